From an optimization exercise on the open Yosys and OpenROAD flow, aimed at small area and a short achievable clock period; shortcuts taken in it are not production practice.
Where RTL was checked, it was by simulation tests only, not by an equivalence proof against the original.
Runs are listed by start time; runs that overlapped did not see each other's results, and the first one shown may already differ from the original design.
Some runs may be left out. An edit can pass the tests and still lose a function that they never use.
No functional check of the RTL was part of runs 4, 5, 10 and 12.
No activity file was given, so power comes from the tool's default toggle rates.

===== flow/run.sh =====
#!/bin/bash
# synth_recipe.tcl (not shown) runs the flow's synth.tcl, then flattens the netlist and writes it again
# the make line also repeats each setting of config.mk as NAME=value (left out here)
make -C /OpenROAD-flow-scripts/flow DESIGN_CONFIG=/design/flow/config.mk WORK_HOME=/design/flow/orfs CLKGATE_MAP_FILE= SYNTH_SCRIPT=/design/flow/synth_recipe.tcl finish

===== flow/config.mk =====
export PLATFORM = sky130hd
export DESIGN_NAME = dma_fifo
export DESIGN_NICKNAME = dma_fifo
export VERILOG_FILES = /design/flow/design.v
export SDC_FILE = /design/flow/constraint.sdc
export NUM_CORES = 4
export LEC_CHECK = 0
export CAP_MARGIN = 20
export CORE_MARGIN = 2
export CORE_UTILIZATION = 40
export SLEW_MARGIN = 20

===== flow/constraint.sdc =====
create_clock -name core_clock -period 4.0 [get_ports {clk}]
set_input_delay 0.8000 -clock core_clock [delete_from_list [all_inputs] [get_ports {clk}]]
set_output_delay 0.8000 -clock core_clock [all_outputs]
set_load 0.01 [all_outputs]

===== flow/design.v =====
module dma_fifo #(
  parameter int DATA_WIDTH = 32,
  parameter int DEPTH      = 64
) (
  input  logic                    clk,
  input  logic                    rst,
  input  logic                    flush,
  input  logic                    fifo_wen,
  input  logic [DATA_WIDTH-1:0]   fifo_wdata,
  input  logic                    fifo_rden,
  output logic [DATA_WIDTH-1:0]   fifo_rdata,
  output logic                    fifo_is_empty,
  output logic                    fifo_is_full,
  output logic [$clog2(DEPTH):0]  fifo_count,
  output logic                    ovf,
  output logic                    udf
);
  localparam int ADDR_W = $clog2(DEPTH);
  logic [DATA_WIDTH-1:0] mem_q [DEPTH];
  logic [ADDR_W:0]       wr_ptr_q, wr_ptr_d;
  logic [ADDR_W:0]       rd_ptr_q, rd_ptr_d;
  logic [DATA_WIDTH-1:0] rdata_q, rdata_d;
  logic                  ovf_q, ovf_d;
  logic                  udf_q, udf_d;
  logic                  full_s, empty_s, wr_acc_s, rd_acc_s;
  logic [ADDR_W:0]       count_s;
  always_comb begin
    empty_s  = (wr_ptr_q == rd_ptr_q);
    full_s   = (wr_ptr_q[ADDR_W] != rd_ptr_q[ADDR_W]) &&
               (wr_ptr_q[ADDR_W-1:0] == rd_ptr_q[ADDR_W-1:0]);
    count_s  = wr_ptr_q - rd_ptr_q;
    wr_acc_s = fifo_wen  & ~full_s  & ~flush;
    rd_acc_s = fifo_rden & ~empty_s & ~flush;
  end
  always_comb begin
    wr_ptr_d = wr_ptr_q;
    rd_ptr_d = rd_ptr_q;
    rdata_d  = rdata_q;
    ovf_d    = ovf_q;
    udf_d    = udf_q;
    if (flush) begin
      wr_ptr_d = {(ADDR_W+1){1'b0}};
      rd_ptr_d = {(ADDR_W+1){1'b0}};
      ovf_d    = 1'b0;
      udf_d    = 1'b0;
    end else begin
      if (wr_acc_s) begin
        wr_ptr_d = wr_ptr_q + {{ADDR_W{1'b0}}, 1'b1};
      end else begin
        wr_ptr_d = wr_ptr_q;
      end
      if (rd_acc_s) begin
        rd_ptr_d = rd_ptr_q + {{ADDR_W{1'b0}}, 1'b1};
        rdata_d  = mem_q[rd_ptr_q[ADDR_W-1:0]];
      end else begin
        rd_ptr_d = rd_ptr_q;
        rdata_d  = rdata_q;
      end
      ovf_d = ovf_q | (fifo_wen  & full_s);
      udf_d = udf_q | (fifo_rden & empty_s);
    end
  end
  always_ff @(posedge clk) begin
    if (rst) begin
      wr_ptr_q <= {(ADDR_W+1){1'b0}};
      rd_ptr_q <= {(ADDR_W+1){1'b0}};
      rdata_q  <= {DATA_WIDTH{1'b0}};
      ovf_q    <= 1'b0;
      udf_q    <= 1'b0;
    end else begin
      wr_ptr_q <= wr_ptr_d;
      rd_ptr_q <= rd_ptr_d;
      rdata_q  <= rdata_d;
      ovf_q    <= ovf_d;
      udf_q    <= udf_d;
    end
  end
  always_ff @(posedge clk) begin
    if (wr_acc_s && !rst) begin
      mem_q[wr_ptr_q[ADDR_W-1:0]] <= fifo_wdata;
    end
  end
  assign fifo_rdata    = rdata_q;
  assign fifo_is_empty = empty_s;
  assign fifo_is_full  = full_s;
  assign fifo_count    = count_s;
  assign ovf           = ovf_q;
  assign udf           = udf_q;
endmodule

==> reports/metrics.cfg, run 1 <==
[die]
rows = 165
dieWidth_um = 454
start_util = 0.401
die_area_mm2 = 0.206
chipHeight_um = 454
core_area_mm2 = 0.201
pin_count = 80

[critical_path]
crit_arrival_ps = 3020
critical_path_class = flip-flop to primary output
worst_setup_path_start_kind = flip-flop
worstPathRequired_ps = 3200
critPathCaptureType = primary output
worstPathMaxFanout = 6

[timing]
slew_headroom = 0.292
setup_viol = 0
drv_slew = 0
skew_ps = 19.9
timing.final.hold_violations = 0
finalCritPeriodShare = 0.955
worst_pin_slew_ps = 1060
fmax_ghz = 0.262
rsz0062_at_grt = no
fin_crit_ps = 3820

[drt]
routed_via_density = 5.66
antenna_violating_nets_post_route = 0
drt_iter0_markers = 4459
num_vias = 39300
wl_um = 202000
firstDrtPassIters = 8
wl_per_cell_um = 29.1
drc = 0

[flow_run]
max_cap_violations = 0

[placed_design]
dp_hpwl_um = 116000
dpl.cell_count = 6554
place.gp.congestion = 0.810
place_area_mm2 = 0.0861
numPortBuffers = 79

[grt]
use_met3 = 0.0379
grt_pass1_vias = 39700
grt_pass1_wl_um = 290000
busiest_layer = met2
grt_usage = 0.197
grt_max_degree = 116
grt.met1_usage = 0.271
grt-ovfl-total = 0
antenna_found_initial = 14
gr-usage-met2 = 0.320

[yosys]
yosysSeqAreaShare = 0.773
yosys.area.top_type = edfxtp_1
yosysMostFrequentCell = edfxtp_1
yosysWarningCount = 1
ys_types = 60
synth_edf_count = 2048
ys.flop_type = edfxtp_1
synth_nets = 3848
syn_inst = 3802
synth_top_area_frac = 0.761
ys_seq_elements = 2096
syn_area_mm2 = 0.0808
synthTopCellsByCount = edfxtp_1 (2048), mux4_2 (411), mux2i_1 (247), nand2_1 (206), nor2_1 (148)
netlist_top_cells_area = edfxtp_1 (76%), mux4_2 (11%), mux2i_1 (3.1%), dfxtp_1 (1.2%), nand2_1 (0.96%)
avgSynthCellArea_um2 = 21.3
synthArstFlopShare = 0

[status]
status = finished clean

[finish]
finalNetCount = 4141
post-route-cell-area_mm2 = 0.0927
areaGrowthSynthToFinish_pct = 14.6
drive_gt1_frac = 0.241
fin_cells = 6946
nFillCells = 16800
finalCoreUtilization = 0.460

[clocking]
clk_pin_slew_ps = 60
cts_tree = built
clockBufferDepth = 3
numCtsBuffers = 207
clk_latency_ps = 830
cts.htree.levels = 4
cts_num_sinks = 2096
cts-root-buf = clkbuf_16

[power]
p_per_area_mw_per_mm2 = 470
leakagePower_nw = 28.4
peakVddDrop_mv = 0.459
finalPower_mw = 43.5

[min_path]
hold_class = input port to flip-flop

-- critical path, cell delays in order (launching register included) --
cell,delay (ps)
dfxtp_1,340
clkinv_1,200
ha_1,440
nand4_1,250
nor3_1,240
buf_4,200
clkdlybuf4s50_1,540
-- layout make-up --
class,instances,area (µm²),share of cell area
flip-flops and latches,2096,62500,0.674
multi-input cells,1493,17300,0.187
diodes,7,17.5,0.000189
clock inverters,105,837,0.00903
inverters,13,56.3,0.000608
well taps,2672,3340,0.0361
repair buffers,284,2980,0.0322
clock buffers,276,5610,0.0606
-- per-layer routing --
| metal | part of all wire | wire (µm) |
|---|---|---|
| met5 | 0.000079 | 16 |
| met3 | 0.069 | 14000 |
| met4 | 0.024 | 4880 |
| met1 | 0.42 | 84200 |
| met2 | 0.49 | 98800 |
-- cells in the final DEF, fill, tap and decap left out, types with 8 or more instances in the layout --
cell type | Yosys | final
edfxtp_1 | 2048 | 2048
mux4_2 | 411 | 411
mux2i_1 | 247 | 247
clkbuf_16 | 0 | 209
nand2_1 | 206 | 206
buf_4 | 40 | 161
nor2_1 | 148 | 82
nor2_4 | 0 | 64
buf_12 | 7 | 57
clkbuf_1 | 37 | 54
o21ai_0 | 51 | 51
clkinv_1 | 3 | 50
a221oi_1 | 50 | 50
a21oi_1 | 43 | 43
clkdlybuf4s50_1 | 0 | 43
dfxtp_1 | 48 | 41
o22ai_1 | 40 | 40
a211oi_1 | 39 | 39
clkinv_2 | 0 | 32
a22oi_1 | 29 | 29
nand3_1 | 20 | 20
o221ai_1 | 18 | 18
mux4_1 | 18 | 18
buf_2 | 57 | 17
nand4_1 | 14 | 14
nor3_1 | 15 | 14
a31oi_1 | 13 | 13
clkbuf_8 | 3 | 13
o211ai_1 | 12 | 12
and3_1 | 11 | 11
bufinv_16 | 0 | 11
xnor2_1 | 11 | 10
mux2_2 | 10 | 10
a2111oi_0 | 10 | 10
inv_6 | 0 | 9
o21ai_1 | 9 | 9
ha_1 | 8 | 8
-- stage by stage --
stage	hold slack (ps)	setup WS, ps	setup TNS, ps
after global routing	335	33.4	0
final	363	182	0
after detailed placement	463	376	0
after floorplan	502	-350	-526130
after global placement	456	241	0
after CTS	291	29.3	0
-- flip-flops by register name, summed over array words and instances (netlist names) --
signal	flops
mem_q	2048
rdata_q	32
rd_ptr_q	7
wr_ptr_q	7
ovf_q	1
udf_q	1
-- report_power, final --
group          internal, mW  switching [mW]  leakage, nW
clock network          10.5            8.01         3.16
registers              24.1          0.0267         18.8
logic                 0.240           0.625         6.45
-- logic make-up (layout without fill, tap and decap cells) --
family | count (synthesis) | count (layout) | share of synthesized area
flip-flops | 2096 | 2096 | 0.773
XOR/XNOR | 18 | 18 | 0.00195
multiplexers | 686 | 686 | 0.152
other | 0 | 7 | 0
adder cells (fa/ha/maj) | 9 | 9 | 0.00149
AO/OA/AOI/OAI | 341 | 341 | 0.0295
buffers and inverters | 213 | 678 | 0.0194
AND/OR/NAND/NOR | 439 | 439 | 0.0226
-- path summary, 6_finish.rpt --
path,startpoint,to,slack (ps),cells past startpoint
hold reg to reg,udf_q,udf_q,470,2
setup reg to reg,rd_ptr_q[1],rdata_q[28],630,9
hold / removal,fifo_wdata[1],mem_q[27][1],360,1
setup / recovery,rd_ptr_q[5],fifo_is_full,180,6
-- timing repair --
item,in CTS,in global routing
hold buffers,0,0
gates resized for setup,8,3
endpoints found under the setup margin,4,4
setup buffers,0,1
pin swaps,0,2
cloned,2,0
==> run 2: changes to the inputs <==
==> flow/design.v (replaced) <==
module dma_fifo_hold (
  input  logic en,
  input  logic en_n,
  input  logic d,
  input  logic q,
  output logic y
);
  assign y = (en & d) | (en_n & q);
endmodule
module dma_fifo_aoi222 (
  input  logic a1, a2, b1, b2, c1, c2,
  output logic y
);
  assign y = ~((a1 & a2) | (b1 & b2) | (c1 & c2));
endmodule
module dma_fifo #(
  parameter int DATA_WIDTH = 32,
  parameter int DEPTH      = 64
) (
  input  logic                    clk,
  input  logic                    rst,
  input  logic                    flush,
  input  logic                    fifo_wen,
  input  logic [DATA_WIDTH-1:0]   fifo_wdata,
  input  logic                    fifo_rden,
  output logic [DATA_WIDTH-1:0]   fifo_rdata,
  output logic                    fifo_is_empty,
  output logic                    fifo_is_full,
  output logic [$clog2(DEPTH):0]  fifo_count,
  output logic                    ovf,
  output logic                    udf
);
  localparam int ADDR_W = $clog2(DEPTH);
  localparam int NGRP   = (DEPTH - 1) / 3;
  logic [DEPTH-1:0][DATA_WIDTH-1:0] mem_q, mem_d;
  logic [ADDR_W-1:0]     wr_ptr_q, rd_ptr_q;
  logic [ADDR_W:0]       count_q;
  logic                  empty_q, full_q, ovf_q, udf_q;
  logic [DATA_WIDTH-1:0] rdata_q;
  logic                  wr_acc, rd_acc, clr, wr_mem;
  logic [DEPTH-1:0]      wen, wen_n, rsel;
  logic [NGRP-1:0][DATA_WIDTH-1:0]   grp_n;
  logic [DATA_WIDTH-1:0] rd_word, last_w;
  assign clr    = rst | flush;
  assign wr_acc = fifo_wen  & ~full_q  & ~flush;
  assign rd_acc = fifo_rden & ~empty_q & ~flush;
  assign wr_mem = fifo_wen & ~full_q;
  always_comb begin
    for (int i = 0; i < DEPTH; i++) begin
      wen[i]   = wr_mem & (wr_ptr_q == ADDR_W'(i));
      wen_n[i] = ~wen[i];
      rsel[i]  = (rd_ptr_q == ADDR_W'(i));
    end
  end
  for (genvar i = 0; i < DEPTH; i++) begin : g_row
    for (genvar j = 0; j < DATA_WIDTH; j++) begin : g_bit
      dma_fifo_hold u_hold (
        .en(wen[i]), .en_n(wen_n[i]), .d(fifo_wdata[j]), .q(mem_q[i][j]), .y(mem_d[i][j])
      );
    end
  end
  always_ff @(posedge clk) mem_q <= mem_d;
  for (genvar k = 0; k < NGRP; k++) begin : g_grp
    for (genvar j = 0; j < DATA_WIDTH; j++) begin : g_bit
      dma_fifo_aoi222 u_aoi (
        .a1(mem_q[3*k][j]),   .a2(rsel[3*k]),
        .b1(mem_q[3*k+1][j]), .b2(rsel[3*k+1]),
        .c1(mem_q[3*k+2][j]), .c2(rsel[3*k+2]),
        .y(grp_n[k][j])
      );
    end
  end
  assign last_w = mem_q[DEPTH-1] & {DATA_WIDTH{rsel[DEPTH-1]}};
  always_comb begin
    rd_word = last_w;
    for (int k = 0; k < NGRP; k++) rd_word = rd_word | ~grp_n[k];
  end
  always_ff @(posedge clk) begin
    if (clr) begin
      wr_ptr_q <= '0;
      rd_ptr_q <= '0;
      count_q  <= '0;
      empty_q  <= 1'b1;
      full_q   <= 1'b0;
      ovf_q    <= 1'b0;
      udf_q    <= 1'b0;
    end else begin
      if (wr_acc) wr_ptr_q <= wr_ptr_q + 1'b1;
      if (rd_acc) rd_ptr_q <= rd_ptr_q + 1'b1;
      if (wr_acc & ~rd_acc) count_q <= count_q + 1'b1;
      else if (rd_acc & ~wr_acc) count_q <= count_q - 1'b1;
      empty_q <= ~wr_acc & (empty_q | (rd_acc & (count_q == 7'd1)));
      full_q  <= ~rd_acc & (full_q  | (wr_acc & (count_q == 7'd63)));
      ovf_q   <= ovf_q | (fifo_wen  & full_q);
      udf_q   <= udf_q | (fifo_rden & empty_q);
    end
  end
  always_ff @(posedge clk) begin
    if (rst)         rdata_q <= '0;
    else if (rd_acc) rdata_q <= rd_word;
  end
  assign fifo_rdata    = rdata_q;
  assign fifo_is_empty = empty_q;
  assign fifo_is_full  = full_q;
  assign fifo_count    = count_q;
  assign ovf           = ovf_q;
  assign udf           = udf_q;
endmodule
--- a/flow/config.mk
+++ b/flow/config.mk
@@ -9,3 +9,5 @@
 export CORE_MARGIN = 2
-export CORE_UTILIZATION = 40
+export CORE_UTILIZATION = 60
 export SLEW_MARGIN = 20
+export SYNTH_HIERARCHICAL = 1
+export SYNTH_MINIMUM_KEEP_SIZE = 0
==> reports/metrics.cfg, run 2 <==
[status]
status = finished clean

[critical_path]
path_buf_inv = 2
crit_family = simple AND/OR/NAND/NOR gates
reg2regPathDepth = 10
worstReg2RegStart = rd_ptr_q[0]
critical_path_class = flip-flop to flip-flop
slowest_delay_ps = 600
rr_endpoint = rdata_q[0]
cp.depth = 10
worstPathRequired_ps = 4690
critPathCaptureType = flip-flop
regToRegSetupSlack_ps = 120
worstPathMaxFanout = 22
crit_arrival_ps = 4570
crit_chain = inv_1, ha_1, nand2_1, nor2_4, buf_4, a222oi_1, nand4_1, or4_1, a2111oi_0, nor3_1
worst_setup_path_start_kind = flip-flop
worst_path_max_delay_cell = or4_1
crit_path_start = rd_ptr_q[0]
crit_end = rdata_q[0]

[yosys]
synth_nets = 5599
syn_inst = 5550
ys.flop_type = dfxtp_1
yosys.area.top_type = dfxtp_1
ys_types = 37
syn_area_mm2 = 0.0707
avgSynthCellArea_um2 = 12.7
synthArstFlopShare = 0
synth_edf_count = 0
synth_top_area_frac = 0.596
yosysMostFrequentCell = dfxtp_1
yosysWarningCount = 7
synthTopCellsByCount = dfxtp_1 (2103), a22o_1 (2048), a222oi_1 (672), nor2_1 (152), nand4_1 (132)
netlist_top_cells_area = dfxtp_1 (60%), a22o_1 (25%), a222oi_1 (9.5%), nand4_1 (1.2%), nor2_1 (0.81%)
ys_seq_elements = 2103
yosysSeqAreaShare = 0.596

[timing]
finalCritPeriodShare = 0.970
setup-tns-final_ps = 0
worst_pin_slew_ps = 1270
setup_viol = 0
drv_slew = 0
fmax_ghz = 0.258
slew_headroom = 0.155
rsz0062_at_grt = no
fin_crit_ps = 3880
timing.final.hold_violations = 0
skew_ps = 18.1

[clocking]
clk_latency_ps = 830
cts_tree = built
post-cts-setup-buffers = 0
cts-root-buf = clkbuf_16
cts_num_sinks = 2103
cts.htree.levels = 4
clockBufferDepth = 3
ctsHoldBuffers = 0
numCtsBuffers = 197
clk_pin_slew_ps = 70

[finish]
final_cell_mix = dfxtp_1 (2103), a22o_1 (2048), a222oi_1 (672)
largest_reg_flops = 2048
multi_input_area_mm2 = 0.0286
nFillCells = 8341
fin_cells = 7788
finalNetCount = 6147
ff_latch_area_mm2 = 0.0421
areaGrowthSynthToFinish_pct = 17.2
final_common_cell = dfxtp_1
drive_gt1_frac = 0.123

[placed_design]
dp_hpwl_um = 164000
numPortBuffers = 79
place.gp.congestion = 0.945
dpl.cell_count = 7422

[grt]
antenna_found_initial = 20
grt_pass1_wl_um = 404000
grt_pass1_vias = 58300
grt-ovfl-total = 0
grt_max_degree = 65
grt_usage = 0.445

[drt]
firstDrtPassIters = 14
highest_layer = met5
routed_via_density = 7.99
met2WireLength_um = 114000
num_vias = 62200
wl_met1_um = 107000
antenna_violating_nets_post_route = 0
wl_per_cell_um = 36.0
wl_um = 280000
wl_met3_um = 42300
drc = 0
drt_iter0_markers = 12600

[die]
pin_count = 80
die_area_mm2 = 0.121
rows = 125
start_util = 0.606
dieWidth_um = 347
chipHeight_um = 347
core_area_mm2 = 0.117

[power]
leakagePower_nw = 31.6
p_per_area_mw_per_mm2 = 503
peakVddDrop_mv = 0.472

[min_path]
hp-start = fifo_wdata[4]
hold_class = input port to flip-flop

[flow_run]
max_cap_violations = 0

[run 2: Yosys stat by module, one instance, submodules excluded]
module / cells / times used / flops+latches
dma_fifo: 2830 / 1 / 2103
dma_fifo_aoi222: 1 / 672 / 0
dma_fifo_hold: 1 / 2048 / 0
[run 2: layout make-up]
class | count | share of cell area
clock inverter | 67 | 0.00866
multi-input combinational | 3367 | 0.345
tap | 1524 | 0.0230
clock buffer | 288 | 0.0717
sequential | 2103 | 0.509
timing repair buffer | 389 | 0.0406
antenna | 10 | 0.000302
inverter | 40 | 0.00181
[run 2: per-layer routing]
metal  global-route usage  up-vias
li1                     -    25400
met1                0.605    30800
met2                0.624     5088
met3                0.150      878
met4                0.238       16
met5                    0        -
[run 2: worst register-to-register path, cell delays in order (launching register included)]
cell	delay [ps]
dfxtp_1	430
inv_1	110
ha_1	260
nand2_1	380
nor2_4	250
buf_4	270
a222oi_1	380
nand4_1	550
or4_1	610
a2111oi_0	420
nor3_1	80
[run 2: worst min-delay path by stage]
stage | to | slack, ps | depth (start not counted)
finish | mem_q[1732] | 390 | 2
global placement | udf_q | 450 | 2
global route | mem_q[1796] | 390 | 2
CTS | mem_q[1764] | 330 | 2
detailed placement | mem_q[2020] | 450 | 1
floorplan | mem_q[2016] | 440 | 1
[run 2: repair_timing]
action | in CTS | in global routing
endpoints found under the hold margin | 0 | 0
setup endpoints to repair | 0 | 1
resized for setup | 0 | 1
[run 2: report_power, final]
part	total (mW)	internal [mW]	switching, mW
Sequential	21.3	21.1	0.131
Combinational	1.11	0.315	0.795
Clock	19.3	11.1	8.12
Total	41.6	32.6	9.05
[run 2: cells by family (layout without fill, tap and decap cells)]
family	Yosys count	after routing	synth area share
DFF	2103	2103	0.596
xor gates and xnor gates	14	14	0.00174
other	0	10	0
and+or+nand+nor	565	565	0.0410
muxes	1	1	0.000142
AOI/OAI and AO/OA	2775	2775	0.355
buffers and inverters	80	784	0.00434
adders and majority gates	12	12	0.00212
[run 2: per-stage QoR]
stage	power, mW	setup WS, ps	instance area, µm²	utilization	hold slack (ps)
floorplan	22.0	890	70700	-	435
global placement	22.7	211	76000	0.653	448
detailed placement	22.8	271	76100	0.653	451
CTS	41.6	254	82700	0.710	333
global route	42.5	10.5	82800	0.710	385
finish	41.6	118	82800	0.710	386
==> run 3: changes to the inputs <==
--- a/flow/config.mk
+++ b/flow/config.mk
@@ -10,2 +10,3 @@
 export CORE_UTILIZATION = 60
+export SETUP_SLACK_MARGIN = 1.6
 export SLEW_MARGIN = 20
==> reports/metrics.cfg, run 3 <==
[flow_run]
max_cap_violations = 0

[timing]
finalCritPeriodShare = 0.938
fmax_ghz = 0.266
hold_ws_ps = 469
setup_ws_ps = 247
setup-tns-final_ps = 0
slew_headroom = 0.211
fin_crit_ps = 3750
drv_slew = 0
timing.final.hold_violations = 0
skew_ps = 21.3
rsz0062_at_grt = yes
setup_viol = 0
worst_pin_slew_ps = 1180

[yosys]
yosysWarningCount = 7
synthTopCellsByCount = dfxtp_1 (2103), a22o_1 (2048), a222oi_1 (672), nor2_1 (152), nand4_1 (132)
synthArstFlopShare = 0
yosysSeqAreaShare = 0.596
syn_inst = 5550
yosysMostFrequentCell = dfxtp_1
synth_edf_count = 0
synth_nets = 5599
synth_top_area_frac = 0.596
ys.flop_type = dfxtp_1
netlist_top_cells_area = dfxtp_1 (60%), a22o_1 (25%), a222oi_1 (9.5%), nand4_1 (1.2%), nor2_1 (0.81%)
avgSynthCellArea_um2 = 12.7
yosys.area.top_type = dfxtp_1
ys_types = 37
ys_seq_elements = 2103
syn_area_mm2 = 0.0707

[drt]
num_vias = 63200
drc = 0
wl_um = 290000
routed_via_density = 7.92
antenna_violating_nets_post_route = 0
wl_per_cell_um = 36.4
firstDrtPassIters = 11
drt_iter0_markers = 12700

[critical_path]
critical_path_class = flip-flop to flip-flop
crit_arrival_ps = 4440
worst_setup_path_start_kind = flip-flop
worstPathMaxFanout = 5
critPathCaptureType = flip-flop
worstPathRequired_ps = 4690

[power]
leakagePower_nw = 32.9
peakVddDrop_mv = 0.494
finalPower_mw = 42.4
p_per_area_mw_per_mm2 = 489

[grt]
grt_usage = 0.454
grt-ovfl-total = 0
grt_pass1_wl_um = 410000
grt_pass1_vias = 58800
antenna_found_initial = 17
grt_max_degree = 65

[die]
chipHeight_um = 347
die_area_mm2 = 0.121
core_area_mm2 = 0.117
rows = 125
start_util = 0.606
pin_count = 80
dieWidth_um = 347

[finish]
nFillCells = 7709
fin_cells = 7974
drive_gt1_frac = 0.180
post-route-cell-area_mm2 = 0.0868
largest_reg_flops = 2048
areaGrowthSynthToFinish_pct = 22.8
final_cell_mix = dfxtp_1 (2084), a22o_1 (2048), a222oi_1 (672)
final_common_cell = dfxtp_1
finalCoreUtilization = 0.745
finalNetCount = 6328

[placed_design]
dpl.cell_count = 7376
place.gp.congestion = 0.975
numPortBuffers = 79
place_ws_ps = 60.8
dp_hpwl_um = 163000
place_area_mm2 = 0.0767

[clocking]
cts-root-buf = clkbuf_16
cts_tree = built
cts.htree.levels = 4
clk_latency_ps = 840
cts_num_sinks = 2103
clockBufferDepth = 3
numCtsBuffers = 198
ctsHoldBuffers = 0
clk_pin_slew_ps = 60

[status]
status = finished clean

[min_path]
hold_class = flip-flop to flip-flop

[run 3: cell families (layout without fill, tap and decap cells)]
| logic type | after synthesis | after routing | share of synthesized area |
|---|---|---|---|
| compound gates | 2775 | 2775 | 0.355 |
| flops | 2103 | 2103 | 0.596 |
| buf+inv | 80 | 950 | 0.00434 |
| mux | 1 | 1 | 0.000142 |
| xor+xnor | 14 | 14 | 0.00174 |
| other cells | 0 | 9 | 0 |
| simple gates | 565 | 586 | 0.0410 |
| fa+ha+maj | 12 | 12 | 0.00212 |
[run 3: critical path, stage by stage (launching register included)]
cell and delay, ps:
dfxtp_4 410, inv_4 60, ha_4 230, nand3_4 170, nor2_4 90, a222oi_1 440, nand4_1 990, or4_1 860
a21oi_2 160, buf_4 130, a211oi_2 50
[run 3: report_power, final]
| part | switching, mW | internal (mW) |
|---|---|---|
| Clock | 8.24 | 11.6 |
| Combinational | 0.914 | 0.368 |
| Sequential | 0.130 | 21.1 |
[run 3: metal layers]
layer,part of all wire,wire [µm],up-vias,global-route usage
met5,0.00037,106,-,0
met4,0.071,20500,16,0.284
met3,0.15,43100,1098,0.153
met2,0.42,121000,5232,0.643
met1,0.37,106000,31000,0.594
li1,-,-,25800,-
[run 3: final timing paths]
path / from / endpoint / slack [ps] / cells past startpoint
max: rd_ptr_q[0] / rdata_q[24] / 250 / 10
min: mem_q[824] / mem_q[824] / 470 / 1
max reg2reg: rd_ptr_q[0] / rdata_q[24] / 250 / 10
min reg2reg: mem_q[824] / mem_q[824] / 470 / 1
[run 3: layout make-up]
type	count	area (µm²)	share of cell area
Timing Repair inverter	15	113	0.00130
Timing Repair Buffer	533	5010	0.0577
Antenna cell	9	22.5	0.000259
Sequential cell	2103	42100	0.486
Multi-Input combinational cell	3388	30400	0.351
Tap cell	1524	1910	0.0220
Inverter	40	280	0.00323
Clock buffer	302	6070	0.0700
Clock inverter	60	801	0.00923
[run 3: per-module statistics from Yosys, one instance, submodules excluded]
module | cells inside | area, µm² | flops+latches
dma_fifo | 2830 | 46000 | 2103
dma_fifo_aoi222 | 1 | 10.0 | 0
dma_fifo_hold | 1 | 8.76 | 0
[run 3: timing repair]
action | 4_1_cts | 5_1_grt
resized for setup | 248 | 84
setup buffers | 92 | 95
pin swaps | 130 | 149
cloned | 27 | 12
setup endpoints to repair | 1468 | 970
==> run 4: changes to the inputs <==
--- a/flow/design.v
+++ b/flow/design.v
@@ -14,2 +14,20 @@
   assign y = ~((a1 & a2) | (b1 & b2) | (c1 & c2));
+endmodule
+module dma_fifo_nand4 (
+  input  logic a, b, c, d,
+  output logic y
+);
+  assign y = ~(a & b & c & d);
+endmodule
+module dma_fifo_nand3 (
+  input  logic a, b, c,
+  output logic y
+);
+  assign y = ~(a & b & c);
+endmodule
+module dma_fifo_nor3 (
+  input  logic a, b, c,
+  output logic y
+);
+  assign y = ~(a | b | c);
 endmodule
@@ -32,7 +50,7 @@
 );
-  localparam int ADDR_W = $clog2(DEPTH);
-  localparam int NGRP   = (DEPTH - 1) / 3;
+  localparam int NGRP = 21;
   logic [DEPTH-1:0][DATA_WIDTH-1:0] mem_q, mem_d;
-  logic [ADDR_W-1:0]     wr_ptr_q, rd_ptr_q;
-  logic [ADDR_W:0]       count_q;
+  logic [3:0]            wp0_q, wp1_q, wp2_q;
+  logic [3:0]            rp0_q, rp1_q, rp2_q;
+  logic [6:0]            count_q;
   logic                  empty_q, full_q, ovf_q, udf_q;
@@ -41,4 +59,6 @@
   logic [DEPTH-1:0]      wen, wen_n, rsel;
-  logic [NGRP-1:0][DATA_WIDTH-1:0]   grp_n;
-  logic [DATA_WIDTH-1:0] rd_word, last_w;
+  logic [NGRP:0][DATA_WIDTH-1:0] grp_n;    
+  logic [5:0][DATA_WIDTH-1:0]    part;     
+  logic [1:0][DATA_WIDTH-1:0]    half_n;   
+  logic [DATA_WIDTH-1:0] rd_word;
   assign clr    = rst | flush;
@@ -47,8 +67,6 @@
   assign wr_mem = fifo_wen & ~full_q;
-  always_comb begin
-    for (int i = 0; i < DEPTH; i++) begin
-      wen[i]   = wr_mem & (wr_ptr_q == ADDR_W'(i));
-      wen_n[i] = ~wen[i];
-      rsel[i]  = (rd_ptr_q == ADDR_W'(i));
-    end
+  for (genvar i = 0; i < DEPTH; i++) begin : g_sel
+    assign wen[i]   = wr_mem & wp0_q[i % 4] & wp1_q[(i / 4) % 4] & wp2_q[i / 16];
+    assign wen_n[i] = ~wen[i];
+    assign rsel[i]  = rp0_q[i % 4] & rp1_q[(i / 4) % 4] & rp2_q[i / 16];
   end
@@ -62,4 +80,4 @@
   always_ff @(posedge clk) mem_q <= mem_d;
-  for (genvar k = 0; k < NGRP; k++) begin : g_grp
-    for (genvar j = 0; j < DATA_WIDTH; j++) begin : g_bit
+  for (genvar j = 0; j < DATA_WIDTH; j++) begin : g_rd
+    for (genvar k = 0; k < NGRP; k++) begin : g_grp
       dma_fifo_aoi222 u_aoi (
@@ -71,7 +89,22 @@
     end
-  end
-  assign last_w = mem_q[DEPTH-1] & {DATA_WIDTH{rsel[DEPTH-1]}};
-  always_comb begin
-    rd_word = last_w;
-    for (int k = 0; k < NGRP; k++) rd_word = rd_word | ~grp_n[k];
+    assign grp_n[NGRP][j] = ~(mem_q[DEPTH-1][j] & rsel[DEPTH-1]);
+    for (genvar k = 0; k < 4; k++) begin : g_n4
+      dma_fifo_nand4 u_n4 (
+        .a(grp_n[4*k][j]), .b(grp_n[4*k+1][j]), .c(grp_n[4*k+2][j]), .d(grp_n[4*k+3][j]),
+        .y(part[k][j])
+      );
+    end
+    for (genvar k = 0; k < 2; k++) begin : g_n3
+      dma_fifo_nand3 u_n3 (
+        .a(grp_n[16+3*k][j]), .b(grp_n[17+3*k][j]), .c(grp_n[18+3*k][j]),
+        .y(part[4+k][j])
+      );
+    end
+    for (genvar k = 0; k < 2; k++) begin : g_o3
+      dma_fifo_nor3 u_o3 (
+        .a(part[3*k][j]), .b(part[3*k+1][j]), .c(part[3*k+2][j]),
+        .y(half_n[k][j])
+      );
+    end
+    assign rd_word[j] = ~(half_n[0][j] & half_n[1][j]);
   end
@@ -79,12 +112,28 @@
     if (clr) begin
-      wr_ptr_q <= '0;
-      rd_ptr_q <= '0;
-      count_q  <= '0;
-      empty_q  <= 1'b1;
-      full_q   <= 1'b0;
-      ovf_q    <= 1'b0;
-      udf_q    <= 1'b0;
+      wp0_q   <= 4'b0001;
+      wp1_q   <= 4'b0001;
+      wp2_q   <= 4'b0001;
+      rp0_q   <= 4'b0001;
+      rp1_q   <= 4'b0001;
+      rp2_q   <= 4'b0001;
+      count_q <= '0;
+      empty_q <= 1'b1;
+      full_q  <= 1'b0;
+      ovf_q   <= 1'b0;
+      udf_q   <= 1'b0;
     end else begin
-      if (wr_acc) wr_ptr_q <= wr_ptr_q + 1'b1;
-      if (rd_acc) rd_ptr_q <= rd_ptr_q + 1'b1;
+      if (wr_acc) begin
+        wp0_q <= {wp0_q[2:0], wp0_q[3]};
+        if (wp0_q[3]) begin
+          wp1_q <= {wp1_q[2:0], wp1_q[3]};
+          if (wp1_q[3]) wp2_q <= {wp2_q[2:0], wp2_q[3]};
+        end
+      end
+      if (rd_acc) begin
+        rp0_q <= {rp0_q[2:0], rp0_q[3]};
+        if (rp0_q[3]) begin
+          rp1_q <= {rp1_q[2:0], rp1_q[3]};
+          if (rp1_q[3]) rp2_q <= {rp2_q[2:0], rp2_q[3]};
+        end
+      end
       if (wr_acc & ~rd_acc) count_q <= count_q + 1'b1;
--- a/flow/config.mk
+++ b/flow/config.mk
@@ -9,4 +9,3 @@
 export CORE_MARGIN = 2
-export CORE_UTILIZATION = 60
-export SETUP_SLACK_MARGIN = 1.6
+export CORE_UTILIZATION = 50
 export SLEW_MARGIN = 20
==> reports/metrics.cfg, run 4 <==
[critical_path]
critPathCaptureType = flip-flop
worst_setup_path_start_kind = flip-flop
worstPathMaxFanout = 18
critical_path_class = flip-flop to flip-flop
slowest_delay_ps = 830
crit_arrival_ps = 4160
cp.depth = 5
reg2regPathDepth = 5
worst_path_max_delay_cell = a222oi_1
crit_family = simple AND/OR/NAND/NOR gates
path_buf_inv = 0
worstPathRequired_ps = 4660
crit_chain = and3_1, a222oi_1, nand4_1, nor3_2, a311oi_1

[grt]
grt_usage = 0.366
grt_pass1_wl_um = 400000
antenna_found_initial = 4
grt-ovfl-total = 0
grt_max_degree = 67
grt_pass1_vias = 56400

[timing]
fin_crit_ps = 3500
setup_viol = 0
slew_headroom = 0.203
rsz0062_at_grt = no
worst_pin_slew_ps = 1190
setup-tns-final_ps = 0
drv_slew = 0
skew_ps = 25.0
fmax_ghz = 0.286
timing.final.hold_violations = 0
finalCritPeriodShare = 0.876

[drt]
antenna_violating_nets_post_route = 0
firstDrtPassIters = 14
wl_per_cell_um = 33.7
wl_um = 278000
num_vias = 60200
drc = 0
routed_via_density = 7.31
drt_iter0_markers = 11100

[yosys]
yosys.area.top_type = dfxtp_1
synth_top_area_frac = 0.595
synth_edf_count = 0
syn_inst = 5561
ys_seq_elements = 2115
yosysSeqAreaShare = 0.595
avgSynthCellArea_um2 = 12.8
syn_area_mm2 = 0.0712
synthTopCellsByCount = dfxtp_1 (2115), a22o_1 (2048), a222oi_1 (672), nand4_1 (130), nand2_1 (113)
synth_nets = 5602
netlist_top_cells_area = dfxtp_1 (59%), a22o_1 (25%), a222oi_1 (9.5%), nand4_1 (1.1%), nor3_2 (0.90%)
yosysMostFrequentCell = dfxtp_1
ys.flop_type = dfxtp_1
ys_types = 40
synthArstFlopShare = 0
yosysWarningCount = 7

[placed_design]
numPortBuffers = 79
place_area_mm2 = 0.0771
dp_hpwl_um = 167000
place.gp.congestion = 0.889

[die]
core_area_mm2 = 0.141
chipHeight_um = 381
dieWidth_um = 381
start_util = 0.503
pin_count = 80
die_area_mm2 = 0.145
rows = 138

[min_path]
hold_class = input port to flip-flop
whs_path_depth = 2

[clocking]
cts_tree = built
cts-root-buf = clkbuf_16
cts_num_sinks = 2115
post-cts-setup-buffers = 0
clk_latency_ps = 830
clockBufferDepth = 3
numCtsBuffers = 207
cts.htree.levels = 4
clk_pin_slew_ps = 60
cts_resized = 0
ctsHoldBuffers = 0

[finish]
largest_reg_flops = 2048
areaGrowthSynthToFinish_pct = 18.5
final_cell_mix = dfxtp_1 (2115), a22o_1 (2048), a222oi_1 (672)
final_common_cell = dfxtp_1
finalNetCount = 6208
post-route-cell-area_mm2 = 0.0843
nFillCells = 11400
drive_gt1_frac = 0.129

[power]
power_switching_mw = 9.31
peakVddDrop_mv = 0.472
clkPwrFrac = 0.477
leakagePower_nw = 32.8
switching_share = 0.217
p_per_area_mw_per_mm2 = 509
comb_power_share = 0.025
p_int_mw = 33.6
pwr-share-seq = 0.498

[flow_run]
max_cap_violations = 0

[status]
status = finished clean

[run 4: changes by cell type after synthesis, sizes merged, moves of 30 or more]
| cell | previous run | this run |
|---|---|---|
| a311oi | 0 | 32 |
| and3 | 6 | 78 |
| inv | 40 | 70 |
| nand3 | 16 | 72 |
| nor2 | 152 | 55 |
| nor3 | 34 | 68 |
| or4 | 34 | 2 |
[run 4: area by class of cell]
type                       instances  area, µm²  share of cell area
inverter                          70        263             0.00312
tap                             1890       2360              0.0280
antenna                            1       2.50           0.0000297
multi-input combinational       3330      28400               0.337
clock buffer                     309       6330              0.0750
sequential                      2115      42300               0.502
clock inverter                    76        878              0.0104
timing repair buffer             443       3750              0.0445
[run 4: cells by family (layout without fill, tap and decap cells)]
| group | after synthesis | after routing | share of synthesized area |
|---|---|---|---|
| other cells | 0 | 1 | 0 |
| flops | 2115 | 2115 | 0.595 |
| compound gates | 2775 | 2775 | 0.352 |
| fa+ha+maj | 4 | 4 | 0.000703 |
| mux | 10 | 10 | 0.00141 |
| buf+inv | 116 | 898 | 0.00629 |
| simple gates | 535 | 535 | 0.0435 |
| xor+xnor | 6 | 6 | 0.000738 |
[run 4: power by group through the flow]
stage | Combinational (mW) | Sequential (mW) | Clock [mW]
finish | 1.06 | 21.4 | 20.5
floorplan | 0.322 | 21.8 | 0
CTS | 1.04 | 21.4 | 20.7
detailed placement | 1.03 | 21.8 | 0
global route | 1.09 | 21.4 | 21.5
global placement | 1.02 | 21.8 | 0
[run 4: final timing paths]
check | from | end | slack [ps]
worst max-delay path | rp2_q[1] | rdata_q[11] | 500
worst min-delay path | fifo_wdata[5] | mem_q[1829] | 390
worst max register to register | rp2_q[1] | rdata_q[11] | 500
worst min register to register | ovf_q | ovf_q | 460
[run 4: routing by layer]
layer,track usage,vias to the layer above,wire length (µm)
met5,0,-,13
met4,0.166,2,13600
met3,0.0858,526,31700
met2,0.527,3818,117000
met1,0.519,30300,115000
li1,-,25600,-
[run 4: per-module statistics from Yosys (local to each module, per instance)]
module	times used	cell area (µm²)	flip-flops and latches	cells
dma_fifo	1	44700	2115	2585
dma_fifo_aoi222	672	10.0	0	1
dma_fifo_nor3	64	10.0	0	1
dma_fifo_hold	2048	8.76	0	1
dma_fifo_nand4	128	6.26	0	1
dma_fifo_nand3	64	5.00	0	1
[run 4: stage by stage]
step	hold WS [ps]	setup slack [ps]	total power [mW]	instances	utilization
CTS	337	578	43.1	8233	0.596
detailed placement	452	585	22.9	7848	0.545
global placement	446	617	22.9	7848	0.545
finish	391	497	42.9	8234	0.596
global route	359	579	44.0	8233	0.596
floorplan	439	1060	22.1	5561	-
==> run 5: changes to the inputs <==
--- a/flow/config.mk
+++ b/flow/config.mk
@@ -10,2 +10,3 @@
 export CORE_UTILIZATION = 50
+export CTS_BUF_LIST = sky130_fd_sc_hd__clkbuf_8
 export SLEW_MARGIN = 20
==> reports/metrics.cfg, run 5 <==
[grt]
grt_pass1_vias = 57500
grt-ovfl-total = 0
grt_max_degree = 67
antenna_found_initial = 6
grt_pass1_wl_um = 403000
grt_usage = 0.368

[status]
status = finished clean

[drt]
antenna_violating_nets_post_route = 0
drc = 0
wl_per_cell_um = 33.1
drt_iter0_markers = 11100
num_vias = 60800
wl_um = 280000
firstDrtPassIters = 13
routed_via_density = 7.19

[yosys]
synth_top_area_frac = 0.595
netlist_top_cells_area = dfxtp_1 (59%), a22o_1 (25%), a222oi_1 (9.5%), nand4_1 (1.1%), nor3_2 (0.90%)
yosysSeqAreaShare = 0.595
yosys.area.top_type = dfxtp_1
avgSynthCellArea_um2 = 12.8
synth_nets = 5602
syn_area_mm2 = 0.0712
yosysWarningCount = 7
ys_types = 40
synthArstFlopShare = 0
yosysMostFrequentCell = dfxtp_1
syn_inst = 5561
synthTopCellsByCount = dfxtp_1 (2115), a22o_1 (2048), a222oi_1 (672), nand4_1 (130), nand2_1 (113)
ys_seq_elements = 2115
ys.flop_type = dfxtp_1
synth_edf_count = 0

[finish]
areaGrowthSynthToFinish_pct = 18.1
largest_reg_flops = 2048
finalCoreUtilization = 0.594
final_cell_mix = dfxtp_1 (2115), a22o_1 (2048), a222oi_1 (672)
nFillCells = 11500
final_common_cell = dfxtp_1
ff_latch_area_mm2 = 0.0423
multi_input_area_mm2 = 0.0284
finalNetCount = 6352
drive_gt1_frac = 0.147

[die]
chipHeight_um = 381
die_area_mm2 = 0.145
start_util = 0.503
pin_count = 80
rows = 138
core_area_mm2 = 0.141
dieWidth_um = 381

[placed_design]
place_ws_ps = 585
dp_hpwl_um = 167000
place.gp.congestion = 0.889
numPortBuffers = 79

[timing]
timing.final.hold_violations = 0
worst_pin_slew_ps = 1210
fmax_ghz = 0.283
setup-tns-final_ps = 0
rsz0062_at_grt = no
finalCritPeriodShare = 0.882
slew_headroom = 0.191
fin_crit_ps = 3530
setup_ws_ps = 472
drv_slew = 0
skew_ps = 46.9
setup_viol = 0

[clocking]
cts_resized = 0
ctsHoldBuffers = 0
post-cts-setup-buffers = 0
cts_num_sinks = 2115
cts.htree.levels = 5
clk_pin_slew_ps = 60
cts_tree = built
clk_latency_ps = 1040
cts-root-buf = clkbuf_8
numCtsBuffers = 351
clockBufferDepth = 4

[min_path]
hold_class = input port to flip-flop

[critical_path]
critical_path_class = flip-flop to flip-flop
worst_setup_path_start_kind = flip-flop
critPathCaptureType = flip-flop
worstPathRequired_ps = 4850
worstPathMaxFanout = 18
crit_arrival_ps = 4380

[flow_run]
max_cap_violations = 0

[power]
leakagePower_nw = 33.2
p_per_area_mw_per_mm2 = 493
peakVddDrop_mv = 0.433

## run 5: cell families after synthesis
group           share of synthesized area
compound gates                      0.352
flops                               0.595
simple gates                       0.0435
buf+inv                           0.00629
mux                               0.00141
xor+xnor                         0.000738
fa+ha+maj                        0.000703
## run 5: critical path: stages, from the launching register on
cell,delay [ps]
dfxtp_1,570
and3_1,640
a222oi_1,880
nand4_1,580
nor3_2,510
a311oi_1,160
## run 5: per-layer routing
layer	vias up	track usage	wire length, µm
met5	-	0	13
met1	30400	0.523	117000
met4	2	0.185	14800
li1	25900	-	-
met3	607	0.0825	30900
met2	3921	0.524	117000
## run 5: layout make-up
class | instances | share of cell area
flip-flops and latches | 2115 | 0.504
diodes | 2 | 0.0000595
clock buffers | 459 | 0.0752
multi-input cells | 3330 | 0.338
clock inverters | 141 | 0.00759
well taps | 1890 | 0.0281
inverters | 70 | 0.00313
repair buffers | 443 | 0.0446
## run 5: through the flow
stage | hold WS (ps) | cells | cell area, µm² | total power [mW]
floorplan | 439 | 5561 | 71200 | 22.1
detailed placement | 452 | 7848 | 77100 | 22.9
global placement | 446 | 7848 | 77100 | 22.9
finish | 162 | 8450 | 84100 | 41.4
CTS | 118 | 8448 | 84100 | 41.5
global route | 149 | 8450 | 84100 | 42.5
## run 5: per-module statistics from Yosys, one instance, submodules excluded
module           flops+latches  copies in the design  cell area (µm²)  cells inside
dma_fifo                  2115                     1            44700          2585
dma_fifo_nor3                0                    64             10.0             1
dma_fifo_nand3               0                    64             5.00             1
dma_fifo_nand4               0                   128             6.26             1
dma_fifo_hold                0                  2048             8.76             1
dma_fifo_aoi222              0                   672             10.0             1
## run 5: worst paths after layout
kind              slack [ps]          start  depth (start not counted)          end
setup / recovery         470       rp2_q[1]                          5  rdata_q[11]
hold / removal           160  fifo_wdata[5]                          2  mem_q[1989]
setup reg to reg         470       rp2_q[1]                          5  rdata_q[11]
hold reg to reg          460          ovf_q                          2        ovf_q
## run 5: report_power, final
group	internal, mW	total [mW]	switching (mW)
logic	0.303	1.06	0.760
clock network	10.3	19.0	8.64
registers	21.3	21.4	0.125
total	31.9	41.4	9.53
==> run 6: changes to the inputs <==
--- a/flow/design.v
+++ b/flow/design.v
@@ -53,3 +53,3 @@
   logic [3:0]            wp0_q, wp1_q, wp2_q;
-  logic [3:0]            rp0_q, rp1_q, rp2_q;
+  logic [DEPTH-1:0]      rsel_q;
   logic [6:0]            count_q;
@@ -67,2 +67,3 @@
   assign wr_mem = fifo_wen & ~full_q;
+  assign rsel = rsel_q;
   for (genvar i = 0; i < DEPTH; i++) begin : g_sel
@@ -70,3 +71,2 @@
     assign wen_n[i] = ~wen[i];
-    assign rsel[i]  = rp0_q[i % 4] & rp1_q[(i / 4) % 4] & rp2_q[i / 16];
   end
@@ -115,5 +115,3 @@
       wp2_q   <= 4'b0001;
-      rp0_q   <= 4'b0001;
-      rp1_q   <= 4'b0001;
-      rp2_q   <= 4'b0001;
+      rsel_q  <= {{(DEPTH-1){1'b0}}, 1'b1};
       count_q <= '0;
@@ -131,9 +129,3 @@
       end
-      if (rd_acc) begin
-        rp0_q <= {rp0_q[2:0], rp0_q[3]};
-        if (rp0_q[3]) begin
-          rp1_q <= {rp1_q[2:0], rp1_q[3]};
-          if (rp1_q[3]) rp2_q <= {rp2_q[2:0], rp2_q[3]};
-        end
-      end
+      if (rd_acc) rsel_q <= {rsel_q[DEPTH-2:0], rsel_q[DEPTH-1]};
       if (wr_acc & ~rd_acc) count_q <= count_q + 1'b1;
--- a/flow/config.mk
+++ b/flow/config.mk
@@ -10,3 +10,5 @@
 export CORE_UTILIZATION = 50
-export CTS_BUF_LIST = sky130_fd_sc_hd__clkbuf_8
+export CTS_CLUSTER_DIAMETER = 100
+export CTS_CLUSTER_SIZE = 30
+export SETUP_SLACK_MARGIN = 1.0
 export SLEW_MARGIN = 20
==> reports/metrics.cfg, run 6 <==
[grt]
grt-ovfl-total = 0
grt_max_degree = 65
grt_pass1_wl_um = 393000
grt_pass1_vias = 55700
antenna_found_initial = 4
grt_usage = 0.354

[clocking]
clockBufferDepth = 3
numCtsBuffers = 82
cts_num_sinks = 2167
cts.htree.levels = 3
clk_latency_ps = 750
post-cts-setup-buffers = 0
cts_resized = 0
ctsHoldBuffers = 0
cts-root-buf = clkbuf_16
clk_pin_slew_ps = 110
cts_tree = built

[die]
pin_count = 80
rows = 139
core_area_mm2 = 0.144
start_util = 0.504
dieWidth_um = 385
chipHeight_um = 385
die_area_mm2 = 0.148

[yosys]
syn_area_mm2 = 0.0724
ys_types = 38
synthArstFlopShare = 0
synth_nets = 5758
yosysSeqAreaShare = 0.599
yosysMostFrequentCell = dfxtp_1
yosysWarningCount = 7
synth_top_area_frac = 0.599
avgSynthCellArea_um2 = 12.7
ys_seq_elements = 2167
synth_edf_count = 0
ys.flop_type = dfxtp_1
netlist_top_cells_area = dfxtp_1 (60%), a22o_1 (25%), a222oi_1 (9.3%), nand2_1 (1.2%), nand4_1 (1.1%)
yosys.area.top_type = dfxtp_1
synthTopCellsByCount = dfxtp_1 (2167), a22o_1 (2048), a222oi_1 (672), nand2_1 (235), nand4_1 (130)
syn_inst = 5717

[timing]
timing.final.hold_violations = 0
finalCritPeriodShare = 0.757
fmax_ghz = 0.330
rsz0062_at_grt = no
setup_viol = 0
skew_ps = 28.7
slew_headroom = 0.208
drv_slew = 0
fin_crit_ps = 3030
worst_pin_slew_ps = 1190
hold_ws_ps = 358
setup-tns-final_ps = 0

[drt]
num_vias = 59400
routed_via_density = 7.37
wl_um = 272000
drc = 0
firstDrtPassIters = 22
drt_iter0_markers = 9857
wl_per_cell_um = 33.7
antenna_violating_nets_post_route = 0

[critical_path]
worstReg2RegStart = rsel_q[33]
critPathCaptureType = flip-flop
worst_path_max_delay_cell = a222oi_1
crit_chain = a222oi_1, nand4_1, nor3_2, a311oi_1
crit_path_start = rsel_q[33]
crit_end = rdata_q[10]
regToRegSetupSlack_ps = 970
cp.depth = 4
reg2regPathDepth = 4
worstPathRequired_ps = 4590
rr_endpoint = rdata_q[10]
worst_setup_path_start_kind = flip-flop
crit_family = simple AND/OR/NAND/NOR gates
crit_arrival_ps = 3620
path_buf_inv = 0
critical_path_class = flip-flop to flip-flop
slowest_delay_ps = 710
worstPathMaxFanout = 16

[power]
clkPwrFrac = 0.318
finalPower_mw = 33.7
power_switching_mw = 7.58
p_int_mw = 26.1
comb_power_share = 0.033
switching_share = 0.225
p_per_area_mw_per_mm2 = 419
pwr-share-seq = 0.650
peakVddDrop_mv = 0.324
leakagePower_nw = 30.2

[finish]
finalNetCount = 6192
multi_input_area_mm2 = 0.0286
final_cell_mix = dfxtp_1 (2152), a22o_1 (2048), a222oi_1 (672)
largest_reg_flops = 2048
drive_gt1_frac = 0.0864
areaGrowthSynthToFinish_pct = 11.1
ff_latch_area_mm2 = 0.0434
fin_cells = 8061
diodes = 0
final_common_cell = dfxtp_1
nFillCells = 12100

[placed_design]
dp_hpwl_um = 166000
place.gp.congestion = 0.864
dpl.cell_count = 7969
numPortBuffers = 79

[min_path]
hold_class = input port to flip-flop

[status]
status = finished clean

[flow_run]
max_cap_violations = 0

run 6: changes by cell type after synthesis, moves of 3 or more:
cell | previous run | this run
a21oi_1 | 18 | 77
and3_1 | 78 | 13
clkbuf_1 | 37 | 40
dfxtp_1 | 2115 | 2167
mux2i_1 | 10 | 3
nand2_1 | 113 | 235
nand3_1 | 72 | 67
nor2_1 | 54 | 49
run 6: worst reg2reg max path: stages, from the launching register on:
cell and delay, ps:
dfxtp_1 610, a222oi_1 720, nand4_1 630, nor3_2 720
a311oi_1 200
run 6: modules after synthesis, one instance, submodules excluded:
module | flip-flops and latches | area [µm²]
dma_fifo | 2167 | 46000
dma_fifo_aoi222 | 0 | 10.0
dma_fifo_nor3 | 0 | 10.0
dma_fifo_hold | 0 | 8.76
dma_fifo_nand4 | 0 | 6.26
dma_fifo_nand3 | 0 | 5.00
run 6: worst min-delay path by stage:
stage	from	endpoint	slack [ps]	depth (start not counted)
after floorplan	mem_q[0]	mem_q[0]	440	1
after global placement	rsel_q[41]	rsel_q[42]	440	2
after detailed placement	rsel_q[20]	rsel_q[20]	450	2
after CTS	fifo_wdata[31]	mem_q[1631]	330	2
after global routing	fifo_wdata[31]	mem_q[1631]	350	2
final	fifo_wdata[31]	mem_q[1631]	360	2
run 6: power by group through the flow:
stage	Clock (mW)	Combinational [mW]	Sequential, mW
2_1_floorplan	0	0.335	22.3
3_3_place_gp	0	1.05	22.4
3_5_place_dp	0	1.07	22.4
4_1_cts	10.8	1.07	21.9
5_1_grt	11.5	1.13	21.9
6_report	10.7	1.10	21.9
run 6: metal layers:
layer  wire, µm  track usage  vias up  part of all wire
li1           -            -    25500                 -
met1     117000        0.513    30000              0.43
met2     115000        0.515     3489              0.42
met3      30000       0.0823      397              0.11
met4       9610        0.120        6             0.035
met5         37            0        -           0.00014
run 6: kinds of logic (layout without fill, tap and decap cells):
family                   count (synthesis)  in the layout  share of synthesized area
AO/OA/AOI/OAI                         2835           2835                      0.350
XOR/XNOR                                 6              6                   0.000725
adder cells (fa/ha/maj)                  4              4                   0.000691
buffers and inverters                  121            562                    0.00646
flip-flops                            2167           2167                      0.599
multiplexers                             3              3                   0.000415
AND/OR/NAND/NOR                        581            581                     0.0426
run 6: metrics by stage:
step / util / setup slack [ps] / instance area [µm²]
6_report: 0.560 / 972 / 80500
5_1_grt: 0.560 / 1080 / 80500
4_1_cts: 0.560 / 1150 / 80400
3_5_place_dp: 0.544 / 567 / 78200
3_3_place_gp: 0.544 / 526 / 78200
2_1_floorplan: - / 1060 / 72400
run 6: cell type report:
class	count	share of cell area
sequential	2167	0.539
multi-input combinational	3429	0.356
timing repair buffer	401	0.0440
tap	1903	0.0296
clock buffer	89	0.0277
inverter	70	0.00327
clock inverter	2	0.000311
==> run 7: changes to the inputs <==
--- a/flow/config.mk
+++ b/flow/config.mk
@@ -10,4 +10,3 @@
 export CORE_UTILIZATION = 50
-export CTS_CLUSTER_DIAMETER = 100
-export CTS_CLUSTER_SIZE = 30
+export GPL_TIMING_DRIVEN = 1
 export SETUP_SLACK_MARGIN = 1.0
==> reports/metrics.cfg, run 7 <==
[yosys]
netlist_top_cells_area = dfxtp_1 (60%), a22o_1 (25%), a222oi_1 (9.3%), nand2_1 (1.2%), nand4_1 (1.1%)
ys_types = 38
synth_edf_count = 0
avgSynthCellArea_um2 = 12.7
synthTopCellsByCount = dfxtp_1 (2167), a22o_1 (2048), a222oi_1 (672), nand2_1 (235), nand4_1 (130)
synth_nets = 5758
syn_inst = 5717
synth_top_area_frac = 0.599
ys_seq_elements = 2167
syn_area_mm2 = 0.0724
yosysWarningCount = 7
ys.flop_type = dfxtp_1
synthArstFlopShare = 0
yosysMostFrequentCell = dfxtp_1
yosys.area.top_type = dfxtp_1
yosysSeqAreaShare = 0.599

[timing]
worst_pin_slew_ps = 1220
setup_viol = 0
finalCritPeriodShare = 0.739
skew_ps = 26.9
slew_headroom = 0.184
timing.final.hold_violations = 0
rsz0062_at_grt = no
setup_ws_ps = 1040
fmax_ghz = 0.338
drv_slew = 0
setup-tns-final_ps = 0
hold_ws_ps = 300
fin_crit_ps = 2960

[critical_path]
slowest_delay_ps = 780
crit_chain = a222oi_1, nand4_1, nor3_2, a311oi_1
worstPathMaxFanout = 16
path_buf_inv = 0
critPathCaptureType = flip-flop
worstPathRequired_ps = 4640
worst_setup_path_start_kind = flip-flop
critical_path_class = flip-flop to flip-flop
crit_arrival_ps = 3600
crit_family = simple AND/OR/NAND/NOR gates
worst_path_max_delay_cell = a222oi_1

[placed_design]
numPortBuffers = 79
place_ws_ps = 567
place_area_mm2 = 0.0782
place.gp.congestion = 0.864
dp_hpwl_um = 166000

[clocking]
clk_pin_slew_ps = 60
cts_num_sinks = 2167
clockBufferDepth = 3
cts.htree.levels = 4
clk_latency_ps = 820
cts-root-buf = clkbuf_16
cts_tree = built
numCtsBuffers = 212

[power]
p_int_mw = 34.7
p_per_area_mw_per_mm2 = 515
clkPwrFrac = 0.478
peakVddDrop_mv = 0.393
leakagePower_nw = 32.7
switching_share = 0.214
power_switching_mw = 9.44
comb_power_share = 0.025
pwr-share-seq = 0.497

[die]
dieWidth_um = 385
pin_count = 80
rows = 139
core_area_mm2 = 0.144
chipHeight_um = 385
start_util = 0.504
die_area_mm2 = 0.148

[finish]
drive_gt1_frac = 0.120
final_cell_mix = dfxtp_1 (2152), a22o_1 (2048), a222oi_1 (672)
finalCoreUtilization = 0.596
post-route-cell-area_mm2 = 0.0856
largest_reg_flops = 2048
areaGrowthSynthToFinish_pct = 18.1
final_common_cell = dfxtp_1
finalNetCount = 6321

[grt]
grt_pass1_wl_um = 399000
antenna_found_initial = 5
grt_max_degree = 65
grt_pass1_vias = 57300
grt-ovfl-total = 0
grt_usage = 0.359

[min_path]
hold_class = input port to flip-flop

[drt]
routed_via_density = 7.26
wl_um = 276000
drt_iter0_markers = 9553
num_vias = 60700
firstDrtPassIters = 22
antenna_violating_nets_post_route = 0
wl_per_cell_um = 33.0
drc = 0

[status]
status = finished clean

[flow_run]
max_cap_violations = 0

## run 7: cell counts after synthesis
Identical to the previous run, type by type.
## run 7: kinds of logic (layout without fill, tap and decap cells)
kind of cell	Yosys count	in the layout	synth area share
multiplexers	3	3	0.000415
XOR/XNOR	6	6	0.000725
AO/OA/AOI/OAI	2835	2835	0.350
AND/OR/NAND/NOR	581	581	0.0426
flip-flops	2167	2167	0.599
other	0	1	0
adder cells (fa/ha/maj)	4	4	0.000691
buffers and inverters	121	856	0.00646
## run 7: power groups by stage
stage | combinational (mW) | sequential [mW] | clock [mW]
global placement | 1.05 | 22.4 | 0
CTS | 1.07 | 21.9 | 21.2
global route | 1.13 | 21.9 | 22.1
detailed placement | 1.07 | 22.4 | 0
finish | 1.10 | 21.9 | 21.1
floorplan | 0.335 | 22.3 | 0
## run 7: worst paths after layout
path	startpoint	to	slack, ps	depth (start not counted)
worst max-delay path	rsel_q[27]	rdata_q[16]	1040	4
worst min register to register	rsel_q[20]	rsel_q[20]	450	2
worst max register to register	rsel_q[27]	rdata_q[16]	1040	4
worst min-delay path	fifo_wdata[31]	mem_q[1631]	300	2
## run 7: area by class of cell
cell class / count / area [µm²]
Clock inverter: 71 / 1070
Clock buffer: 315 / 6300
Timing Repair Buffer: 400 / 3520
Tap cell: 1903 / 2380
Multi-Input combinational cell: 3429 / 28600
Antenna cell: 1 / 2.50
Fill cell: 11800 / 58100
Sequential cell: 2167 / 43400
Inverter: 70 / 263
## run 7: stage by stage
stage	total power, mW	instances
after floorplan	22.7	5717
after global routing	45.2	8355
after detailed placement	23.4	7969
after global placement	23.4	7969
final	44.1	8356
after CTS	44.2	8355
## run 7: per-layer routing
metal / vias to the layer above / part of all wire / track usage
met1: 30600 / 0.43 / 0.517
met2: 3644 / 0.42 / 0.516
met5: - / 0.00013 / 0
met4: 6 / 0.038 / 0.137
li1: 25900 / - / -
met3: 499 / 0.11 / 0.0900
## run 7: worst reg2reg max path, cell delays in order, from the launching register on
cell	delay (ps)
dfxtp_1	650
a222oi_1	800
nand4_1	530
nor3_2	630
a311oi_1	180
## run 7: timing repair
item / 4_1_cts / 5_1_grt
hold endpoints to repair: 0 / 0
endpoints found under the setup margin: 0 / 1
setup buffers: 0 / 0
gates resized for setup: 0 / 1
hold buffers: 0 / 0
## run 7: per-module statistics from Yosys (local to each module, per instance)
module           cell area [µm²]  copies in the design  flip-flops and latches  cells inside
dma_fifo_aoi222             10.0                   672                       0             1
dma_fifo_hold               8.76                  2048                       0             1
dma_fifo                   46000                     1                    2167          2741
dma_fifo_nor3               10.0                    64                       0             1
dma_fifo_nand3              5.00                    64                       0             1
dma_fifo_nand4              6.26                   128                       0             1
==> run 8: changes to the inputs <==
--- a/flow/config.mk
+++ b/flow/config.mk
@@ -10,4 +10,5 @@
 export CORE_UTILIZATION = 50
-export GPL_TIMING_DRIVEN = 1
-export SETUP_SLACK_MARGIN = 1.0
+export CTS_CLUSTER_DIAMETER = 100
+export CTS_CLUSTER_SIZE = 30
+export SETUP_SLACK_MARGIN = 2.0
 export SLEW_MARGIN = 20
@@ -15 +16,2 @@
 export SYNTH_MINIMUM_KEEP_SIZE = 0
+export TNS_END_PERCENT = 10
==> reports/metrics.cfg, run 8 <==
[status]
status = finished clean

[yosys]
yosys.area.top_type = dfxtp_1
avgSynthCellArea_um2 = 12.7
netlist_top_cells_area = dfxtp_1 (60%), a22o_1 (25%), a222oi_1 (9.3%), nand2_1 (1.2%), nand4_1 (1.1%)
yosysWarningCount = 7
syn_inst = 5717
synth_compound_area_frac = 0.350
synthXorXnorAreaFrac = 0.000725
yosys.area_share.adder = 0.000691
yosysMostFrequentCell = dfxtp_1
syn_area_mm2 = 0.0724
ys_types = 38
synth_nets = 5758
synthArstFlopShare = 0
synth.area.mux_share = 0.000414
synth_simple_gate_area_frac = 0.0426
synthTopCellsByCount = dfxtp_1 (2167), a22o_1 (2048), a222oi_1 (672), nand2_1 (235), nand4_1 (130)
synth_edf_count = 0
ys.flop_type = dfxtp_1
yosysSeqAreaShare = 0.599
ys_seq_elements = 2167
synth_top_area_frac = 0.599
synth_comb_area_leader = compound AO/OA/AOI/OAI gates

[power]
comb_power_share = 0.035
peakVddDrop_mv = 0.311
leakagePower_nw = 31.0
pwr-share-seq = 0.648
power_switching_mw = 7.69
p_int_mw = 26.0
clkPwrFrac = 0.317
p_per_area_mw_per_mm2 = 409
switching_share = 0.228

[clocking]
ctsHoldBuffers = 0
clk_pin_slew_ps = 120
clk_latency_ps = 750
cts_tree = built
cts_num_sinks = 2167
clockBufferDepth = 3
cts-root-buf = clkbuf_16
numCtsBuffers = 82
cts.htree.levels = 3

[timing]
fin_crit_ps = 2800
timing.final.hold_violations = 0
worst_pin_slew_ps = 1200
fmax_ghz = 0.358
drv_slew = 0
setup_ws_ps = 1200
setup-tns-final_ps = 0
setup_viol = 0
skew_ps = 27.2
rsz0062_at_grt = yes
slew_headroom = 0.201
finalCritPeriodShare = 0.699

[finish]
nFillCells = 11900
final_common_cell = dfxtp_1
finalNetCount = 6250
fin_cells = 8121
largest_reg_flops = 2048
multi_input_area_mm2 = 0.0292
drive_gt1_frac = 0.132
ff_latch_area_mm2 = 0.0436
areaGrowthSynthToFinish_pct = 13.9
final_cell_mix = dfxtp_1 (2084), a22o_1 (2048), a222oi_1 (672)
finalCoreUtilization = 0.574

[min_path]
hold_class = input port to flip-flop

[drt]
num_vias = 60500
drt_iter0_markers = 10800
drc = 0
antenna_violating_nets_post_route = 0
wl_um = 283000
firstDrtPassIters = 22
routed_via_density = 7.44
wl_per_cell_um = 34.8

[critical_path]
crit_arrival_ps = 3390
worstPathRequired_ps = 4590
worstPathMaxFanout = 11
critical_path_class = flip-flop to flip-flop
worst_setup_path_start_kind = flip-flop
critPathCaptureType = flip-flop

[grt]
grt_pass1_wl_um = 404000
grt_pass1_vias = 55700
grt_max_degree = 65
antenna_found_initial = 2
grt_usage = 0.364
grt-ovfl-total = 0

[placed_design]
numPortBuffers = 79
dpl.cell_count = 7938
place.gp.congestion = 0.881
place_ws_ps = 576
dp_hpwl_um = 169000

[die]
pin_count = 80
start_util = 0.504
core_area_mm2 = 0.144
chipHeight_um = 385
dieWidth_um = 385
rows = 139
die_area_mm2 = 0.148

[flow_run]
max_cap_violations = 0

==> run 8: cell counts after synthesis <==
Identical to the previous run, type by type.
==> run 8: modules after synthesis (local to each module, per instance) <==
module,cells inside,flip-flops and latches,area [µm²]
dma_fifo,2741,2167,46000
dma_fifo_aoi222,1,0,10.0
dma_fifo_nor3,1,0,10.0
dma_fifo_hold,1,0,8.76
dma_fifo_nand4,1,0,6.26
dma_fifo_nand3,1,0,5.00
==> run 8: power by group through the flow <==
stage               clock (mW)  sequential (mW)  combinational, mW
floorplan                    0             22.3              0.339
global placement             0             22.4               1.11
detailed placement           0             22.4               1.12
CTS                       10.8             21.9               1.15
global route              11.5             21.9               1.21
finish                    10.7             21.9               1.19
==> run 8: cells by family (layout without fill, tap and decap cells) <==
kind of cell | after synthesis | count (layout)
compound gates | 2835 | 2835
buf+inv | 121 | 620
flops | 2167 | 2167
mux | 3 | 3
xor+xnor | 6 | 6
other cells | 0 | 2
fa+ha+maj | 4 | 4
simple gates | 581 | 581
==> run 8: path summary, 6_finish.rpt <==
| path | startpoint | end | slack, ps | cells after the start |
|---|---|---|---|---|
| max reg2reg | rsel_q[32] | rdata_q[17] | 1200 | 6 |
| max | rsel_q[32] | rdata_q[17] | 1200 | 6 |
| min reg2reg | rsel_q[44] | rsel_q[44] | 470 | 2 |
| min | fifo_wdata[26] | mem_q[762] | 440 | 2 |
==> run 8: layout make-up <==
cell class,count,area share
antenna,2,0.0000607
inverter,70,0.00466
timing repair buffer,455,0.0560
clock inverter,3,0.000409
multi-input combinational,3429,0.354
timing repair inverter,4,0.000364
tap,1903,0.0289
clock buffer,88,0.0266
sequential,2167,0.529
==> run 8: metrics by stage <==
step / cell area (µm²) / hold slack (ps) / power, mW
final: 82500 / 445 / 33.7
after detailed placement: 78200 / 450 / 23.5
after global routing: 82500 / 405 / 34.6
after CTS: 81700 / 410 / 33.8
after floorplan: 72800 / 439 / 22.7
after global placement: 78200 / 444 / 23.5
==> run 8: worst max-delay path, cell delays in order, from the launching register on <==
cell and delay, ps:
dfxtp_2 350, buf_12 130, buf_12 130, a222oi_1 600
nand4_1 710, nor3_2 540, a311oi_1 160
==> run 8: what timing repair did <==
item                       in CTS  in global routing
cloned                         11                  9
setup endpoints to repair    2172               2124
pin swaps                      79                 86
setup buffers                  56                 14
resized for setup             356                164
==> run 8: routing by layer <==
metal	up-vias	track usage	routed length [µm]
li1	25600	-	-
met1	30600	0.532	119000
met2	3806	0.520	119000
met3	451	0.0869	32900
met4	0	0.132	11600
met5	-	0	0
==> run 9: changes to the inputs <==
--- a/flow/config.mk
+++ b/flow/config.mk
@@ -16,2 +16 @@
 export SYNTH_MINIMUM_KEEP_SIZE = 0
-export TNS_END_PERCENT = 10
==> reports/metrics.cfg, run 9 <==
[grt]
grt-ovfl-total = 0
grt_max_degree = 66
grt_pass1_wl_um = 407000
antenna_found_initial = 13
grt_pass1_vias = 55700
grt_usage = 0.368

[critical_path]
reg2regPathDepth = 6
worst_setup_path_start_kind = flip-flop
worstPathRequired_ps = 4600
critical_path_class = flip-flop to flip-flop
critPathCaptureType = flip-flop
worstReg2RegStart = rsel_q[27]
regToRegSetupSlack_ps = 1280
worstPathMaxFanout = 12
crit_arrival_ps = 3320
rr_endpoint = rdata_q[24]

[finish]
ff_latch_area_mm2 = 0.0437
final_cell_mix = dfxtp_1 (2073), a22o_1 (2048), a222oi_1 (672)
areaGrowthSynthToFinish_pct = 17.4
nFillCells = 11700
finalNetCount = 6379
largest_reg_flops = 2048
drive_gt1_frac = 0.157
post-route-cell-area_mm2 = 0.0850
multi_input_area_mm2 = 0.0298
final_common_cell = dfxtp_1

[yosys]
synthArstFlopShare = 0
ys_seq_elements = 2167
yosysWarningCount = 7
synth_top_area_frac = 0.599
avgSynthCellArea_um2 = 12.7
synth_edf_count = 0
synth_nets = 5758
netlist_top_cells_area = dfxtp_1 (60%), a22o_1 (25%), a222oi_1 (9.3%), nand2_1 (1.2%), nand4_1 (1.1%)
yosys.area.top_type = dfxtp_1
yosysMostFrequentCell = dfxtp_1
yosysSeqAreaShare = 0.599
syn_inst = 5717
syn_area_mm2 = 0.0724
ys.flop_type = dfxtp_1
synthTopCellsByCount = dfxtp_1 (2167), a22o_1 (2048), a222oi_1 (672), nand2_1 (235), nand4_1 (130)
ys_types = 38

[timing]
rsz0062_at_grt = yes
timing.final.hold_violations = 0
worst_pin_slew_ps = 1160
setup_viol = 0
drv_slew = 0
finalCritPeriodShare = 0.679
setup-tns-final_ps = 0
fin_crit_ps = 2720
fmax_ghz = 0.368
slew_headroom = 0.225
skew_ps = 34.0

[min_path]
whs_path_depth = 1
hp-start = mem_q[1748]
holdPathEnd = mem_q[1748]
hold_class = flip-flop to flip-flop

[placed_design]
numPortBuffers = 79
place.gp.congestion = 0.915
dp_hpwl_um = 163000
place_area_mm2 = 0.0784

[die]
pin_count = 80
dieWidth_um = 385
die_area_mm2 = 0.148
rows = 139
start_util = 0.504
core_area_mm2 = 0.144
chipHeight_um = 385

[drt]
drc = 0
num_vias = 61900
wl_per_cell_um = 35.6
drt_iter0_markers = 11400
antenna_violating_nets_post_route = 0
routed_via_density = 7.50
wl_um = 294000
firstDrtPassIters = 29

[power]
finalPower_mw = 33.8
p_per_area_mw_per_mm2 = 398
peakVddDrop_mv = 0.384
leakagePower_nw = 31.8

[clocking]
cts-root-buf = clkbuf_16
numCtsBuffers = 82
clk_pin_slew_ps = 120
ctsHoldBuffers = 0
clk_latency_ps = 760
cts.htree.levels = 3
clockBufferDepth = 3
cts_num_sinks = 2167
cts_tree = built

[status]
status = finished clean

[flow_run]
max_cap_violations = 0

-- run 9: changes by cell type in the layout (fill, tap and decap cells not counted), sizes merged, moves of 2 or more --
cell,delta
nand2,+17
diode,+4
inv,-20
clkbuf,+13
buf,+90
clkdlybuf4s15,+2
dlygate4sd2,-2
bufbuf,+2
clkinvlp,+26
-- run 9: per-layer routing --
layer	track usage	wire, µm
met1	0.529	120000
met2	0.540	125000
met3	0.0671	33400
met4	0.156	15200
met5	0	23
-- run 9: worst max path at each step --
stage,slack (ps),to,from
after floorplan,1440,mem_q[2016],fifo_wen
after global placement,440,mem_q[1334],fifo_wen
after detailed placement,380,mem_q[1313],fifo_wen
after CTS,1480,rdata_q[30],rsel_q[27]
after global routing,1290,rdata_q[29],rsel_q[27]
final,1280,rdata_q[24],rsel_q[27]
-- run 9: where the power goes --
part	total (mW)	internal (mW)	switching (mW)
clock network	10.7	3.96	6.76
registers	21.8	21.7	0.113
logic	1.26	0.349	0.909
total	33.8	26.0	7.79
-- run 9: modules after synthesis (local to each module, per instance) --
module | copies in the design | flops+latches | cell area (µm²)
dma_fifo_nor3 | 64 | 0 | 10.0
dma_fifo | 1 | 2167 | 46000
dma_fifo_nand4 | 128 | 0 | 6.26
dma_fifo_nand3 | 64 | 0 | 5.00
dma_fifo_hold | 2048 | 0 | 8.76
dma_fifo_aoi222 | 672 | 0 | 10.0
-- run 9: cells by family after synthesis --
group / Yosys count / share of synthesized area
AO/OA/AOI/OAI: 2835 / 0.350
buffers and inverters: 121 / 0.00646
AND/OR/NAND/NOR: 581 / 0.0426
XOR/XNOR: 6 / 0.000725
multiplexers: 3 / 0.000415
adder cells (fa/ha/maj): 4 / 0.000691
flip-flops: 2167 / 0.599
-- run 9: layout make-up --
class                   count  share of cell area
multi-input cells        3447               0.350
flip-flops and latches   2167               0.514
repair buffers            559              0.0758
clock buffers              87              0.0256
diodes                      6            0.000177
inverters                  70             0.00527
well taps                1903              0.0280
repair inverters           11            0.000942
clock inverters             3            0.000441
-- run 9: per-stage QoR --
stage	worst slack (ps)	hold WS, ps	util	instances
after CTS	1480	483	0.577	8111
after global placement	441	443	0.546	7895
after global routing	1290	492	0.592	8250
after floorplan	1440	439	-	5717
final	1280	482	0.592	8253
after detailed placement	380	453	0.546	7895
-- run 9: timing repair --
item	4_1_cts	5_1_grt
setup buffers	103	95
gates resized for setup	507	140
setup endpoints to repair	2177	1423
cloned	23	41
pin swaps	122	74
-- run 9: worst max-delay path, stage by stage (launching register included) --
cell and delay [ps]:
dfxtp_4 420, buf_4 160, buf_12 140, a222oi_1 650, nand4_1 480, nor3_4 550, a311oi_1 150
==> run 10: changes to the inputs <==
--- a/flow/design.v
+++ b/flow/design.v
@@ -9,7 +9,13 @@
 endmodule
-module dma_fifo_aoi222 (
-  input  logic a1, a2, b1, b2, c1, c2,
+module dma_fifo_ao22 (
+  input  logic a1, a2, b1, b2,
   output logic y
 );
-  assign y = ~((a1 & a2) | (b1 & b2) | (c1 & c2));
+  assign y = (a1 & a2) | (b1 & b2);
+endmodule
+module dma_fifo_nor2 (
+  input  logic a, b,
+  output logic y
+);
+  assign y = ~(a | b);
 endmodule
@@ -20,14 +26,2 @@
   assign y = ~(a & b & c & d);
-endmodule
-module dma_fifo_nand3 (
-  input  logic a, b, c,
-  output logic y
-);
-  assign y = ~(a & b & c);
-endmodule
-module dma_fifo_nor3 (
-  input  logic a, b, c,
-  output logic y
-);
-  assign y = ~(a | b | c);
 endmodule
@@ -50,3 +44,2 @@
 );
-  localparam int NGRP = 21;
   logic [DEPTH-1:0][DATA_WIDTH-1:0] mem_q, mem_d;
@@ -59,5 +52,5 @@
   logic [DEPTH-1:0]      wen, wen_n, rsel;
-  logic [NGRP:0][DATA_WIDTH-1:0] grp_n;    
-  logic [5:0][DATA_WIDTH-1:0]    part;     
-  logic [1:0][DATA_WIDTH-1:0]    half_n;   
+  logic [DEPTH/2-1:0][DATA_WIDTH-1:0] grp;    
+  logic [15:0][DATA_WIDTH-1:0]   part_n;   
+  logic [3:0][DATA_WIDTH-1:0]    quad;     
   logic [DATA_WIDTH-1:0] rd_word;
@@ -81,30 +74,22 @@
   for (genvar j = 0; j < DATA_WIDTH; j++) begin : g_rd
-    for (genvar k = 0; k < NGRP; k++) begin : g_grp
-      dma_fifo_aoi222 u_aoi (
-        .a1(mem_q[3*k][j]),   .a2(rsel[3*k]),
-        .b1(mem_q[3*k+1][j]), .b2(rsel[3*k+1]),
-        .c1(mem_q[3*k+2][j]), .c2(rsel[3*k+2]),
-        .y(grp_n[k][j])
+    for (genvar k = 0; k < DEPTH / 2; k++) begin : g_grp
+      dma_fifo_ao22 u_ao (
+        .a1(mem_q[2*k][j]),   .a2(rsel[2*k]),
+        .b1(mem_q[2*k+1][j]), .b2(rsel[2*k+1]),
+        .y(grp[k][j])
       );
     end
-    assign grp_n[NGRP][j] = ~(mem_q[DEPTH-1][j] & rsel[DEPTH-1]);
+    for (genvar k = 0; k < 16; k++) begin : g_o2
+      dma_fifo_nor2 u_o2 (
+        .a(grp[2*k][j]), .b(grp[2*k+1][j]),
+        .y(part_n[k][j])
+      );
+    end
     for (genvar k = 0; k < 4; k++) begin : g_n4
       dma_fifo_nand4 u_n4 (
-        .a(grp_n[4*k][j]), .b(grp_n[4*k+1][j]), .c(grp_n[4*k+2][j]), .d(grp_n[4*k+3][j]),
-        .y(part[k][j])
+        .a(part_n[4*k][j]), .b(part_n[4*k+1][j]), .c(part_n[4*k+2][j]), .d(part_n[4*k+3][j]),
+        .y(quad[k][j])
       );
     end
-    for (genvar k = 0; k < 2; k++) begin : g_n3
-      dma_fifo_nand3 u_n3 (
-        .a(grp_n[16+3*k][j]), .b(grp_n[17+3*k][j]), .c(grp_n[18+3*k][j]),
-        .y(part[4+k][j])
-      );
-    end
-    for (genvar k = 0; k < 2; k++) begin : g_o3
-      dma_fifo_nor3 u_o3 (
-        .a(part[3*k][j]), .b(part[3*k+1][j]), .c(part[3*k+2][j]),
-        .y(half_n[k][j])
-      );
-    end
-    assign rd_word[j] = ~(half_n[0][j] & half_n[1][j]);
+    assign rd_word[j] = quad[0][j] | quad[1][j] | quad[2][j] | quad[3][j];
   end
--- a/flow/config.mk
+++ b/flow/config.mk
@@ -11,3 +11,3 @@
 export CTS_CLUSTER_DIAMETER = 100
-export CTS_CLUSTER_SIZE = 30
+export CTS_CLUSTER_SIZE = 25
 export SETUP_SLACK_MARGIN = 2.0
==> reports/metrics.cfg, run 10 <==
[timing]
timing.final.hold_violations = 0
drv_slew = 0
setup_viol = 0
setup-tns-final_ps = 0
skew_ps = 28.5
finalCritPeriodShare = 0.641
fin_crit_ps = 2570
hold_ws_ps = 477
slew_headroom = 0.176
fmax_ghz = 0.390
rsz0062_at_grt = yes
worst_pin_slew_ps = 1240

[clocking]
cts-root-buf = clkbuf_16
numCtsBuffers = 96
clockBufferDepth = 3
clk_latency_ps = 760
cts_num_sinks = 2167
cts_tree = built
clk_pin_slew_ps = 100
cts.htree.levels = 3

[power]
peakVddDrop_mv = 0.320
leakagePower_nw = 35.3
p_per_area_mw_per_mm2 = 383

[yosys]
netlist_top_cells_area = dfxtp_1 (57%), a22o_1 (36%), nor2_1 (2.8%), nand4_1 (1.1%), nand2_1 (1.0%)
yosysMostFrequentCell = a22o_1
ys_types = 36
synth_nets = 6490
yosysWarningCount = 7
yosys.area.top_type = dfxtp_1
avgSynthCellArea_um2 = 11.7
syn_inst = 6449
syn_area_mm2 = 0.0757
ys.flop_type = dfxtp_1
synth_top_area_frac = 0.573
yosysSeqAreaShare = 0.573
synthTopCellsByCount = a22o_1 (3072), dfxtp_1 (2167), nor2_1 (561), nand2_1 (203), nand4_1 (130)
ys_seq_elements = 2167
synth_edf_count = 0
synthArstFlopShare = 0

[critical_path]
slowest_delay_ps = 680
crit_chain = buf_4, a22o_1, nor2_4, nand4_1, nor4_4, buf_4, a211oi_1
critPathCaptureType = flip-flop
crit_family = simple AND/OR/NAND/NOR gates
worstPathRequired_ps = 4590
worst_setup_path_start_kind = flip-flop
cpMostUsedCell = buf_4
worst_path_max_delay_cell = nand4_1
critical_path_class = flip-flop to flip-flop
path_buf_inv = 2
crit_arrival_ps = 3160
worstPathMaxFanout = 7

[drt]
routed_via_density = 7.07
antenna_violating_nets_post_route = 0
wl_per_cell_um = 34.4
drt_iter0_markers = 8781
drc = 0
firstDrtPassIters = 8
num_vias = 65000
wl_um = 316000

[grt]
grt_pass1_vias = 58300
grt_pass1_wl_um = 439000
grt_max_degree = 65
grt_usage = 0.387
grt-ovfl-total = 0
antenna_found_initial = 12

[finish]
largest_reg_flops = 2048
drive_gt1_frac = 0.177
areaGrowthSynthToFinish_pct = 19.1
final_cell_mix = a22o_1 (3067), dfxtp_1 (2061), buf_4 (412)
ff_latch_area_mm2 = 0.0437
multi_input_area_mm2 = 0.0341
final_common_cell = a22o_1
finalNetCount = 7215
nFillCells = 12400

[die]
pin_count = 80
dieWidth_um = 393
core_area_mm2 = 0.150
start_util = 0.504
die_area_mm2 = 0.154
chipHeight_um = 393
rows = 142

[status]
status = finished clean

[flow_run]
max_cap_violations = 0

[placed_design]
place.gp.congestion = 0.910
dp_hpwl_um = 190000
numPortBuffers = 79

[min_path]
hold_class = flip-flop to flip-flop

-- run 10: cell count changes after synthesis, sizes merged, moves of 64 or more --
| cell | change |
|---|---|
| a222oi | -672 |
| a22o | +1024 |
| nand3 | -64 |
| nor2 | +512 |
| nor3 | -64 |
-- run 10: kinds of logic after synthesis --
family / Yosys count / share of synthesized area
flip-flops: 2167 / 0.573
buffers and inverters: 117 / 0.00599
adder cells (fa/ha/maj): 4 / 0.000661
AND/OR/NAND/NOR: 965 / 0.0546
multiplexers: 3 / 0.000397
XOR/XNOR: 6 / 0.000694
AO/OA/AOI/OAI: 3187 / 0.364
-- run 10: cell type report --
| class | count | share of cell area |
|---|---|---|
| multi-input cells | 4174 | 0.378 |
| repair buffers | 646 | 0.0759 |
| clock inverters | 1 | 0.0000972 |
| clock buffers | 97 | 0.0269 |
| repair inverters | 19 | 0.00158 |
| well taps | 2016 | 0.0280 |
| inverters | 70 | 0.00516 |
| flip-flops and latches | 2167 | 0.484 |
| diodes | 3 | 0.0000833 |
-- run 10: worst paths after layout --
kind	startpoint	to	slack (ps)	cells after the start
max reg2reg	rsel_q[56]	rdata_q[10]	1430	7
max	rsel_q[56]	rdata_q[10]	1430	7
min reg2reg	mem_q[1378]	mem_q[1378]	480	1
min	mem_q[1378]	mem_q[1378]	480	1
-- run 10: worst register-to-register path, delay by kind of cell (launching register included) --
family	cells	cell delay [ps]
buffers and inverters	2	350
flip-flops	1	400
AND/OR/NAND/NOR	3	1370
AO/OA/AOI/OAI	2	290
-- run 10: per-layer routing --
layer | wire, µm | part of all wire | vias up | GRT usage
met5 | 111 | 0.00035 | - | 0
met4 | 13200 | 0.042 | 14 | 0.136
met3 | 36600 | 0.12 | 542 | 0.0891
met2 | 131000 | 0.42 | 3988 | 0.545
met1 | 135000 | 0.43 | 32900 | 0.574
li1 | - | - | 27600 | -
-- run 10: power breakdown --
| part | internal [mW] | switching, mW | leakage (nW) |
|---|---|---|---|
| combinational | 0.407 | 1.03 | 16.5 |
| sequential | 21.7 | 0.111 | 17.5 |
| clock | 4.36 | 6.90 | 1.20 |
-- run 10: through the flow --
stage               setup slack [ps]   util  area, µm²  cells  total power [mW]
global route                    1500  0.600      90100   9191              35.3
floorplan                       1440      -      76500   6449              22.7
detailed placement               435  0.547      82100   8796              23.6
CTS                             1570  0.585      87800   9077              34.5
finish                          1430  0.600      90100   9193              34.5
global placement                 478  0.547      82100   8796              23.6
-- run 10: modules after synthesis, one instance, submodules excluded --
module | times used | flip-flops and latches | cells | cell area, µm²
dma_fifo | 1 | 2167 | 2737 | 46000
dma_fifo_ao22 | 1024 | 0 | 1 | 8.76
dma_fifo_hold | 2048 | 0 | 1 | 8.76
dma_fifo_nand4 | 128 | 0 | 1 | 6.26
dma_fifo_nor2 | 512 | 0 | 1 | 3.75
-- run 10: what timing repair did --
item,in CTS,in global routing
setup buffers,151,84
hold buffers,0,0
resized for setup,723,215
endpoints found under the hold margin,0,0
setup endpoints to repair,2172,1196
pin swaps,128,114
cloned,32,29
==> run 11: changes to the inputs <==
==> flow/design.v: back to that of run 6 <==
--- a/flow/config.mk
+++ b/flow/config.mk
@@ -9,5 +9,6 @@
 export CORE_MARGIN = 2
-export CORE_UTILIZATION = 50
+export CORE_UTILIZATION = 60
 export CTS_CLUSTER_DIAMETER = 100
 export CTS_CLUSTER_SIZE = 25
+export GPL_TIMING_DRIVEN = 1
 export SETUP_SLACK_MARGIN = 2.0
==> reports/metrics.cfg, run 11 <==
[yosys]
yosysWarningCount = 7
ys.flop_type = dfxtp_1
ys_types = 38
synth_edf_count = 0
yosysMostFrequentCell = dfxtp_1
synth_nets = 5758
synthTopCellsByCount = dfxtp_1 (2167), a22o_1 (2048), a222oi_1 (672), nand2_1 (235), nand4_1 (130)
synthArstFlopShare = 0
ys_seq_elements = 2167
syn_area_mm2 = 0.0724
avgSynthCellArea_um2 = 12.7
netlist_top_cells_area = dfxtp_1 (60%), a22o_1 (25%), a222oi_1 (9.3%), nand2_1 (1.2%), nand4_1 (1.1%)
syn_inst = 5717
synth_top_area_frac = 0.599
yosysSeqAreaShare = 0.599
yosys.area.top_type = dfxtp_1

[critical_path]
critical_path_class = flip-flop to flip-flop
worst_setup_path_start_kind = flip-flop
worstReg2RegStart = rsel_q[27]
worstPathMaxFanout = 6
rr_endpoint = rdata_q[5]
reg2regPathDepth = 7
slowest_delay_ps = 800
crit_arrival_ps = 3390
critPathCaptureType = flip-flop
worstPathRequired_ps = 4590
cpMostUsedCell = buf_4
regToRegSetupSlack_ps = 1200
worst_path_max_delay_cell = a222oi_1
crit_family = compound AO/OA/AOI/OAI gates
path_buf_inv = 3
crit_chain = buf_4, buf_6, a222oi_1, nand4_1, nor3_2, buf_4, a311oi_1

[grt]
antenna_found_initial = 9
grt_pass1_vias = 57000
grt_max_degree = 66
grt_usage = 0.425
grt-ovfl-total = 0
grt_pass1_wl_um = 394000

[power]
peakVddDrop_mv = 0.361
switching_share = 0.226
pwr-share-seq = 0.635
clkPwrFrac = 0.328
comb_power_share = 0.037
power_switching_mw = 7.78
p_int_mw = 26.6
p_per_area_mw_per_mm2 = 412
leakagePower_nw = 31.1

[status]
status = finished clean

[timing]
setup_viol = 0
slew_headroom = 0.219
worst_pin_slew_ps = 1170
rsz0062_at_grt = yes
timing.final.hold_violations = 0
fmax_ghz = 0.358
hold_ws_ps = 464
setup-tns-final_ps = 0
drv_slew = 0
fin_crit_ps = 2800
finalCritPeriodShare = 0.699
skew_ps = 31.9

[min_path]
whs_path_depth = 3
holdPathEnd = ovf_q
hp-start = fifo_wen
hold_class = input port to flip-flop

[drt]
routed_via_density = 7.84
num_vias = 61900
drt_iter0_markers = 11400
firstDrtPassIters = 13
antenna_violating_nets_post_route = 0
drc = 0
wl_per_cell_um = 35.0
wl_um = 277000

[clocking]
clk_latency_ps = 750
clockBufferDepth = 3
numCtsBuffers = 96
clk_pin_slew_ps = 100
ctsHoldBuffers = 0
cts_num_sinks = 2167
cts-root-buf = clkbuf_16
cts.htree.levels = 3
cts_tree = built

[die]
pin_count = 80
start_util = 0.605
dieWidth_um = 351
die_area_mm2 = 0.124
chipHeight_um = 351
rows = 127
core_area_mm2 = 0.120

[placed_design]
dp_hpwl_um = 153000
numPortBuffers = 79
place.gp.congestion = 0.932

[finish]
finalNetCount = 6316
drive_gt1_frac = 0.148
largest_reg_flops = 2048
multi_input_area_mm2 = 0.0296
nFillCells = 8858
areaGrowthSynthToFinish_pct = 15.2
ff_latch_area_mm2 = 0.0436
final_common_cell = dfxtp_1
final_cell_mix = dfxtp_1 (2075), a22o_1 (2048), a222oi_1 (672)

[flow_run]
max_cap_violations = 0

[run 11: cell count changes in the layout (fill, tap and decap cells not counted), sizes merged, moves of 32 or more]
cell / delta
a211oi: -32
a222oi: +672
a22o: -1024
a311oi: +32
buf: -156
nand3: +64
nor2: -512
nor3: +64
nor4: -32
[run 11: what timing repair did]
item                       4_1_cts  5_1_grt
resized for setup              440       76
setup buffers                  119       59
cloned                          39        8
pin swaps                       90       65
setup endpoints to repair     2197     1401
[run 11: per-stage QoR]
step	instances	power, mW	utilization	setup slack [ps]	area (µm²)
6_report	7894	34.4	0.696	1200	83400
3_5_place_dp	7563	23.5	0.647	461	77500
4_1_cts	7825	34.3	0.687	1420	82300
5_1_grt	7893	35.1	0.696	1190	83400
2_1_floorplan	5717	22.7	-	1440	73300
3_3_place_gp	7563	23.5	0.647	548	77500
[run 11: cell families (layout without fill, tap and decap cells)]
kind of cell | count (synthesis) | in the layout | synth area share
DFF | 2167 | 2167 | 0.599
AOI/OAI and AO/OA | 2835 | 2835 | 0.350
and+or+nand+nor | 581 | 588 | 0.0426
muxes | 3 | 3 | 0.000415
buffers and inverters | 121 | 678 | 0.00646
adders and majority gates | 4 | 4 | 0.000691
other | 0 | 1 | 0
xor gates and xnor gates | 6 | 6 | 0.000725
[run 11: worst max-delay path by stage]
stage,from,endpoint,slack (ps),depth (start not counted)
2_1_floorplan,fifo_wen,mem_q[2016],1440,6
3_3_place_gp,fifo_wen,mem_q[1646],550,6
3_5_place_dp,fifo_wen,mem_q[1643],460,6
4_1_cts,rsel_q[27],rdata_q[5],1420,6
5_1_grt,rsel_q[27],rdata_q[25],1190,5
6_report,rsel_q[27],rdata_q[5],1200,7
[run 11: layout make-up]
class	count	share of cell area
Sequential cell	2167	0.523
Tap cell	1612	0.0242
Inverter	70	0.00544
Clock inverter	3	0.000315
Antenna cell	1	0.0000300
Timing Repair inverter	36	0.00324
Timing Repair Buffer	468	0.0583
Clock buffer	101	0.0303
Multi-Input combinational cell	3436	0.355
[run 11: modules after synthesis (local to each module, per instance)]
module           flops+latches  times used
dma_fifo                  2167           1
dma_fifo_aoi222              0         672
dma_fifo_hold                0        2048
dma_fifo_nand3               0          64
dma_fifo_nand4               0         128
dma_fifo_nor3                0          64
[run 11: metal layers]
| layer | vias to the layer above | share of wire | global-route usage |
|---|---|---|---|
| met2 | 4636 | 0.42 | 0.603 |
| met3 | 702 | 0.13 | 0.109 |
| met4 | 6 | 0.066 | 0.245 |
| met1 | 30800 | 0.38 | 0.587 |
| met5 | - | 0.00014 | 0 |
| li1 | 25800 | - | - |
[run 11: power groups by stage]
| stage | Sequential [mW] | Combinational [mW] | Clock, mW |
|---|---|---|---|
| CTS | 21.8 | 1.19 | 11.3 |
| floorplan | 22.3 | 0.342 | 0 |
| detailed placement | 22.4 | 1.13 | 0 |
| global placement | 22.4 | 1.11 | 0 |
| global route | 21.9 | 1.29 | 12.0 |
| finish | 21.8 | 1.27 | 11.3 |
[run 11: worst min-delay path: cells and delay by family]
| family | cells | cell delay (ps) |
|---|---|---|
| AND/OR/NAND/NOR | 1 | 70 |
| AO/OA/AOI/OAI | 1 | 90 |
| buffers and inverters | 1 | 200 |
==> run 12: changes to the inputs <==
--- a/flow/design.v
+++ b/flow/design.v
@@ -56,3 +56,3 @@
   logic                  empty_q, full_q, ovf_q, udf_q;
-  logic [DATA_WIDTH-1:0] rdata_q;
+  logic [1:0][DATA_WIDTH-1:0] rdh_q;
   logic                  wr_acc, rd_acc, clr, wr_mem;
@@ -62,3 +62,2 @@
   logic [1:0][DATA_WIDTH-1:0]    half_n;   
-  logic [DATA_WIDTH-1:0] rd_word;
   assign clr    = rst | flush;
@@ -108,3 +107,2 @@
     end
-    assign rd_word[j] = ~(half_n[0][j] & half_n[1][j]);
   end
@@ -139,6 +137,6 @@
   always_ff @(posedge clk) begin
-    if (rst)         rdata_q <= '0;
-    else if (rd_acc) rdata_q <= rd_word;
+    if (rst)         rdh_q <= '1;
+    else if (rd_acc) rdh_q <= half_n;
   end
-  assign fifo_rdata    = rdata_q;
+  assign fifo_rdata    = ~(rdh_q[0] & rdh_q[1]);
   assign fifo_is_empty = empty_q;
--- a/flow/config.mk
+++ b/flow/config.mk
@@ -9,6 +9,5 @@
 export CORE_MARGIN = 2
-export CORE_UTILIZATION = 60
+export CORE_UTILIZATION = 50
 export CTS_CLUSTER_DIAMETER = 100
 export CTS_CLUSTER_SIZE = 25
-export GPL_TIMING_DRIVEN = 1
 export SETUP_SLACK_MARGIN = 2.0
==> reports/metrics.cfg, run 12 <==
[status]
status = finished clean

[yosys]
syn_area_mm2 = 0.0738
ys_seq_elements = 2199
yosysWarningCount = 7
syn_inst = 5855
synth_edf_count = 0
ys.flop_type = dfxtp_1
synthTopCellsByCount = dfxtp_1 (2199), a22o_1 (2048), a222oi_1 (672), nand2_1 (267), nand4_1 (130)
netlist_top_cells_area = dfxtp_1 (60%), a22o_1 (24%), a222oi_1 (9.1%), nand2_1 (1.4%), nand4_1 (1.1%)
synth_nets = 5896
synth_top_area_frac = 0.596
yosysMostFrequentCell = dfxtp_1
yosysSeqAreaShare = 0.596
avgSynthCellArea_um2 = 12.6
yosys.area.top_type = dfxtp_1
synthArstFlopShare = 0
ys_types = 39

[timing]
drv_slew = 0
hold_ws_ps = 478
fmax_ghz = 0.357
finalCritPeriodShare = 0.700
skew_ps = 35.3
setup-tns-final_ps = 0
worst_pin_slew_ps = 1220
rsz0062_at_grt = yes
fin_crit_ps = 2800
slew_headroom = 0.190
timing.final.hold_violations = 0
setup_viol = 0

[placed_design]
numPortBuffers = 79
dp_hpwl_um = 167000
dpl.cell_count = 7985
place.gp.congestion = 0.898
place_area_mm2 = 0.0799

[critical_path]
crit_chain = buf_12, buf_6, buf_6, a222oi_1, nand4_1, nor3_4, a211o_1
crit_family = simple AND/OR/NAND/NOR gates
rr_endpoint = rdh_q[2]
slowest_delay_ps = 700
regToRegSetupSlack_ps = 1200
cpMostUsedCell = buf_6
worstPathMaxFanout = 4
crit_arrival_ps = 3520
cp.depth = 7
worstReg2RegStart = rsel_q[27]
crit_path_start = rsel_q[27]
path_buf_inv = 3
critPathCaptureType = flip-flop
worstPathRequired_ps = 4720
worst_path_max_delay_cell = a222oi_1
crit_end = rdh_q[2]
critical_path_class = flip-flop to flip-flop
worst_setup_path_start_kind = flip-flop
reg2regPathDepth = 7

[power]
clkPwrFrac = 0.327
pwr-share-seq = 0.634
p_per_area_mw_per_mm2 = 397
comb_power_share = 0.039
p_int_mw = 26.9
finalPower_mw = 35.0
power_switching_mw = 8.08
leakagePower_nw = 32.6
switching_share = 0.231
peakVddDrop_mv = 0.376

[finish]
nFillCells = 11700
finalNetCount = 6586
largest_reg_flops = 2048
post-route-cell-area_mm2 = 0.0881
fin_cells = 8466
areaGrowthSynthToFinish_pct = 19.4
drive_gt1_frac = 0.173
diodes = 0
final_common_cell = dfxtp_1
final_cell_mix = dfxtp_1 (2070), a22o_1 (2048), a222oi_1 (672)

[die]
start_util = 0.505
die_area_mm2 = 0.151
pin_count = 80
dieWidth_um = 388
rows = 140
core_area_mm2 = 0.146
chipHeight_um = 388

[clocking]
cts_num_sinks = 2199
numCtsBuffers = 97
cts_tree = built
clk_pin_slew_ps = 100
cts.htree.levels = 3
clockBufferDepth = 3
clk_latency_ps = 770
cts-root-buf = clkbuf_16

[drt]
routed_via_density = 7.44
antenna_violating_nets_post_route = 0
firstDrtPassIters = 13
drc = 0
num_vias = 62900
drt_iter0_markers = 11300
wl_um = 299000
wl_per_cell_um = 35.3

[grt]
grt_usage = 0.372
grt_pass1_wl_um = 421000
antenna_found_initial = 8
grt_pass1_vias = 57400
grt_max_degree = 66
grt-ovfl-total = 0

[min_path]
hold_class = flip-flop to flip-flop
hp-start = mem_q[770]

[flow_run]
max_cap_violations = 0

## run 12: per-module statistics from Yosys (local to each module, per instance)
| module | cell area (µm²) | times used | cells inside |
|---|---|---|---|
| dma_fifo | 47400 | 1 | 2879 |
| dma_fifo_aoi222 | 10.0 | 672 | 1 |
| dma_fifo_hold | 8.76 | 2048 | 1 |
| dma_fifo_nand3 | 5.00 | 64 | 1 |
| dma_fifo_nand4 | 6.26 | 128 | 1 |
| dma_fifo_nor3 | 10.0 | 64 | 1 |
## run 12: how the worst min path moves through the flow
stage | endpoint | slack (ps) | cells after the start
2_1_floorplan | mem_q[100] | 440 | 1
3_3_place_gp | mem_q[1159] | 450 | 1
3_5_place_dp | mem_q[1056] | 450 | 1
4_1_cts | mem_q[2029] | 480 | 1
5_1_grt | mem_q[1560] | 490 | 1
6_report | mem_q[770] | 480 | 1
## run 12: final cells by class
class                   instances  area [µm²]  share of cell area
clock buffers                 100        2480              0.0282
multi-input cells            3542       31100               0.352
repair buffers                614        7220              0.0820
well taps                    1917        2400              0.0272
clock inverters                 3        26.3            0.000298
flip-flops and latches       2199       44300               0.503
repair inverters               21         155             0.00176
inverters                      70         508             0.00576
## run 12: logic make-up (layout without fill, tap and decap cells)
kind of cell / after synthesis / count (layout) / synth area share
buf+inv: 131 / 808 / 0.00682
simple gates: 645 / 662 / 0.0473
xor+xnor: 6 / 6 / 0.000712
flops: 2199 / 2199 / 0.596
compound gates: 2867 / 2867 / 0.348
fa+ha+maj: 4 / 4 / 0.000678
mux: 3 / 3 / 0.000407
## run 12: layer usage
metal / up-vias / wire length, µm / track usage
met2: 4041 / 128000 / 0.540
met3: 503 / 33100 / 0.0734
li1: 26500 / - / -
met4: 4 / 14800 / 0.167
met5: - / 28 / 0
met1: 31900 / 123000 / 0.535
## run 12: timing repair
action / 4_1_cts / 5_1_grt
hold buffers: 0 / 0
resized for setup: 565 / 106
pin swaps: 160 / 119
setup endpoints to repair: 2202 / 1782
gates cloned: 41 / 26
setup buffers: 199 / 112
## run 12: per-stage QoR
| step | setup WS (ps) | utilization |
|---|---|---|
| global route | 1320 | 0.603 |
| floorplan | 1530 | - |
| global placement | 470 | 0.547 |
| CTS | 1450 | 0.589 |
| detailed placement | 417 | 0.547 |
| finish | 1200 | 0.603 |
## run 12: power groups by stage
stage / Combinational, mW / Sequential [mW] / Clock, mW
3_3_place_gp: 1.19 / 22.7 / 0
6_report: 1.37 / 22.2 / 11.4
5_1_grt: 1.39 / 22.2 / 12.2
4_1_cts: 1.28 / 22.2 / 11.5
2_1_floorplan: 0.386 / 22.7 / 0
3_5_place_dp: 1.20 / 22.7 / 0
==> run 13: changes to the inputs <==
--- a/flow/design.v
+++ b/flow/design.v
@@ -15,7 +15,13 @@
 endmodule
-module dma_fifo_nand4 (
-  input  logic a, b, c, d,
+module dma_fifo_nand2 (
+  input  logic a, b,
   output logic y
 );
-  assign y = ~(a & b & c & d);
+  assign y = ~(a & b);
+endmodule
+module dma_fifo_nor2 (
+  input  logic a, b,
+  output logic y
+);
+  assign y = ~(a | b);
 endmodule
@@ -60,4 +66,5 @@
   logic [NGRP:0][DATA_WIDTH-1:0] grp_n;    
-  logic [5:0][DATA_WIDTH-1:0]    part;     
-  logic [1:0][DATA_WIDTH-1:0]    half_n;   
+  logic [10:0][DATA_WIDTH-1:0]   l2;
+  logic [4:0][DATA_WIDTH-1:0]    l3_n;
+  logic [1:0][DATA_WIDTH-1:0]    l4;
   assign clr    = rst | flush;
@@ -89,20 +96,11 @@
     assign grp_n[NGRP][j] = ~(mem_q[DEPTH-1][j] & rsel[DEPTH-1]);
-    for (genvar k = 0; k < 4; k++) begin : g_n4
-      dma_fifo_nand4 u_n4 (
-        .a(grp_n[4*k][j]), .b(grp_n[4*k+1][j]), .c(grp_n[4*k+2][j]), .d(grp_n[4*k+3][j]),
-        .y(part[k][j])
-      );
+    for (genvar k = 0; k < 11; k++) begin : g_l2
+      dma_fifo_nand2 u_l2 (.a(grp_n[2*k][j]), .b(grp_n[2*k+1][j]), .y(l2[k][j]));
     end
-    for (genvar k = 0; k < 2; k++) begin : g_n3
-      dma_fifo_nand3 u_n3 (
-        .a(grp_n[16+3*k][j]), .b(grp_n[17+3*k][j]), .c(grp_n[18+3*k][j]),
-        .y(part[4+k][j])
-      );
+    for (genvar k = 0; k < 4; k++) begin : g_l3
+      dma_fifo_nor2 u_l3 (.a(l2[2*k][j]), .b(l2[2*k+1][j]), .y(l3_n[k][j]));
     end
-    for (genvar k = 0; k < 2; k++) begin : g_o3
-      dma_fifo_nor3 u_o3 (
-        .a(part[3*k][j]), .b(part[3*k+1][j]), .c(part[3*k+2][j]),
-        .y(half_n[k][j])
-      );
-    end
+    dma_fifo_nor3 u_l3_last (.a(l2[8][j]), .b(l2[9][j]), .c(l2[10][j]), .y(l3_n[4][j]));
+    dma_fifo_nand3 u_l4_0 (.a(l3_n[0][j]), .b(l3_n[1][j]), .c(l3_n[2][j]), .y(l4[0][j]));
+    dma_fifo_nand2 u_l4_1 (.a(l3_n[3][j]), .b(l3_n[4][j]), .y(l4[1][j]));
   end
@@ -137,6 +135,6 @@
   always_ff @(posedge clk) begin
-    if (rst)         rdh_q <= '1;
-    else if (rd_acc) rdh_q <= half_n;
+    if (rst)         rdh_q <= '0;
+    else if (rd_acc) rdh_q <= l4;
   end
-  assign fifo_rdata    = ~(rdh_q[0] & rdh_q[1]);
+  assign fifo_rdata    = rdh_q[0] | rdh_q[1];
   assign fifo_is_empty = empty_q;
==> reports/metrics.cfg, run 13 <==
[status]
status = finished clean

[power]
pwr-share-seq = 0.633
power_switching_mw = 8.06
p_per_area_mw_per_mm2 = 389
switching_share = 0.231
leakagePower_nw = 34.9
comb_power_share = 0.037
peakVddDrop_mv = 0.357
p_int_mw = 26.9
clkPwrFrac = 0.330

[clocking]
clk_latency_ps = 770
cts-root-buf = clkbuf_16
ctsHoldBuffers = 0
cts_num_sinks = 2199
clk_pin_slew_ps = 100
cts.htree.levels = 3
clockBufferDepth = 3
cts_tree = built
numCtsBuffers = 97

[yosys]
synthTopCellsByCount = dfxtp_1 (2199), a22o_1 (2048), nand2_1 (747), a222oi_1 (672), nor2_1 (145)
avgSynthCellArea_um2 = 11.9
syn_area_mm2 = 0.0744
ys_seq_elements = 2199
synth_top_area_frac = 0.592
synthArstFlopShare = 0
yosysMostFrequentCell = dfxtp_1
synth_simple_gate_area_frac = 0.0577
yosys.area.top_type = dfxtp_1
syn_inst = 6239
yosysWarningCount = 7
synthXorXnorAreaFrac = 0.000707
synth_nets = 6280
synth_edf_count = 0
ys_types = 38
yosys.area_share.adder = 0.000673
yosysSeqAreaShare = 0.592
ys.flop_type = dfxtp_1
synth_comb_area_leader = compound AO/OA/AOI/OAI gates
synth_compound_area_frac = 0.342
synth.area.mux_share = 0.000404
netlist_top_cells_area = dfxtp_1 (59%), a22o_1 (24%), a222oi_1 (9.0%), nand2_1 (3.8%), a21oi_1 (0.95%)

[timing]
drv_slew = 0
setup_viol = 0
timing.final.hold_violations = 0
setup-tns-final_ps = 0
setup_ws_ps = 1640
slew_headroom = 0.176
rsz0062_at_grt = yes
finalCritPeriodShare = 0.589
worst_pin_slew_ps = 1240
skew_ps = 40.5
fmax_ghz = 0.424
fin_crit_ps = 2360

[placed_design]
place.gp.congestion = 0.855
place_area_mm2 = 0.0806
dp_hpwl_um = 163000
numPortBuffers = 79
place_ws_ps = 504

[min_path]
hold_class = flip-flop to flip-flop
whs_path_depth = 2
holdPathEnd = rdh_q[11]
hp-start = rdh_q[11]

[critical_path]
worstPathRequired_ps = 3200
worstPathMaxFanout = 2
worstReg2RegStart = rsel_q[12]
crit_arrival_ps = 1560
reg2regPathDepth = 8
critPathCaptureType = primary output
rr_endpoint = rdh_q[13]
critical_path_class = flip-flop to primary output
regToRegSetupSlack_ps = 1700
worst_setup_path_start_kind = flip-flop
crit_path_start = rdh_q[18]

[finish]
final_common_cell = dfxtp_1
diodes = 0
post-route-cell-area_mm2 = 0.0899
finalCoreUtilization = 0.609
finalNetCount = 6974
largest_reg_flops = 2048
drive_gt1_frac = 0.186
areaGrowthSynthToFinish_pct = 20.8
final_cell_mix = dfxtp_1 (2083), a22o_1 (2048), a222oi_1 (672)

[die]
dieWidth_um = 390
chipHeight_um = 390
rows = 141
core_area_mm2 = 0.148
pin_count = 80
start_util = 0.504
die_area_mm2 = 0.152

[drt]
drt_iter0_markers = 10800
antenna_violating_nets_post_route = 0
wl_um = 303000
num_vias = 64200
firstDrtPassIters = 12
drc = 0
wl_per_cell_um = 34.1
routed_via_density = 7.24

[grt]
use_met3 = 0.0785
grt_pass1_vias = 59100
antenna_found_initial = 4
grt.met1_usage = 0.542
busiest_layer = met2
grt-ovfl-total = 0
grt_max_degree = 66
grt_pass1_wl_um = 426000
gr-usage-met2 = 0.545
grt_usage = 0.376

[flow_run]
max_cap_violations = 0

==> run 13: cell types whose count changed in the layout (fill, tap and decap cells not counted), moves of 61 or more <==
cell,before,now
nand3_1,67,5
and2_1,64,0
nand4_1,130,2
nor2_4,1,62
a211o_1,64,0
nand2_1,176,628
==> run 13: logic make-up after synthesis <==
logic type,count (synthesis)
AOI/OAI and AO/OA,2867
xor gates and xnor gates,6
adders and majority gates,4
buffers and inverters,131
DFF,2199
muxes,3
and+or+nand+nor,1029
==> run 13: per-stage QoR <==
step	cells	total power, mW	hold WS [ps]
5_1_grt	8869	35.8	441
2_1_floorplan	6239	23.0	431
3_3_place_gp	8381	23.8	439
6_report	8869	34.9	456
3_5_place_dp	8381	23.8	442
4_1_cts	8763	34.9	408
==> run 13: worst max path at each step <==
stage	endpoint	slack, ps	depth (start not counted)
floorplan	count_q[5]	1580	10
global placement	mem_q[485]	560	7
detailed placement	mem_q[1039]	500	6
CTS	fifo_rdata[18]	1620	2
global route	fifo_rdata[17]	1620	2
finish	fifo_rdata[18]	1640	2
==> run 13: area by class of cell <==
cell class                      instances  area, µm²
Fill cell                           11900      57800
Sequential cell                      2199      44300
Multi-Input combinational cell       3932      32600
Timing Repair Buffer                  620       7390
Clock buffer                          103       2530
Tap cell                             1930       2410
Inverter                               70        503
Timing Repair inverter                 13       97.6
Clock inverter                          2       17.5
==> run 13: timing repair <==
action                                  in CTS  in global routing
resized for setup                          760                169
gates cloned                                48                 20
pin swaps                                  234                214
setup buffers                              229                 86
endpoints found under the setup margin    2224               1766
endpoints found under the hold margin        0                  0
==> run 13: modules after synthesis (local to each module, per instance) <==
module,times used,cell area [µm²],cells
dma_fifo_aoi222,672,10.0,1
dma_fifo_nand3,32,5.00,1
dma_fifo_nand2,384,3.75,1
dma_fifo_nor3,32,10.0,1
dma_fifo_nor2,128,3.75,1
dma_fifo_hold,2048,8.76,1
dma_fifo,1,47300,2943
==> run 13: power by group through the flow <==
stage	Combinational, mW	Sequential [mW]	Clock, mW
6_report	1.29	22.1	11.5
5_1_grt	1.30	22.2	12.3
4_1_cts	1.21	22.1	11.6
3_5_place_dp	1.12	22.7	0
3_3_place_gp	1.11	22.7	0
2_1_floorplan	0.327	22.6	0
==> run 13: worst max-delay path, cell delays in order (launching register included) <==
cell     delay, ps
dfxtp_2        340
or2_4          300
buf_6          140
==> run 13: metal layers <==
metal / vias up / share of wire / wire, µm
met3: 520 / 0.11 / 33500
met1: 32200 / 0.42 / 126000
met5: - / 0 / 0
li1: 27300 / - / -
met2: 4165 / 0.43 / 129000
met4: 0 / 0.045 / 13500
==> run 14: changes to the inputs <==
--- a/flow/design.v
+++ b/flow/design.v
@@ -135,6 +135,6 @@
   always_ff @(posedge clk) begin
-    if (rst)         rdh_q <= '0;
-    else if (rd_acc) rdh_q <= l4;
+    if (rst)         rdh_q <= '1;
+    else if (rd_acc) rdh_q <= ~l4;
   end
-  assign fifo_rdata    = rdh_q[0] | rdh_q[1];
+  assign fifo_rdata    = ~(rdh_q[0] & rdh_q[1]);
   assign fifo_is_empty = empty_q;
==> reports/metrics.cfg, run 14 <==
[clocking]
cts-root-buf = clkbuf_16
clk_pin_slew_ps = 100
clk_latency_ps = 750
numCtsBuffers = 97
cts_num_sinks = 2199
cts.htree.levels = 3
ctsHoldBuffers = 0
clockBufferDepth = 3
cts_tree = built

[timing]
setup-tns-final_ps = 0
skew_ps = 22.1
fin_crit_ps = 2290
slew_headroom = 0.218
rsz0062_at_grt = yes
setup_viol = 0
worst_pin_slew_ps = 1170
finalCritPeriodShare = 0.571
drv_slew = 0
setup_ws_ps = 1710
timing.final.hold_violations = 0
fmax_ghz = 0.437

[critical_path]
reg2regPathDepth = 7
critical_path_class = flip-flop to flip-flop
crit_path_start = rsel_q[29]
crit_arrival_ps = 2990
crit_family = compound AO/OA/AOI/OAI gates
crit_end = rdh_q[2]
worst_setup_path_start_kind = flip-flop
worstPathRequired_ps = 4700
worstPathMaxFanout = 6
cp.depth = 7
crit_chain = buf_2, a222oi_1, nand2_1, nor2_4, nand3_1, nor2_1, a211o_1
slowest_delay_ps = 750
worst_path_max_delay_cell = a222oi_1
worstReg2RegStart = rsel_q[29]
path_buf_inv = 1
regToRegSetupSlack_ps = 1710
rr_endpoint = rdh_q[2]
critPathCaptureType = flip-flop

[finish]
final_common_cell = dfxtp_1
final_cell_mix = dfxtp_1 (2068), a22o_1 (2048), a222oi_1 (672)
ff_latch_area_mm2 = 0.0443
finalNetCount = 6769
drive_gt1_frac = 0.169
finalCoreUtilization = 0.593
nFillCells = 12100
largest_reg_flops = 2048
fin_cells = 8664
multi_input_area_mm2 = 0.0322
areaGrowthSynthToFinish_pct = 17.8

[yosys]
synth_edf_count = 0
yosys.area.top_type = dfxtp_1
syn_inst = 6174
synth_nets = 6215
avgSynthCellArea_um2 = 12.0
yosysWarningCount = 7
ys_seq_elements = 2199
synthArstFlopShare = 0
netlist_top_cells_area = dfxtp_1 (59%), a22o_1 (24%), a222oi_1 (9.1%), nand2_1 (3.3%), nor2_1 (1.1%)
ys_types = 38
yosysMostFrequentCell = dfxtp_1
yosysSeqAreaShare = 0.593
synth_top_area_frac = 0.593
synthTopCellsByCount = dfxtp_1 (2199), a22o_1 (2048), a222oi_1 (672), nand2_1 (651), nor2_1 (208)
ys.flop_type = dfxtp_1
syn_area_mm2 = 0.0743

[power]
peakVddDrop_mv = 0.362
p_per_area_mw_per_mm2 = 399
leakagePower_nw = 34.0
finalPower_mw = 34.9

[die]
pin_count = 80
core_area_mm2 = 0.148
chipHeight_um = 389
die_area_mm2 = 0.152
start_util = 0.503
rows = 141
dieWidth_um = 389

[grt]
grt-ovfl-total = 0
gr-usage-met2 = 0.542
grt_max_degree = 72
grt_usage = 0.362
antenna_found_initial = 5
grt.met1_usage = 0.529
grt_pass1_vias = 57000
grt_pass1_wl_um = 413000
busiest_layer = met2
use_met3 = 0.0678

[drt]
wl_um = 292000
num_vias = 62600
routed_via_density = 7.23
antenna_violating_nets_post_route = 0
drt_iter0_markers = 11200
wl_per_cell_um = 33.7
firstDrtPassIters = 12
drc = 0

[min_path]
hold_class = flip-flop to flip-flop

[status]
status = finished clean

[flow_run]
max_cap_violations = 0

[placed_design]
dpl.cell_count = 8281
numPortBuffers = 79
place.gp.congestion = 0.873
dp_hpwl_um = 158000
place_ws_ps = 641

-- run 14: cell families (layout without fill, tap and decap cells) --
group	count (synthesis)	after routing	synth area share
xor+xnor	6	6	0.000707
simple gates	965	977	0.0535
flops	2199	2199	0.593
other cells	0	1	0
buf+inv	130	677	0.00670
compound gates	2867	2867	0.345
mux	3	3	0.000404
fa+ha+maj	4	4	0.000674
-- run 14: where the power goes --
part	internal, mW	leakage [nW]	switching (mW)	total (mW)
clock network	4.53	1.25	6.96	11.5
registers	22.0	17.8	0.125	22.2
logic	0.336	15.0	0.951	1.29
total	26.9	34.0	8.04	34.9
-- run 14: timing repair --
action | in CTS | in global routing
setup buffers | 109 | 109
pin swaps | 222 | 203
cloned | 46 | 14
endpoints found under the setup margin | 2184 | 1090
gates resized for setup | 754 | 133
-- run 14: through the flow --
| step | cell area, µm² | hold slack (ps) |
|---|---|---|
| 3_3_place_gp | 79700 | 443 |
| 3_5_place_dp | 79700 | 449 |
| 6_report | 87500 | 477 |
| 2_1_floorplan | 75500 | 435 |
| 5_1_grt | 87500 | 489 |
| 4_1_cts | 85600 | 471 |
-- run 14: area by class of cell --
type	instances	area share
Sequential cell	2199	0.507
Multi-Input combinational cell	3857	0.368
Clock inverter	2	0.000200
Antenna cell	1	0.0000286
Clock buffer	102	0.0289
Timing Repair Buffer	466	0.0592
Timing Repair inverter	38	0.00326
Inverter	69	0.00566
Tap cell	1930	0.0276
-- run 14: worst register-to-register path: stages (launching register included) --
cell and delay [ps]:
dfxtp_4 390, buf_2 170, a222oi_1 750, nand2_1 330, nor2_4 290, nand3_1 100
nor2_1 110, a211o_1 110
-- run 14: per-layer routing --
| layer | routed length (µm) | part of all wire |
|---|---|---|
| met5 | 51 | 0.00017 |
| met4 | 9140 | 0.031 |
| met3 | 33300 | 0.11 |
| met2 | 127000 | 0.43 |
| met1 | 123000 | 0.42 |
-- run 14: how the worst min path moves through the flow --
stage / startpoint / end / slack [ps] / depth (start not counted)
3_5_place_dp: rdh_q[18] / rdh_q[18] / 450 / 1
2_1_floorplan: rdh_q[0] / rdh_q[0] / 440 / 1
5_1_grt: mem_q[952] / mem_q[952] / 490 / 1
4_1_cts: fifo_wen / ovf_q / 470 / 3
3_3_place_gp: rdh_q[62] / rdh_q[62] / 440 / 1
6_report: mem_q[589] / mem_q[589] / 480 / 1
-- run 14: Yosys stat by module, one instance, submodules excluded, excerpt --
module / copies in the design / area [µm²] / cells inside / flip-flops and latches
dma_fifo: 1 / 47200 / 2878 / 2199
dma_fifo_aoi222: 672 / 10.0 / 1 / 0
dma_fifo_nor3: 32 / 10.0 / 1 / 0
dma_fifo_nand3: 32 / 5.00 / 1 / 0
dma_fifo_nor2: 128 / 3.75 / 1 / 0
dma_fifo_nand2: 384 / 3.75 / 1 / 0
==> run 15: changes to the inputs <==
--- a/flow/design.v
+++ b/flow/design.v
@@ -135,6 +135,6 @@
   always_ff @(posedge clk) begin
-    if (rst)         rdh_q <= '1;
-    else if (rd_acc) rdh_q <= ~l4;
+    if (rst)         rdh_q <= '0;
+    else if (rd_acc) rdh_q <= l4;
   end
-  assign fifo_rdata    = ~(rdh_q[0] & rdh_q[1]);
+  assign fifo_rdata    = rdh_q[0] | rdh_q[1];
   assign fifo_is_empty = empty_q;
--- a/flow/config.mk
+++ b/flow/config.mk
@@ -12,3 +12,3 @@
 export CTS_CLUSTER_SIZE = 25
-export SETUP_SLACK_MARGIN = 2.0
+export SETUP_SLACK_MARGIN = 1.75
 export SLEW_MARGIN = 20
==> reports/metrics.cfg, run 15 <==
[yosys]
synth_top_area_frac = 0.592
synthTopCellsByCount = dfxtp_1 (2199), a22o_1 (2048), nand2_1 (747), a222oi_1 (672), nor2_1 (145)
ys_seq_elements = 2199
yosysWarningCount = 7
yosysMostFrequentCell = dfxtp_1
synth_nets = 6280
ys_types = 38
syn_inst = 6239
synth_edf_count = 0
yosys.area.top_type = dfxtp_1
synthArstFlopShare = 0
ys.flop_type = dfxtp_1
syn_area_mm2 = 0.0744
yosysSeqAreaShare = 0.592
netlist_top_cells_area = dfxtp_1 (59%), a22o_1 (24%), a222oi_1 (9.0%), nand2_1 (3.8%), a21oi_1 (0.95%)
avgSynthCellArea_um2 = 11.9

[drt]
num_vias = 61300
drc = 0
drt_iter0_markers = 10000
routed_via_density = 7.22
wl_um = 277000
antenna_violating_nets_post_route = 0
firstDrtPassIters = 12
wl_per_cell_um = 32.6

[placed_design]
dpl.cell_count = 8367
place.gp.congestion = 0.858
dp_hpwl_um = 158000
numPortBuffers = 79

[finish]
areaGrowthSynthToFinish_pct = 12.3
largest_reg_flops = 2048
finalNetCount = 6598
diodes = 0
finalCoreUtilization = 0.565
final_cell_mix = dfxtp_1 (2092), a22o_1 (2048), nand2_1 (675)
drive_gt1_frac = 0.115
final_common_cell = dfxtp_1
fin_cells = 8491

[timing]
skew_ps = 26.5
slew_headroom = 0.212
worst_pin_slew_ps = 1180
setup-tns-final_ps = 0
rsz0062_at_grt = yes
timing.final.hold_violations = 0
fmax_ghz = 0.432
fin_crit_ps = 2320
drv_slew = 0
setup_viol = 0
finalCritPeriodShare = 0.579

[clocking]
numCtsBuffers = 97
cts_num_sinks = 2199
cts-root-buf = clkbuf_16
ctsHoldBuffers = 0
clk_pin_slew_ps = 100
cts_tree = built
clockBufferDepth = 3
clk_latency_ps = 760
cts.htree.levels = 3

[critical_path]
worstPathRequired_ps = 3200
crit_chain = or2_4, buf_6
worst_setup_path_start_kind = flip-flop
crit_family = flip-flops
critical_path_class = flip-flop to primary output
worstPathMaxFanout = 2
slowest_delay_ps = 350
worst_path_max_delay_cell = dfxtp_2
crit_arrival_ps = 1520
critPathCaptureType = primary output
path_buf_inv = 1

[power]
power_switching_mw = 7.85
p_int_mw = 26.8
switching_share = 0.227
leakagePower_nw = 31.9
finalPower_mw = 34.6
clkPwrFrac = 0.328
p_per_area_mw_per_mm2 = 415
comb_power_share = 0.032
pwr-share-seq = 0.640
peakVddDrop_mv = 0.373

[flow_run]
max_cap_violations = 0

[die]
start_util = 0.504
pin_count = 80
die_area_mm2 = 0.152
core_area_mm2 = 0.148
rows = 141
dieWidth_um = 390
chipHeight_um = 390

[min_path]
hold_class = input port to flip-flop

[grt]
antenna_found_initial = 2
grt-ovfl-total = 0
grt_pass1_vias = 56900
grt_pass1_wl_um = 401000
grt_usage = 0.349
grt_max_degree = 66

[status]
status = finished clean

==> run 15: changes by cell type after synthesis, sizes merged, moves of 5 or more <==
cell	before	now
nor2	209	146
clkbuf	48	43
buf	13	18
or2	1	33
a21oi	77	141
nand2	651	747
a211o	64	0
==> run 15: path summary, 6_finish.rpt <==
path                            startpoint             to  slack, ps  depth (start not counted)
worst max-delay path              rdh_q[9]  fifo_rdata[9]       1680                          2
worst min-delay path                   rst       wp1_q[0]        450                          3
worst max register to register  rsel_q[57]      rdh_q[32]       1700                          7
worst min register to register    rdh_q[1]       rdh_q[1]        460                          2
==> run 15: power groups by stage <==
stage	Clock, mW	Combinational (mW)	Sequential (mW)
3_5_place_dp	0	1.06	22.7
3_3_place_gp	0	1.05	22.7
2_1_floorplan	0	0.340	22.6
5_1_grt	12.3	1.13	22.2
6_report	11.4	1.10	22.2
4_1_cts	11.5	1.07	22.2
==> run 15: cells by family (layout without fill, tap and decap cells) <==
| kind of cell | count (synthesis) | in the layout | share of synthesized area |
|---|---|---|---|
| compound gates | 2867 | 2867 | 0.342 |
| xor+xnor | 6 | 6 | 0.000707 |
| fa+ha+maj | 4 | 4 | 0.000673 |
| buf+inv | 131 | 453 | 0.00683 |
| flops | 2199 | 2199 | 0.592 |
| mux | 3 | 3 | 0.000404 |
| simple gates | 1029 | 1029 | 0.0577 |
==> run 15: layer usage <==
metal	global-route usage	routed length [µm]
met1	0.512	120000
met2	0.518	120000
met3	0.0617	27600
met4	0.113	9740
met5	0	0
==> run 15: modules after synthesis (local to each module, per instance) <==
module / flops+latches / copies in the design / cells inside
dma_fifo_nand3: 0 / 32 / 1
dma_fifo_aoi222: 0 / 672 / 1
dma_fifo_hold: 0 / 2048 / 1
dma_fifo_nand2: 0 / 384 / 1
dma_fifo: 2199 / 1 / 2943
dma_fifo_nor2: 0 / 128 / 1
dma_fifo_nor3: 0 / 32 / 1
==> run 15: layout make-up <==
class	count	area, µm²
Inverter	70	495
Timing Repair Buffer	272	2530
Clock buffer	100	2480
Timing Repair inverter	8	60.1
Sequential cell	2199	44200
Clock inverter	3	26.3
Tap cell	1930	2410
Multi-Input combinational cell	3909	31300
Fill cell	12600	64200
==> run 15: repair_timing <==
action	4_1_cts	5_1_grt
setup buffers	12	1
setup endpoints to repair	2001	341
gates resized for setup	342	70
pin swaps	31	30
hold endpoints to repair	0	0
gates cloned	7	1
==> run 15: stage by stage <==
| stage | worst slack, ps | area (µm²) | hold WS (ps) |
|---|---|---|---|
| finish | 1680 | 83500 | 446 |
| global route | 1650 | 83500 | 411 |
| CTS | 1650 | 83300 | 389 |
| detailed placement | 500 | 80300 | 443 |
| global placement | 529 | 80300 | 437 |
| floorplan | 1540 | 75700 | 431 |
==> run 15: worst reg2reg max path: stages, from the launching register on <==
cell and delay, ps:
dfxtp_4 370, buf_6 160, a222oi_1 580, nand2_1 320
nor3_2 460, nand2_1 100, nand2_1 70, a21oi_1 70
==> run 16: changes to the inputs <==
--- a/flow/design.v
+++ b/flow/design.v
@@ -135,6 +135,6 @@
   always_ff @(posedge clk) begin
-    if (rst)         rdh_q <= '0;
-    else if (rd_acc) rdh_q <= l4;
+    if (rst)         rdh_q <= '1;
+    else if (rd_acc) rdh_q <= ~l4;
   end
-  assign fifo_rdata    = rdh_q[0] | rdh_q[1];
+  assign fifo_rdata    = ~(rdh_q[0] & rdh_q[1]);
   assign fifo_is_empty = empty_q;
==> reports/metrics.cfg, run 16 <==
[status]
status = finished clean

[flow_run]
max_cap_violations = 0

[timing]
drv_slew = 0
rsz0062_at_grt = yes
timing.final.hold_violations = 0
setup-tns-final_ps = 0
worst_pin_slew_ps = 1170
setup_viol = 0
skew_ps = 23.9
fmax_ghz = 0.425
finalCritPeriodShare = 0.589
fin_crit_ps = 2350
slew_headroom = 0.217
hold_ws_ps = 456

[power]
p_per_area_mw_per_mm2 = 413
leakagePower_nw = 32.9
finalPower_mw = 34.9
peakVddDrop_mv = 0.337

[min_path]
hold_class = input port to flip-flop
holdPathEnd = udf_q
hp-start = fifo_rden
whs_path_depth = 3

[yosys]
syn_inst = 6174
synth.area.mux_share = 0.000404
yosys.area_share.adder = 0.000674
yosys.area.top_type = dfxtp_1
synthXorXnorAreaFrac = 0.000707
ys_types = 38
synth_top_area_frac = 0.593
synth_compound_area_frac = 0.345
synthArstFlopShare = 0
syn_area_mm2 = 0.0743
synth_simple_gate_area_frac = 0.0535
yosysMostFrequentCell = dfxtp_1
synth_nets = 6215
synth_comb_area_leader = compound AO/OA/AOI/OAI gates
yosysSeqAreaShare = 0.593
synth_edf_count = 0
netlist_top_cells_area = dfxtp_1 (59%), a22o_1 (24%), a222oi_1 (9.1%), nand2_1 (3.3%), nor2_1 (1.1%)
ys_seq_elements = 2199
synthTopCellsByCount = dfxtp_1 (2199), a22o_1 (2048), a222oi_1 (672), nand2_1 (651), nor2_1 (208)
yosysWarningCount = 7
ys.flop_type = dfxtp_1
avgSynthCellArea_um2 = 12.0

[finish]
largest_reg_flops = 2048
post-route-cell-area_mm2 = 0.0845
finalNetCount = 6622
final_common_cell = dfxtp_1
areaGrowthSynthToFinish_pct = 13.8
multi_input_area_mm2 = 0.0312
ff_latch_area_mm2 = 0.0443
finalCoreUtilization = 0.572
drive_gt1_frac = 0.130
nFillCells = 12300
final_cell_mix = dfxtp_1 (2074), a22o_1 (2048), a222oi_1 (672)

[critical_path]
worstReg2RegStart = rsel_q[48]
worstPathRequired_ps = 4700
slowest_delay_ps = 500
worst_path_max_delay_cell = nor3_4
path_buf_inv = 1
worst_setup_path_start_kind = flip-flop
regToRegSetupSlack_ps = 1650
crit_arrival_ps = 3050
worstPathMaxFanout = 21
reg2regPathDepth = 7
crit_chain = buf_6, a222oi_1, nand2_1, nor3_4, nand2_2, nor2_1, a211o_1
rr_endpoint = rdh_q[36]
crit_family = simple AND/OR/NAND/NOR gates
critical_path_class = flip-flop to flip-flop
critPathCaptureType = flip-flop

[die]
core_area_mm2 = 0.148
dieWidth_um = 389
die_area_mm2 = 0.152
start_util = 0.503
pin_count = 80
rows = 141
chipHeight_um = 389

[drt]
wl_per_cell_um = 33.0
wl_um = 281000
firstDrtPassIters = 13
num_vias = 61700
routed_via_density = 7.24
antenna_violating_nets_post_route = 0
drc = 0
drt_iter0_markers = 10900

[clocking]
cts-root-buf = clkbuf_16
numCtsBuffers = 97
clockBufferDepth = 3
cts_num_sinks = 2199
clk_latency_ps = 760
cts.htree.levels = 3
clk_pin_slew_ps = 100
cts_tree = built

[grt]
grt_pass1_vias = 56600
antenna_found_initial = 8
grt_pass1_wl_um = 401000
grt_max_degree = 129
grt_usage = 0.349
grt-ovfl-total = 0

[placed_design]
numPortBuffers = 79
dp_hpwl_um = 158000
place_area_mm2 = 0.0797
place.gp.congestion = 0.871

## run 16: repair_timing
item	4_1_cts	5_1_grt
resized for setup	370	119
hold buffers	0	0
setup endpoints to repair	1780	1401
pin swaps	24	33
gates cloned	27	8
setup buffers	15	80
## run 16: cells by family (layout without fill, tap and decap cells)
group	count (synthesis)	count (layout)
AOI/OAI and AO/OA	2867	2867
DFF	2199	2199
and+or+nand+nor	965	971
buffers and inverters	130	537
xor gates and xnor gates	6	6
adders and majority gates	4	4
muxes	3	3
other	0	1
## run 16: routing by layer
metal  track usage  vias to the layer above  routed length, µm
li1              -                    26600                  -
met1         0.522                    31200             123000
met2         0.496                     3589             119000
met3        0.0869                      335              31800
met4        0.0940                       10               7600
met5             0                        -                 61
## run 16: layout make-up
type,count,share of cell area
Clock inverter,1,0.000104
Antenna cell,1,0.0000296
Sequential cell,2199,0.524
Tap cell,1930,0.0286
Timing Repair Buffer,335,0.0401
Multi-Input combinational cell,3851,0.369
Inverter,69,0.00586
Clock buffer,104,0.0305
Timing Repair inverter,28,0.00249
## run 16: modules after synthesis, one instance, submodules excluded
module,copies in the design,cell area [µm²],flops+latches,cells inside
dma_fifo,1,47200,2199,2878
dma_fifo_aoi222,672,10.0,0,1
dma_fifo_hold,2048,8.76,0,1
dma_fifo_nand2,384,3.75,0,1
dma_fifo_nand3,32,5.00,0,1
dma_fifo_nor2,128,3.75,0,1
dma_fifo_nor3,32,10.0,0,1
## run 16: per-stage QoR
step                      setup WS, ps  instances
after floorplan                   1430       6174
after global placement             468       8282
after detailed placement           522       8282
after CTS                         1700       8429
after global routing              1660       8517
final                             1650       8518
## run 16: worst register-to-register path, delay by kind of cell, from the launching register on
family	cells	cell delay [ps]
simple gates	4	1140
flops	1	370
compound gates	2	610
buf+inv	1	180
## run 16: worst max-delay path by stage
stage                     slack (ps)  cells past startpoint             end  startpoint
final                           1650                      7       rdh_q[36]  rsel_q[48]
after global routing            1660                      8       rdh_q[47]  rsel_q[48]
after global placement           470                      8      count_q[5]       flush
after detailed placement         520                      8      count_q[5]       flush
after floorplan                 1430                     10      count_q[5]   fifo_rden
after CTS                       1700                      2  fifo_rdata[17]   rdh_q[17]
## run 16: power by group
part           leakage (nW)  switching [mW]  internal [mW]
clock                  1.27            6.92           4.60
combinational          13.9           0.924          0.298
sequential             17.8           0.118           22.1
==> run 17: changes to the inputs <==
--- a/flow/design.v
+++ b/flow/design.v
@@ -135,6 +135,6 @@
   always_ff @(posedge clk) begin
-    if (rst)         rdh_q <= '1;
-    else if (rd_acc) rdh_q <= ~l4;
+    if (rst)         rdh_q <= '0;
+    else if (rd_acc) rdh_q <= l4;
   end
-  assign fifo_rdata    = ~(rdh_q[0] & rdh_q[1]);
+  assign fifo_rdata    = rdh_q[0] | rdh_q[1];
   assign fifo_is_empty = empty_q;
--- a/flow/config.mk
+++ b/flow/config.mk
@@ -12,3 +12,3 @@
 export CTS_CLUSTER_SIZE = 25
-export SETUP_SLACK_MARGIN = 1.75
+export SETUP_SLACK_MARGIN = 1.5
 export SLEW_MARGIN = 20
==> reports/metrics.cfg, run 17 <==
[status]
status = finished clean

[drt]
wl_um = 273000
wl_per_cell_um = 31.9
antenna_violating_nets_post_route = 0
drt_iter0_markers = 10100
drc = 0
routed_via_density = 7.10
firstDrtPassIters = 11
num_vias = 60700

[die]
dieWidth_um = 390
rows = 141
core_area_mm2 = 0.148
pin_count = 80
start_util = 0.504
chipHeight_um = 390
die_area_mm2 = 0.152

[critical_path]
worstPathMaxFanout = 21
crit_arrival_ps = 3130
worst_setup_path_start_kind = flip-flop
worstReg2RegStart = rsel_q[12]
crit_family = simple AND/OR/NAND/NOR gates
rr_endpoint = rdh_q[22]
path_buf_inv = 1
critPathCaptureType = flip-flop
regToRegSetupSlack_ps = 1480
crit_chain = buf_4, a222oi_1, nand2_1, nor2_4, nand3_2, nand2_1, a21oi_1
slowest_delay_ps = 720
critical_path_class = flip-flop to flip-flop
worstPathRequired_ps = 4620
cpMostUsedCell = nand2_1
reg2regPathDepth = 7
worst_path_max_delay_cell = a222oi_1

[timing]
timing.final.hold_violations = 0
setup-tns-final_ps = 0
drv_slew = 0
setup_ws_ps = 1480
hold_ws_ps = 368
fmax_ghz = 0.397
skew_ps = 30.8
rsz0062_at_grt = no
finalCritPeriodShare = 0.630
fin_crit_ps = 2520
setup_viol = 0
worst_pin_slew_ps = 1210
slew_headroom = 0.192

[power]
finalPower_mw = 34.7
peakVddDrop_mv = 0.380
p_per_area_mw_per_mm2 = 421
leakagePower_nw = 32.5

[grt]
grt-ovfl-total = 0
grt_pass1_vias = 56400
grt_pass1_wl_um = 394000
grt_max_degree = 65
grt_usage = 0.342
antenna_found_initial = 5

[yosys]
synth_comb_area_leader = compound AO/OA/AOI/OAI gates
synth_nets = 6280
yosysWarningCount = 7
synthTopCellsByCount = dfxtp_1 (2199), a22o_1 (2048), nand2_1 (747), a222oi_1 (672), nor2_1 (145)
yosys.area.top_type = dfxtp_1
ys_seq_elements = 2199
synth_simple_gate_area_frac = 0.0577
synth_compound_area_frac = 0.342
ys_types = 38
ys.flop_type = dfxtp_1
synthArstFlopShare = 0
synth_edf_count = 0
synthXorXnorAreaFrac = 0.000707
yosysMostFrequentCell = dfxtp_1
synth_top_area_frac = 0.592
synth.area.mux_share = 0.000404
syn_area_mm2 = 0.0744
syn_inst = 6239
avgSynthCellArea_um2 = 11.9
netlist_top_cells_area = dfxtp_1 (59%), a22o_1 (24%), a222oi_1 (9.0%), nand2_1 (3.8%), a21oi_1 (0.95%)
yosysSeqAreaShare = 0.592
yosys.area_share.adder = 0.000673

[placed_design]
place_area_mm2 = 0.0796
place.gp.congestion = 0.909
numPortBuffers = 79
place_ws_ps = 472
dp_hpwl_um = 160000

[flow_run]
max_cap_violations = 0

[finish]
drive_gt1_frac = 0.0960
areaGrowthSynthToFinish_pct = 10.9
post-route-cell-area_mm2 = 0.0825
final_common_cell = dfxtp_1
nFillCells = 12600
final_cell_mix = dfxtp_1 (2147), a22o_1 (2048), nand2_1 (713)
finalNetCount = 6653
largest_reg_flops = 2048

[min_path]
whs_path_depth = 2
hold_class = input port to flip-flop
holdPathEnd = rdh_q[8]
hp-start = rst

[clocking]
cts_tree = built
numCtsBuffers = 97
clk_latency_ps = 760
cts-root-buf = clkbuf_16
clk_pin_slew_ps = 100
cts.htree.levels = 3
cts_num_sinks = 2199
clockBufferDepth = 3

[run 17: cell count changes in the layout (fill, tap and decap cells not counted), moves of 31 or more]
cell | previous run | this run
a21oi_1 | 76 | 141
inv_1 | 6 | 41
dfxtp_2 | 87 | 31
clkinvlp_4 | 91 | 35
a211o_1 | 64 | 0
nand2_8 | 36 | 5
buf_12 | 59 | 20
nand2_4 | 45 | 13
nor2_1 | 161 | 121
nand2_1 | 552 | 713
dfxtp_1 | 2074 | 2147
buf_4 | 186 | 256
[run 17: per-stage QoR]
step | utilization | instances
after global placement | 0.539 | 8423
after CTS | 0.558 | 8544
after floorplan | - | 6239
final | 0.559 | 8549
after detailed placement | 0.539 | 8423
after global routing | 0.559 | 8547
[run 17: how the worst max path moves through the flow]
stage / startpoint / end / depth (start not counted)
floorplan: fifo_wen / mem_q[1000] / 6
global placement: fifo_wen / mem_q[336] / 8
detailed placement: fifo_wen / mem_q[325] / 8
CTS: rsel_q[12] / rdh_q[22] / 7
global route: rdh_q[59] / fifo_rdata[27] / 2
finish: rsel_q[12] / rdh_q[22] / 7
[run 17: cell type report]
| cell class | instances | area [µm²] | area share |
|---|---|---|---|
| Timing Repair inverter | 7 | 52.6 | 0.000637 |
| Timing Repair Buffer | 328 | 2760 | 0.0334 |
| Tap cell | 1930 | 2410 | 0.0293 |
| Sequential cell | 2199 | 44100 | 0.535 |
| Clock buffer | 102 | 2530 | 0.0307 |
| Inverter | 70 | 368 | 0.00446 |
| Antenna cell | 2 | 5.00 | 0.0000607 |
| Clock inverter | 2 | 17.5 | 0.000212 |
| Multi-Input combinational cell | 3909 | 30200 | 0.366 |
[run 17: cells by family after synthesis]
group,Yosys count
muxes,3
adders and majority gates,4
xor gates and xnor gates,6
DFF,2199
and+or+nand+nor,1029
buffers and inverters,131
AOI/OAI and AO/OA,2867
[run 17: timing repair]
item                       in CTS  in global routing
hold endpoints to repair        0                  0
pin swaps                       3                  9
gates resized for setup       207                 27
setup endpoints to repair     871                813
setup buffers                  10                  3
cloned                          7                  0
hold buffers                    0                  0
[run 17: Yosys stat by module, one instance, submodules excluded]
module	cell area, µm²	flops+latches	cells inside	times used
dma_fifo_nand3	5.00	0	1	32
dma_fifo_nand2	3.75	0	1	384
dma_fifo_aoi222	10.0	0	1	672
dma_fifo_hold	8.76	0	1	2048
dma_fifo_nor3	10.0	0	1	32
dma_fifo_nor2	3.75	0	1	128
dma_fifo	47300	2199	2943	1
[run 17: routing by layer]
layer  vias up  part of all wire  wire (µm)  GRT usage
met3       342             0.095      26000     0.0532
met4         4             0.044      12100      0.148
li1      26600                 -          -          -
met5         -           0.00012         32          0
met2      3262              0.42     116000      0.495
met1     30500              0.44     119000      0.504
[run 17: power breakdown]
group | leakage, nW | switching, mW | internal (mW) | total [mW]
logic | 13.5 | 0.886 | 0.282 | 1.17
clock network | 1.25 | 6.89 | 4.52 | 11.4
registers | 17.8 | 0.111 | 22.0 | 22.2
==> run 18: changes to the inputs <==
--- a/flow/config.mk
+++ b/flow/config.mk
@@ -7,3 +7,3 @@
 export LEC_CHECK = 0
-export CAP_MARGIN = 20
+export CAP_MARGIN = 10
 export CORE_MARGIN = 2
@@ -12,4 +12,4 @@
 export CTS_CLUSTER_SIZE = 25
-export SETUP_SLACK_MARGIN = 1.5
-export SLEW_MARGIN = 20
+export SETUP_SLACK_MARGIN = 1.75
+export SLEW_MARGIN = 10
 export SYNTH_HIERARCHICAL = 1
==> reports/metrics.cfg, run 18 <==
[timing]
slew_headroom = 0.212
fin_crit_ps = 2320
fmax_ghz = 0.432
rsz0062_at_grt = yes
timing.final.hold_violations = 0
worst_pin_slew_ps = 1180
setup-tns-final_ps = 0
finalCritPeriodShare = 0.579
hold_ws_ps = 446
setup_viol = 0
skew_ps = 26.5
drv_slew = 0

[clocking]
cts.htree.levels = 3
clk_pin_slew_ps = 100
cts-root-buf = clkbuf_16
cts_num_sinks = 2199
cts_tree = built
clockBufferDepth = 3
numCtsBuffers = 97
ctsHoldBuffers = 0
clk_latency_ps = 760

[yosys]
ys_types = 38
avgSynthCellArea_um2 = 11.9
yosysMostFrequentCell = dfxtp_1
synth_top_area_frac = 0.592
ys_seq_elements = 2199
yosysWarningCount = 7
ys.flop_type = dfxtp_1
synthTopCellsByCount = dfxtp_1 (2199), a22o_1 (2048), nand2_1 (747), a222oi_1 (672), nor2_1 (145)
yosysSeqAreaShare = 0.592
netlist_top_cells_area = dfxtp_1 (59%), a22o_1 (24%), a222oi_1 (9.0%), nand2_1 (3.8%), a21oi_1 (0.95%)
syn_area_mm2 = 0.0744
yosys.area.top_type = dfxtp_1
syn_inst = 6239
synthArstFlopShare = 0
synth_nets = 6280
synth_edf_count = 0

[die]
chipHeight_um = 390
start_util = 0.504
die_area_mm2 = 0.152
rows = 141
pin_count = 80
core_area_mm2 = 0.148
dieWidth_um = 390

[power]
leakagePower_nw = 31.9
pwr-share-seq = 0.640
switching_share = 0.227
power_switching_mw = 7.85
peakVddDrop_mv = 0.373
p_per_area_mw_per_mm2 = 415
comb_power_share = 0.032
clkPwrFrac = 0.328
p_int_mw = 26.8

[critical_path]
worst_setup_path_start_kind = flip-flop
regToRegSetupSlack_ps = 1700
worstReg2RegStart = rsel_q[57]
rr_endpoint = rdh_q[32]
worstPathRequired_ps = 3200
worstPathMaxFanout = 2
critical_path_class = flip-flop to primary output
reg2regPathDepth = 7
crit_arrival_ps = 1520
critPathCaptureType = primary output

[status]
status = finished clean

[placed_design]
place.gp.congestion = 0.858
numPortBuffers = 79
dp_hpwl_um = 158000

[grt]
grt-ovfl-total = 0
grt_pass1_vias = 56900
grt_pass1_wl_um = 401000
grt_max_degree = 66
antenna_found_initial = 2
grt_usage = 0.349

[drt]
drt_iter0_markers = 10000
drc = 0
wl_um = 277000
routed_via_density = 7.22
num_vias = 61300
firstDrtPassIters = 12
wl_per_cell_um = 32.6
antenna_violating_nets_post_route = 0

[finish]
largest_reg_flops = 2048
areaGrowthSynthToFinish_pct = 12.3
final_common_cell = dfxtp_1
finalNetCount = 6598
drive_gt1_frac = 0.115
nFillCells = 12600
final_cell_mix = dfxtp_1 (2092), a22o_1 (2048), nand2_1 (675)
diodes = 0

[min_path]
whs_path_depth = 3
hold_class = input port to flip-flop
hp-start = rst
holdPathEnd = wp1_q[0]

[flow_run]
max_cap_violations = 0

## run 18: cell counts after synthesis
No cell type changed its count.
## run 18: modules after synthesis (local to each module, per instance)
module,copies in the design,flip-flops and latches
dma_fifo,1,2199
dma_fifo_aoi222,672,0
dma_fifo_nor3,32,0
dma_fifo_hold,2048,0
dma_fifo_nand3,32,0
dma_fifo_nand2,384,0
dma_fifo_nor2,128,0
## run 18: timing repair
item	4_1_cts	5_1_grt
setup buffers	12	1
resized for setup	342	70
pin swaps	31	30
endpoints found under the setup margin	2001	341
cloned	7	1
## run 18: per-stage QoR
stage | worst slack (ps) | instances | power, mW | cell area, µm² | utilization
3_5_place_dp | 500 | 8367 | 23.7 | 80300 | 0.543
4_1_cts | 1650 | 8489 | 34.7 | 83300 | 0.564
3_3_place_gp | 529 | 8367 | 23.7 | 80300 | 0.543
6_report | 1680 | 8491 | 34.6 | 83500 | 0.565
2_1_floorplan | 1540 | 6239 | 23.0 | 75700 | -
5_1_grt | 1650 | 8491 | 35.6 | 83500 | 0.565
## run 18: worst max path at each step
stage,start,endpoint,slack (ps),depth (start not counted)
after floorplan,fifo_wen,mem_q[864],1540,5
after detailed placement,fifo_wen,mem_q[477],500,6
final,rdh_q[9],fifo_rdata[9],1680,2
after global routing,rdh_q[34],fifo_rdata[2],1650,2
after global placement,fifo_wen,mem_q[479],530,6
after CTS,rdh_q[57],fifo_rdata[25],1650,2
## run 18: routing by layer
metal | up-vias | part of all wire | GRT usage
li1 | 26500 | - | -
met1 | 31000 | 0.43 | 0.512
met2 | 3367 | 0.43 | 0.518
met3 | 377 | 0.099 | 0.0617
met4 | 0 | 0.035 | 0.113
met5 | - | 0 | 0
## run 18: power groups by stage
| stage | registers [mW] | logic [mW] | clock network [mW] |
|---|---|---|---|
| 2_1_floorplan | 22.6 | 0.340 | 0 |
| 3_3_place_gp | 22.7 | 1.05 | 0 |
| 3_5_place_dp | 22.7 | 1.06 | 0 |
| 4_1_cts | 22.2 | 1.07 | 11.5 |
| 5_1_grt | 22.2 | 1.13 | 12.3 |
| 6_report | 22.2 | 1.10 | 11.4 |
## run 18: kinds of logic (layout without fill, tap and decap cells)
kind of cell,count (synthesis),count (layout),synth area share
simple gates,1029,1029,0.0577
buf+inv,131,453,0.00683
mux,3,3,0.000404
flops,2199,2199,0.592
fa+ha+maj,4,4,0.000673
compound gates,2867,2867,0.342
xor+xnor,6,6,0.000707
## run 18: critical path, cell delays in order, from the launching register on
cell     delay (ps)
dfxtp_2         350
or2_4           280
buf_6           130
## run 18: layout make-up
type                    count  area, µm²  area share
clock buffers             100       2480      0.0297
clock inverters             3       26.3    0.000315
inverters                  70        495     0.00593
multi-input cells        3909      31300       0.374
flip-flops and latches   2199      44200       0.530
well taps                1930       2410      0.0289
repair buffers            272       2530      0.0303
repair inverters            8       60.1    0.000719
==> run 19: changes to the inputs <==
--- a/flow/config.mk
+++ b/flow/config.mk
@@ -7,3 +7,3 @@
 export LEC_CHECK = 0
-export CAP_MARGIN = 10
+export CAP_MARGIN = 20
 export CORE_MARGIN = 2
@@ -12,4 +12,4 @@
 export CTS_CLUSTER_SIZE = 25
-export SETUP_SLACK_MARGIN = 1.75
-export SLEW_MARGIN = 10
+export SETUP_SLACK_MARGIN = 1.9
+export SLEW_MARGIN = 20
 export SYNTH_HIERARCHICAL = 1
==> reports/metrics.cfg, run 19 <==
[yosys]
synth_nets = 6280
synthArstFlopShare = 0
syn_area_mm2 = 0.0744
yosysMostFrequentCell = dfxtp_1
yosysWarningCount = 7
yosysSeqAreaShare = 0.592
ys_seq_elements = 2199
synth_edf_count = 0
ys_types = 38
synthTopCellsByCount = dfxtp_1 (2199), a22o_1 (2048), nand2_1 (747), a222oi_1 (672), nor2_1 (145)
syn_inst = 6239
synth_top_area_frac = 0.592
netlist_top_cells_area = dfxtp_1 (59%), a22o_1 (24%), a222oi_1 (9.0%), nand2_1 (3.8%), a21oi_1 (0.95%)
ys.flop_type = dfxtp_1
yosys.area.top_type = dfxtp_1
avgSynthCellArea_um2 = 11.9

[clocking]
cts-root-buf = clkbuf_16
cts_num_sinks = 2199
cts.htree.levels = 3
clk_latency_ps = 760
cts_tree = built
clockBufferDepth = 3
numCtsBuffers = 97
clk_pin_slew_ps = 100
ctsHoldBuffers = 0

[drt]
met2WireLength_um = 122000
routed_via_density = 7.18
wl_um = 283000
wl_met3_um = 27800
highest_layer = met5
drc = 0
num_vias = 62000
wl_per_cell_um = 32.8
drt_iter0_markers = 9905
wl_met1_um = 120000
antenna_violating_nets_post_route = 0
firstDrtPassIters = 13

[grt]
grt_pass1_wl_um = 405000
antenna_found_initial = 5
grt_pass1_vias = 57600
grt_usage = 0.352
grt-ovfl-total = 0
grt_max_degree = 65

[die]
pin_count = 80
chipHeight_um = 390
rows = 141
core_area_mm2 = 0.148
start_util = 0.504
dieWidth_um = 390
die_area_mm2 = 0.152

[timing]
finalCritPeriodShare = 0.592
fin_crit_ps = 2370
timing.final.hold_violations = 0
setup-tns-final_ps = 0
rsz0062_at_grt = yes
skew_ps = 32.5
fmax_ghz = 0.422
drv_slew = 0
hold_ws_ps = 462
setup_viol = 0
worst_pin_slew_ps = 1190
slew_headroom = 0.204

[status]
status = finished clean

[power]
power_switching_mw = 7.93
peakVddDrop_mv = 0.357
leakagePower_nw = 32.9
p_int_mw = 26.8
switching_share = 0.228
clkPwrFrac = 0.329
finalPower_mw = 34.8
comb_power_share = 0.034
p_per_area_mw_per_mm2 = 405
pwr-share-seq = 0.637

[critical_path]
worstReg2RegStart = rsel_q[23]
regToRegSetupSlack_ps = 1730
crit_arrival_ps = 1570
worstPathMaxFanout = 2
worst_setup_path_start_kind = flip-flop
rr_endpoint = rdh_q[14]
crit_path_start = rdh_q[28]
crit_chain = or2_4, buf_6
crit_end = fifo_rdata[28]
slowest_delay_ps = 400
reg2regPathDepth = 9
critPathCaptureType = primary output
worst_path_max_delay_cell = dfxtp_4
cp.depth = 2
worstPathRequired_ps = 3200
critical_path_class = flip-flop to primary output
crit_family = flip-flops
path_buf_inv = 1

[placed_design]
dp_hpwl_um = 163000
numPortBuffers = 79
place.gp.congestion = 0.853

[finish]
areaGrowthSynthToFinish_pct = 15.5
nFillCells = 12300
finalNetCount = 6743
final_common_cell = dfxtp_1
final_cell_mix = dfxtp_1 (2096), a22o_1 (2048), a222oi_1 (672)
largest_reg_flops = 2048
drive_gt1_frac = 0.144

[flow_run]
max_cap_violations = 0

[min_path]
hold_class = flip-flop to flip-flop

run 19: cell count changes in the layout (fill, tap and decap cells not counted), sizes merged:
cell / previous run / this run
buf: 258 / 405
clkbuf: 105 / 109
nand2: 747 / 751
clkdlybuf4s15: 5 / 2
inv: 11 / 8
clkdlybuf4s50: 2 / 0
clkinvlp: 70 / 72
diode: 0 / 2
dlygate4sd2: 2 / 1
run 19: Yosys stat by module, one instance, submodules excluded:
module,cell area [µm²],cells
dma_fifo,47300,2943
dma_fifo_nand2,3.75,1
dma_fifo_hold,8.76,1
dma_fifo_nor3,10.0,1
dma_fifo_nor2,3.75,1
dma_fifo_aoi222,10.0,1
dma_fifo_nand3,5.00,1
run 19: cell type report:
type | count | area (µm²) | area share
sequential | 2199 | 44300 | 0.516
multi-input combinational | 3913 | 31700 | 0.369
timing repair buffer | 413 | 4420 | 0.0514
clock buffer | 104 | 2540 | 0.0295
tap | 1930 | 2410 | 0.0281
inverter | 70 | 503 | 0.00585
timing repair inverter | 8 | 60.1 | 0.000699
clock inverter | 2 | 17.5 | 0.000204
antenna | 2 | 5.00 | 0.0000582
run 19: power groups by stage:
stage               sequential, mW  clock, mW  combinational [mW]
global route                  22.2       12.4                1.20
detailed placement            22.7          0                1.09
floorplan                     22.6          0               0.325
finish                        22.1       11.5                1.18
CTS                           22.1       11.6                1.12
global placement              22.7          0                1.08
run 19: cells by family (layout without fill, tap and decap cells):
group / after synthesis / count (layout) / synth area share
flops: 2199 / 2199 / 0.592
mux: 3 / 3 / 0.000404
other cells: 0 / 2 / 0
fa+ha+maj: 4 / 4 / 0.000673
simple gates: 1029 / 1033 / 0.0577
compound gates: 2867 / 2867 / 0.342
buf+inv: 131 / 597 / 0.00683
xor+xnor: 6 / 6 / 0.000707
run 19: metrics by stage:
step                worst slack (ps)  instances  instance area [µm²]   util
finish                          1630       8641                85900  0.582
global route                    1620       8640                85900  0.582
CTS                             1620       8559                84600  0.573
detailed placement               624       8387                80600  0.546
global placement                 639       8387                80600  0.546
floorplan                       1580       6239                75800      -
run 19: worst min-delay path, stage by stage, from the launching register on:
cell and delay, ps:
dfxtp_1 320, nand2_1 50, a21oi_1 50
run 19: worst min-delay path by stage:
| stage | endpoint | startpoint | cells after the start |
|---|---|---|---|
| after global placement | rdh_q[39] | rdh_q[39] | 2 |
| after detailed placement | rdh_q[53] | rdh_q[53] | 2 |
| after global routing | rdh_q[60] | rdh_q[60] | 2 |
| after CTS | rdh_q[53] | rdh_q[53] | 2 |
| after floorplan | rdh_q[31] | rdh_q[31] | 2 |
| final | rdh_q[50] | rdh_q[50] | 2 |
run 19: routing by layer:
| metal | up-vias | GRT usage |
|---|---|---|
| met5 | - | 0 |
| met4 | 4 | 0.159 |
| met3 | 436 | 0.0530 |
| met2 | 3529 | 0.514 |
| met1 | 31300 | 0.511 |
| li1 | 26800 | - |
run 19: repair_timing:
action,4_1_cts,5_1_grt
setup buffers,57,71
endpoints found under the hold margin,0,0
cloned,9,8
resized for setup,480,113
endpoints found under the setup margin,2189,705
pin swaps,68,90
==> run 20: changes to the inputs <==
--- a/flow/config.mk
+++ b/flow/config.mk
@@ -9,6 +9,6 @@
 export CORE_MARGIN = 2
-export CORE_UTILIZATION = 50
+export CORE_UTILIZATION = 55
 export CTS_CLUSTER_DIAMETER = 100
 export CTS_CLUSTER_SIZE = 25
-export SETUP_SLACK_MARGIN = 1.9
+export SETUP_SLACK_MARGIN = 1.75
 export SLEW_MARGIN = 20
==> reports/metrics.cfg, run 20 <==
[timing]
worst_pin_slew_ps = 1190
skew_ps = 20.0
setup-tns-final_ps = 0
fin_crit_ps = 2350
hold_ws_ps = 450
drv_slew = 0
setup_viol = 0
fmax_ghz = 0.425
timing.final.hold_violations = 0
slew_headroom = 0.206
rsz0062_at_grt = yes
finalCritPeriodShare = 0.588

[die]
rows = 134
core_area_mm2 = 0.134
dieWidth_um = 372
die_area_mm2 = 0.138
pin_count = 80
start_util = 0.556
chipHeight_um = 372

[drt]
firstDrtPassIters = 13
antenna_violating_nets_post_route = 0
wl_per_cell_um = 32.4
met2WireLength_um = 115000
num_vias = 61400
wl_um = 271000
drc = 0
highest_layer = met5
wl_met3_um = 32100
wl_met1_um = 114000
drt_iter0_markers = 11600
routed_via_density = 7.35

[yosys]
synthTopCellsByCount = dfxtp_1 (2199), a22o_1 (2048), nand2_1 (747), a222oi_1 (672), nor2_1 (145)
avgSynthCellArea_um2 = 11.9
synth_nets = 6280
synth_top_area_frac = 0.592
yosysWarningCount = 7
yosys.area.top_type = dfxtp_1
synthArstFlopShare = 0
syn_inst = 6239
netlist_top_cells_area = dfxtp_1 (59%), a22o_1 (24%), a222oi_1 (9.0%), nand2_1 (3.8%), a21oi_1 (0.95%)
ys.flop_type = dfxtp_1
yosysMostFrequentCell = dfxtp_1
syn_area_mm2 = 0.0744
yosysSeqAreaShare = 0.592
ys_seq_elements = 2199
ys_types = 38
synth_edf_count = 0

[critical_path]
critPathCaptureType = primary output
worst_path_max_delay_cell = dfxtp_4
rr_endpoint = rdh_q[28]
crit_arrival_ps = 1550
path_buf_inv = 1
worstPathMaxFanout = 2
worst_setup_path_start_kind = flip-flop
reg2regPathDepth = 7
worstPathRequired_ps = 3200
regToRegSetupSlack_ps = 1700
worstReg2RegStart = rsel_q[12]
crit_chain = or2_4, buf_6
critical_path_class = flip-flop to primary output
crit_family = flip-flops
slowest_delay_ps = 380

[clocking]
clockBufferDepth = 3
clk_latency_ps = 770
ctsHoldBuffers = 0
numCtsBuffers = 97
clk_pin_slew_ps = 100
cts-root-buf = clkbuf_16
cts.htree.levels = 3
cts_num_sinks = 2199
cts_tree = built

[grt]
grt_usage = 0.374
antenna_found_initial = 4
grt_max_degree = 65
grt-ovfl-total = 0
grt_pass1_wl_um = 390000
grt_pass1_vias = 55900

[flow_run]
max_cap_violations = 0

[min_path]
hp-start = rst
hold_class = input port to flip-flop
holdPathEnd = wp1_q[0]
whs_path_depth = 3

[finish]
nFillCells = 10600
largest_reg_flops = 2048
final_cell_mix = dfxtp_1 (2112), a22o_1 (2048), a222oi_1 (672)
areaGrowthSynthToFinish_pct = 12.5
final_common_cell = dfxtp_1
finalNetCount = 6624
drive_gt1_frac = 0.118

[power]
p_per_area_mw_per_mm2 = 415
peakVddDrop_mv = 0.358
leakagePower_nw = 32.1

[placed_design]
dp_hpwl_um = 158000
numPortBuffers = 79
place.gp.congestion = 0.868

[status]
status = finished clean

[run 20: layer usage]
layer  GRT usage  vias up
met1       0.550    30800
met5           0        -
met3      0.0876      366
li1            -    26500
met4       0.125        2
met2       0.539     3743
[run 20: through the flow]
step / instance area [µm²] / total power, mW / utilization / std cells / setup slack [ps]
CTS: 83200 / 34.8 / 0.622 / 8328 / 1550
floorplan: 75700 / 23.0 / - / 6239 / 1540
global placement: 79900 / 23.7 / 0.597 / 8202 / 496
finish: 83700 / 34.7 / 0.626 / 8359 / 1650
detailed placement: 79900 / 23.7 / 0.597 / 8202 / 490
global route: 83700 / 35.6 / 0.626 / 8357 / 1620
[run 20: cell families after synthesis]
family / after synthesis / share of synthesized area
AO/OA/AOI/OAI: 2867 / 0.342
flip-flops: 2199 / 0.592
AND/OR/NAND/NOR: 1029 / 0.0577
buffers and inverters: 131 / 0.00683
XOR/XNOR: 6 / 0.000707
adder cells (fa/ha/maj): 4 / 0.000673
multiplexers: 3 / 0.000404
[run 20: worst max-delay path by stage]
stage                          end  cells after the start       from  slack [ps]
floorplan               mem_q[864]                      5   fifo_wen        1540
global placement        mem_q[459]                      6   fifo_wen         500
detailed placement      mem_q[465]                      6   fifo_wen         490
CTS                  fifo_rdata[4]                      2   rdh_q[4]        1550
global route         fifo_rdata[4]                      2   rdh_q[4]        1620
finish              fifo_rdata[22]                      2  rdh_q[22]        1650
[run 20: worst min-delay path, delay by kind of cell]
family | cells | cell delay, ps
buffers and inverters | 1 | 130
AND/OR/NAND/NOR | 2 | 250
[run 20: power by group]
part           internal (mW)  total, mW  switching [mW]
combinational          0.282       1.15           0.865
clock                   4.60       11.4            6.84
sequential              22.0       22.1           0.116
total                   26.9       34.7            7.82
[run 20: cell type report]
cell class / count / area [µm²] / area share
sequential: 2199 / 44300 / 0.529
multi-input combinational: 3910 / 31400 / 0.375
timing repair buffer: 288 / 2630 / 0.0314
clock buffer: 104 / 2580 / 0.0308
tap: 1768 / 2210 / 0.0264
inverter: 70 / 495 / 0.00592
timing repair inverter: 17 / 128 / 0.00152
clock inverter: 1 / 8.76 / 0.000105
antenna: 2 / 5.00 / 0.0000598
[run 20: per-module statistics from Yosys (local to each module, per instance)]
module / cells / flip-flops and latches
dma_fifo_nand2: 1 / 0
dma_fifo_hold: 1 / 0
dma_fifo_aoi222: 1 / 0
dma_fifo: 2943 / 2199
dma_fifo_nand3: 1 / 0
dma_fifo_nor3: 1 / 0
dma_fifo_nor2: 1 / 0
[run 20: what timing repair did]
item	4_1_cts	5_1_grt
endpoints found under the setup margin	1772	636
pin swaps	47	46
resized for setup	402	80
setup buffers	8	24
gates cloned	13	5
endpoints found under the hold margin	0	0

## static timing again, ports no longer ideal
No port has a modelled driver above. Below, the same layouts with a new extraction and two added sets of constraints. Step 1 assumes that a clkbuf_16 drives the clock port and a buf_2 every other input. Step 2 also shifts input and output timing later by t, the mid clock arrival at the registers, as if the neighbouring blocks saw the same clock. Three values: ideal ports, drivers, drivers and shift; two values: the first two.
run	t, ns	slack for setup (ns)	worst register clock-pin slew, ns	pins driven straight from the clock port
run 1	0.907	0.182 / 0.094 / 0.373	0.06 / 0.06	1
run 2	0.903	0.118 / 0.118 / 0.118	0.07 / 0.07	1
run 3	0.908	0.247 / 0.247 / 0.247	0.07 / 0.07	1
run 4	0.899	0.497 / 0.497 / 0.497	0.07 / 0.07	1
run 5	1.088	0.472 / 0.472 / 0.472	0.07 / 0.07	1
run 6	0.826	0.972 / 0.972 / 0.429	0.12 / 0.12	1
run 7	0.899	1.043 / 1.043 / 0.431	0.07 / 0.07	1
run 8	0.824	1.204 / 1.204 / 0.873	0.12 / 0.12	1
run 9	0.818	1.285 / 1.285 / 1.212	0.12 / 0.12	1
run 10	0.827	1.434 / 1.434 / 1.123	0.11 / 0.11	1
run 11	0.818	1.203 / 1.203 / 1.181	0.11 / 0.11	1
run 12	0.841	1.200 / 1.200 / 0.916	0.11 / 0.11	1
run 13	0.845	1.643 / 1.551 / 1.031	0.11 / 0.11	1
run 14	0.837	1.714 / 1.714 / 1.173	0.10 / 0.10	1
run 15	0.823	1.684 / 1.606 / 1.005	0.11 / 0.11	1
run 16	0.825	1.646 / 1.579 / 0.754	0.11 / 0.11	1
run 17	0.838	1.481 / 1.447 / 0.777	0.10 / 0.10	1
run 18	0.823	1.684 / 1.606 / 1.005	0.11 / 0.11	1
run 19	0.834	1.632 / 1.540 / 1.111	0.11 / 0.11	1
run 20	0.842	1.649 / 1.563 / 0.960	0.10 / 0.10	1
After both steps every run listed still meets setup and hold. The setup slack of run 16, which loses most, moves by -0.067 ns with the drivers and by -0.892 ns with both steps.
